From an optimization exercise on the open Yosys and OpenROAD flow, aimed at small area and a short achievable clock period; shortcuts taken in it are not production practice.
RTL that was checked went through simulation tests only; none was proved equivalent to the original.
The runs stand in the order in which they began. Some may have run side by side, so a run need not build on the results above it, and the first need not be the original design.
The series may have gaps, and a smaller design here may also do less where the tests do not look.
No functional check of the RTL was part of runs 2 to 6.

$ cat flow/config.mk
export PLATFORM = sky130hd
export DESIGN_NAME = mdu_hilo
export DESIGN_NICKNAME = mdu_hilo
export VERILOG_FILES = /design/flow/design.v
export SDC_FILE = /design/flow/constraint.sdc
export NUM_CORES = 4
export LEC_CHECK = 0
export CAP_MARGIN = 30
export CORE_MARGIN = 2
export CORE_UTILIZATION = 40
export SLEW_MARGIN = 30
$ cat flow/constraint.sdc
create_clock -name core_clock -period 105.0 [get_ports {clk}]
set_input_delay 21.0000 -clock core_clock [delete_from_list [all_inputs] [get_ports {clk}]]
set_output_delay 21.0000 -clock core_clock [all_outputs]
set_load 0.01 [all_outputs]
$ cat flow/design.v
module mdu_hilo #(
  parameter int MULT_CYCLES = 5,
  parameter int DIV_CYCLES  = 10
) (
  input  logic        clk,
  input  logic        reset,
  input  logic [3:0]  MDU_op,
  input  logic        start,
  input  logic        Req,
  input  logic [31:0] E_V1_f,
  input  logic [31:0] E_V2_f,
  output logic        busy,
  output logic [31:0] MDU_out
);
  localparam logic [3:0] OP_MULT  = 4'd1;
  localparam logic [3:0] OP_MULTU = 4'd2;
  localparam logic [3:0] OP_DIV   = 4'd3;
  localparam logic [3:0] OP_DIVU  = 4'd4;
  localparam logic [3:0] OP_MFHI  = 4'd5;
  localparam logic [3:0] OP_MFLO  = 4'd6;
  localparam logic [3:0] OP_MTHI  = 4'd7;
  localparam logic [3:0] OP_MTLO  = 4'd8;
  typedef enum logic {IDLE, BUSY} state_t;
  state_t      state_q, state_d;
  logic [3:0]  cnt_q, cnt_d;
  logic        busy_q, busy_d;
  logic        commit_q, commit_d;
  logic [31:0] hi_q, hi_d;
  logic [31:0] lo_q, lo_d;
  logic [31:0] temp_hi_q, temp_hi_d;
  logic [31:0] temp_lo_q, temp_lo_d;
  logic        acc;
  logic [63:0] op_a_ext, op_b_ext, product;
  logic        a_neg, b_neg;
  logic [31:0] a_mag, b_mag, q_mag, r_mag, quot, rem;
  always_comb begin
    op_a_ext = {{32{(MDU_op == OP_MULT) & E_V1_f[31]}}, E_V1_f};
    op_b_ext = {{32{(MDU_op == OP_MULT) & E_V2_f[31]}}, E_V2_f};
    product  = op_a_ext * op_b_ext;
  end
  always_comb begin
    a_neg = (MDU_op == OP_DIV) & E_V1_f[31];
    b_neg = (MDU_op == OP_DIV) & E_V2_f[31];
    a_mag = a_neg ? (32'd0 - E_V1_f) : E_V1_f;
    b_mag = b_neg ? (32'd0 - E_V2_f) : E_V2_f;
    q_mag = (b_mag == 32'd0) ? 32'd0 : (a_mag / b_mag);
    r_mag = (b_mag == 32'd0) ? 32'd0 : (a_mag % b_mag);
    quot  = (a_neg ^ b_neg) ? (32'd0 - q_mag) : q_mag;
    rem   = a_neg ? (32'd0 - r_mag) : r_mag;
  end
  assign acc = start & ~Req & (state_q == IDLE);
  always_comb begin
    state_d   = state_q;
    cnt_d     = cnt_q;
    busy_d    = busy_q;
    commit_d  = commit_q;
    hi_d      = hi_q;
    lo_d      = lo_q;
    temp_hi_d = temp_hi_q;
    temp_lo_d = temp_lo_q;
    case (state_q)
      IDLE: begin
        if (acc) begin
          case (MDU_op)
            OP_MULT, OP_MULTU: begin
              temp_hi_d = product[63:32];
              temp_lo_d = product[31:0];
              cnt_d     = 4'(MULT_CYCLES - 1);
              commit_d  = 1'b1;
              state_d   = BUSY;
              busy_d    = 1'b1;
            end
            OP_DIV, OP_DIVU: begin
              temp_hi_d = rem;
              temp_lo_d = quot;
              cnt_d     = 4'(DIV_CYCLES - 1);
              commit_d  = |E_V2_f;
              state_d   = BUSY;
              busy_d    = 1'b1;
            end
            OP_MTHI: hi_d = E_V1_f;
            OP_MTLO: lo_d = E_V1_f;
            default: ;
          endcase
        end
      end
      BUSY: begin
        if (cnt_q == 4'd0) begin
          state_d = IDLE;
          busy_d  = 1'b0;
          if (commit_q) begin
            hi_d = temp_hi_q;
            lo_d = temp_lo_q;
          end
        end else begin
          cnt_d = cnt_q - 4'd1;
        end
      end
      default: state_d = IDLE;
    endcase
  end
  always_ff @(posedge clk or negedge reset) begin
    if (!reset) begin
      state_q   <= IDLE;
      cnt_q     <= 4'd0;
      busy_q    <= 1'b0;
      commit_q  <= 1'b0;
      hi_q      <= 32'd0;
      lo_q      <= 32'd0;
      temp_hi_q <= 32'd0;
      temp_lo_q <= 32'd0;
    end else begin
      state_q   <= state_d;
      cnt_q     <= cnt_d;
      busy_q    <= busy_d;
      commit_q  <= commit_d;
      hi_q      <= hi_d;
      lo_q      <= lo_d;
      temp_hi_q <= temp_hi_d;
      temp_lo_q <= temp_lo_d;
    end
  end
  assign busy    = busy_q;
  assign MDU_out = (MDU_op == OP_MFHI) ? hi_q :
                   (MDU_op == OP_MFLO) ? lo_q : 32'd0;
endmodule
$ cat flow/run.sh
#!/bin/bash
# synth_recipe.tcl (not shown) runs the flow's synth.tcl, then flattens the netlist and writes it again
# the make line also repeats each setting of config.mk as NAME=value (left out here)
make -C /OpenROAD-flow-scripts/flow DESIGN_CONFIG=/design/flow/config.mk WORK_HOME=/design/flow/orfs CLKGATE_MAP_FILE= SYNTH_SCRIPT=/design/flow/synth_recipe.tcl finish
==> run notes, run 1 <==
routed length per instance 29.6 µm; Multi-input gate area 69,900 µm²; syn_area_per_cell 7.74 µm²; Worst Setup Start Kind input port; clock transition at the registers of the reported paths 70 ps; Mapped Cells 10,200; placeable core area 197,000 µm²; Mapped Area 79,100 µm²; drc violations 0; largest net degree at the start of global routing 80; Design Area, Final 89,900 µm²; cell mode on critical path buf_4; worst-margin pin slew 1060 ps; Initial Util 0.402; H-tree lvl count 4; io pins 105; Antenna Violating Nets Remaining 0; Vias 81,700; row count 163; chip height 449 µm; Reg area 3380 µm²; Overall Global Routing Usage 0.387; total grt overflow 0; CP max-delay cell or4_1; first-pass GRT wire length 574,000 µm; number of global-route vias before repair 82,800; type of the worst min-delay path flip-flop to flip-flop; register area share after synthesis 0.0427; most common cell after layout, fill and taps aside nand2_1; pre-CTS setup slack -3040 ps; max-cap violations 0; Worst Clk Skew 17.7 ps; r2r startpoint state_q; Worst setup EP type flip-flop; final hold viol count 0; WP data arrival 101,740 ps; initial antenna violation count 46; setup ws final 3560 ps; Worst Setup Path Type input port to flip-flop; Worst path max stage delay 680 ps; Detailed Route Iter0 Violations 8,484; routed vias/inst 6.08; reg2reg path depth 6; layout cell share with drive strength beyond 1 0.131; Die Wd 449 µm; first-pass detailed-route iteration total 7; endpoint of the worst hold path temp_lo_q[29]; CTS tree built; Nets 12,700; Fill cells 19,900; Placer Congestion 1.08; syn_nets 12,200; Netlist cell types 119; Setup crit start E_V2_f[9]; Reg-to-Reg End temp_hi_q[31]; slew margin rel. 0.290; cts bufs inserted 17; Port Buffer Count 104; Worst-Skew Late Latency 450 ps; Clk Tree Root Cell clkbuf_16; area grow syn2layout 13.6%; CTS sink count 135; Hold Crit Depth 2; EDFF count, synth 0; yosys warns 1; Slew Limit Fails 0; Yosys reg bits 135; Tcrit/Tclk final 0.966; # setup viols final 0; Max Buffers Root-to-Sink 2; total wire length 398,000 µm; worst hold start temp_lo_q[29]; crit path time final 101,440 ps; Post-CTS Hold Fix Bufs 0; HPWL after DPL 313,000 µm; FMAX 0.00986 GHz; Post-synth ARST share 1.00; die area 201,000 µm²; status no timing/DRC/antenna violations; WP data required 105,300 ps; CP Max Fanout 38; Worst R2R Setup Slack 102,130 ps; most frequent cells in the layout 1,442 x nand2_1, 1,277 x inv_1, 1,126 x fa_1; fin util 0.456; Synth Flop Type dfrtp_1; dpl cell area 88,400 µm²
how the worst max path moves through the flow:
stage | endpoint | slack (ps) | cells past startpoint
2_1_floorplan | temp_hi_q[26] | 3290 | 353
3_3_place_gp | temp_lo_q[31] | -3390 | 332
3_5_place_dp | temp_lo_q[31] | -3040 | 341
4_1_cts | temp_lo_q[31] | 60 | 346
5_1_grt | temp_hi_q[26] | -150 | 356
6_report | temp_lo_q[31] | 3560 | 357
sequential cells by signal, indices dropped and copies added, names as in the netlist:
name       count
cnt_q          4
commit_q       1
temp_hi_q     32
temp_lo_q     32
lo_q          32
hi_q          32
busy_q         1
state_q        1
cells in the mapped netlist, types with 102 or more instances:
master / count / area share
a21o_1: 177 / 0.017
and2_1: 279 / 0.022
fa_1: 1126 / 0.28
ha_1: 749 / 0.12
clkbuf_1: 398 / 0.019
inv_1: 1280 / 0.061
a21oi_1: 699 / 0.044
dfrtp_1: 135 / 0.043
nor2_1: 764 / 0.036
o21ai_0: 425 / 0.027
nand3_1: 190 / 0.012
xnor2_1: 335 / 0.037
o21a_1: 130 / 0.012
nand2_1: 1450 / 0.069
xor2_1: 208 / 0.023
nor3_1: 186 / 0.012
a31oi_1: 102 / 0.0081
critical path: cells and delay by family:
kind	cells	cell delay, ps
AOI/OAI and AO/OA	152	34660
and+or+nand+nor	119	25710
buffers and inverters	52	9780
adders and majority gates	31	9350
muxes	2	720
xor gates and xnor gates	1	170
cells by family (layout without fill, tap and decap cells):
logic type               after synthesis  after routing  synth area share
flip-flops                           135            135            0.0427
multiplexers                          73             73           0.00991
AND/OR/NAND/NOR                     3516           3516             0.208
adder cells (fa/ha/maj)             1875           1875             0.403
buffers and inverters               1795           2343            0.0859
AO/OA/AOI/OAI                       2288           2288             0.190
XOR/XNOR                             543            543            0.0601
other                                  0             19                 0
metal layers:
layer | up-vias | track usage | share of wire
met5 | - | 0 | 0.00037
met4 | 20 | 0.248 | 0.080
met3 | 1140 | 0.0724 | 0.095
met2 | 4529 | 0.594 | 0.43
met1 | 40600 | 0.500 | 0.39
li1 | 35400 | - | -
timing repair:
item | 4_1_cts | 5_1_grt
endpoints found under the setup margin | 64 | 64
resized for setup | 27 | 132
setup buffers | 6 | 26
pin swaps | 1 | 13
layout make-up:
cell class,count,share of cell area
Clock inverter,14,0.00174
Timing Repair Buffer,1024,0.0872
Multi-Input combinational cell,8295,0.778
Inverter,1287,0.0537
Clock buffer,18,0.00477
Sequential cell,135,0.0376
Antenna cell,19,0.000529
Tap cell,2640,0.0367
per-stage QoR:
stage          TNS [ps]  instances  hold WS, ps
2_1_floorplan         0      10200          450
3_3_place_gp    -158240      13300          467
3_5_place_dp    -134610      13300          472
4_1_cts               0      13400          489
5_1_grt            -185      13400          513
6_report              0      13400          485
Power of run 1 is left out: the tool's default activity adds up to more than one toggle a clock period on the data nets, which glitch-free logic cannot reach.
==> run 2: changes to the inputs <==
==> flow/design.v (replaced) <==
module mdu_add_row #(
  parameter int W = 35
) (
  input  logic [W-1:0] x,
  input  logic [W-1:0] y,
  input  logic         ci,
  output logic [W-1:0] s,
  output logic         co
);
  logic [W:0] c;
  always_comb begin
    c[0] = ci;
    for (int i = 0; i < W; i++) begin
      s[i]   = x[i] ^ y[i] ^ c[i];
      c[i+1] = (x[i] & y[i]) | (x[i] & c[i]) | (y[i] & c[i]);
    end
  end
  assign co = c[W];
endmodule
module mdu_csel_row #(
  parameter int L = 26
) (
  input  logic [34:0] x,
  input  logic [34:0] y,
  input  logic        ci,
  output logic [34:0] s,
  output logic        c33
);
  logic        cl, co0, co1;
  logic [32-L:0] su0, su1;
  mdu_add_row #(L)      u_lo (.x(x[L-1:0]), .y(y[L-1:0]), .ci(ci),   .s(s[L-1:0]), .co(cl));
  mdu_add_row #(33 - L) u_u0 (.x(x[32:L]),  .y(y[32:L]),  .ci(1'b0), .s(su0),      .co(co0));
  mdu_add_row #(33 - L) u_u1 (.x(x[32:L]),  .y(y[32:L]),  .ci(1'b1), .s(su1),      .co(co1));
  assign s[32:L] = cl ? su1 : su0;
  assign c33     = cl ? co1 : co0;
  logic unused;
  mdu_add_row #(2)      u_hi (.x(x[34:33]), .y(y[34:33]), .ci(c33),  .s(s[34:33]), .co(unused));
endmodule
module mdu_hilo #(
  parameter int MULT_CYCLES = 5,
  parameter int DIV_CYCLES  = 10
) (
  input  logic        clk,
  input  logic        reset,
  input  logic [3:0]  MDU_op,
  input  logic        start,
  input  logic        Req,
  input  logic [31:0] E_V1_f,
  input  logic [31:0] E_V2_f,
  output logic        busy,
  output logic [31:0] MDU_out
);
  localparam logic [3:0] OP_MULT  = 4'd1;
  localparam logic [3:0] OP_MULTU = 4'd2;
  localparam logic [3:0] OP_DIV   = 4'd3;
  localparam logic [3:0] OP_DIVU  = 4'd4;
  localparam logic [3:0] OP_MFHI  = 4'd5;
  localparam logic [3:0] OP_MFLO  = 4'd6;
  localparam logic [3:0] OP_MTHI  = 4'd7;
  localparam logic [3:0] OP_MTLO  = 4'd8;
  logic        busy_q;           
  logic        zh_q, zl_q;       
  logic        nh_q, nl_q;       
  logic [3:0]  k_q;              
  logic        mul_q;            
  logic        com_q;            
  logic        sgn_q;            
  logic        corr_q;           
  logic        bp_q;             
  logic        ax_q;             
  logic [31:0] hi_q, lo_q, b_q;
  function automatic logic [31:0] cneg(input logic [31:0] v, input logic n);
    logic c;
    c = 1'b0;
    for (int i = 0; i < 32; i++) begin
      cneg[i] = v[i] ^ c;
      c       = c | (n & v[i]);
    end
  endfunction
  function automatic logic [34:0] bsel(input logic [34:0] yx, input logic one,
                                       input logic two, input logic neg);
    for (int i = 0; i < 35; i++)
      bsel[i] = ((one & yx[i]) | (two & ((i > 0) ? yx[(i > 0) ? i-1 : 0] : 1'b0))) ^ neg;
  endfunction
  logic acc, op_mul, op_div, op_mult, op_div_s;
  assign acc      = start & ~Req & ~busy_q;
  assign op_mult  = (MDU_op == OP_MULT);
  assign op_mul   = (MDU_op == OP_MULT) | (MDU_op == OP_MULTU);
  assign op_div_s = (MDU_op == OP_DIV);
  assign op_div   = (MDU_op == OP_DIV) | (MDU_op == OP_DIVU);
  logic        a_neg, b_neg, bz, dsmall, q31, q30, r1;
  logic [1:0]  dlo, x2, r2;
  logic [31:0] a_abs;
  always_comb begin
    a_neg  = op_div_s & E_V1_f[31];
    b_neg  = op_div_s & E_V2_f[31];
    a_abs  = cneg(E_V1_f, a_neg);
    bz     = (E_V2_f == 32'd0);
    dsmall = b_neg ? ((&E_V2_f[31:2]) & (|E_V2_f[1:0])) : ~(|E_V2_f[31:2]);
    dlo    = b_neg ? {E_V2_f[1] ^ E_V2_f[0], E_V2_f[0]} : E_V2_f[1:0];
    q31    = a_abs[31] & dsmall & (dlo == 2'd1);
    r1     = a_abs[31] & ~q31;
    x2     = {r1, a_abs[30]};
    q30    = dsmall & (x2 >= dlo);
    r2     = q30 ? (x2 - dlo) : x2;
  end
  logic dm, mm, mc;
  assign dm = ~mul_q;                        
  assign mm = mul_q & (k_q != 4'd4);         
  assign mc = mul_q & (k_q == 4'd4);         
  logic        bs;
  logic [34:0] yx;
  assign bs = sgn_q & b_q[31];
  assign yx = {bs, bs, bs, b_q};
  logic [3:0] one, two, neg;
  always_comb begin
    for (int r = 0; r < 4; r++) begin
      logic b2, b1, b0;
      b2 = lo_q[2*r+1];
      b1 = lo_q[2*r];
      b0 = (r == 0) ? bp_q : lo_q[(r == 0) ? 0 : 2*r-1];
      one[r] = b1 ^ b0;
      two[r] = (b2 & ~b1 & ~b0) | (~b2 & b1 & b0);
      neg[r] = b2 & ~(b1 & b0);
    end
    if (dm) begin
      one[2:0] = 3'b111;
      two[2:0] = 3'b000;
      neg[2:0] = {3{~bs}};
    end
    if (mc) begin
      one[0] = corr_q;
      two[0] = 1'b0;
      neg[0] = 1'b0;
    end
  end
  logic [34:0] x1, x2r, x3, x4, y1, y2, y3, y4, s1, s2, s3, s4, rr1, rr2, rr3;
  logic        c1, c2, c3, c4;
  assign x1 = dm ? {ax_q, ax_q, hi_q, lo_q[31]} : {ax_q, ax_q, ax_q, hi_q};
  assign y1 = bsel(yx, one[0], two[0], neg[0]);
  mdu_csel_row u_r1 (.x(x1), .y(y1), .ci(neg[0]), .s(s1), .c33(c1));
  assign rr1 = {s1[34:32], ~c1 ? x1[31:0] : s1[31:0]};
  assign x2r = dm ? {s1[34], s1[34], rr1[31:0], lo_q[30]} : {s1[34], s1[34], s1[34:2]};
  assign y2  = bsel(yx, one[1], two[1], neg[1]);
  mdu_csel_row u_r2 (.x(x2r), .y(y2), .ci(neg[1]), .s(s2), .c33(c2));
  assign rr2 = {s2[34:32], ~c2 ? x2r[31:0] : s2[31:0]};
  assign x3 = dm ? {s2[34], s2[34], rr2[31:0], lo_q[29]} : {s2[34], s2[34], s2[34:2]};
  assign y3 = bsel(yx, one[2], two[2], neg[2]);
  mdu_csel_row u_r3 (.x(x3), .y(y3), .ci(neg[2]), .s(s3), .c33(c3));
  assign rr3 = {s3[34:32], ~c3 ? x3[31:0] : s3[31:0]};
  assign x4 = {s3[34], s3[34], s3[34:2]};
  assign y4 = bsel(yx, one[3], two[3], neg[3]);
  mdu_add_row u_r4 (.x(x4), .y(y4), .ci(neg[3]), .s(s4), .co(c4));
  logic last;
  assign last = mul_q ? (k_q == 4'd4) : (k_q == 4'd9);
  always_ff @(posedge clk or negedge reset) begin
    if (!reset) begin
      busy_q <= 1'b0;
      zh_q   <= 1'b1;
      zl_q   <= 1'b1;
    end else begin
      if (busy_q) begin
        if (last) busy_q <= 1'b0;
      end else if (acc && (op_mul || op_div)) begin
        busy_q <= 1'b1;
      end
      if (acc && ((MDU_op == OP_MTHI) || op_mul || (op_div && !bz))) zh_q <= 1'b0;
      if (acc && ((MDU_op == OP_MTLO) || op_mul || (op_div && !bz))) zl_q <= 1'b0;
    end
  end
  always_ff @(posedge clk) begin
    bp_q <= busy_q & lo_q[7];
    if (!busy_q) begin
      b_q    <= E_V2_f;
      k_q    <= 4'd0;
      mul_q  <= op_mul;
      com_q  <= op_mul | ~bz;
      sgn_q  <= op_mult | op_div_s;
      corr_q <= (MDU_op == OP_MULTU) & E_V1_f[31];
    end else begin
      k_q <= k_q + 4'd1;
    end
    if (acc) begin
      case (MDU_op)
        OP_MTHI: begin
          hi_q <= E_V1_f;
          nh_q <= 1'b0;
        end
        OP_MTLO: begin
          lo_q <= E_V1_f;
          nl_q <= 1'b0;
        end
        OP_MULT, OP_MULTU: begin
          ax_q <= 1'b0;
          hi_q <= 32'd0;
          lo_q <= E_V1_f;
          nh_q <= 1'b0;
          nl_q <= 1'b0;
        end
        OP_DIV, OP_DIVU: begin
          if (!bz) begin
            hi_q <= {30'd0, r2};
            lo_q <= {a_abs[29:0], q31, q30};
            nh_q <= a_neg;
            nl_q <= a_neg ^ b_neg;
          end
        end
        default: ;
      endcase
    end else if (busy_q && com_q) begin
      if (mm) begin
        {ax_q, hi_q} <= s4[34:2];
        lo_q         <= {s4[1:0], s3[1:0], s2[1:0], s1[1:0], lo_q[31:8]};
      end else if (mc) begin
        {ax_q, hi_q} <= s1[32:0];
      end else begin
        hi_q <= rr3[31:0];
        lo_q <= {lo_q[28:0], c1, c2, c3};
      end
    end
  end
  logic [31:0] hi_out, lo_out;
  assign hi_out  = cneg(hi_q, nh_q);
  assign lo_out  = cneg(lo_q, nl_q);
  assign busy    = busy_q;
  assign MDU_out = ({32{(MDU_op == OP_MFHI) & ~zh_q}} & hi_out) |
                   ({32{(MDU_op == OP_MFLO) & ~zl_q}} & lo_out);
endmodule
==> run 2 against run 1 <==
  * Critical path type is now input port to primary output
  * First-iteration DRC count shrank 80%
  * Via count fell by 81%
  * Flip-flop and latch count decreased by 24
  * Wire length is 85% lower
==> run notes, run 2 <==
Clk Tree Root Cell clkbuf_16; RSZ-0062 raised after global routing false; layout cell share with drive strength beyond 1 0.0653; dominant cell type by area after synthesis edfxtp_1; row count 74; Netlist cell types 94; Vias 15,300; slew margin rel. 0.358; worst-margin pin slew 963 ps; Yosys reg bits 111; dpl cell area 17,800 µm²; postcts setup bufs 0; FMAX 0.0224 GHz; Compound-Gate Fraction of Synth Area 0.242; Mapped Area 16,400 µm²; Synth Flop Type edfxtp_1; Overall Global Routing Usage 0.290; cts bufs inserted 9; max-cap violations 0; routed length per instance 25.1 µm; Port Buffer Count 104; fin util 0.445; most common cell after layout, fill and taps aside nand2_1; initial antenna violation count 0; Detailed Route Iter0 Violations 1,695; Max Buffers Root-to-Sink 2; final hold viol count 0; Post-CTS Hold Fix Bufs 0; WP data required 84,000 ps; CP Max Fanout 32; placeable core area 40,700 µm²; io pins 105; met3 WL 4900 µm; Non-Filler Instances 2,447; yosys warns 5; Design Area, Final 18,100 µm²; # setup viols final 0; Worst setup EP type primary output; type of the worst min-delay path flip-flop to flip-flop; Worst Setup Start Kind input port; WP data arrival 23,570 ps; H-tree lvl count 3; Antenna Violating Nets Remaining 0; CTS tree built; Top Metal Used met4; HPWL after DPL 46,200 µm; Initial Util 0.404; total wire length 61,400 µm; Nets 2,127; xor/xnor share of the synthesized area 0.134; Die Wd 207 µm; first-pass detailed-route iteration total 6; Post-synth top cells 187 x nand2_1, 154 x nor2_1, 133 x xor2_1; crit path time final 44,570 ps; Worst Clk Skew 24.2 ps; Placer Congestion 0.949; largest net degree at the start of global routing 139; register area share after synthesis 0.199; Mapped Cells 1,938; chip height 207 µm; area grow syn2layout 10.1%; die area 42,800 µm²; routed vias/inst 6.23; clock transition at the registers of the reported paths 80 ps; post-cts repair resize count 0; setup TNS 0 ps; count leader, synth nand2_1; share of the synthesized area in the top cell type 0.188; number of global-route vias before repair 14,700; Placed Cells 2,431; Tcrit/Tclk final 0.424; largest family of logic cells by synthesized area compound AO/OA/AOI/OAI gates; simple-gate area share of the yosys netlist 0.136; first-pass GRT wire length 92,100 µm; multiplexer area fraction after synthesis 0.0713; synth top area cells edfxtp_1 19%, fa_1 14%, xor2_1 7.1%; total length of routed met2 wires 28,200 µm; syn_area_per_cell 8.49 µm²; Regs by FF count b_q (32), hi_q (32), lo_q (32); Worst-Skew Late Latency 400 ps; CTS sink count 111; EDFF count, synth 103; Worst Setup Path Type input port to primary output; ant diodes 0; most frequent cells in the layout 184 x nand2_1, 151 x nor2_1, 133 x xor2_1; Post-Route M1 WL 25,600 µm; syn_nets 2,155; drc violations 0; total grt overflow 0; Adder-Cell Fraction of Synth Area 0.162; status no timing/DRC/antenna violations; Slew Limit Fails 0; Post-synth ARST share 0.0270
-- run 2: cell types whose count changed after synthesis, sizes merged, moves of 338 or more --
| cell | change |
|---|---|
| nand2 | -1264 |
| nor2 | -611 |
| ha | -715 |
| a21oi | -587 |
| fa | -1015 |
| o21ai | -338 |
| inv | -1222 |
-- run 2: final timing paths --
check                      startpoint     endpoint  slack, ps  cells past startpoint
max                         MDU_op[1]  MDU_out[28]      60430                      4
min                            k_q[0]       k_q[0]        490                      1
max reg2reg                    k_q[0]     hi_q[31]      60520                    115
min reg2reg                    k_q[0]       k_q[0]        490                      1
max in group asynchronous       reset         zl_q      83940                      1
min in group asynchronous       reset       busy_q      20810                      1
-- run 2: layout make-up --
| class | instances | area (µm²) |
|---|---|---|
| Sequential cell | 111 | 3270 |
| Timing Repair Buffer | 134 | 1280 |
| Clock inverter | 7 | 98.8 |
| Tap cell | 532 | 666 |
| Multi-Input combinational cell | 1594 | 12400 |
| Fill cell | 4018 | 22600 |
| Inverter | 60 | 225 |
| Clock buffer | 9 | 225 |
-- run 2: worst max-delay path, stage by stage --
cell,delay (ps)
clkdlybuf4s50_1,590
or4_2,1080
o22ai_1,310
clkdlybuf4s50_1,580
-- run 2: cells by family (layout without fill, tap and decap cells) --
group / Yosys count / in the layout
compound gates: 593 / 593
simple gates: 490 / 490
xor+xnor: 251 / 251
buf+inv: 233 / 210
fa+ha+maj: 146 / 146
mux: 114 / 114
flops: 111 / 111
-- run 2: stage by stage --
| stage | setup slack [ps] | hold WS (ps) |
|---|---|---|
| after floorplan | 61710 | 445 |
| after global placement | 60510 | 458 |
| after detailed placement | 60420 | 471 |
| after CTS | 60410 | 489 |
| after global routing | 58980 | 505 |
| final | 60430 | 487 |
-- run 2: layer usage --
| layer | global-route usage | up-vias |
|---|---|---|
| met4 | 0.127 | 0 |
| met2 | 0.463 | 675 |
| met3 | 0.0488 | 124 |
| met1 | 0.388 | 7501 |
| li1 | - | 6953 |
| met5 | 0 | - |
Power of run 2 is left out for the same reason.
==> run 3: changes to the inputs <==
--- a/flow/design.v
+++ b/flow/design.v
@@ -67,6 +67,8 @@
   logic        sgn_q;            
   logic        corr_q;           
   logic        bp_q;             
+  logic        mc_q;             
+  logic [1:0]  qt_q;             
   logic        ax_q;             
   logic [31:0] hi_q, lo_q, b_q;
   function automatic logic [31:0] cneg(input logic [31:0] v, input logic n);
@@ -106,8 +108,8 @@
   end
   logic dm, mm, mc;
   assign dm = ~mul_q;                        
-  assign mm = mul_q & (k_q != 4'd4);         
-  assign mc = mul_q & (k_q == 4'd4);         
+  assign mm = mul_q & ~mc_q;                 
+  assign mc = mc_q;                          
   logic        bs;
   logic [34:0] yx;
   assign bs = sgn_q & b_q[31];
@@ -136,15 +138,15 @@
   end
   logic [34:0] x1, x2r, x3, x4, y1, y2, y3, y4, s1, s2, s3, s4, rr1, rr2, rr3;
   logic        c1, c2, c3, c4;
-  assign x1 = dm ? {ax_q, ax_q, hi_q, lo_q[31]} : {ax_q, ax_q, ax_q, hi_q};
+  assign x1 = dm ? {ax_q, ax_q, hi_q, lo_q[29]} : {ax_q, ax_q, ax_q, hi_q};
   assign y1 = bsel(yx, one[0], two[0], neg[0]);
   mdu_csel_row u_r1 (.x(x1), .y(y1), .ci(neg[0]), .s(s1), .c33(c1));
   assign rr1 = {s1[34:32], ~c1 ? x1[31:0] : s1[31:0]};
-  assign x2r = dm ? {s1[34], s1[34], rr1[31:0], lo_q[30]} : {s1[34], s1[34], s1[34:2]};
+  assign x2r = dm ? {s1[34], s1[34], rr1[31:0], lo_q[28]} : {s1[34], s1[34], s1[34:2]};
   assign y2  = bsel(yx, one[1], two[1], neg[1]);
   mdu_csel_row u_r2 (.x(x2r), .y(y2), .ci(neg[1]), .s(s2), .c33(c2));
   assign rr2 = {s2[34:32], ~c2 ? x2r[31:0] : s2[31:0]};
-  assign x3 = dm ? {s2[34], s2[34], rr2[31:0], lo_q[29]} : {s2[34], s2[34], s2[34:2]};
+  assign x3 = dm ? {s2[34], s2[34], rr2[31:0], lo_q[27]} : {s2[34], s2[34], s2[34:2]};
   assign y3 = bsel(yx, one[2], two[2], neg[2]);
   mdu_csel_row u_r3 (.x(x3), .y(y3), .ci(neg[2]), .s(s3), .c33(c3));
   assign rr3 = {s3[34:32], ~c3 ? x3[31:0] : s3[31:0]};
@@ -170,6 +172,7 @@
   end
   always_ff @(posedge clk) begin
     bp_q <= busy_q & lo_q[7];
+    mc_q <= busy_q & mul_q & (k_q == 4'd3);
     if (!busy_q) begin
       b_q    <= E_V2_f;
       k_q    <= 4'd0;
@@ -200,7 +203,8 @@
         OP_DIV, OP_DIVU: begin
           if (!bz) begin
             hi_q <= {30'd0, r2};
-            lo_q <= {a_abs[29:0], q31, q30};
+            lo_q <= a_abs;
+            qt_q <= {q31, q30};
             nh_q <= a_neg;
             nl_q <= a_neg ^ b_neg;
           end
@@ -215,7 +219,7 @@
         {ax_q, hi_q} <= s1[32:0];
       end else begin
         hi_q <= rr3[31:0];
-        lo_q <= {lo_q[28:0], c1, c2, c3};
+        lo_q <= {last ? qt_q : lo_q[28:27], lo_q[26:0], c1, c2, c3};
       end
     end
   end
==> flow/flow/run.sh (new file) <==
#!/bin/bash
# The standard layout (standard.sh, unchanged synthesis and steps), except that the
# port buffers that global placement inserts on every input and output are buf_2 cells
# rather than the delay-buffer cell buffer_ports picks by default.
set -euo pipefail
cd "$(dirname "$0")/.."
export BUFFER_PORTS_ARGS="-buffer_cell sky130_fd_sc_hd__buf_2"
bash standard.sh > standard_flow.log 2>&1
==> flow/standard.sh (new file) <==
#!/bin/bash
# synth_recipe.tcl (not shown) runs the flow's synth.tcl, then flattens the netlist and writes it again
# the make line also repeats each setting of config.mk as NAME=value (left out here)
make -C /OpenROAD-flow-scripts/flow DESIGN_CONFIG=/design/flow/config.mk WORK_HOME=/design/flow/orfs CLKGATE_MAP_FILE= SYNTH_SCRIPT=/design/flow/synth_recipe.tcl "${@:-finish}"
--- a/flow/config.mk
+++ b/flow/config.mk
@@ -5,6 +5,7 @@
 export SDC_FILE = /design/flow/constraint.sdc
 export NUM_CORES = 4
 export LEC_CHECK = 0
+export ABC_AREA = 1
 export CAP_MARGIN = 30
 export CORE_MARGIN = 2
 export CORE_UTILIZATION = 40
removed: flow/run.sh
==> run 3 against run 2 <==
  * Still clean
  * Final area shrank 1.9%
  * Flip-flop and latch count grew 3
  * Critical path depth grew 7
  * Synthesized area shrank 1.4%
  * Via count grew 8.3%
  * Wire length shrank 0.90%
  * Setup slack gained 650 ps
  * Fmax grew 1.5%
  * First-iteration DRC count grew 21%
  * Worst hold slack lost 24 ps
==> run notes, run 3 <==
status no timing/DRC/antenna violations; Placer Congestion 0.973; synth top area cells edfxtp_1 19%, fa_1 14%, nand2_1 10%; Antenna Violating Nets Remaining 0; Clk Tree Root Cell clkbuf_16; Max Buffers Root-to-Sink 2; Compound-Gate Fraction of Synth Area 0.209; layout cell share with drive strength beyond 1 0.111; multiplexer area fraction after synthesis 0.00185; clock transition at the registers of the reported paths 70 ps; initial antenna violation count 1; RSZ-0062 raised after global routing false; endpoint of the worst hold path zl_q; postcts setup bufs 0; first-pass detailed-route iteration total 5; Worst Clk Skew 14.7 ps; Worst setup EP type primary output; Worst R2R Setup Slack 61,820 ps; Worst-Skew Late Latency 430 ps; first-pass GRT wire length 93,400 µm; Port Buffer Count 104; dominant cell type by area after synthesis edfxtp_1; final hold viol count 0; Adder-Cell Fraction of Synth Area 0.162; share of the synthesized area in the top cell type 0.194; simple-gate area share of the yosys netlist 0.208; chip height 205 µm; Detailed Route Iter0 Violations 2,044; io pins 105; worst hold start zl_q; Hold Crit Depth 2; CTS tree built; Mapped Area 16,200 µm²; largest family of logic cells by synthesized area compound AO/OA/AOI/OAI gates; total wire length 60,800 µm; setup ws final 61,090 ps; r2r startpoint mc_q; drc violations 0; worst-margin pin slew 979 ps; Netlist cell types 60; Nets 2,519; Post-synth ARST share 0.0263; Regs by FF count b_q (32), hi_q (32), lo_q (32); Yosys reg bits 114; setup TNS 0 ps; xor/xnor share of the synthesized area 0.102; count leader, synth nand2_1; Overall Global Routing Usage 0.291; # setup viols final 0; Setup crit start MDU_op[2]; number of global-route vias before repair 15,800; FMAX 0.0228 GHz; Synth Flop Type edfxtp_1; post-cts repair resize count 0; Mapped Cells 2,270; CTS sink count 114; Reg-to-Reg End hi_q[31]; pre-CTS setup slack 61,150 ps; EDFF count, synth 105; Slew Limit Fails 0; die area 42,200 µm²; Worst Setup Start Kind input port; largest net degree at the start of global routing 74; cts bufs inserted 17; Die Wd 205 µm; ant diodes 0; Post-synth top cells 434 x nand2_1, 325 x inv_1, 202 x o21ai_0; most common cell after layout, fill and taps aside nand2_1; Worst Setup Path Type input port to primary output; total grt overflow 0; row count 73; max-cap violations 0; yosys warns 5; crit path time final 43,910 ps; reg2reg path depth 116; routed vias/inst 5.81; H-tree lvl count 4; register area share after synthesis 0.207; WP data required 84,000 ps; Tcrit/Tclk final 0.418; CP Max Fanout 24; most frequent cells in the layout 433 x nand2_1, 325 x inv_1, 202 x o21ai_0; slew margin rel. 0.346; routed length per instance 21.4 µm; placeable core area 39,900 µm²; HPWL after DPL 45,700 µm; Post-CTS Hold Fix Bufs 0; Vias 16,500; WP data arrival 22,910 ps; syn_area_per_cell 7.14 µm²; syn_nets 2,485; type of the worst min-delay path flip-flop to flip-flop; area grow syn2layout 9.61%; Initial Util 0.406
-- run 3: cell count changes after synthesis, moves of 86 or more --
cell,change
nand3_1,+138
o21ai_0,+95
o22ai_1,+89
a22oi_1,-118
mux2i_1,-86
inv_1,+267
nand2_1,+247
xnor2_1,-87
-- run 3: logic make-up (layout without fill, tap and decap cells) --
| group | after synthesis | after routing |
|---|---|---|
| buf+inv | 463 | 510 |
| flops | 114 | 114 |
| xor+xnor | 189 | 189 |
| fa+ha+maj | 143 | 143 |
| simple gates | 787 | 787 |
| mux | 3 | 3 |
| compound gates | 571 | 571 |
-- run 3: critical path: stages --
cell,delay (ps)
buf_2,90
inv_1,50
nor2_1,80
inv_1,80
nor4_2,140
buf_4,260
inv_1,430
a21oi_1,290
o21ai_0,150
o21ai_0,140
buf_2,190
-- run 3: worst max-delay path by stage --
| stage | end | depth (start not counted) |
|---|---|---|
| 2_1_floorplan | MDU_out[6] | 6 |
| 3_5_place_dp | MDU_out[29] | 11 |
| 6_report | MDU_out[29] | 11 |
| 5_1_grt | hi_q[31] | 117 |
| 3_3_place_gp | MDU_out[30] | 9 |
| 4_1_cts | MDU_out[29] | 11 |
-- run 3: cell type report --
| type | count | area [µm²] |
|---|---|---|
| well taps | 525 | 657 |
| multi-input cells | 1693 | 11100 |
| repair buffers | 138 | 776 |
| fillers | 4119 | 22100 |
| clock inverters | 15 | 183 |
| inverters | 340 | 1280 |
| flip-flops and latches | 114 | 3350 |
| clock buffers | 17 | 425 |
-- run 3: metrics by stage --
stage          instance area [µm²]  std cells  utilization  hold WS (ps)
2_1_floorplan                16200       2270            -           439
3_3_place_gp                 17200       2810        0.430           453
3_5_place_dp                 17200       2810        0.430           457
4_1_cts                      17800       2842        0.445           466
5_1_grt                      17800       2842        0.445           479
6_report                     17800       2842        0.445           463
-- run 3: per-layer routing --
metal	GRT usage	up-vias	share of wire
li1	-	7638	-
met5	0	-	0.00021
met1	0.396	7805	0.41
met3	0.0591	140	0.10
met4	0.122	2	0.043
met2	0.451	934	0.44
Power of run 3 is left out for the same reason.
==> run 4: changes to the inputs <==
==> flow/flow/run.sh (replaced) <==
#!/bin/bash
# The standard layout (standard.sh) with two changes:
#  * synthesis maps with ORFS's area ABC script minus its buffer/upsize/dnsize passes
#    (flow/abc_area_nosize.script); everything else in synthesis is synth_recipe.tcl as is,
#    so the registers, their names and cell types are the standard synthesis's;
#  * the port buffers that global placement inserts on every input and output are buf_2
#    cells rather than the delay-buffer cell buffer_ports picks by default.
set -euo pipefail
cd "$(dirname "$0")/.."
work=$(pwd)
{
  head -n 1 synth_recipe.tcl
  echo "proc abc {args} {"
  echo "  set i [lsearch -exact \$args -script]"
  echo "  if {\$i >= 0} { lset args [expr {\$i + 1}] {$work/flow/abc_area_nosize.script} }"
  echo "  yosys abc {*}\$args"
  echo "}"
  tail -n +2 synth_recipe.tcl
} > own_synth.tcl
export BUFFER_PORTS_ARGS="-buffer_cell sky130_fd_sc_hd__buf_2"
bash standard.sh SYNTH_SCRIPT="$work/own_synth.tcl" finish > standard_flow.log 2>&1
==> flow/flow/abc_area_nosize.script (new file) <==
strash
dch
map -B 0.9
topo
stime -c
==> run 4 against run 3 <==
  * Clock skew hardly changed
  * Global-route usage is 0.48 points higher
  * Synthesized area is 4.5% lower
  * Flip-flop and latch count stayed put
  * Final area is 1.2% lower
  * Register-to-register slack worse by 20 ps
  * Final cell count is 0.18% lower
  * Via count is 0.44% lower
  * First-iteration DRC count is 16% lower
  * Synthesized cell count is 5.4% lower
  * Core utilization is 1.1 points higher
  * Critical path type unchanged
==> run notes, run 4 <==
post-cts repair resize count 0; H-tree lvl count 4; Synth Flop Type edfxtp_1; Post-CTS Hold Fix Bufs 0; crit-path cells buf_2 -> clkinv_1 -> nor2_1 -> clkinv_1 -> nor3_1 -> buf_4 -> clkinv_1 -> a21oi_1 -> o21ai_0 -> o21ai_0 -> buf_2; yosys warns 5; Detailed Route Iter0 Violations 1,707; Worst Clk Skew 14.9 ps; reg2reg path depth 118; endpoint of the worst hold path zl_q; WP data arrival 23,310 ps; Hold Crit Depth 2; Max Buffers Root-to-Sink 2; Antenna Violating Nets Remaining 0; largest net degree at the start of global routing 74; # setup viols final 0; total wire length 59,500 µm; worst hold start zl_q; first-pass GRT wire length 91,900 µm; placeable core area 38,500 µm²; Slew Limit Fails 0; RSZ-0062 raised after global routing false; Netlist cell types 38; crit path time final 44,310 ps; register area share after synthesis 0.216; die area 40,300 µm²; number of global-route vias before repair 15,500; Mapped Area 15,500 µm²; most frequent cells in the layout 440 x nand2_1, 338 x clkinv_1, 223 x o21ai_0; CP max-delay cell clkinv_1; Regs by FF count b_q (32), hi_q (32), lo_q (32); Reg-to-Reg End hi_q[31]; CP Max Fanout 23; worst-margin pin slew 1020 ps; Yosys reg bits 114; routed vias/inst 5.80; total grt overflow 0; Port Buffer Count 104; postcts setup bufs 0; Placer Congestion 0.938; EDFF count, synth 105; Top Family by Delay on Critical Path buffers and inverters; type of the worst min-delay path flip-flop to flip-flop; most common cell after layout, fill and taps aside nand2_1; WP data required 84,000 ps; FMAX 0.0226 GHz; Worst R2R Setup Slack 61,800 ps; Post-synth top cells 444 x nand2_1, 340 x clkinv_1, 223 x o21ai_0; Worst Setup Start Kind input port; Tcrit/Tclk final 0.422; syn_nets 2,362; Mapped Cells 2,147; met3 WL 5550 µm; max-cap violations 0; CTS sink count 114; r2r startpoint mc_q; count leader, synth nand2_1; Worst path max stage delay 690 ps; WHS 462 ps; clock transition at the registers of the reported paths 60 ps; Nets 2,521; initial antenna violation count 0; final hold viol count 0; Buf/Inv on CP 6; row count 72; syn_area_per_cell 7.21 µm²; Clk Tree Root Cell clkbuf_16; ant diodes 0; cell mode on critical path clkinv_1; dominant cell type by area after synthesis edfxtp_1; Initial Util 0.402; setup TNS 0 ps; synth top area cells edfxtp_1 20%, fa_1 14%, nand2_1 11%; Setup crit start MDU_op[2]; area grow syn2layout 13.5%; status no timing/DRC/antenna violations; HPWL after DPL 44,700 µm; cts bufs inserted 17; Post-Route M1 WL 25,000 µm; io pins 105; routed length per instance 21.0 µm; slew margin rel. 0.321; Top Metal Used met4; CTS tree built; Post-synth ARST share 0.0263; total length of routed met2 wires 27,100 µm; chip height 201 µm; Worst-Skew Late Latency 460 ps; drc violations 0; Vias 16,400; share of the synthesized area in the top cell type 0.204; Worst Setup Path Type input port to primary output; first-pass detailed-route iteration total 5; layout cell share with drive strength beyond 1 0.0901; Overall Global Routing Usage 0.296; Die Wd 201 µm; Worst setup EP type primary output
run 4: cell count changes in the layout (fill, tap and decap cells not counted), sizes merged:
cell,previous run,this run
clkinv,10,343
clkinvlp,1,3
buf,138,140
clkbuf,17,25
inv,341,1
bufinv,3,0
run 4: metal layers:
layer / track usage / up-vias
met5: 0 / -
met4: 0.102 / 0
met3: 0.0622 / 107
met2: 0.470 / 836
met1: 0.401 / 7816
li1: - / 7688
run 4: cells by family (layout without fill, tap and decap cells):
family / count (synthesis) / in the layout / synth area share
AO/OA/AOI/OAI: 571 / 571 / 0.212
buffers and inverters: 340 / 512 / 0.0824
adder cells (fa/ha/maj): 143 / 143 / 0.169
AND/OR/NAND/NOR: 787 / 787 / 0.210
XOR/XNOR: 189 / 189 / 0.107
multiplexers: 3 / 3 / 0.00194
flip-flops: 114 / 114 / 0.216
run 4: worst reg2reg max path, delay by kind of cell, from the launching register on:
family / cells / cell delay [ps]
AO/OA/AOI/OAI: 8 / 1240
XOR/XNOR: 2 / 490
adder cells (fa/ha/maj): 83 / 36430
buffers and inverters: 8 / 2130
flip-flops: 1 / 740
AND/OR/NAND/NOR: 17 / 1920
run 4: worst max path at each step:
stage / to / slack, ps / cells after the start
finish: MDU_out[4] / 60690 / 11
global route: hi_q[31] / 60130 / 117
CTS: MDU_out[0] / 60780 / 9
detailed placement: MDU_out[5] / 60780 / 11
global placement: MDU_out[30] / 60810 / 11
floorplan: hi_q[31] / 57800 / 112
run 4: per-stage QoR:
step / std cells / utilization / setup WS, ps / cell area (µm²)
3_3_place_gp: 2805 / 0.441 / 60810 / 17000
2_1_floorplan: 2147 / - / 57800 / 15500
4_1_cts: 2837 / 0.457 / 60780 / 17600
3_5_place_dp: 2805 / 0.442 / 60780 / 17000
6_report: 2837 / 0.457 / 60690 / 17600
5_1_grt: 2837 / 0.457 / 60130 / 17600
run 4: area by class of cell:
type / instances / area [µm²]
fill: 4039 / 20900
multi-input combinational: 1693 / 10900
sequential: 114 / 3350
inverter: 340 / 1280
timing repair buffer: 140 / 791
tap: 518 / 648
clock buffer: 25 / 529
clock inverter: 7 / 46.3
Power of run 4 is left out for the same reason.
==> run 5: changes to the inputs <==
==> flow/flow/run.sh (replaced) <==
#!/bin/bash
# The standard layout (standard.sh) with two changes:
#  * synthesis maps with a plain area-recovery ABC script (strash, dch, amap)
#    (flow/abc_amap.script); everything else in synthesis is synth_recipe.tcl as is,
#    so the registers, their names and cell types are the standard synthesis's;
#  * the port buffers that global placement inserts on every input and output are buf_2
#    cells rather than the delay-buffer cell buffer_ports picks by default.
set -euo pipefail
cd "$(dirname "$0")/.."
work=$(pwd)
{
  head -n 1 synth_recipe.tcl
  echo "proc abc {args} {"
  echo "  set i [lsearch -exact \$args -script]"
  echo "  if {\$i >= 0} { lset args [expr {\$i + 1}] {$work/flow/abc_amap.script} }"
  echo "  yosys abc {*}\$args"
  echo "}"
  tail -n +2 synth_recipe.tcl
} > own_synth.tcl
export BUFFER_PORTS_ARGS="-buffer_cell sky130_fd_sc_hd__buf_2"
bash standard.sh SYNTH_SCRIPT="$work/own_synth.tcl" finish > standard_flow.log 2>&1
==> flow/flow/abc_amap.script (new file) <==
strash
dch
amap
topo
stime -c
removed: flow/flow/abc_area_nosize.script
==> run 5 against run 4 <==
  * Still clean on timing, DRC and antenna
  * Count of clock-buffer cells in the layout shrank 6
  * Worst hold slack improved by 22 ps
  * Critical endpoint is now hi_q[31]
  * Die area down 7.6%
  * First-iteration DRC count shrank 2.0%
==> run notes, run 5 <==
status no timing/DRC/antenna violations; ant diodes 0; dominant cell type by area after synthesis edfxtp_1; Design Area, Final 16,300 µm²; dpl cell area 15,700 µm²; endpoint of the worst hold path k_q[0]; postcts setup bufs 0; chip height 193 µm; Post-CTS Hold Fix Bufs 0; Worst Setup Path Type flip-flop to flip-flop; cts bufs inserted 17; Tcrit/Tclk final 0.426; H-tree lvl count 4; Fill cells 3,568; Yosys reg bits 114; Synth Flop Type edfxtp_1; Detailed Route Iter0 Violations 1,673; layout cell share with drive strength beyond 1 0.0922; placeable core area 35,400 µm²; count leader, synth o22ai_1; Vias 16,000; WHS 483 ps; total grt overflow 0; CP max-delay cell dfxtp_1; clock transition at the registers of the reported paths 60 ps; largest net degree at the start of global routing 72; CP Max Fanout 46; Worst Setup Start Kind flip-flop; worst-margin pin slew 867 ps; Regs by FF count b_q (32), hi_q (32), lo_q (32); cell mode on critical path fa_1; Initial Util 0.404; setup TNS 0 ps; Die Wd 193 µm; first-pass GRT wire length 87,700 µm; Max Buffers Root-to-Sink 2; slew margin rel. 0.418; syn_area_per_cell 7.61 µm²; max-cap violations 0; CTS sink count 114; initial antenna violation count 0; # setup viols final 0; Worst-Skew Late Latency 450 ps; post-cts repair resize count 0; Mapped Cells 1,878; register area share after synthesis 0.235; Netlist cell types 45; most common cell after layout, fill and taps aside o22ai_1; Port Buffer Count 104; Mapped Area 14,300 µm²; Nets 2,253; share of the synthesized area in the top cell type 0.221; Clk Tree Root Cell clkbuf_16; yosys warns 5; final hold viol count 0; WP data required 105,150 ps; Worst path max stage delay 720 ps; routed length per instance 23.1 µm; Post-synth top cells 361 x o22ai_1, 313 x clkinv_1, 256 x nor2_1; total wire length 58,100 µm; reg2reg path depth 117; most frequent cells in the layout 360 x o22ai_1, 311 x clkinv_1, 250 x nor2_1; first-pass detailed-route iteration total 8; io pins 105; synth top area cells edfxtp_1 22%, o22ai_1 16%, fa_1 16%; EDFF count, synth 105; Worst setup EP type flip-flop; Overall Global Routing Usage 0.315; Post-synth ARST share 0.0263; routed vias/inst 6.35; Placer Congestion 0.915; row count 69; FMAX 0.0224 GHz; die area 37,200 µm²; Hold Crit Depth 1; drc violations 0; Slew Limit Fails 0; crit path time final 44,740 ps; RSZ-0062 raised after global routing false; Worst Clk Skew 13.3 ps; syn_nets 2,093; r2r startpoint mc_q; Reg-to-Reg End hi_q[31]; Antenna Violating Nets Remaining 0; Worst R2R Setup Slack 60,260 ps; WP data arrival 44,890 ps; fin util 0.461; type of the worst min-delay path flip-flop to flip-flop; worst hold start k_q[0]; CTS tree built; HPWL after DPL 42,900 µm; number of global-route vias before repair 14,800; area grow syn2layout 14.3%
[run 5: how the worst max path moves through the flow]
stage	startpoint	slack [ps]	to	depth (start not counted)
after floorplan	mul_q	52330	hi_q[31]	105
after global placement	mc_q	60510	hi_q[31]	117
after detailed placement	mc_q	60430	hi_q[31]	117
after CTS	mc_q	60320	hi_q[31]	117
after global routing	mc_q	58440	hi_q[31]	117
final	mc_q	60260	hi_q[31]	117
[run 5: metrics by stage]
| stage | worst slack (ps) | std cells |
|---|---|---|
| floorplan | 52330 | 1878 |
| finish | 60260 | 2512 |
| detailed placement | 60430 | 2480 |
| global route | 58440 | 2512 |
| global placement | 60510 | 2479 |
| CTS | 60320 | 2512 |
[run 5: critical path: cells and delay by family, from the launching register on]
family / cells / cell delay [ps]
buffers and inverters: 12 / 3640
AND/OR/NAND/NOR: 9 / 890
flip-flops: 1 / 720
AO/OA/AOI/OAI: 12 / 2750
adder cells (fa/ha/maj): 84 / 36330
[run 5: cell type report]
| type | instances | area, µm² | share of cell area |
|---|---|---|---|
| clock buffers | 19 | 443 | 0.0271 |
| flip-flops and latches | 114 | 3350 | 0.205 |
| inverters | 313 | 1180 | 0.0721 |
| well taps | 461 | 577 | 0.0353 |
| multi-input cells | 1451 | 9830 | 0.602 |
| repair buffers | 141 | 806 | 0.0494 |
| clock inverters | 13 | 136 | 0.00836 |
[run 5: cells by family after synthesis]
logic type,synth area share
flops,0.235
buf+inv,0.0823
xor+xnor,0.000613
simple gates,0.112
compound gates,0.387
fa+ha+maj,0.184
[run 5: metal layers]
layer	part of all wire	GRT usage	vias up	wire, µm
met5	0	0	-	0
met4	0.053	0.163	0	3080
met3	0.088	0.0567	160	5140
met2	0.45	0.499	872	26000
met1	0.41	0.414	7471	23900
li1	-	-	7459	-
Power of run 5 is left out for the same reason.
==> run 6: changes to the inputs <==
--- a/flow/design.v
+++ b/flow/design.v
@@ -18,7 +18,7 @@
   assign co = c[W];
 endmodule
 module mdu_csel_row #(
-  parameter int L = 26
+  parameter int L = 23
 ) (
   input  logic [34:0] x,
   input  logic [34:0] y,
==> flow/flow/run.sh (replaced) <==
#!/bin/bash
# The standard layout (standard.sh, unchanged synthesis and steps), except that the
# port buffers that global placement inserts on every input and output are buf_2 cells
# rather than the delay-buffer cell buffer_ports picks by default.
set -euo pipefail
cd "$(dirname "$0")/.."
export BUFFER_PORTS_ARGS="-buffer_cell sky130_fd_sc_hd__buf_2"
bash standard.sh > standard_flow.log 2>&1
removed: flow/flow/abc_amap.script
==> run 6 against run 5 <==
  * Global-route usage down 3.3 points
  * Sequential share of layout area down 2.0 points
  * Synthesized cell count up 26%
  * Flip-flop and latch count unchanged
  * Fmax up 2.3%
  * Count of clock-buffer cells in the layout down 2
  * Die area up 16%
  * Setup slack better by 1000 ps
  * First-iteration DRC count up 15%
  * Final cell count up 17%
  * Non-clock buffer count down 8
  * Largest cell class unchanged
==> run notes, run 6 <==
status no timing/DRC/antenna violations; Vias 17,000; Tcrit/Tclk final 0.416; yosys warns 5; area grow syn2layout 8.68%; routed length per instance 21.1 µm; first-pass detailed-route iteration total 6; Worst path max stage delay 360 ps; total grt overflow 0; max-cap violations 0; first-pass GRT wire length 95,200 µm; most frequent cells in the layout 478 x nand2_1, 344 x inv_1, 212 x o21ai_0; Worst Clk Skew 19.2 ps; io pins 105; Synth Flop Type edfxtp_1; placeable core area 40,900 µm²; layout cell share with drive strength beyond 1 0.115; synth top area cells edfxtp_1 19%, fa_1 12%, nand2_1 11%; register area share after synthesis 0.202; Slew Limit Fails 0; Mapped Cells 2,373; Port Buffer Count 104; number of global-route vias before repair 16,100; CP Max Fanout 20; Die Wd 208 µm; RSZ-0062 raised after global routing false; most common cell after layout, fill and taps aside nand2_1; Post-synth top cells 479 x nand2_1, 345 x inv_1, 212 x o21ai_0; type of the worst min-delay path flip-flop to flip-flop; final hold viol count 0; crit path time final 43,720 ps; Clk Tree Root Cell clkbuf_16; die area 43,200 µm²; Antenna Violating Nets Remaining 0; total wire length 61,900 µm; Nets 2,613; Worst-Skew Late Latency 430 ps; Overall Global Routing Usage 0.283; Mapped Area 16,600 µm²; initial antenna violation count 2; drc violations 0; postcts setup bufs 0; Post-synth ARST share 0.0263; syn_nets 2,589; cts bufs inserted 17; chip height 208 µm; Post-CTS Hold Fix Bufs 0; worst-margin pin slew 1020 ps; Placer Congestion 0.973; share of the synthesized area in the top cell type 0.190; row count 74; cell mode on critical path inv_1; H-tree lvl count 4; slew margin rel. 0.320; Worst setup EP type primary output; count leader, synth nand2_1; Worst Setup Start Kind input port; dominant cell type by area after synthesis edfxtp_1; Yosys reg bits 114; Initial Util 0.406; CTS tree built; Regs by FF count b_q (32), hi_q (32), lo_q (32); ant diodes 0; WP data required 84,000 ps; FMAX 0.0229 GHz; crit-path cells buf_2 -> inv_1 -> nor2_1 -> inv_1 -> nor4_2 -> buf_4 -> inv_1 -> o31ai_1 -> buf_2; Max Buffers Root-to-Sink 2; EDFF count, synth 105; syn_area_per_cell 7.00 µm²; post-cts repair resize count 0; Detailed Route Iter0 Violations 1,918; CTS sink count 114; routed vias/inst 5.76; CP max-delay cell o31ai_1; # setup viols final 0; HPWL after DPL 46,400 µm; Netlist cell types 62; clock transition at the registers of the reported paths 70 ps; setup TNS 0 ps; largest net degree at the start of global routing 64; Worst Setup Path Type input port to primary output; Fill cells 4,276; WP data arrival 22,720 ps
run 6: changes by cell type after synthesis, moves of 31 or more:
| cell | previous run | this run |
|---|---|---|
| inv_2 | 0 | 31 |
| nor2_1 | 256 | 136 |
| clkinv_1 | 313 | 6 |
| o22ai_1 | 361 | 165 |
| xor2_1 | 1 | 157 |
| inv_1 | 0 | 345 |
| a22oi_1 | 32 | 1 |
| o221ai_1 | 46 | 3 |
| clkbuf_1 | 0 | 76 |
| a21oi_1 | 196 | 102 |
| nand2_1 | 86 | 479 |
| nand3_1 | 2 | 129 |
run 6: critical path: cells and delay by family:
kind,cells,cell delay (ps)
AND/OR/NAND/NOR,2,310
AO/OA/AOI/OAI,1,360
buffers and inverters,6,1030
run 6: cell families after synthesis:
| kind of cell | after synthesis | synth area share |
|---|---|---|
| mux | 4 | 0.00248 |
| simple gates | 812 | 0.207 |
| xor+xnor | 185 | 0.0975 |
| compound gates | 604 | 0.215 |
| buf+inv | 510 | 0.121 |
| fa+ha+maj | 144 | 0.155 |
| flops | 114 | 0.202 |
run 6: final cells by class:
cell class	count	area, µm²	share of cell area
Clock buffer	17	425	0.0236
Inverter	382	1440	0.0795
Tap cell	532	666	0.0369
Timing Repair Buffer	133	758	0.0420
Clock inverter	15	134	0.00741
Multi-Input combinational cell	1749	11300	0.625
Sequential cell	114	3350	0.186
run 6: final timing paths:
| check | start | to | slack [ps] | cells past startpoint |
|---|---|---|---|---|
| setup / recovery | MDU_op[2] | MDU_out[30] | 61280 | 9 |
| hold / removal | zl_q | zl_q | 470 | 2 |
| setup reg to reg | mul_q | hi_q[31] | 63240 | 116 |
| hold reg to reg | zl_q | zl_q | 470 | 2 |
| max in group asynchronous | reset | zl_q | 84450 | 1 |
| min in group asynchronous | reset | busy_q | 20350 | 1 |
run 6: routing by layer:
layer	track usage	vias up	wire, µm	share of wire
met5	0	-	15	0.00024
met4	0.127	2	2880	0.046
met3	0.0511	145	5760	0.093
met2	0.435	859	27400	0.44
met1	0.387	8033	25900	0.42
li1	-	7918	-	-
run 6: metrics by stage:
stage	worst slack (ps)	utilization	std cells	cell area, µm²	hold WS [ps]
3_3_place_gp	61340	0.427	2909	17500	458
3_5_place_dp	61280	0.428	2910	17500	464
2_1_floorplan	61780	-	2373	16600	437
5_1_grt	61080	0.441	2942	18100	493
4_1_cts	61270	0.441	2942	18100	473
6_report	61280	0.441	2942	18100	475
Power of run 6 is left out for the same reason.
==> run 7: changes to the inputs <==
--- a/flow/design.v
+++ b/flow/design.v
@@ -8,12 +8,9 @@
   output logic         co
 );
   logic [W:0] c;
-  always_comb begin
-    c[0] = ci;
-    for (int i = 0; i < W; i++) begin
-      s[i]   = x[i] ^ y[i] ^ c[i];
-      c[i+1] = (x[i] & y[i]) | (x[i] & c[i]) | (y[i] & c[i]);
-    end
+  assign c[0] = ci;
+  for (genvar i = 0; i < W; i++) begin : g_bit
+    assign {c[i+1], s[i]} = {1'b0, x[i]} + {1'b0, y[i]} + {1'b0, c[i]};
   end
   assign co = c[W];
 endmodule
@@ -35,6 +32,30 @@
   assign c33     = cl ? co1 : co0;
   logic unused;
   mdu_add_row #(2)      u_hi (.x(x[34:33]), .y(y[34:33]), .ci(c33),  .s(s[34:33]), .co(unused));
+endmodule
+module mdu_cneg (
+  input  logic [31:0] v,
+  input  logic        n,
+  output logic [31:0] o
+);
+  logic [32:0] c;
+  assign c[0] = 1'b0;
+  for (genvar i = 0; i < 32; i++) begin : g_bit
+    assign o[i]   = v[i] ^ c[i];
+    assign c[i+1] = c[i] | (n & v[i]);
+  end
+endmodule
+module mdu_bsel (
+  input  logic [34:0] yx,
+  input  logic        one,
+  input  logic        two,
+  input  logic        neg,
+  output logic [34:0] o
+);
+  assign o[0] = (one & yx[0]) ^ neg;
+  for (genvar i = 1; i < 35; i++) begin : g_bit
+    assign o[i] = ((one & yx[i]) | (two & yx[i-1])) ^ neg;
+  end
 endmodule
 module mdu_hilo #(
   parameter int MULT_CYCLES = 5,
@@ -71,19 +92,6 @@
   logic [1:0]  qt_q;             
   logic        ax_q;             
   logic [31:0] hi_q, lo_q, b_q;
-  function automatic logic [31:0] cneg(input logic [31:0] v, input logic n);
-    logic c;
-    c = 1'b0;
-    for (int i = 0; i < 32; i++) begin
-      cneg[i] = v[i] ^ c;
-      c       = c | (n & v[i]);
-    end
-  endfunction
-  function automatic logic [34:0] bsel(input logic [34:0] yx, input logic one,
-                                       input logic two, input logic neg);
-    for (int i = 0; i < 35; i++)
-      bsel[i] = ((one & yx[i]) | (two & ((i > 0) ? yx[(i > 0) ? i-1 : 0] : 1'b0))) ^ neg;
-  endfunction
   logic acc, op_mul, op_div, op_mult, op_div_s;
   assign acc      = start & ~Req & ~busy_q;
   assign op_mult  = (MDU_op == OP_MULT);
@@ -93,10 +101,10 @@
   logic        a_neg, b_neg, bz, dsmall, q31, q30, r1;
   logic [1:0]  dlo, x2, r2;
   logic [31:0] a_abs;
+  mdu_cneg u_aneg (.v(E_V1_f), .n(a_neg), .o(a_abs));
   always_comb begin
     a_neg  = op_div_s & E_V1_f[31];
     b_neg  = op_div_s & E_V2_f[31];
-    a_abs  = cneg(E_V1_f, a_neg);
     bz     = (E_V2_f == 32'd0);
     dsmall = b_neg ? ((&E_V2_f[31:2]) & (|E_V2_f[1:0])) : ~(|E_V2_f[31:2]);
     dlo    = b_neg ? {E_V2_f[1] ^ E_V2_f[0], E_V2_f[0]} : E_V2_f[1:0];
@@ -114,17 +122,18 @@
   logic [34:0] yx;
   assign bs = sgn_q & b_q[31];
   assign yx = {bs, bs, bs, b_q};
-  logic [3:0] one, two, neg;
+  logic [3:0] one, two, neg, bd_one, bd_two, bd_neg;
+  logic [8:0] bw;
+  assign bw = {lo_q[7:0], bp_q};
+  for (genvar r = 0; r < 4; r++) begin : g_booth
+    assign bd_one[r] = bw[2*r+1] ^ bw[2*r];
+    assign bd_two[r] = (bw[2*r+2] & ~bw[2*r+1] & ~bw[2*r]) | (~bw[2*r+2] & bw[2*r+1] & bw[2*r]);
+    assign bd_neg[r] = bw[2*r+2] & ~(bw[2*r+1] & bw[2*r]);
+  end
   always_comb begin
-    for (int r = 0; r < 4; r++) begin
-      logic b2, b1, b0;
-      b2 = lo_q[2*r+1];
-      b1 = lo_q[2*r];
-      b0 = (r == 0) ? bp_q : lo_q[(r == 0) ? 0 : 2*r-1];
-      one[r] = b1 ^ b0;
-      two[r] = (b2 & ~b1 & ~b0) | (~b2 & b1 & b0);
-      neg[r] = b2 & ~(b1 & b0);
-    end
+    one = bd_one;
+    two = bd_two;
+    neg = bd_neg;
     if (dm) begin
       one[2:0] = 3'b111;
       two[2:0] = 3'b000;
@@ -138,20 +147,20 @@
   end
   logic [34:0] x1, x2r, x3, x4, y1, y2, y3, y4, s1, s2, s3, s4, rr1, rr2, rr3;
   logic        c1, c2, c3, c4;
-  assign x1 = dm ? {ax_q, ax_q, hi_q, lo_q[29]} : {ax_q, ax_q, ax_q, hi_q};
-  assign y1 = bsel(yx, one[0], two[0], neg[0]);
+  assign x1 = {hi_q[31], hi_q[31], hi_q, dm ? lo_q[29] : ax_q};
+  mdu_bsel u_y1 (.yx(yx), .one(one[0]), .two(two[0]), .neg(neg[0]), .o(y1));
   mdu_csel_row u_r1 (.x(x1), .y(y1), .ci(neg[0]), .s(s1), .c33(c1));
   assign rr1 = {s1[34:32], ~c1 ? x1[31:0] : s1[31:0]};
   assign x2r = dm ? {s1[34], s1[34], rr1[31:0], lo_q[28]} : {s1[34], s1[34], s1[34:2]};
-  assign y2  = bsel(yx, one[1], two[1], neg[1]);
+  mdu_bsel u_y2 (.yx(yx), .one(one[1]), .two(two[1]), .neg(neg[1]), .o(y2));
   mdu_csel_row u_r2 (.x(x2r), .y(y2), .ci(neg[1]), .s(s2), .c33(c2));
   assign rr2 = {s2[34:32], ~c2 ? x2r[31:0] : s2[31:0]};
   assign x3 = dm ? {s2[34], s2[34], rr2[31:0], lo_q[27]} : {s2[34], s2[34], s2[34:2]};
-  assign y3 = bsel(yx, one[2], two[2], neg[2]);
+  mdu_bsel u_y3 (.yx(yx), .one(one[2]), .two(two[2]), .neg(neg[2]), .o(y3));
   mdu_csel_row u_r3 (.x(x3), .y(y3), .ci(neg[2]), .s(s3), .c33(c3));
   assign rr3 = {s3[34:32], ~c3 ? x3[31:0] : s3[31:0]};
   assign x4 = {s3[34], s3[34], s3[34:2]};
-  assign y4 = bsel(yx, one[3], two[3], neg[3]);
+  mdu_bsel u_y4 (.yx(yx), .one(one[3]), .two(two[3]), .neg(neg[3]), .o(y4));
   mdu_add_row u_r4 (.x(x4), .y(y4), .ci(neg[3]), .s(s4), .co(c4));
   logic last;
   assign last = mul_q ? (k_q == 4'd4) : (k_q == 4'd9);
@@ -213,10 +222,10 @@
       endcase
     end else if (busy_q && com_q) begin
       if (mm) begin
-        {ax_q, hi_q} <= s4[34:2];
+        {hi_q, ax_q} <= s4[34:2];
         lo_q         <= {s4[1:0], s3[1:0], s2[1:0], s1[1:0], lo_q[31:8]};
       end else if (mc) begin
-        {ax_q, hi_q} <= s1[32:0];
+        hi_q <= s1[31:0];
       end else begin
         hi_q <= rr3[31:0];
         lo_q <= {last ? qt_q : lo_q[28:27], lo_q[26:0], c1, c2, c3};
@@ -224,8 +233,8 @@
     end
   end
   logic [31:0] hi_out, lo_out;
-  assign hi_out  = cneg(hi_q, nh_q);
-  assign lo_out  = cneg(lo_q, nl_q);
+  mdu_cneg u_hneg (.v(hi_q), .n(nh_q), .o(hi_out));
+  mdu_cneg u_lneg (.v(lo_q), .n(nl_q), .o(lo_out));
   assign busy    = busy_q;
   assign MDU_out = ({32{(MDU_op == OP_MFHI) & ~zh_q}} & hi_out) |
                    ({32{(MDU_op == OP_MFLO) & ~zl_q}} & lo_out);
==> flow/flow/run.sh (replaced) <==
#!/bin/bash
# The standard layout (standard.sh) with two changes:
#  * synthesis maps with a plain area-recovery ABC script (strash, dch, amap)
#    (flow/abc_amap.script); everything else in synthesis is synth_recipe.tcl as is,
#    so the registers, their names and cell types are the standard synthesis's;
#  * the port buffers that global placement inserts on every input and output are buf_2
#    cells rather than the delay-buffer cell buffer_ports picks by default.
set -euo pipefail
cd "$(dirname "$0")/.."
work=$(pwd)
{
  head -n 1 synth_recipe.tcl
  echo "proc abc {args} {"
  echo "  set i [lsearch -exact \$args -script]"
  echo "  if {\$i >= 0} { lset args [expr {\$i + 1}] {$work/flow/abc_amap.script} }"
  echo "  yosys abc {*}\$args"
  echo "}"
  tail -n +2 synth_recipe.tcl
} > own_synth.tcl
export BUFFER_PORTS_ARGS="-buffer_cell sky130_fd_sc_hd__buf_2"
bash standard.sh SYNTH_SCRIPT="$work/own_synth.tcl" finish > standard_flow.log 2>&1
==> flow/flow/abc_amap.script (new file) <==
strash
dch
amap
topo
stime -c
==> run 7 against run 6 <==
  * Still clean on timing, DRC and antenna
  * Highest routed layer is now met4
  * Synthesized area down 15%
  * Wire length down 11%
  * Core utilization up 2.5 points
  * Register-to-register slack better by 980 ps
  * Critical path type unchanged
  * Flip-flop and latch count unchanged
==> run notes, run 7 <==
drc violations 0; status no timing/DRC/antenna violations; Nets 2,102; Worst-Skew Late Latency 440 ps; Overall Global Routing Usage 0.304; Worst Setup Path Type input port to primary output; routed vias/inst 6.47; Mapped Cells 1,701; final hold viol count 0; H-tree lvl count 4; Clk Tree Root Cell clkbuf_16; dominant cell type by area after synthesis edfxtp_1; Slew Limit Fails 0; most common cell after layout, fill and taps aside o22ai_1; RSZ-0062 raised after global routing false; initial antenna violation count 0; Fill cells 3,419; Worst setup EP type primary output; Post-CTS Hold Fix Bufs 0; Netlist cell types 48; WHS 465 ps; register area share after synthesis 0.236; worst-margin pin slew 857 ps; total length of routed met2 wires 23,600 µm; Worst Clk Skew 8.64 ps; type of the worst min-delay path flip-flop to flip-flop; Vias 15,100; syn_area_per_cell 8.33 µm²; layout cell share with drive strength beyond 1 0.100; cts bufs inserted 17; row count 68; met3 WL 6620 µm; Worst Setup Start Kind input port; Detailed Route Iter0 Violations 2,247; CP Max Fanout 22; Synth Flop Type edfxtp_1; Port Buffer Count 104; placeable core area 34,700 µm²; HPWL after DPL 41,900 µm; EDFF count, synth 105; Antenna Violating Nets Remaining 0; Post-synth top cells 285 x o22ai_1, 273 x clkinv_1, 210 x o21ai_0; synth top area cells edfxtp_1 22%, fa_1 22%, o22ai_1 13%; first-pass detailed-route iteration total 8; postcts setup bufs 0; slew margin rel. 0.426; post-cts repair resize count 0; CTS sink count 114; # setup viols final 0; yosys warns 1; CTS tree built; dpl cell area 15,600 µm²; share of the synthesized area in the top cell type 0.223; Yosys reg bits 114; Top Metal Used met4; number of global-route vias before repair 14,000; Mapped Area 14,200 µm²; Post-Route M1 WL 23,400 µm; die area 36,900 µm²; most frequent cells in the layout 281 x o22ai_1, 272 x clkinv_1, 208 x o21ai_0; Placer Congestion 0.933; fin util 0.466; total wire length 55,400 µm; clock transition at the registers of the reported paths 60 ps; total grt overflow 0; WP data required 84,000 ps; Tcrit/Tclk final 0.419; Post-synth ARST share 0.0263; setup TNS 0 ps; crit path time final 43,970 ps; max-cap violations 0; first-pass GRT wire length 84,400 µm; largest net degree at the start of global routing 72; Die Wd 192 µm; FMAX 0.0227 GHz; Design Area, Final 16,200 µm²; routed length per instance 23.8 µm; Initial Util 0.408; Regs by FF count b_q (32), hi_q (32), lo_q (32); count leader, synth o22ai_1; io pins 105; Max Buffers Root-to-Sink 2; WP data arrival 22,970 ps; area grow syn2layout 14.2%; chip height 192 µm; syn_nets 1,944
==> run 7: routing by layer <==
metal / vias up / global-route usage
met5: - / 0
met4: 0 / 0.0948
met3: 103 / 0.0671
met2: 949 / 0.449
met1: 7163 / 0.441
li1: 6850 / -
==> run 7: final cells by class <==
type	instances	area (µm²)	share of cell area
flip-flops and latches	114	3350	0.207
well taps	455	569	0.0352
inverters	273	1020	0.0634
repair buffers	139	783	0.0484
clock buffers	20	447	0.0276
clock inverters	12	109	0.00673
multi-input cells	1314	9890	0.611
diodes	1	2.50	0.000155
==> run 7: through the flow <==
step | std cells | setup slack [ps]
floorplan | 1701 | 60220
global placement | 2295 | 61160
detailed placement | 2295 | 61050
CTS | 2327 | 61050
global route | 2327 | 60880
finish | 2328 | 61030
==> run 7: path summary, 6_finish.rpt <==
check	start	end	slack [ps]	depth (start not counted)
setup / recovery	MDU_op[3]	MDU_out[30]	61030	8
hold / removal	k_q[0]	k_q[0]	460	1
setup reg to reg	mc_q	hi_q[30]	64220	105
hold reg to reg	k_q[0]	k_q[0]	460	1
max in group asynchronous	reset	zh_q	84460	1
min in group asynchronous	reset	busy_q	20340	1
==> run 7: cell families after synthesis <==
family / synth area share
xor gates and xnor gates: 0.00124
adders and majority gates: 0.234
buffers and inverters: 0.0723
DFF: 0.236
and+or+nand+nor: 0.105
AOI/OAI and AO/OA: 0.350
==> run 7: critical path, cell delays in order <==
cell	delay [ps]
buf_2	100
clkinv_1	40
nand2_1	120
nor4_2	230
buf_4	240
clkinv_1	530
o32ai_1	500
buf_2	200
Power of run 7 is left out for the same reason.
==> run 8: changes to the inputs <==
==> flow/run.sh (new file) <==
#!/bin/bash
# synth_recipe.tcl (not shown) runs the flow's synth.tcl, then flattens the netlist and writes it again
# the make line also repeats each setting of config.mk as NAME=value (left out here)
make -C /OpenROAD-flow-scripts/flow DESIGN_CONFIG=/design/flow/config.mk WORK_HOME=/design/flow/orfs CLKGATE_MAP_FILE= SYNTH_SCRIPT=/design/flow/synth_recipe.tcl finish
removed: flow/flow/run.sh
removed: flow/flow/abc_amap.script
removed: flow/standard.sh
==> run 8 against run 7 <==
  * Critical path type unchanged
  * Die area grew 10%
  * Fmax fell by 1.1%
  * First-iteration DRC count down 21%
  * Sequential share of layout area is 1.9 points lower
  * Wire length increased by 3.1%
==> run notes, run 8 <==
area grow syn2layout 13.7%; Fill cells 3,809; pre-CTS setup slack 60,540 ps; Top Family by Delay on Critical Path buffers and inverters; initial antenna violation count 1; first-pass detailed-route iteration total 6; layout cell share with drive strength beyond 1 0.0565; total grt overflow 0; WHS 469 ps; Antenna Violating Nets Remaining 0; Post-synth top cells 385 x nand2_1, 248 x inv_1, 157 x fa_1; dominant cell type by area after synthesis edfxtp_1; status no timing/DRC/antenna violations; Placed Cells 2,522; register area share after synthesis 0.214; cts bufs inserted 17; largest net degree at the start of global routing 95; number of global-route vias before repair 14,400; die area 40,800 µm²; Worst Setup Path Type input port to primary output; io pins 105; CP max-delay cell clkdlybuf4s50_1; count leader, synth nand2_1; Worst path max stage delay 560 ps; CTS tree built; CP Max Fanout 20; Detailed Route Iter0 Violations 1,764; Slew Limit Fails 0; CTS sink count 114; Netlist cell types 53; Worst-Skew Late Latency 440 ps; Mapped Area 15,700 µm²; RSZ-0062 raised after global routing false; Post-synth ARST share 0.0263; share of the synthesized area in the top cell type 0.201; type of the worst min-delay path flip-flop to flip-flop; H-tree lvl count 4; Placer Congestion 0.925; chip height 202 µm; EDFF count, synth 105; Vias 15,100; Non-Filler Instances 2,554; postcts setup bufs 0; yosys warns 1; clock transition at the registers of the reported paths 60 ps; ant diodes 0; worst-margin pin slew 988 ps; WP data arrival 23,430 ps; synth top area cells edfxtp_1 20%, fa_1 20%, nand2_1 9.2%; drc violations 0; placeable core area 38,600 µm²; slew margin rel. 0.340; max-cap violations 0; Synth Flop Type edfxtp_1; Port Buffer Count 104; WP data required 84,000 ps; Post-CTS Hold Fix Bufs 0; Regs by FF count b_q (32), hi_q (32), lo_q (32); most frequent cells in the layout 383 x nand2_1, 247 x inv_1, 157 x fa_1; Overall Global Routing Usage 0.280; total wire length 57,100 µm; setup TNS 0 ps; Max Buffers Root-to-Sink 2; crit-path cells clkdlybuf4s50_1 -> inv_1 -> nor2_1 -> nand4_1 -> buf_4 -> inv_1 -> o21ai_0 -> o22ai_1 -> clkdlybuf4s50_1; routed vias/inst 5.92; syn_area_per_cell 7.90 µm²; Buf/Inv on CP 5; Initial Util 0.405; Yosys reg bits 114; # setup viols final 0; HPWL after DPL 43,900 µm; Worst Setup Start Kind input port; FMAX 0.0225 GHz; final hold viol count 0; first-pass GRT wire length 87,800 µm; syn_nets 2,226; Clk Tree Root Cell clkbuf_16; post-cts repair resize count 0; Die Wd 202 µm; row count 72; Worst setup EP type primary output; Mapped Cells 1,983; routed length per instance 22.3 µm; most common cell after layout, fill and taps aside nand2_1; Worst Clk Skew 7.68 ps; setup ws final 60,570 ps; crit path time final 44,430 ps; Tcrit/Tclk final 0.423; Nets 2,266
==> run 8: cell types whose count changed after synthesis, moves of 34 or more <==
cell,change
a222oi_1,-34
clkbuf_1,+86
clkinv_1,-267
inv_1,+248
nand2_1,+239
nand3_1,+38
nor2_1,-56
o211ai_1,+43
o21ai_0,-57
o22ai_1,-141
xor2_1,+148
==> run 8: worst reg2reg max path, delay by kind of cell (launching register included) <==
family	cells	cell delay [ps]
flops	1	320
fa+ha+maj	80	35100
simple gates	7	910
xor+xnor	1	110
compound gates	7	1390
buf+inv	13	3760
==> run 8: cell type report <==
| class | count | area [µm²] | area share |
|---|---|---|---|
| tap | 518 | 648 | 0.0364 |
| timing repair buffer | 133 | 1270 | 0.0711 |
| clock buffer | 19 | 453 | 0.0254 |
| sequential | 114 | 3350 | 0.188 |
| inverter | 256 | 962 | 0.0540 |
| multi-input combinational | 1501 | 11000 | 0.615 |
| clock inverter | 13 | 183 | 0.0103 |
==> run 8: through the flow <==
step / cell area (µm²) / utilization
floorplan: 15700 / -
global placement: 17100 / 0.444
detailed placement: 17200 / 0.444
CTS: 17800 / 0.461
global route: 17800 / 0.461
finish: 17800 / 0.461
==> run 8: logic make-up (layout without fill, tap and decap cells) <==
group | Yosys count | count (layout) | synth area share
adders and majority gates | 171 | 171 | 0.212
DFF | 114 | 114 | 0.214
xor gates and xnor gates | 163 | 163 | 0.0911
AOI/OAI and AO/OA | 549 | 549 | 0.215
buffers and inverters | 368 | 421 | 0.0910
and+or+nand+nor | 610 | 610 | 0.172
muxes | 8 | 8 | 0.00511
==> run 8: worst paths after layout <==
kind | cells after the start | from | end | slack [ps]
max in group asynchronous | 1 | reset | zh_q | 84030
worst min-delay path | 2 | zh_q | zh_q | 470
worst max register to register | 108 | mul_q | hi_q[30] | 63210
worst max-delay path | 9 | MDU_op[2] | MDU_out[28] | 60570
min in group asynchronous | 1 | reset | busy_q | 20750
worst min register to register | 2 | zh_q | zh_q | 470
==> run 8: metal layers <==
| metal | part of all wire | vias up | GRT usage |
|---|---|---|---|
| met1 | 0.43 | 7329 | 0.399 |
| met5 | 0 | - | 0.00714 |
| li1 | - | 6890 | - |
| met3 | 0.099 | 94 | 0.0527 |
| met4 | 0.028 | 0 | 0.0838 |
| met2 | 0.44 | 808 | 0.432 |
Power of run 8 is left out for the same reason.
==> run 9: changes to the inputs <==
==> flow/flow/run.sh (new file) <==
#!/bin/bash
# The standard layout (standard.sh) with two changes:
#  * synthesis maps with a plain area-recovery ABC script (strash, dch, amap)
#    (flow/abc_amap.script); everything else in synthesis is synth_recipe.tcl as is,
#    so the registers, their names and cell types are the standard synthesis's;
#  * the port buffers that global placement inserts on every input and output are buf_2
#    cells rather than the delay-buffer cell buffer_ports picks by default.
set -euo pipefail
cd "$(dirname "$0")/.."
work=$(pwd)
{
  head -n 1 synth_recipe.tcl
  echo "proc abc {args} {"
  echo "  set i [lsearch -exact \$args -script]"
  echo "  if {\$i >= 0} { lset args [expr {\$i + 1}] {$work/flow/abc_amap.script} }"
  echo "  yosys abc {*}\$args"
  echo "}"
  tail -n +2 synth_recipe.tcl
} > own_synth.tcl
export BUFFER_PORTS_ARGS="-buffer_cell sky130_fd_sc_hd__buf_2"
bash standard.sh SYNTH_SCRIPT="$work/own_synth.tcl" finish > standard_flow.log 2>&1
==> flow/flow/abc_amap.script (new file) <==
strash
dch
amap
topo
stime -c
==> flow/standard.sh (new file) <==
#!/bin/bash
# synth_recipe.tcl (not shown) runs the flow's synth.tcl, then flattens the netlist and writes it again
# the make line also repeats each setting of config.mk as NAME=value (left out here)
make -C /OpenROAD-flow-scripts/flow DESIGN_CONFIG=/design/flow/config.mk WORK_HOME=/design/flow/orfs CLKGATE_MAP_FILE= SYNTH_SCRIPT=/design/flow/synth_recipe.tcl "${@:-finish}"
--- a/flow/config.mk
+++ b/flow/config.mk
@@ -9,4 +9,6 @@
 export CAP_MARGIN = 30
 export CORE_MARGIN = 2
 export CORE_UTILIZATION = 40
+export CTS_BUF_LIST = sky130_fd_sc_hd__clkbuf_8
+export CTS_CLUSTER_SIZE = 40
 export SLEW_MARGIN = 30
removed: flow/run.sh
==> run 9 against run 8 <==
  * Synthesized cell count fell by 14%
  * Core utilization fell by 0.060 points
  * Global-route usage increased by 2.2 points
  * Via count down 1.3%
  * Non-clock buffer count rose by 6
  * First-iteration DRC count grew 23%
  * Critical path depth shrank 1
  * Final cell count is 8.9% lower
==> run notes, run 9 <==
WP data required 84,000 ps; largest net degree at the start of global routing 72; final hold viol count 0; type of the worst min-delay path flip-flop to flip-flop; Max Buffers Root-to-Sink 2; Slew Limit Fails 0; first-pass detailed-route iteration total 8; dominant cell type by area after synthesis edfxtp_1; status no timing/DRC/antenna violations; die area 36,900 µm²; layout cell share with drive strength beyond 1 0.100; FMAX 0.0227 GHz; Fill cells 3,436; Regs by FF count b_q (32), hi_q (32), lo_q (32); Yosys reg bits 114; cts bufs inserted 17; Netlist cell types 48; Worst setup EP type primary output; post-cts repair resize count 0; share of the synthesized area in the top cell type 0.223; initial antenna violation count 0; Detailed Route Iter0 Violations 2,172; HPWL after DPL 41,900 µm; Nets 2,102; slew margin rel. 0.396; Overall Global Routing Usage 0.302; Reg area 3350 µm²; # setup viols final 0; H-tree lvl count 4; Tcrit/Tclk final 0.419; setup TNS 0 ps; Die Wd 192 µm; RSZ-0062 raised after global routing false; CTS sink count 114; crit path time final 43,980 ps; clock transition at the registers of the reported paths 70 ps; total grt overflow 0; Setup crit start MDU_op[3]; Initial Util 0.408; Multi-input gate area 9890 µm²; Port Buffer Count 104; drc violations 0; CTS tree built; routed vias/inst 6.41; dpl cell area 15,600 µm²; max-cap violations 0; Mapped Area 14,200 µm²; count leader, synth o22ai_1; Worst Setup Path Type input port to primary output; first-pass GRT wire length 84,100 µm; Mapped Cells 1,701; synth top area cells edfxtp_1 22%, fa_1 22%, o22ai_1 13%; Worst Clk Skew 16.8 ps; Vias 14,900; WP data arrival 22,980 ps; number of global-route vias before repair 13,800; CP Max Fanout 22; routed length per instance 23.6 µm; yosys warns 1; placeable core area 34,700 µm²; Placer Congestion 0.933; total wire length 55,000 µm; Post-synth top cells 285 x o22ai_1, 273 x clkinv_1, 210 x o21ai_0; Worst Setup Start Kind input port; EDFF count, synth 105; ant diodes 0; io pins 105; row count 68; r2r startpoint mc_q; Antenna Violating Nets Remaining 0; register area share after synthesis 0.236; Design Area, Final 16,000 µm²; Synth Flop Type edfxtp_1; worst hold start k_q[0]; syn_area_per_cell 8.33 µm²; postcts setup bufs 0; most frequent cells in the layout 281 x o22ai_1, 272 x clkinv_1, 208 x o21ai_0; worst-margin pin slew 896 ps; Worst-Skew Late Latency 480 ps; syn_nets 1,944; Post-CTS Hold Fix Bufs 0; area grow syn2layout 12.8%; Clk Tree Root Cell clkbuf_8; chip height 192 µm; Post-synth ARST share 0.0263; most common cell after layout, fill and taps aside o22ai_1
-- run 9: changes by cell type in the layout (fill, tap and decap cells not counted), sizes merged, moves of 104 or more --
cell           previous run  this run
buf                      29       139
clkdlybuf4s50           104         0
clkinv                    9       275
inv                     252         6
nand2                   387       146
o22ai                   144       285
xor2                    149         1
-- run 9: cell families after synthesis --
group / Yosys count / share of synthesized area
AO/OA/AOI/OAI: 777 / 0.350
XOR/XNOR: 2 / 0.00124
adder cells (fa/ha/maj): 171 / 0.234
buffers and inverters: 273 / 0.0723
flip-flops: 114 / 0.236
AND/OR/NAND/NOR: 364 / 0.105
-- run 9: path summary, 6_finish.rpt --
path / to / slack (ps) / depth (start not counted)
max in group asynchronous: zh_q / 84510 / 1
min in group asynchronous: busy_q / 20300 / 1
max reg2reg: hi_q[30] / 64230 / 105
min: k_q[0] / 470 / 1
min reg2reg: k_q[0] / 470 / 1
max: MDU_out[30] / 61020 / 8
-- run 9: area by class of cell --
class | count | share of cell area
Clock inverter | 14 | 0.00728
Tap cell | 455 | 0.0356
Multi-Input combinational cell | 1314 | 0.619
Sequential cell | 114 | 0.210
Timing Repair Buffer | 139 | 0.0490
Clock buffer | 18 | 0.0155
Inverter | 273 | 0.0641
-- run 9: critical path, cell delays in order --
cell and delay [ps]:
buf_2 100, clkinv_1 50, nand2_1 120, nor4_2 230
buf_4 240, clkinv_1 520, o32ai_1 510, buf_2 200
-- run 9: metrics by stage --
stage / setup WS (ps) / instances / hold WS [ps] / utilization
detailed placement: 61050 / 2295 / 461 / 0.450
finish: 61020 / 2327 / 469 / 0.460
global route: 60880 / 2327 / 506 / 0.460
floorplan: 60220 / 1701 / 426 / -
global placement: 61160 / 2295 / 451 / 0.450
CTS: 61050 / 2327 / 478 / 0.460
-- run 9: routing by layer --
| metal | vias up | GRT usage | part of all wire |
|---|---|---|---|
| met3 | 99 | 0.0638 | 0.11 |
| li1 | 6851 | - | - |
| met4 | 0 | 0.0919 | 0.031 |
| met2 | 871 | 0.447 | 0.43 |
| met1 | 7098 | 0.442 | 0.43 |
| met5 | - | 0 | 0 |
Power of run 9 is left out for the same reason.
==> run 10: changes to the inputs <==
--- a/flow/design.v
+++ b/flow/design.v
@@ -33,16 +33,17 @@
   logic unused;
   mdu_add_row #(2)      u_hi (.x(x[34:33]), .y(y[34:33]), .ci(c33),  .s(s[34:33]), .co(unused));
 endmodule
-module mdu_cneg (
+module mdu_cinc (
   input  logic [31:0] v,
-  input  logic        n,
+  input  logic        inv,
+  input  logic        inc,
   output logic [31:0] o
 );
   logic [32:0] c;
-  assign c[0] = 1'b0;
+  assign c[0] = inc;
   for (genvar i = 0; i < 32; i++) begin : g_bit
-    assign o[i]   = v[i] ^ c[i];
-    assign c[i+1] = c[i] | (n & v[i]);
+    assign o[i]   = v[i] ^ inv ^ c[i];
+    assign c[i+1] = c[i] & (v[i] ^ inv);
   end
 endmodule
 module mdu_bsel (
@@ -81,7 +82,10 @@
   localparam logic [3:0] OP_MTLO  = 4'd8;
   logic        busy_q;           
   logic        zh_q, zl_q;       
-  logic        nh_q, nl_q;       
+  logic        nh_q;             
+  logic        nl_q;             
+  logic        lw_q;             
+  logic        w_q;              
   logic [3:0]  k_q;              
   logic        mul_q;            
   logic        com_q;            
@@ -98,21 +102,28 @@
   assign op_mul   = (MDU_op == OP_MULT) | (MDU_op == OP_MULTU);
   assign op_div_s = (MDU_op == OP_DIV);
   assign op_div   = (MDU_op == OP_DIV) | (MDU_op == OP_DIVU);
-  logic        a_neg, b_neg, bz, dsmall, q31, q30, r1;
-  logic [1:0]  dlo, x2, r2;
-  logic [31:0] a_abs;
-  mdu_cneg u_aneg (.v(E_V1_f), .n(a_neg), .o(a_abs));
+  logic        a_neg, b_neg, bz, bhz, bho, dsmall, q31, q30, r1, w0, w1, w2;
+  logic [1:0]  at, dlo, x2, r2;
+  logic [4:1]  dk;               
   always_comb begin
     a_neg  = op_div_s & E_V1_f[31];
     b_neg  = op_div_s & E_V2_f[31];
     bz     = (E_V2_f == 32'd0);
-    dsmall = b_neg ? ((&E_V2_f[31:2]) & (|E_V2_f[1:0])) : ~(|E_V2_f[31:2]);
-    dlo    = b_neg ? {E_V2_f[1] ^ E_V2_f[0], E_V2_f[0]} : E_V2_f[1:0];
-    q31    = a_abs[31] & dsmall & (dlo == 2'd1);
-    r1     = a_abs[31] & ~q31;
-    x2     = {r1, a_abs[30]};
+    bhz    = ~(|E_V2_f[31:3]);
+    bho    = &E_V2_f[31:3];
+    for (int k = 1; k <= 4; k++)
+      dk[k] = b_neg ? (bho & (E_V2_f[2:0] == 3'(8 - k))) : (bhz & (E_V2_f[2:0] == 3'(k)));
+    dsmall = |dk[3:1];
+    dlo    = dk[1] ? 2'd1 : dk[2] ? 2'd2 : dk[3] ? 2'd3 : 2'd0;
+    at     = E_V1_f[31:30] ^ {2{a_neg}};
+    w0     = dk[1];
+    q31    = at[1] & dk[1];
+    r1     = at[1] & ~q31;
+    w1     = q31 ? (w0 & at[1]) : (at[1] ? dk[2] : dk[1]);
+    x2     = {r1, at[0]};
     q30    = dsmall & (x2 >= dlo);
     r2     = q30 ? (x2 - dlo) : x2;
+    w2     = q30 ? (w1 & at[0]) : dk[3'(x2) + 3'd1];
   end
   logic dm, mm, mc;
   assign dm = ~mul_q;                        
@@ -147,18 +158,24 @@
   end
   logic [34:0] x1, x2r, x3, x4, y1, y2, y3, y4, s1, s2, s3, s4, rr1, rr2, rr3;
   logic        c1, c2, c3, c4;
-  assign x1 = {hi_q[31], hi_q[31], hi_q, dm ? lo_q[29] : ax_q};
+  logic [2:0] db;
+  assign db = lo_q[29:27] ^ {3{nh_q}};
+  assign x1 = {hi_q[31], hi_q[31], hi_q, dm ? db[2] : ax_q};
   mdu_bsel u_y1 (.yx(yx), .one(one[0]), .two(two[0]), .neg(neg[0]), .o(y1));
   mdu_csel_row u_r1 (.x(x1), .y(y1), .ci(neg[0]), .s(s1), .c33(c1));
   assign rr1 = {s1[34:32], ~c1 ? x1[31:0] : s1[31:0]};
-  assign x2r = dm ? {s1[34], s1[34], rr1[31:0], lo_q[28]} : {s1[34], s1[34], s1[34:2]};
+  assign x2r = dm ? {s1[34], s1[34], rr1[31:0], db[1]} : {s1[34], s1[34], s1[34:2]};
   mdu_bsel u_y2 (.yx(yx), .one(one[1]), .two(two[1]), .neg(neg[1]), .o(y2));
   mdu_csel_row u_r2 (.x(x2r), .y(y2), .ci(neg[1]), .s(s2), .c33(c2));
   assign rr2 = {s2[34:32], ~c2 ? x2r[31:0] : s2[31:0]};
-  assign x3 = dm ? {s2[34], s2[34], rr2[31:0], lo_q[27]} : {s2[34], s2[34], s2[34:2]};
+  assign x3 = dm ? {s2[34], s2[34], rr2[31:0], db[0]} : {s2[34], s2[34], s2[34:2]};
   mdu_bsel u_y3 (.yx(yx), .one(one[2]), .two(two[2]), .neg(neg[2]), .o(y3));
   mdu_csel_row u_r3 (.x(x3), .y(y3), .ci(neg[2]), .s(s3), .c33(c3));
   assign rr3 = {s3[34:32], ~c3 ? x3[31:0] : s3[31:0]};
+  logic wa, wb, wc;
+  assign wa = c1 ? (w_q & db[2]) : (&s1[32:0]);
+  assign wb = c2 ? (wa  & db[1]) : (&s2[32:0]);
+  assign wc = c3 ? (wb  & db[0]) : (&s3[32:0]);
   assign x4 = {s3[34], s3[34], s3[34:2]};
   mdu_bsel u_y4 (.yx(yx), .one(one[3]), .two(two[3]), .neg(neg[3]), .o(y4));
   mdu_add_row u_r4 (.x(x4), .y(y4), .ci(neg[3]), .s(s4), .co(c4));
@@ -201,6 +218,7 @@
         OP_MTLO: begin
           lo_q <= E_V1_f;
           nl_q <= 1'b0;
+          lw_q <= 1'b0;
         end
         OP_MULT, OP_MULTU: begin
           ax_q <= 1'b0;
@@ -208,14 +226,17 @@
           lo_q <= E_V1_f;
           nh_q <= 1'b0;
           nl_q <= 1'b0;
+          lw_q <= 1'b0;
         end
         OP_DIV, OP_DIVU: begin
           if (!bz) begin
             hi_q <= {30'd0, r2};
-            lo_q <= a_abs;
+            lo_q <= E_V1_f;
             qt_q <= {q31, q30};
             nh_q <= a_neg;
             nl_q <= a_neg ^ b_neg;
+            lw_q <= a_neg;
+            w_q  <= w2;
           end
         end
         default: ;
@@ -229,13 +250,14 @@
       end else begin
         hi_q <= rr3[31:0];
         lo_q <= {last ? qt_q : lo_q[28:27], lo_q[26:0], c1, c2, c3};
+        w_q  <= wc;
       end
     end
   end
   logic [31:0] hi_out, lo_out;
-  mdu_cneg u_hneg (.v(hi_q), .n(nh_q), .o(hi_out));
-  mdu_cneg u_lneg (.v(lo_q), .n(nl_q), .o(lo_out));
+  assign hi_out = hi_q ^ {32{nh_q}};
+  mdu_cinc u_lout (.v(lo_q), .inv(nl_q), .inc(nl_q ^ (lw_q & w_q)), .o(lo_out));
   assign busy    = busy_q;
-  assign MDU_out = ({32{(MDU_op == OP_MFHI) & ~zh_q}} & hi_out) |
+  assign MDU_out = ({32{(MDU_op == OP_MFHI) & ~zh_q & ~(nh_q & w_q)}} & hi_out) |
                    ({32{(MDU_op == OP_MFLO) & ~zl_q}} & lo_out);
 endmodule
==> run 10 against run 9 <==
  * Global-route usage grew 2.6 points
  * Count of clock-buffer cells in the layout grew 1
  * Critical path depth is the same
  * Worst hold slack gained 17 ps
  * Die area shrank 0.64%
  * Non-clock buffer count grew 3
  * Critical path type unchanged
  * Critical endpoint is now MDU_out[16]
==> run notes, run 10 <==
Slew Limit Fails 0; Post-CTS Hold Fix Bufs 0; largest net degree at the start of global routing 68; Vias 14,900; Post-synth top cells 268 x o22ai_1, 224 x nand2_1, 200 x clkinv_1; Overall Global Routing Usage 0.329; Worst Setup Path Type input port to primary output; EDFF count, synth 107; ant diodes 0; Reg-to-Reg End hi_q[30]; Worst Clk Skew 23.8 ps; Design Area, Final 16,000 µm²; Tcrit/Tclk final 0.414; Post-synth ARST share 0.0259; syn_area_per_cell 8.39 µm²; CTS sink count 116; chip height 192 µm; dominant cell type by area after synthesis edfxtp_1; area grow syn2layout 13.8%; number of global-route vias before repair 14,200; first-pass GRT wire length 89,500 µm; Worst-Skew Late Latency 500 ps; Yosys reg bits 116; setup TNS 0 ps; dpl cell area 15,500 µm²; max-cap violations 0; Placer Congestion 0.990; placeable core area 34,600 µm²; slew margin rel. 0.415; routed vias/inst 6.46; Detailed Route Iter0 Violations 1,760; clock transition at the registers of the reported paths 80 ps; FMAX 0.0230 GHz; post-cts repair resize count 0; type of the worst min-delay path flip-flop to flip-flop; count leader, synth o22ai_1; routed length per instance 25.5 µm; Port Buffer Count 104; RSZ-0062 raised after global routing false; # setup viols final 0; r2r startpoint mul_q; postcts setup bufs 0; io pins 105; total wire length 58,800 µm; layout cell share with drive strength beyond 1 0.102; most common cell after layout, fill and taps aside o22ai_1; worst-margin pin slew 877 ps; cts bufs inserted 17; WP data required 84,000 ps; Synth Flop Type edfxtp_1; yosys warns 1; Worst R2R Setup Slack 63,130 ps; total grt overflow 0; Antenna Violating Nets Remaining 0; first-pass detailed-route iteration total 8; Netlist cell types 38; WP data arrival 22,510 ps; CP Max Fanout 20; Clk Tree Root Cell clkbuf_8; Worst Setup EP MDU_out[16]; Worst Setup Start Kind input port; Max Buffers Root-to-Sink 2; Setup crit start MDU_op[3]; final hold viol count 0; row count 68; Die Wd 192 µm; HPWL after DPL 42,900 µm; Worst setup EP type primary output; share of the synthesized area in the top cell type 0.228; Mapped Cells 1,678; H-tree lvl count 4; reg2reg path depth 109; Mapped Area 14,100 µm²; most frequent cells in the layout 264 x o22ai_1, 224 x nand2_1, 199 x clkinv_1; die area 36,700 µm²; status no timing/DRC/antenna violations; initial antenna violation count 0; Nets 2,112; Initial Util 0.406; CTS tree built; drc violations 0; Regs by FF count b_q (32), hi_q (32), lo_q (32); synth top area cells edfxtp_1 23%, fa_1 22%, o22ai_1 12%; register area share after synthesis 0.242; syn_nets 1,951; crit path time final 43,510 ps
run 10: cell types whose count changed after synthesis, sizes merged, moves of 14 or more:
cell | before | now
o22ai | 285 | 268
a222oi | 34 | 5
o21ai | 210 | 170
ha | 14 | 44
nand2 | 146 | 224
nor4 | 8 | 23
o221ai | 29 | 62
clkinv | 273 | 200
o32ai | 29 | 15
run 10: layout make-up:
cell class	count	area, µm²
Fill cell	3454	18600
Inverter	200	751
Timing Repair Buffer	142	806
Clock inverter	13	213
Multi-Input combinational cell	1362	10000
Clock buffer	19	262
Tap cell	455	569
Sequential cell	116	3410
run 10: cells by family after synthesis:
family | share of synthesized area
flops | 0.242
buf+inv | 0.0533
simple gates | 0.139
compound gates | 0.303
fa+ha+maj | 0.262
run 10: metal layers:
metal	GRT usage	vias to the layer above	wire, µm
met1	0.447	7132	23500
met2	0.502	947	26200
met5	0	-	0
met4	0.114	0	2110
li1	-	6706	-
met3	0.0928	121	6990
run 10: worst min path at each step:
stage	cells after the start	slack, ps	from	end
detailed placement	1	470	k_q[0]	k_q[0]
global placement	1	460	k_q[0]	k_q[0]
finish	2	490	k_q[3]	k_q[3]
global route	1	500	k_q[0]	k_q[0]
floorplan	1	440	k_q[0]	k_q[0]
CTS	1	490	k_q[0]	k_q[0]
run 10: worst max-delay path, stage by stage:
cell      delay [ps]
buf_2            110
clkinv_1          50
nand2_1          100
nor3_1           160
nand2_1          340
buf_4            370
o21ai_0          200
buf_2            160
run 10: stage by stage:
step	hold WS [ps]	std cells	utilization	worst slack [ps]
floorplan	442	1678	-	60130
global placement	458	2275	0.449	61600
detailed placement	468	2275	0.449	61520
CTS	486	2307	0.463	61510
global route	501	2307	0.463	61280
finish	486	2307	0.463	61490
Power of run 10 is left out for the same reason.
==> run 11: changes to the inputs <==
--- a/flow/config.mk
+++ b/flow/config.mk
@@ -6,9 +6,9 @@
 export NUM_CORES = 4
 export LEC_CHECK = 0
 export ABC_AREA = 1
-export CAP_MARGIN = 30
+export CAP_MARGIN = 60
 export CORE_MARGIN = 2
 export CORE_UTILIZATION = 40
 export CTS_BUF_LIST = sky130_fd_sc_hd__clkbuf_8
 export CTS_CLUSTER_SIZE = 40
-export SLEW_MARGIN = 30
+export SLEW_MARGIN = 60
==> run 11 against run 10 <==
  * Still clean on timing, DRC and antenna
  * Global-route usage hardly changed
  * Synthesized area stayed put
  * Final cell count is 0.22% higher
  * Via count is 0.89% higher
  * Final area is 0.81% higher
  * Critical endpoint is now MDU_out[24]
==> run notes, run 11 <==
final hold viol count 0; Vias 15,000; register area share after synthesis 0.242; Port Buffer Count 104; xor/xnor share of the synthesized area 0; max-cap violations 0; drc violations 0; most common cell after layout, fill and taps aside o22ai_1; CTS tree built; Top Family by Delay on Critical Path buffers and inverters; Post-CTS Hold Fix Bufs 0; Regs by FF count b_q (32), hi_q (32), lo_q (32); Overall Global Routing Usage 0.328; die area 36,700 µm²; largest family of logic cells by synthesized area compound AO/OA/AOI/OAI gates; type of the worst min-delay path flip-flop to flip-flop; Placed Cells 2,277; routed vias/inst 6.50; Clk Tree Root Cell clkbuf_8; simple-gate area share of the yosys netlist 0.139; dominant cell type by area after synthesis edfxtp_1; share of the synthesized area in the top cell type 0.228; Worst setup EP type primary output; Post-synth top cells 268 x o22ai_1, 224 x nand2_1, 200 x clkinv_1; FMAX 0.0230 GHz; Worst-Skew Late Latency 490 ps; EDFF count, synth 107; Tcrit/Tclk final 0.414; setup ws final 61,520 ps; most frequent cells in the layout 263 x o22ai_1, 224 x nand2_1, 198 x clkinv_1; WP data required 84,000 ps; yosys warns 1; dpl cell area 15,600 µm²; Placer Congestion 0.990; total wire length 59,400 µm; routed length per instance 25.7 µm; Yosys reg bits 116; Antenna Violating Nets Remaining 0; layout cell share with drive strength beyond 1 0.112; slew margin rel. 0.596; first-pass detailed-route iteration total 8; Detailed Route Iter0 Violations 1,861; postcts setup bufs 0; post-cts repair resize count 0; multiplexer area fraction after synthesis 0; CTS sink count 116; io pins 105; Compound-Gate Fraction of Synth Area 0.303; CP Max Fanout 20; Slew Limit Fails 0; status no timing/DRC/antenna violations; cts bufs inserted 17; worst-margin pin slew 603 ps; chip height 192 µm; pre-CTS setup slack 61,510 ps; total grt overflow 0; # setup viols final 0; setup TNS 0 ps; number of global-route vias before repair 14,200; Worst path max stage delay 370 ps; Worst Setup Path Type input port to primary output; Mapped Cells 1,678; first-pass GRT wire length 89,400 µm; Synth Flop Type edfxtp_1; H-tree lvl count 4; area grow syn2layout 14.7%; initial antenna violation count 1; WP data arrival 22,480 ps; placeable core area 34,600 µm²; synth top area cells edfxtp_1 23%, fa_1 22%, o22ai_1 12%; Worst Clk Skew 24.2 ps; crit path time final 43,480 ps; Netlist cell types 38; count leader, synth o22ai_1; cell mode on critical path buf_2; syn_area_per_cell 8.39 µm²; Buf/Inv on CP 4; Adder-Cell Fraction of Synth Area 0.262; clock transition at the registers of the reported paths 80 ps; HPWL after DPL 42,900 µm; largest net degree at the start of global routing 68; RSZ-0062 raised after global routing false; CP max-delay cell buf_4; Max Buffers Root-to-Sink 2; Mapped Area 14,100 µm²; Non-Filler Instances 2,312; Post-synth ARST share 0.0259; crit-path cells buf_2 -> clkinv_1 -> nor3_1 -> nand2_1 -> buf_4 -> o21ai_0 -> buf_2; Design Area, Final 16,100 µm²; Die Wd 192 µm; syn_nets 1,951; Initial Util 0.406; Nets 2,116; row count 68; Worst Setup Start Kind input port
run 11: path summary, 6_finish.rpt:
| kind | cells past startpoint | slack, ps | endpoint | startpoint |
|---|---|---|---|---|
| max reg2reg | 109 | 63670 | hi_q[30] | mul_q |
| max in group asynchronous | 1 | 84500 | zl_q | reset |
| min reg2reg | 1 | 490 | zh_q | zh_q |
| min in group asynchronous | 1 | 20310 | busy_q | reset |
| min | 1 | 490 | zh_q | zh_q |
| max | 7 | 61520 | MDU_out[24] | MDU_op[0] |
run 11: kinds of logic after synthesis:
group / after synthesis
fa+ha+maj: 201
flops: 116
compound gates: 688
buf+inv: 200
simple gates: 473
run 11: worst reg2reg max path, delay by kind of cell, from the launching register on:
family	cells	cell delay, ps
simple gates	5	820
compound gates	10	1740
buf+inv	16	4140
flops	1	320
fa+ha+maj	78	34110
run 11: metal layers:
layer  wire, µm  up-vias  global-route usage  part of all wire
met1      23900     7211               0.441              0.40
li1           -     6723                   -                 -
met3       6920      143              0.0937              0.12
met5          0        -                   0                 0
met4       2130        0               0.108             0.036
met2      26500      962               0.510              0.45
run 11: area by class of cell:
cell class / count / area [µm²]
diodes: 1 / 2.50
clock buffers: 19 / 262
fillers: 3400 / 18500
inverters: 200 / 752
clock inverters: 13 / 213
multi-input cells: 1362 / 10100
flip-flops and latches: 116 / 3410
well taps: 455 / 569
repair buffers: 146 / 848
run 11: stage by stage:
stage | utilization | hold WS (ps)
6_report | 0.466 | 487
5_1_grt | 0.466 | 501
4_1_cts | 0.465 | 486
3_5_place_dp | 0.451 | 468
3_3_place_gp | 0.449 | 458
2_1_floorplan | - | 442
Power of run 11 is left out for the same reason.
==> run 12: changes to the inputs <==
==> flow/config.mk (replaced) <==
export PLATFORM = sky130hd
export DESIGN_NAME = mdu_hilo
export DESIGN_NICKNAME = mdu_hilo
export VERILOG_FILES = /design/flow/design.v
export SDC_FILE = /design/flow/constraint.sdc
export NUM_CORES = 4
export LEC_CHECK = 0
export ABC_AREA = 1
export CAP_MARGIN = 30
export CORE_MARGIN = 2
export CORE_UTILIZATION = 40
export CTS_BUF_LIST = sky130_fd_sc_hd__clkbuf_4 sky130_fd_sc_hd__clkbuf_8
export SLEW_MARGIN = 30
==> run 12 against run 11 <==
  * Worst hold slack hardly changed
  * Count of clock-buffer cells in the layout is 4 higher
  * Wire length down 0.78%
  * Final cell count fell by 0.22%
  * First-iteration DRC count fell by 6.3%
  * Core utilization decreased by 0.33 points
  * Fmax about the same
  * Critical path depth grew 1
  * Clock skew is 1.1 ps lower
  * Non-clock buffer count decreased by 4
  * Still clean on timing, DRC and antenna
==> run notes, run 12 <==
yosys warns 1; HPWL after DPL 42,900 µm; synth top area cells edfxtp_1 23%, fa_1 22%, o22ai_1 12%; Detailed Route Iter0 Violations 1,743; Initial Util 0.406; max-cap violations 0; Mapped Area 14,100 µm²; Tcrit/Tclk final 0.414; type of the worst min-delay path flip-flop to flip-flop; Synth Flop Type edfxtp_1; met3 Use GR 0.0923; dominant cell type by area after synthesis edfxtp_1; Vias 15,000; chip height 192 µm; post-cts repair resize count 0; Worst Setup Path Type input port to primary output; cts bufs inserted 17; layout cell share with drive strength beyond 1 0.104; RSZ-0062 raised after global routing false; Nets 2,112; postcts setup bufs 0; routing usage on met1 0.449; crit path time final 43,510 ps; largest net degree at the start of global routing 68; routed length per instance 25.5 µm; status no timing/DRC/antenna violations; setup TNS 0 ps; GRT busiest layer met2; worst-margin pin slew 874 ps; Slew Limit Fails 0; routed vias/inst 6.50; Post-synth ARST share 0.0259; Max Buffers Root-to-Sink 2; register area share after synthesis 0.242; total wire length 58,900 µm; row count 68; total grt overflow 0; first-pass GRT wire length 89,500 µm; most frequent cells in the layout 264 x o22ai_1, 224 x nand2_1, 199 x clkinv_1; number of global-route vias before repair 14,200; slew margin rel. 0.417; syn_area_per_cell 8.39 µm²; Mapped Cells 1,678; area grow syn2layout 13.9%; Worst R2R Setup Slack 63,060 ps; first-pass detailed-route iteration total 7; Overall Global Routing Usage 0.329; placeable core area 34,600 µm²; Clk Tree Root Cell clkbuf_8; FMAX 0.0230 GHz; io pins 105; CP Max Fanout 20; Post-CTS Hold Fix Bufs 0; Worst Setup Start Kind input port; share of the synthesized area in the top cell type 0.228; EDFF count, synth 107; Port Buffer Count 104; Die Wd 192 µm; Placer Congestion 0.990; met2 Resource Use GR 0.500; Worst Clk Skew 23.1 ps; syn_nets 1,951; drc violations 0; # setup viols final 0; most common cell after layout, fill and taps aside o22ai_1; WP data arrival 22,510 ps; final hold viol count 0; Worst setup EP type primary output; die area 36,700 µm²; Post-synth top cells 268 x o22ai_1, 224 x nand2_1, 200 x clkinv_1; Worst-Skew Late Latency 490 ps; ant diodes 0; CTS sink count 116; H-tree lvl count 4; Netlist cell types 38; clock transition at the registers of the reported paths 70 ps; CTS tree built; Regs by FF count b_q (32), hi_q (32), lo_q (32); Antenna Violating Nets Remaining 0; count leader, synth o22ai_1; Yosys reg bits 116; WP data required 84,000 ps; initial antenna violation count 0
## run 12: final cells by class
class                      instances  area [µm²]
clock buffer                      23         292
multi-input combinational       1362       10000
timing repair buffer             142         806
clock inverter                     9         198
fill                            3454       18600
tap                              455         569
sequential                       116        3410
inverter                         200         751
## run 12: logic make-up after synthesis
kind of cell	count (synthesis)	synth area share
AOI/OAI and AO/OA	688	0.303
and+or+nand+nor	473	0.139
adders and majority gates	201	0.262
buffers and inverters	200	0.0533
DFF	116	0.242
## run 12: final timing paths
path,from,end,cells past startpoint
min,k_q[0],k_q[0],1
max in group asynchronous,reset,zh_q,1
min in group asynchronous,reset,busy_q,1
max,MDU_op[3],MDU_out[16],8
min reg2reg,k_q[0],k_q[0],1
max reg2reg,mul_q,hi_q[30],109
## run 12: per-layer routing
metal | vias to the layer above | wire length, µm
li1 | 6697 | -
met1 | 7212 | 23700
met2 | 969 | 26000
met3 | 127 | 7100
met4 | 0 | 2140
met5 | - | 0
## run 12: worst max-delay path: stages
cell and delay (ps):
buf_2 110, clkinv_1 50, nand2_1 110, nor3_1 160, nand2_1 340, buf_4 370
o21ai_0 200, buf_2 160
## run 12: through the flow
step	hold WS [ps]	std cells	cell area [µm²]	util	setup WS, ps
3_3_place_gp	458	2275	15500	0.449	61600
6_report	487	2307	16000	0.463	61490
4_1_cts	486	2307	16000	0.463	61510
2_1_floorplan	442	1678	14100	-	60130
5_1_grt	501	2307	16000	0.463	61280
3_5_place_dp	468	2275	15500	0.449	61520
Power of run 12 is left out for the same reason.
==> run 13: changes to the inputs <==
--- a/flow/config.mk
+++ b/flow/config.mk
@@ -8,6 +8,7 @@
 export ABC_AREA = 1
 export CAP_MARGIN = 30
 export CORE_MARGIN = 2
-export CORE_UTILIZATION = 40
-export CTS_BUF_LIST = sky130_fd_sc_hd__clkbuf_4 sky130_fd_sc_hd__clkbuf_8
+export CORE_UTILIZATION = 50
+export CTS_BUF_LIST = sky130_fd_sc_hd__clkbuf_8
+export CTS_CLUSTER_SIZE = 40
 export SLEW_MARGIN = 30
==> run 13 against run 12 <==
  * Die area down 20%
  * Setup slack improved by 290 ps
  * Clock skew shrank 4.0 ps
  * Final area down 0.82%
  * Worst hold slack worse by 2.4 ps
  * Global-route usage grew 7.7 points
  * Largest cell class unchanged
  * Critical path type unchanged
==> run notes, run 13 <==
Design Area, Final 15,900 µm²; HPWL after DPL 42,300 µm; Placed Cells 2,196; CTS tree built; number of global-route vias before repair 14,200; Slew Limit Fails 0; type of the worst min-delay path flip-flop to flip-flop; Worst Clk Skew 19.1 ps; io pins 105; slew margin rel. 0.390; Tcrit/Tclk final 0.412; count leader, synth o22ai_1; Post-synth top cells 268 x o22ai_1, 224 x nand2_1, 200 x clkinv_1; setup TNS 0 ps; Clk Tree Root Cell clkbuf_8; reg2reg path depth 105; pre-CTS setup slack 61,770 ps; Post-synth ARST share 0.0259; share of the synthesized area in the top cell type 0.228; Worst setup EP type primary output; Non-Filler Instances 2,227; die area 29,500 µm²; Setup crit start MDU_op[3]; worst-margin pin slew 913 ps; Vias 15,100; postcts setup bufs 0; status no timing/DRC/antenna violations; Post-CTS Hold Fix Bufs 0; layout cell share with drive strength beyond 1 0.102; total grt overflow 0; dominant cell type by area after synthesis edfxtp_1; total wire length 58,200 µm; routed length per instance 26.1 µm; drc violations 0; max-cap violations 0; RSZ-0062 raised after global routing false; WP data required 84,000 ps; crit path time final 43,230 ps; Die Wd 172 µm; first-pass GRT wire length 87,900 µm; ant diodes 0; row count 61; synth top area cells edfxtp_1 23%, fa_1 22%, o22ai_1 12%; H-tree lvl count 4; most common cell after layout, fill and taps aside o22ai_1; largest net degree at the start of global routing 68; crit-path cells buf_2 -> clkinv_1 -> nand2_1 -> nor4_2 -> buf_4 -> nand2_1 -> o21ai_0 -> buf_2; r2r startpoint mc_q; FMAX 0.0231 GHz; most frequent cells in the layout 264 x o22ai_1, 224 x nand2_1, 199 x clkinv_1; Nets 2,110; placeable core area 27,800 µm²; yosys warns 1; chip height 172 µm; syn_nets 1,951; dpl cell area 15,400 µm²; Initial Util 0.507; endpoint of the worst hold path k_q[3]; CP Max Fanout 15; Regs by FF count b_q (32), hi_q (32), lo_q (32); Worst Setup Path Type input port to primary output; initial antenna violation count 1; Reg-to-Reg End hi_q[30]; Worst Setup Start Kind input port; Worst path max stage delay 340 ps; routed vias/inst 6.77; Yosys reg bits 116; Worst R2R Setup Slack 62,440 ps; final hold viol count 0; Mapped Area 14,100 µm²; Port Buffer Count 104; post-cts repair resize count 0; Synth Flop Type edfxtp_1; syn_area_per_cell 8.39 µm²; register area share after synthesis 0.242; EDFF count, synth 107; clock transition at the registers of the reported paths 70 ps; Detailed Route Iter0 Violations 2,285; Placer Congestion 0.961; Overall Global Routing Usage 0.406; Hold Crit Depth 2; Max Buffers Root-to-Sink 2; Netlist cell types 38; Mapped Cells 1,678; area grow syn2layout 13.0%; CTS sink count 116; WP data arrival 22,230 ps; cts bufs inserted 17; setup ws final 61,770 ps; Worst-Skew Late Latency 510 ps; CP max-delay cell buf_4; Antenna Violating Nets Remaining 0; first-pass detailed-route iteration total 5; # setup viols final 0; worst hold start k_q[3]
## run 13: metal layers
| layer | GRT usage | up-vias | wire length [µm] |
|---|---|---|---|
| li1 | - | 6705 | - |
| met1 | 0.549 | 7167 | 23000 |
| met2 | 0.627 | 1039 | 26100 |
| met3 | 0.110 | 154 | 6960 |
| met4 | 0.150 | 2 | 2110 |
| met5 | 0 | - | 13 |
## run 13: how the worst max path moves through the flow
stage	slack, ps	to	cells after the start
global placement	61810	MDU_out[14]	7
detailed placement	61770	MDU_out[0]	7
finish	61770	MDU_out[0]	8
CTS	61770	MDU_out[0]	7
global route	61020	hi_q[30]	105
floorplan	60130	MDU_out[31]	4
## run 13: layout make-up
type | count | area, µm²
clock buffer | 17 | 234
clock inverter | 14 | 218
fill | 2677 | 11900
inverter | 200 | 754
multi-input combinational | 1362 | 10000
sequential | 116 | 3410
tap | 378 | 473
timing repair buffer | 140 | 791
## run 13: kinds of logic (layout without fill, tap and decap cells)
group | count (synthesis) | in the layout | share of synthesized area
compound gates | 688 | 688 | 0.303
fa+ha+maj | 201 | 201 | 0.262
simple gates | 473 | 473 | 0.139
buf+inv | 200 | 371 | 0.0533
flops | 116 | 116 | 0.242
## run 13: worst max-delay path, delay by kind of cell
kind / cells / cell delay [ps]
buffers and inverters: 4 / 650
AO/OA/AOI/OAI: 1 / 90
AND/OR/NAND/NOR: 3 / 490
## run 13: through the flow
step,util,hold slack (ps)
floorplan,-,442
global placement,0.556,460
detailed placement,0.556,472
CTS,0.572,485
global route,0.572,516
finish,0.572,485
Power of run 13 is left out for the same reason.
==> run 14: changes to the inputs <==
--- a/flow/config.mk
+++ b/flow/config.mk
@@ -6,9 +6,9 @@
 export NUM_CORES = 4
 export LEC_CHECK = 0
 export ABC_AREA = 1
-export CAP_MARGIN = 30
+export CAP_MARGIN = 10
 export CORE_MARGIN = 2
-export CORE_UTILIZATION = 50
+export CORE_UTILIZATION = 40
 export CTS_BUF_LIST = sky130_fd_sc_hd__clkbuf_8
 export CTS_CLUSTER_SIZE = 40
-export SLEW_MARGIN = 30
+export SLEW_MARGIN = 10
==> run 14 against run 13 <==
  * Critical path depth unchanged
  * Critical endpoint is now MDU_out[16]
  * Core utilization decreased by 11 points
  * Sequential share of layout area decreased by 0.16 points
  * Die area increased by 24%
  * Still clean on timing, DRC and antenna
  * Worst hold slack improved by 1.6 ps
  * Final area increased by 0.73%
==> run notes, run 14 <==
syn_area_per_cell 8.39 µm²; Tcrit/Tclk final 0.414; row count 68; Post-synth ARST share 0.0259; worst-margin pin slew 877 ps; most common cell after layout, fill and taps aside o22ai_1; Detailed Route Iter0 Violations 1,760; placeable core area 34,600 µm²; Mapped Cells 1,678; reg2reg path depth 109; cts bufs inserted 17; WP data required 84,000 ps; setup TNS 0 ps; CP Max Fanout 20; register area share after synthesis 0.242; status no timing/DRC/antenna violations; count leader, synth o22ai_1; Netlist cell types 38; post-cts repair resize count 0; Worst Setup Path Type input port to primary output; total grt overflow 0; r2r startpoint mul_q; # setup viols final 0; Regs by FF count b_q (32), hi_q (32), lo_q (32); synth top area cells edfxtp_1 23%, fa_1 22%, o22ai_1 12%; Worst Clk Skew 23.8 ps; Post-CTS Hold Fix Bufs 0; max-cap violations 0; Worst R2R Setup Slack 63,130 ps; area grow syn2layout 13.8%; first-pass detailed-route iteration total 8; Worst path max stage delay 370 ps; Initial Util 0.406; HPWL after DPL 42,900 µm; Buf/Inv on CP 4; EDFF count, synth 107; routed length per instance 25.5 µm; Placer Congestion 0.990; ant diodes 0; yosys warns 1; final hold viol count 0; Overall Global Routing Usage 0.329; postcts setup bufs 0; io pins 105; Reg-to-Reg End hi_q[30]; Top Family by Delay on Critical Path buffers and inverters; die area 36,700 µm²; WP data arrival 22,510 ps; chip height 192 µm; Synth Flop Type edfxtp_1; layout cell share with drive strength beyond 1 0.102; most frequent cells in the layout 264 x o22ai_1, 224 x nand2_1, 199 x clkinv_1; Worst Setup EP MDU_out[16]; Vias 14,900; share of the synthesized area in the top cell type 0.228; largest net degree at the start of global routing 68; Post-synth top cells 268 x o22ai_1, 224 x nand2_1, 200 x clkinv_1; Crit path depth 8; Max Buffers Root-to-Sink 2; syn_nets 1,951; initial antenna violation count 0; crit-path cells buf_2 -> clkinv_1 -> nand2_1 -> nor3_1 -> nand2_1 -> buf_4 -> o21ai_0 -> buf_2; Setup crit start MDU_op[3]; routed vias/inst 6.46; slew margin rel. 0.415; dominant cell type by area after synthesis edfxtp_1; first-pass GRT wire length 89,500 µm; Worst-Skew Late Latency 500 ps; Worst setup EP type primary output; Slew Limit Fails 0; H-tree lvl count 4; Non-Filler Instances 2,307; FMAX 0.0230 GHz; CP max-delay cell buf_4; CTS sink count 116; Worst Setup Start Kind input port; type of the worst min-delay path flip-flop to flip-flop; Port Buffer Count 104; drc violations 0; crit path time final 43,510 ps; RSZ-0062 raised after global routing false; clock transition at the registers of the reported paths 80 ps; Mapped Area 14,100 µm²; Antenna Violating Nets Remaining 0; Yosys reg bits 116; CTS tree built; Placed Cells 2,275; Clk Tree Root Cell clkbuf_8; number of global-route vias before repair 14,200; Die Wd 192 µm; Nets 2,112; total wire length 58,800 µm
[run 14: cell types whose count changed in the layout (fill, tap and decap cells not counted), sizes merged]
cell,delta
clkbuf,+2
clkinv,-3
buf,+2
clkinvlp,-1
inv,+3
[run 14: worst reg2reg max path: cells and delay by family (launching register included)]
| family | cells | cell delay (ps) |
|---|---|---|
| buf+inv | 16 | 4250 |
| fa+ha+maj | 78 | 34400 |
| simple gates | 5 | 910 |
| flops | 1 | 320 |
| compound gates | 10 | 1820 |
[run 14: metrics by stage]
stage          hold slack, ps  utilization  setup WS, ps  instance area, µm²
3_5_place_dp              468        0.449         61520               15500
3_3_place_gp              458        0.449         61600               15500
5_1_grt                   501        0.463         61280               16000
4_1_cts                   486        0.463         61510               16000
6_report                  486        0.463         61490               16000
2_1_floorplan             442            -         60130               14100
[run 14: worst min path at each step]
stage / slack [ps] / depth (start not counted) / endpoint / startpoint
finish: 490 / 2 / k_q[3] / k_q[3]
global placement: 460 / 1 / k_q[0] / k_q[0]
detailed placement: 470 / 1 / k_q[0] / k_q[0]
floorplan: 440 / 1 / k_q[0] / k_q[0]
global route: 500 / 1 / k_q[0] / k_q[0]
CTS: 490 / 1 / k_q[0] / k_q[0]
[run 14: cell type report]
class	count	area (µm²)
flip-flops and latches	116	3410
clock inverters	13	213
well taps	455	569
multi-input cells	1362	10000
repair buffers	142	806
inverters	200	751
fillers	3454	18600
clock buffers	19	262
[run 14: cell families after synthesis]
kind of cell | Yosys count | share of synthesized area
AO/OA/AOI/OAI | 688 | 0.303
adder cells (fa/ha/maj) | 201 | 0.262
buffers and inverters | 200 | 0.0533
flip-flops | 116 | 0.242
AND/OR/NAND/NOR | 473 | 0.139
[run 14: routing by layer]
layer,wire length (µm),part of all wire,vias up,track usage
li1,-,-,6706,-
met1,23500,0.40,7132,0.447
met3,6990,0.12,121,0.0928
met5,0,0,-,0
met4,2110,0.036,0,0.114
met2,26200,0.45,947,0.502
Power of run 14 is left out for the same reason.
==> run 15: changes to the inputs <==
--- a/flow/design.v
+++ b/flow/design.v
@@ -33,17 +33,16 @@
   logic unused;
   mdu_add_row #(2)      u_hi (.x(x[34:33]), .y(y[34:33]), .ci(c33),  .s(s[34:33]), .co(unused));
 endmodule
-module mdu_cinc (
+module mdu_inc (
   input  logic [31:0] v,
-  input  logic        inv,
   input  logic        inc,
   output logic [31:0] o
 );
   logic [32:0] c;
   assign c[0] = inc;
   for (genvar i = 0; i < 32; i++) begin : g_bit
-    assign o[i]   = v[i] ^ inv ^ c[i];
-    assign c[i+1] = c[i] & (v[i] ^ inv);
+    assign o[i]   = v[i] ^ c[i];
+    assign c[i+1] = c[i] & v[i];
   end
 endmodule
 module mdu_bsel (
@@ -232,7 +231,7 @@
           if (!bz) begin
             hi_q <= {30'd0, r2};
             lo_q <= E_V1_f;
-            qt_q <= {q31, q30};
+            qt_q <= {q31, q30} ^ {2{a_neg ^ b_neg}};
             nh_q <= a_neg;
             nl_q <= a_neg ^ b_neg;
             lw_q <= a_neg;
@@ -249,14 +248,14 @@
         hi_q <= s1[31:0];
       end else begin
         hi_q <= rr3[31:0];
-        lo_q <= {last ? qt_q : lo_q[28:27], lo_q[26:0], c1, c2, c3};
+        lo_q <= {last ? qt_q : lo_q[28:27], lo_q[26:0], {c1, c2, c3} ^ {3{nl_q}}};
         w_q  <= wc;
       end
     end
   end
   logic [31:0] hi_out, lo_out;
   assign hi_out = hi_q ^ {32{nh_q}};
-  mdu_cinc u_lout (.v(lo_q), .inv(nl_q), .inc(nl_q ^ (lw_q & w_q)), .o(lo_out));
+  mdu_inc u_lout (.v(lo_q), .inc(nl_q ^ (lw_q & w_q)), .o(lo_out));
   assign busy    = busy_q;
   assign MDU_out = ({32{(MDU_op == OP_MFHI) & ~zh_q & ~(nh_q & w_q)}} & hi_out) |
                    ({32{(MDU_op == OP_MFLO) & ~zl_q}} & lo_out);
--- a/flow/config.mk
+++ b/flow/config.mk
@@ -6,9 +6,9 @@
 export NUM_CORES = 4
 export LEC_CHECK = 0
 export ABC_AREA = 1
-export CAP_MARGIN = 10
+export CAP_MARGIN = 30
 export CORE_MARGIN = 2
 export CORE_UTILIZATION = 40
 export CTS_BUF_LIST = sky130_fd_sc_hd__clkbuf_8
 export CTS_CLUSTER_SIZE = 40
-export SLEW_MARGIN = 10
+export SLEW_MARGIN = 30
==> run 15 against run 14 <==
  * Count of clock-buffer cells in the layout rose by 1
  * Die area is 0.82% lower
  * Worst hold slack worse by 18 ps
  * Synthesized area decreased by 0.84%
  * Register-to-register slack worse by 950 ps
  * Global-route usage fell by 0.55 points
  * Setup slack worse by 280 ps
  * Fmax is 0.63% lower
  * Wire length decreased by 1.8%
  * Critical path type unchanged
  * Critical endpoint is now MDU_out[29]
==> run notes, run 15 <==
status no timing/DRC/antenna violations; HPWL after DPL 41,700 µm; register area share after synthesis 0.244; share of the synthesized area in the top cell type 0.230; cts bufs inserted 17; # setup viols final 0; Regs by FF count b_q (32), hi_q (32), lo_q (32); CTS sink count 116; Worst setup EP type primary output; EDFF count, synth 107; layout cell share with drive strength beyond 1 0.102; Synth Flop Type edfxtp_1; Max Buffers Root-to-Sink 2; type of the worst min-delay path flip-flop to flip-flop; number of global-route vias before repair 13,900; most frequent cells in the layout 271 x o22ai_1, 231 x clkinv_1, 177 x nand2_1; Worst-Skew Late Latency 510 ps; max-cap violations 0; drc violations 0; FMAX 0.0228 GHz; postcts setup bufs 0; WP data arrival 22,780 ps; Post-synth ARST share 0.0259; routed length per instance 25.4 µm; setup TNS 0 ps; GRT busiest layer met2; yosys warns 1; first-pass GRT wire length 87,600 µm; post-cts repair resize count 0; die area 36,400 µm²; Worst Clk Skew 29.2 ps; Initial Util 0.405; Clk Tree Root Cell clkbuf_8; Vias 14,800; routing usage on met1 0.451; Placer Congestion 0.936; clock transition at the registers of the reported paths 80 ps; most common cell after layout, fill and taps aside o22ai_1; met3 Use GR 0.0756; Worst R2R Setup Slack 62,180 ps; row count 68; Detailed Route Iter0 Violations 2,022; CTS tree built; Post-CTS Hold Fix Bufs 0; worst-margin pin slew 988 ps; total grt overflow 0; Port Buffer Count 104; routed vias/inst 6.48; Mapped Cells 1,653; count leader, synth o22ai_1; Yosys reg bits 116; Mapped Area 14,000 µm²; CP Max Fanout 22; area grow syn2layout 13.2%; dominant cell type by area after synthesis edfxtp_1; Netlist cell types 44; Fill cells 3,483; H-tree lvl count 4; io pins 105; Overall Global Routing Usage 0.323; Reg area 3410 µm²; synth top area cells edfxtp_1 23%, fa_1 23%, o22ai_1 12%; largest net degree at the start of global routing 67; RSZ-0062 raised after global routing false; WP data required 84,000 ps; final hold viol count 0; syn_area_per_cell 8.44 µm²; Post-synth top cells 275 x o22ai_1, 234 x clkinv_1, 180 x nor2_1; total wire length 57,700 µm; slew margin rel. 0.340; met2 Resource Use GR 0.488; Nets 2,080; Die Wd 191 µm; initial antenna violation count 2; Worst Setup Start Kind input port; Tcrit/Tclk final 0.417; syn_nets 1,926; chip height 191 µm; Antenna Violating Nets Remaining 0; Worst Setup Path Type input port to primary output; Multi-input gate area 9770 µm²; first-pass detailed-route iteration total 6; placeable core area 34,500 µm²; Slew Limit Fails 0; crit path time final 43,780 ps
==> run 15: changes by cell type in the layout (fill, tap and decap cells not counted), sizes merged, moves of 7 or more <==
cell	previous run	this run
o22ai	268	275
clkinv	200	237
nand2	224	177
o21ai	170	135
buf	142	135
o221ai	62	46
nor2	170	180
==> run 15: final timing paths <==
kind / startpoint / end / cells past startpoint
hold / removal: zh_q / zh_q / 2
min in group asynchronous: reset / busy_q / 1
max in group asynchronous: reset / zh_q / 1
setup reg to reg: mul_q / hi_q[30] / 104
setup / recovery: MDU_op[3] / MDU_out[29] / 8
hold reg to reg: zh_q / zh_q / 2
==> run 15: cell type report <==
type | count | share of cell area
multi-input combinational | 1303 | 0.618
clock inverter | 12 | 0.00871
sequential | 116 | 0.216
clock buffer | 20 | 0.0174
tap | 455 | 0.0360
timing repair buffer | 135 | 0.0477
antenna | 1 | 0.000158
inverter | 234 | 0.0557
==> run 15: logic make-up (layout without fill, tap and decap cells) <==
group | after synthesis | count (layout) | synth area share
AOI/OAI and AO/OA | 665 | 665 | 0.297
buffers and inverters | 234 | 401 | 0.0629
and+or+nand+nor | 437 | 437 | 0.131
DFF | 116 | 116 | 0.244
other | 0 | 1 | 0
adders and majority gates | 201 | 201 | 0.265
==> run 15: metal layers <==
metal,vias up,routed length [µm]
li1,6557,-
met3,187,7200
met1,6962,23100
met4,0,2460
met2,1052,25000
met5,-,0
==> run 15: critical path, stage by stage <==
cell	delay [ps]
buf_2	100
clkinv_1	50
nand2_1	80
a21oi_1	140
nand4_1	550
buf_4	500
o22ai_1	190
buf_2	160
==> run 15: per-stage QoR <==
step | util | hold slack [ps] | area [µm²] | setup slack, ps | instances
floorplan | - | 422 | 14000 | 60900 | 1653
CTS | 0.458 | 471 | 15800 | 61190 | 2275
global placement | 0.446 | 445 | 15400 | 61290 | 2243
global route | 0.458 | 481 | 15800 | 60760 | 2275
detailed placement | 0.446 | 459 | 15400 | 61190 | 2243
finish | 0.458 | 468 | 15800 | 61220 | 2276
Power of run 15 is left out for the same reason.
==> run 16: changes to the inputs <==
--- a/flow/config.mk
+++ b/flow/config.mk
@@ -8,7 +8,7 @@
 export ABC_AREA = 1
 export CAP_MARGIN = 30
 export CORE_MARGIN = 2
-export CORE_UTILIZATION = 40
+export CORE_UTILIZATION = 50
 export CTS_BUF_LIST = sky130_fd_sc_hd__clkbuf_8
 export CTS_CLUSTER_SIZE = 40
 export SLEW_MARGIN = 30
==> run 16 against run 15 <==
  * Global-route usage up 8.2 points
  * Final cell count decreased by 3.2%
  * Wire length fell by 0.19%
  * Setup slack improved by 21 ps
==> run notes, run 16 <==
total grt overflow 0; Max Buffers Root-to-Sink 2; Buf/Inv on CP 5; Worst Clk Skew 24.0 ps; # setup viols final 0; Overall Global Routing Usage 0.405; most common cell after layout, fill and taps aside o22ai_1; HPWL after DPL 41,300 µm; Slew Limit Fails 0; row count 61; chip height 171 µm; Post-synth top cells 275 x o22ai_1, 234 x clkinv_1, 180 x nor2_1; WP data arrival 22,760 ps; Design Area, Final 15,700 µm²; FMAX 0.0229 GHz; count leader, synth o22ai_1; crit path time final 43,760 ps; endpoint of the worst hold path zh_q; Mapped Area 14,000 µm²; CTS tree built; Die Wd 171 µm; register area share after synthesis 0.244; first-pass detailed-route iteration total 8; largest net degree at the start of global routing 67; number of global-route vias before repair 13,900; routed vias/inst 6.76; io pins 105; most frequent cells in the layout 271 x o22ai_1, 233 x clkinv_1, 177 x nand2_1; RSZ-0062 raised after global routing false; Worst path max stage delay 390 ps; Initial Util 0.505; dpl cell area 15,300 µm²; Tcrit/Tclk final 0.417; final hold viol count 0; CP Max Fanout 16; worst hold start zh_q; syn_nets 1,926; setup TNS 0 ps; Nets 2,086; share of the synthesized area in the top cell type 0.230; total wire length 57,600 µm; EDFF count, synth 107; placeable core area 27,600 µm²; Worst setup EP type primary output; drc violations 0; Top Metal Used met5; r2r startpoint mc_q; Post-Route M1 WL 23,200 µm; Clk Tree Root Cell clkbuf_8; Worst-Skew Late Latency 500 ps; Mapped Cells 1,653; routed length per instance 26.1 µm; die area 29,300 µm²; cts bufs inserted 17; postcts setup bufs 0; syn_area_per_cell 8.44 µm²; Yosys reg bits 116; Post-CTS Hold Fix Bufs 0; Post-synth ARST share 0.0259; cell mode on critical path buf_2; ant diodes 0; CTS sink count 116; crit-path cells buf_2 -> clkinv_1 -> nand2_1 -> a21oi_1 -> nand4_1 -> buf_6 -> buf_4 -> o22ai_1 -> buf_2; Placer Congestion 0.941; Detailed Route Iter0 Violations 2,090; Fill cells 2,656; initial antenna violation count 1; WP data required 84,000 ps; Worst Setup Start Kind input port; Antenna Violating Nets Remaining 0; Reg-to-Reg End hi_q[30]; dominant cell type by area after synthesis edfxtp_1; status no timing/DRC/antenna violations; CP max-delay cell nand4_1; max-cap violations 0; first-pass GRT wire length 86,700 µm; type of the worst min-delay path flip-flop to flip-flop; area grow syn2layout 12.8%; reg2reg path depth 105; worst-margin pin slew 911 ps; Vias 14,900; met3 WL 6590 µm; slew margin rel. 0.392; layout cell share with drive strength beyond 1 0.103; Netlist cell types 44; yosys warns 1; Port Buffer Count 104; Top Family by Delay on Critical Path buffers and inverters; Synth Flop Type edfxtp_1; H-tree lvl count 4; post-cts repair resize count 0; Worst R2R Setup Slack 62,470 ps; Worst Setup Path Type input port to primary output; synth top area cells edfxtp_1 23%, fa_1 23%, o22ai_1 12%; Regs by FF count b_q (32), hi_q (32), lo_q (32); clock transition at the registers of the reported paths 70 ps; Hold Crit Depth 2; total length of routed met2 wires 25,300 µm
==> run 16: worst register-to-register path, delay by kind of cell (launching register included) <==
family / cells / cell delay [ps]
flip-flops: 1 / 320
AND/OR/NAND/NOR: 4 / 1020
adder cells (fa/ha/maj): 76 / 33710
AO/OA/AOI/OAI: 11 / 2080
buffers and inverters: 14 / 5260
==> run 16: metrics by stage <==
| stage | utilization | hold WS (ps) | worst slack (ps) | std cells |
|---|---|---|---|---|
| after global routing | 0.570 | 476 | 61160 | 2204 |
| after CTS | 0.569 | 451 | 60890 | 2202 |
| after detailed placement | 0.554 | 440 | 60890 | 2170 |
| final | 0.570 | 448 | 61240 | 2204 |
| after floorplan | - | 422 | 60900 | 1653 |
| after global placement | 0.554 | 440 | 60940 | 2170 |
==> run 16: routing by layer <==
metal  GRT usage  vias up
li1            -     6577
met1       0.561     7088
met2       0.618     1069
met3      0.0886      156
met4       0.161        2
met5           0        -
==> run 16: kinds of logic (layout without fill, tap and decap cells) <==
| group | after synthesis | after routing | share of synthesized area |
|---|---|---|---|
| buffers and inverters | 234 | 407 | 0.0629 |
| adders and majority gates | 201 | 201 | 0.265 |
| AOI/OAI and AO/OA | 665 | 665 | 0.297 |
| and+or+nand+nor | 437 | 437 | 0.131 |
| DFF | 116 | 116 | 0.244 |
==> run 16: layout make-up <==
type,count,area (µm²),share of cell area
tap,378,473,0.0300
sequential,116,3410,0.217
timing repair buffer,141,810,0.0514
clock buffer,19,262,0.0166
clock inverter,13,145,0.00922
inverter,234,880,0.0559
multi-input combinational,1303,9760,0.620
==> run 16: worst max-delay path by stage <==
| stage | startpoint | end | slack, ps | cells past startpoint |
|---|---|---|---|---|
| 2_1_floorplan | mul_q | hi_q[30] | 60900 | 97 |
| 3_3_place_gp | MDU_op[3] | MDU_out[0] | 60940 | 8 |
| 3_5_place_dp | MDU_op[3] | MDU_out[0] | 60890 | 8 |
| 4_1_cts | MDU_op[3] | MDU_out[0] | 60890 | 8 |
| 5_1_grt | MDU_op[3] | MDU_out[0] | 61160 | 9 |
| 6_report | MDU_op[3] | MDU_out[0] | 61240 | 9 |
Power of run 16 is left out for the same reason.
==> run 17: changes to the inputs <==
--- a/flow/config.mk
+++ b/flow/config.mk
@@ -8,7 +8,7 @@
 export ABC_AREA = 1
 export CAP_MARGIN = 30
 export CORE_MARGIN = 2
-export CORE_UTILIZATION = 50
+export CORE_UTILIZATION = 55
 export CTS_BUF_LIST = sky130_fd_sc_hd__clkbuf_8
 export CTS_CLUSTER_SIZE = 40
 export SLEW_MARGIN = 30
==> run 17 against run 16 <==
  * Still clean on timing, DRC and antenna
  * Non-clock buffer count shrank 2
  * Global-route usage rose by 2.5 points
  * Fmax barely moved
  * Die area down 8.9%
  * Worst hold slack gained 20 ps
  * Synthesized cell count stayed put
  * Wire length shrank 1.9%
  * Sequential share of layout area grew 0.092 points
  * First-iteration DRC count up 6.3%
  * Critical path type unchanged
  * Largest cell class unchanged
==> run notes, run 17 <==
status no timing/DRC/antenna violations; crit path time final 43,730 ps; Die Wd 163 µm; max-cap violations 0; Mapped Cells 1,653; Port Buffer Count 104; EDFF count, synth 107; slew margin rel. 0.420; FMAX 0.0229 GHz; CTS tree built; Slew Limit Fails 0; Detailed Route Iter0 Violations 2,221; Reg area 3410 µm²; Post-CTS Hold Fix Bufs 0; Post-synth top cells 275 x o22ai_1, 234 x clkinv_1, 180 x nor2_1; number of global-route vias before repair 14,100; cell mode on critical path buf_2; clock transition at the registers of the reported paths 80 ps; initial antenna violation count 1; total grt overflow 0; routed vias/inst 7.02; drc violations 0; H-tree lvl count 4; count leader, synth o22ai_1; Tcrit/Tclk final 0.416; largest net degree at the start of global routing 67; Post-synth ARST share 0.0259; Antenna Violating Nets Remaining 0; layout cell share with drive strength beyond 1 0.103; CP Max Fanout 17; register area share after synthesis 0.244; post-cts repair resize count 0; syn_nets 1,926; Max Buffers Root-to-Sink 2; Placer Congestion 0.947; # setup viols final 0; Worst-Skew Late Latency 480 ps; placeable core area 25,000 µm²; Clk Tree Root Cell clkbuf_8; first-pass detailed-route iteration total 8; row count 58; HPWL after DPL 40,600 µm; Yosys reg bits 116; Initial Util 0.558; die area 26,700 µm²; share of the synthesized area in the top cell type 0.230; setup TNS 0 ps; WP data required 84,000 ps; area grow syn2layout 12.3%; RSZ-0062 raised after global routing false; Nets 2,084; most frequent cells in the layout 271 x o22ai_1, 232 x clkinv_1, 177 x nand2_1; most common cell after layout, fill and taps aside o22ai_1; CP max-delay cell nand4_1; synth top area cells edfxtp_1 23%, fa_1 23%, o22ai_1 12%; Regs by FF count b_q (32), hi_q (32), lo_q (32); CTS sink count 116; Worst Setup Path Type input port to primary output; Vias 15,100; Fill cells 2,334; final hold viol count 0; WP data arrival 22,730 ps; first-pass GRT wire length 84,700 µm; crit-path cells buf_2 -> clkinv_1 -> nand2_1 -> a21oi_1 -> nand4_1 -> buf_6 -> buf_4 -> o22ai_1 -> buf_2; Worst Clk Skew 25.5 ps; Synth Flop Type edfxtp_1; syn_area_per_cell 8.44 µm²; type of the worst min-delay path flip-flop to flip-flop; postcts setup bufs 0; dominant cell type by area after synthesis edfxtp_1; cts bufs inserted 17; Worst path max stage delay 330 ps; total wire length 56,500 µm; Worst setup EP type primary output; Worst Setup Start Kind input port; Netlist cell types 44; yosys warns 1; worst-margin pin slew 862 ps; Mapped Area 14,000 µm²; chip height 163 µm; io pins 105; Multi-input gate area 9760 µm²; routed length per instance 26.2 µm; Overall Global Routing Usage 0.430
## run 17: cell counts after synthesis
Identical to the previous run, type by type.
## run 17: layout make-up
cell class	instances	share of cell area
antenna	1	0.000160
clock buffer	17	0.0149
clock inverter	15	0.0106
inverter	234	0.0561
multi-input combinational	1303	0.623
sequential	116	0.218
tap	330	0.0263
timing repair buffer	139	0.0512
## run 17: metrics by stage
| stage | cell area [µm²] | utilization | hold WS [ps] | worst slack, ps | cells |
|---|---|---|---|---|---|
| 2_1_floorplan | 14000 | - | 422 | 60900 | 1653 |
| 3_3_place_gp | 15200 | 0.608 | 449 | 61020 | 2119 |
| 3_5_place_dp | 15200 | 0.609 | 449 | 60890 | 2120 |
| 4_1_cts | 15600 | 0.625 | 462 | 60900 | 2152 |
| 5_1_grt | 15700 | 0.626 | 489 | 60750 | 2154 |
| 6_report | 15700 | 0.626 | 468 | 61270 | 2155 |
## run 17: final timing paths
kind / startpoint / endpoint / slack [ps] / cells past startpoint
setup reg to reg: mc_q / hi_q[30] / 62200 / 103
hold / removal: zh_q / zh_q / 470 / 2
hold reg to reg: zh_q / zh_q / 470 / 2
setup / recovery: MDU_op[3] / MDU_out[0] / 61270 / 9
min in group asynchronous: reset / busy_q / 20300 / 1
max in group asynchronous: reset / zh_q / 84500 / 1
## run 17: per-layer routing
metal  share of wire  track usage
met1            0.38        0.586
met3            0.14        0.106
met5               0            0
met2            0.44        0.660
met4           0.048        0.178
## run 17: worst max-delay path: cells and delay by family
kind | cells | cell delay (ps)
compound gates | 2 | 430
buf+inv | 5 | 880
simple gates | 2 | 410
## run 17: cells by family (layout without fill, tap and decap cells)
kind of cell | after synthesis | in the layout | synth area share
AO/OA/AOI/OAI | 665 | 665 | 0.297
buffers and inverters | 234 | 405 | 0.0629
AND/OR/NAND/NOR | 437 | 437 | 0.131
adder cells (fa/ha/maj) | 201 | 201 | 0.265
flip-flops | 116 | 116 | 0.244
other | 0 | 1 | 0
Power of run 17 is left out for the same reason.
==> run 18: changes to the inputs <==
--- a/flow/design.v
+++ b/flow/design.v
@@ -80,7 +80,7 @@
   localparam logic [3:0] OP_MTHI  = 4'd7;
   localparam logic [3:0] OP_MTLO  = 4'd8;
   logic        busy_q;           
-  logic        zh_q, zl_q;       
+  logic        hr_q, lr_q;       
   logic        nh_q;             
   logic        nl_q;             
   logic        lw_q;             
@@ -183,16 +183,17 @@
   always_ff @(posedge clk or negedge reset) begin
     if (!reset) begin
       busy_q <= 1'b0;
-      zh_q   <= 1'b1;
-      zl_q   <= 1'b1;
+      hr_q   <= 1'b0;
+      lr_q   <= 1'b0;
     end else begin
       if (busy_q) begin
         if (last) busy_q <= 1'b0;
       end else if (acc && (op_mul || op_div)) begin
         busy_q <= 1'b1;
       end
-      if (acc && ((MDU_op == OP_MTHI) || op_mul || (op_div && !bz))) zh_q <= 1'b0;
-      if (acc && ((MDU_op == OP_MTLO) || op_mul || (op_div && !bz))) zl_q <= 1'b0;
+      if (acc && ((MDU_op == OP_MTHI) || op_mul || (op_div && !bz))) hr_q <= 1'b1;
+      else if (busy_q && com_q && !mul_q) hr_q <= ~(nh_q & wc);
+      if (acc && ((MDU_op == OP_MTLO) || op_mul || (op_div && !bz))) lr_q <= 1'b1;
     end
   end
   always_ff @(posedge clk) begin
@@ -257,6 +258,6 @@
   assign hi_out = hi_q ^ {32{nh_q}};
   mdu_inc u_lout (.v(lo_q), .inc(nl_q ^ (lw_q & w_q)), .o(lo_out));
   assign busy    = busy_q;
-  assign MDU_out = ({32{(MDU_op == OP_MFHI) & ~zh_q & ~(nh_q & w_q)}} & hi_out) |
-                   ({32{(MDU_op == OP_MFLO) & ~zl_q}} & lo_out);
-endmodule
+  assign MDU_out = ({32{(MDU_op == OP_MFHI) & hr_q}} & hi_out) |
+                   ({32{(MDU_op == OP_MFLO) & lr_q}} & lo_out);
+endmodule
--- a/flow/config.mk
+++ b/flow/config.mk
@@ -8,7 +8,7 @@
 export ABC_AREA = 1
 export CAP_MARGIN = 30
 export CORE_MARGIN = 2
-export CORE_UTILIZATION = 55
+export CORE_UTILIZATION = 40
 export CTS_BUF_LIST = sky130_fd_sc_hd__clkbuf_8
 export CTS_CLUSTER_SIZE = 40
 export SLEW_MARGIN = 30
==> run 18 against run 17 <==
  * Setup slack got worse by 160 ps
  * Flip-flop and latch count did not move
  * Still clean
  * Register-to-register slack improved by 220 ps
  * Highest routed layer unchanged
  * Synthesized area barely moved
  * Die area rose by 36%
  * Critical path depth fell by 2
  * Fmax fell by 0.37%
==> run notes, run 18 <==
post-cts repair resize count 0; Regs by FF count b_q (32), hi_q (32), lo_q (32); cts bufs inserted 17; Mapped Area 14,000 µm²; largest net degree at the start of global routing 67; RSZ-0062 raised after global routing false; Vias 14,900; WP data required 84,000 ps; dominant cell type by area after synthesis edfxtp_1; first-pass detailed-route iteration total 6; synth top area cells edfxtp_1 23%, fa_1 23%, o22ai_1 14%; Worst-Skew Late Latency 520 ps; initial antenna violation count 0; Post-CTS Hold Fix Bufs 0; Top Family by Delay on Critical Path simple AND/OR/NAND/NOR gates; Worst Clk Skew 33.5 ps; slew margin rel. 0.249; Mapped Cells 1,649; ant diodes 0; # setup viols final 0; Die Wd 191 µm; status no timing/DRC/antenna violations; WP data arrival 22,890 ps; max-cap violations 0; io pins 105; Worst Setup Start Kind input port; first-pass GRT wire length 89,700 µm; CP max-delay cell or4_1; syn_nets 1,922; most frequent cells in the layout 301 x o22ai_1, 230 x clkinv_1, 196 x nand2_1; Post-synth top cells 304 x o22ai_1, 231 x clkinv_1, 196 x nand2_1; worst-margin pin slew 1120 ps; cell mode on critical path buf_2; Yosys reg bits 116; number of global-route vias before repair 14,200; setup TNS 0 ps; Tcrit/Tclk final 0.418; Worst path max stage delay 880 ps; final hold viol count 0; Fill cells 3,426; Post-synth ARST share 0.0259; Placer Congestion 0.962; Nets 2,083; Antenna Violating Nets Remaining 0; type of the worst min-delay path flip-flop to flip-flop; chip height 191 µm; crit-path cells buf_2 -> clkinv_1 -> nand2_1 -> or4_1 -> buf_4 -> o22ai_1 -> buf_2; most common cell after layout, fill and taps aside o22ai_1; Worst setup EP type primary output; count leader, synth o22ai_1; EDFF count, synth 107; routed length per instance 26.2 µm; die area 36,400 µm²; register area share after synthesis 0.244; Clk Tree Root Cell clkbuf_8; HPWL after DPL 43,700 µm; Worst Setup Path Type input port to primary output; Synth Flop Type edfxtp_1; FMAX 0.0228 GHz; placeable core area 34,500 µm²; routed vias/inst 6.56; total wire length 59,700 µm; Netlist cell types 46; crit path time final 43,890 ps; row count 68; layout cell share with drive strength beyond 1 0.103; Port Buffer Count 104; H-tree lvl count 4; Overall Global Routing Usage 0.335; drc violations 0; area grow syn2layout 13.8%; yosys warns 1; clock transition at the registers of the reported paths 80 ps; postcts setup bufs 0; Slew Limit Fails 0; CP Max Fanout 18; syn_area_per_cell 8.46 µm²; CTS sink count 116; Detailed Route Iter0 Violations 2,047; share of the synthesized area in the top cell type 0.230; Max Buffers Root-to-Sink 2; total grt overflow 0; Initial Util 0.405; Buf/Inv on CP 4; CTS tree built
-- run 18: cell types whose count changed after synthesis, moves of 3 or more --
| cell | previous run | this run |
|---|---|---|
| or2_0 | 2 | 5 |
| nand2_1 | 177 | 196 |
| o221ai_1 | 46 | 53 |
| nor2_1 | 180 | 149 |
| a31oi_1 | 2 | 6 |
| o21ai_0 | 135 | 145 |
| o211ai_1 | 13 | 18 |
| clkinv_1 | 234 | 231 |
| a21oi_1 | 125 | 103 |
| a221o_1 | 10 | 6 |
| o32ai_1 | 15 | 5 |
| nand4_1 | 20 | 14 |
| o22ai_1 | 275 | 304 |
-- run 18: area by class of cell --
cell class	count	area, µm²	area share
Tap cell	455	569	0.0359
Sequential cell	116	3410	0.215
Multi-Input combinational cell	1302	9760	0.615
Timing Repair Buffer	142	806	0.0507
Inverter	231	867	0.0546
Clock buffer	17	234	0.0147
Clock inverter	15	230	0.0145
-- run 18: layer usage --
layer / vias to the layer above / track usage / routed length, µm
met1: 7150 / 0.456 / 23800
met4: 0 / 0.131 / 2430
met2: 1038 / 0.505 / 26200
met3: 159 / 0.0907 / 7280
li1: 6589 / - / -
met5: - / 0 / 0
-- run 18: per-stage QoR --
| step | std cells | cell area (µm²) | hold slack [ps] | utilization | setup slack (ps) |
|---|---|---|---|---|---|
| 2_1_floorplan | 1649 | 14000 | 439 | - | 60320 |
| 3_3_place_gp | 2246 | 15400 | 460 | 0.447 | 61200 |
| 3_5_place_dp | 2246 | 15400 | 471 | 0.447 | 61110 |
| 4_1_cts | 2278 | 15900 | 489 | 0.461 | 61110 |
| 5_1_grt | 2278 | 15900 | 502 | 0.461 | 60960 |
| 6_report | 2278 | 15900 | 486 | 0.461 | 61110 |
-- run 18: path summary, 6_finish.rpt --
path | startpoint | end | slack [ps] | cells after the start
min in group asynchronous | reset | hr_q | 20280 | 1
setup reg to reg | mc_q | hi_q[30] | 62420 | 103
max in group asynchronous | reset | busy_q | 84600 | 1
setup / recovery | MDU_op[3] | MDU_out[14] | 61110 | 7
hold / removal | k_q[0] | k_q[0] | 490 | 1
hold reg to reg | k_q[0] | k_q[0] | 490 | 1
-- run 18: cell families (layout without fill, tap and decap cells) --
family          Yosys count  count (layout)  synth area share
simple gates            422             422             0.127
buf+inv                 231             405            0.0621
fa+ha+maj               201             201             0.265
flops                   116             116             0.244
compound gates          679             679             0.302
Power of run 18 is left out for the same reason.

-- static timing again, ports no longer ideal --
In the flow no input, the clock included, has a driving cell. The finished layouts below were timed again as built, in two steps.
Step 1: set_driving_cell puts a clkbuf_16 on clk and a buf_2 on each other input, an assumption about the parent block.
Step 2, shift: input delay + t, output delay - t, t = (earliest + latest rising clock arrival at the registers) / 2. This alone moves slack from input paths to output paths.
Slacks: ideal / step 1 / step 2; pairs: ideal / step 1.
| run | t (ns) | setup WS [ns] | worst setup path at the end |
|---|---|---|---|
| run 1 | 0.493 | 3.559 / 3.592 / 3.099 | input to register |
| run 2 | 0.443 | 60.434 / 60.411 / 60.411 | input to output |
| run 3 | 0.479 | 61.086 / 61.066 / 61.066 | input to output |
| run 4 | 0.512 | 60.689 / 60.666 / 60.666 | input to output |
| run 5 | 0.496 | 60.261 / 60.261 / 60.261 | register to register |
| run 6 | 0.477 | 61.276 / 61.253 / 61.253 | input to output |
| run 7 | 0.486 | 61.033 / 61.013 / 61.013 | input to output |
| run 8 | 0.486 | 60.565 / 60.541 / 60.541 | input to output |
| run 9 | 0.512 | 61.024 / 61.003 / 61.003 | input to output |
| run 10 | 0.533 | 61.493 / 61.473 / 61.473 | input to output |
| run 11 | 0.530 | 61.518 / 61.497 / 61.497 | input to output |
| run 12 | 0.532 | 61.489 / 61.469 / 61.469 | input to output |
| run 13 | 0.552 | 61.774 / 61.751 / 61.751 | input to output |
| run 14 | 0.533 | 61.493 / 61.473 / 61.473 | input to output |
| run 15 | 0.542 | 61.217 / 61.198 / 61.198 | input to output |
| run 16 | 0.537 | 61.238 / 61.216 / 61.216 | input to output |
| run 17 | 0.514 | 61.272 / 61.252 / 61.252 | input to output |
| run 18 | 0.553 | 61.107 / 61.088 / 61.088 | input to output |
After both steps every run listed still meets setup and hold. For run 1, which loses most, drivers alone change the setup slack by +0.033 ns; drivers and shift together by -0.460 ns.
